This is an optimization exercise on Yosys and OpenROAD, whose aim is small area, not a production implementation.
RTL that was checked went through simulation tests only; none was proved equivalent to the original.
Order is by start time. A run may have started before the one above it ended, and the first run may already hold edits.
Some runs may be left out. An edit can pass the tests and still lose a function that they never use.
Only the layout flow was run in runs 1 and 4 to 6; the RTL was not checked for function there.
Power is estimated from default activity; no workload was simulated.

==> run.sh <==
#!/bin/bash
# synth_recipe.tcl (not shown) runs the flow's synth.tcl, then flattens the netlist and writes it again
# the make line also repeats each setting of config.mk as NAME=value (left out here)
make -C /OpenROAD-flow-scripts/flow DESIGN_CONFIG=/design/flow/config.mk WORK_HOME=/design/flow/orfs CLKGATE_MAP_FILE= SYNTH_SCRIPT=/design/flow/synth_recipe.tcl finish
==> config.mk <==
export PLATFORM = sky130hd
export DESIGN_NAME = fi_inject_ctrl
export DESIGN_NICKNAME = fi_inject_ctrl
export VERILOG_FILES = /design/flow/design.v
export SDC_FILE = /design/flow/constraint.sdc
export NUM_CORES = 4
export LEC_CHECK = 0
export CAP_MARGIN = 20
export CORE_MARGIN = 2
export CORE_UTILIZATION = 40
export SLEW_MARGIN = 20
==> constraint.sdc <==
create_clock -name core_clock -period 6.0 [get_ports {dla_core_clk}]
set_input_delay 1.2000 -clock core_clock [delete_from_list [all_inputs] [get_ports {dla_core_clk}]]
set_output_delay 1.2000 -clock core_clock [all_outputs]
set_load 0.01 [all_outputs]
==> design.v <==
package fi_pkg;
  localparam int FI_MODE_W = 2;
  localparam int FI_MAX_W = 1024;
  localparam bit FI_HIT_EN = 1'b1;
  typedef enum logic [FI_MODE_W-1:0] {FI_FLIP, FI_SA0, FI_SA1, FI_DISARM} fi_mode_e;
  typedef enum logic [1:0] {ST_IDLE, ST_ARMED, ST_ACTIVE} fi_state_e;
  function automatic logic [FI_MAX_W-1:0] fi_apply(input logic [FI_MAX_W-1:0] d, input logic [FI_MAX_W-1:0] m, input logic [FI_MODE_W-1:0] mode);
    fi_apply = mode == FI_FLIP ? d ^ m : mode == FI_SA0 ? d & ~m : mode == FI_SA1 ? d | m : d;
  endfunction
endpackage
import fi_pkg::*;
module fi_channel
#(
  parameter int DATA_W = 32,
  parameter int CNT_W  = 32
) (
  input  logic              clk,
  input  logic              rst,
  input  logic              i_we,
  input  logic [FI_MODE_W-1:0] i_mode,
  input  logic [DATA_W-1:0] i_mask,
  input  logic [CNT_W-1:0]  i_start,
  input  logic [CNT_W-1:0]  i_dur,
  input  logic [CNT_W-1:0]  i_cnt,
  input  logic [DATA_W-1:0] i_data,
  output logic [CNT_W-1:0]  o_hits,
  output logic [DATA_W-1:0] o_data,
  output logic              o_apply,
  output logic              o_done
);
  logic [1:0]        r_state;
  logic [FI_MODE_W-1:0] r_mode;
  logic [DATA_W-1:0] r_mask, w_f;
  logic [CNT_W-1:0]  r_start, r_dur, r_rem;
  logic              w_load, w_last;
  assign w_load  = i_we && i_mode != FI_DISARM;
  assign o_apply = !rst && !w_load && (r_state == ST_ACTIVE || (r_state == ST_ARMED && i_cnt == r_start));
  assign w_last  = r_dur != '0 && (r_state == ST_ACTIVE ? r_rem == '0 : r_dur == CNT_W'(1));
  assign o_done  = o_apply && w_last && !i_we;
  assign w_f     = r_mode == FI_FLIP ? i_data ^ r_mask : r_mode == FI_SA0 ? i_data & ~r_mask : r_mode == FI_SA1 ? i_data | r_mask : i_data;
  assign o_data  = o_apply ? w_f : i_data;
  always_ff @(posedge clk) begin
    if (rst) begin
      r_state <= ST_IDLE;
      r_mode  <= FI_FLIP;
      r_mask  <= '0;
      r_start <= '0;
      r_dur   <= '0;
      r_rem   <= '0;
    end else if (i_we) begin
      r_state <= w_load ? ST_ARMED : ST_IDLE;
      if (w_load) begin
        r_mode  <= i_mode;
        r_mask  <= i_mask;
        r_start <= i_start;
        r_dur   <= i_dur;
      end
    end else if (o_apply) begin
      r_state <= w_last ? ST_IDLE : ST_ACTIVE;
      r_rem   <= r_state == ST_ARMED ? r_dur - CNT_W'(2) : r_rem - CNT_W'(1);
    end
  end
  logic [CNT_W-1:0] r_hits;
  always_ff @(posedge clk) begin
    if (rst || i_we) r_hits <= '0;
    else if (o_apply && w_f != i_data && r_hits != '1) r_hits <= r_hits + CNT_W'(1);
  end
  assign o_hits = r_hits;
endmodule
import fi_pkg::*;
module fi_inject_ctrl
#(
  parameter int DATA_W = 32,
  parameter int NUM_CH = 4,
  parameter int CNT_W  = 16
) (
  input  logic                                      dla_core_clk,
  input  logic                                      dla_core_rst,
  input  logic [NUM_CH*DATA_W-1:0]                  data_in,
  output logic [NUM_CH*DATA_W-1:0]                  data_out,
  input  logic                                      cfg_we,
  input  logic [(NUM_CH > 1 ? $clog2(NUM_CH) : 1)-1:0] cfg_ch,
  input  logic [FI_MODE_W-1:0]                      cfg_mode,
  input  logic [DATA_W-1:0]                         cfg_mask,
  input  logic [CNT_W-1:0]                          cfg_start,
  input  logic [CNT_W-1:0]                          cfg_dur,
  output logic [CNT_W-1:0]                          cycle_cnt,
  output logic [NUM_CH-1:0]                         inj_active,
  output logic [NUM_CH-1:0]                         inj_done
  ,
  output logic [NUM_CH*CNT_W-1:0]                   hit_cnt
);
  logic [CNT_W-1:0]         r_cnt;
  logic [NUM_CH*DATA_W-1:0] r_data_out, w_data_nxt;
  always_ff @(posedge dla_core_clk) begin
    r_cnt      <= dla_core_rst ? '0 : r_cnt + CNT_W'(1);
    r_data_out <= dla_core_rst ? '0 : w_data_nxt;
  end
  assign cycle_cnt = r_cnt;
  assign data_out  = r_data_out;
  for (genvar k = 0; k < NUM_CH; k++) begin : g_ch
    fi_channel #(.DATA_W(DATA_W), .CNT_W(CNT_W)) u_ch (
      .clk     (dla_core_clk),
      .rst     (dla_core_rst),
      .i_we    (cfg_we && int'(cfg_ch) == k),
      .i_mode  (cfg_mode),
      .i_mask  (cfg_mask),
      .i_start (cfg_start),
      .i_dur   (cfg_dur),
      .i_cnt   (r_cnt),
      .i_data  (data_in[k*DATA_W +: DATA_W]),
      .o_hits  (hit_cnt[k*CNT_W +: CNT_W]),
      .o_data  (w_data_nxt[k*DATA_W +: DATA_W]),
      .o_apply (inj_active[k]),
      .o_done  (inj_done[k])
    );
  end
endmodule
==> results of run 1 <==
==> Yosys cell counts, types with 5 or more instances <==
| master | instances | area share [%] |
|---|---|---|
| a221oi_1 | 5 | 0.12 |
| nand4_1 | 58 | 1.0 |
| ha_1 | 273 | 9.7 |
| o31ai_1 | 81 | 1.7 |
| xor2_1 | 110 | 2.7 |
| mux2_2 | 50 | 1.6 |
| or3_1 | 118 | 2.1 |
| buf_2 | 27 | 0.38 |
| buf_6 | 5 | 0.16 |
| o21ai_0 | 229 | 3.2 |
| a211oi_1 | 42 | 0.89 |
| mux2i_1 | 42 | 1.2 |
| a21oi_1 | 374 | 5.3 |
| nor3_1 | 84 | 1.2 |
| a32oi_1 | 5 | 0.12 |
| nand2_1 | 767 | 8.1 |
| a21o_1 | 9 | 0.19 |
| buf_4 | 14 | 0.30 |
| xnor2_1 | 260 | 6.4 |
| a22oi_1 | 17 | 0.36 |
| nor2_1 | 255 | 2.7 |
| o32ai_1 | 10 | 0.25 |
| nand2b_1 | 23 | 0.41 |
| mux4_2 | 70 | 4.5 |
| nand3_1 | 70 | 0.99 |
| or4_1 | 12 | 0.25 |
| and2_1 | 48 | 0.85 |
| nor3b_1 | 7 | 0.15 |
| a22o_1 | 7 | 0.17 |
| and3_1 | 21 | 0.37 |
| a31oi_1 | 14 | 0.25 |
| inv_1 | 369 | 3.9 |
| nand4b_1 | 7 | 0.17 |
| nor2b_1 | 21 | 0.37 |
| dfxtp_1 | 544 | 31 |
| o41ai_1 | 8 | 0.20 |
| a31o_2 | 9 | 0.22 |
| o22ai_1 | 16 | 0.28 |
| buf_1 | 52 | 0.55 |
| nor4_1 | 55 | 0.97 |
| o211ai_1 | 33 | 0.70 |
| clkbuf_1 | 181 | 1.9 |
| nand3b_1 | 12 | 0.25 |
==> kinds of logic (layout without fill, tap and decap cells) <==
family          count (synthesis)  after routing  synth area share [%]
compound gates                900            900                 15.11
xor+xnor                      370            370                 9.168
fa+ha+maj                     273            273                 9.664
buf+inv                       652            961                 7.278
flops                         544            544                 30.81
mux                           162            162                 7.242
other cells                     0              6                     0
simple gates                 1583           1583                 20.73
==> worst max-delay path, cell delays in order, from the launching register on <==
cell and delay [ns]:
dfxtp_1 0.49, buf_4 0.24, xnor2_1 0.13, nand4_1 0.12, nor4_1 0.41, a31oi_1 0.25, nor2_2 0.16, buf_4 0.30
inv_1 0.12, nor2_1 0.40, clkdlybuf4s50_1 0.63
==> cell type report <==
cell class / instances / area, um2
antenna: 6 / 15.01
clock buffer: 92 / 1922
clock inverter: 30 / 391.6
fill: 8611 / 45360
inverter: 373 / 1401
multi-input combinational: 3288 / 21960
sequential: 544 / 10910
tap: 1165 / 1458
timing repair buffer: 466 / 4552
==> registers in the layout (all words and copies together) (netlist names) <==
name	cells
r_cnt	16
g_ch.u_ch.r_rem	64
g_ch.u_ch.r_dur	64
g_ch.u_ch.r_state	8
g_ch.u_ch.r_mask	128
r_data_out	128
g_ch.u_ch.r_hits	64
g_ch.u_ch.r_start	64
g_ch.u_ch.r_mode	8
==> stage by stage <==
step / power, uW / util (%) / std cells
final: 10240 / 48.44 / 5964
after global routing: 10730 / 48.43 / 5962
after CTS: 10340 / 48.42 / 5958
after detailed placement: 6010 / 45.79 / 5836
after global placement: 5991 / 45.79 / 5836
after floorplan: 5231 / - / 4484
==> how the worst min path moves through the flow <==
stage,startpoint,end,cells past startpoint
floorplan,g_ch[0].u_ch.r_rem[15],g_ch[0].u_ch.r_rem[15],2
global placement,g_ch[3].u_ch.r_rem[9],g_ch[3].u_ch.r_rem[9],2
detailed placement,g_ch[1].u_ch.r_mask[15],g_ch[1].u_ch.r_mask[15],2
CTS,g_ch[1].u_ch.r_mask[27],g_ch[1].u_ch.r_mask[27],2
global route,g_ch[3].u_ch.r_mask[8],g_ch[3].u_ch.r_mask[8],2
finish,g_ch[1].u_ch.r_mask[31],g_ch[1].u_ch.r_mask[31],2
==> power groups by stage <==
stage	clock [uW]	sequential (uW)	combinational, uW
detailed placement	0	3970	2040
CTS	4400	3890	2060
floorplan	0	3950	1280
global placement	0	3970	2030
finish	4300	3890	2060
global route	4550	3910	2280
==> metal layers <==
layer	track usage, %	routed length, um	vias up
met4	9.536	3782	20
li1	-	-	15850
met5	0	136	-
met1	32.29	50050	15140
met2	39.48	53400	872
met3	4.265	7126	189
==> key figures, run 1 <==
Placed design
  • Dpl cell area: 40280 um2
  • HPWL after DPL: 82780 um
  • Port Buffers: 414
  • Worst slack, placed: 1.126 ns
  • Final RePlAce weighted congestion: 0.8652

Drt
  • DRC viols: 0
  • Initial DRC count: 2192
  • Drt pass-1 iters: 5
  • Via-per-instance ratio: 5.378
  • Vias: 32070
  • Remaining antenna violation count: 0
  • WL/cell: 19.20 um
  • Post-Route WL: 114500 um

CTS
  • # hold bufs at CTS: 0
  • Num CTS Buffers: 68
  • CTS max path bufs: 3
  • Skew-Pair Late Insertion Delay: 0.64 ns
  • Clock transition at path regs: 0.07 ns
  • # clock sinks: 544
  • Root buf cell: clkbuf_16
  • CTS tree: done
  • Post-CTS Setup Repair Bufs: 0
  • H-tree depth: 3
  • CTS resizes: 0

Critical path
  • R2R cell count: 12
  • RR Endpoint: g_ch[2].u_ch.r_hits[6]
  • Flop-to-flop setup slack: 1.74 ns
  • Max FO, Critical Path: 32
  • Critical path data required time: 4.80 ns
  • CP Capture Point: inj_done[2]
  • Crit. Startpoint: r_cnt[2]
  • CP arrival: 3.89 ns
  • Crit. End Element: output pin
  • FF-to-FF Start: r_cnt[2]
  • Crit path kind: flop to output pin
  • CP Launch Type: flop

Floorplanning
  • Die area: 90760 um2
  • I/O pin count: 415
  • Core ar.: 87970 um2
  • Die height: 301.3 um
  • Initial core utilization: 40.18%
  • Die W: 301.3 um
  • Row cnt: 109

Min path
  • Type of the worst min-delay path: flop to flop

Yosys
  • FFs w/ async S/R, synth: 0%
  • Number of synthesized flops with an enable pin: 0
  • Cells after synthesis: 4484
  • Mapped cell area: 35350 um2
  • Yosys warns: 2
  • #FFs+latches synth: 544
  • Mapped Nets: 4956
  • Syn_area_per_cell: 7.883 um2
  • Dominant synthesized flop cell: dfxtp_1
  • Sequential share of the synthesized area: 30.81%
  • Synth cell types: 81

STA
  • Fin crit period: 5.087 ns
  • RSZ-0062 raised after global routing: false
  • Relative slew slack: 26.72%
  • Worst-Margin Slew: 1.099 ns
  • Fmax: 196.6 MHz
  • Final period utilization: 84.78%
  • Sum Neg Setup Slack: 0 ns
  • Slew Viols, Final: 0
  • # setup viols final: 0
  • Final hold vios: 0
  • Final WS setup: 0.9133 ns
  • Fin Hold WS: 0.4524 ns
  • Layout Skew: 0.03797 ns

Job
  • Max cap viols: 0

Pwr
  • Flop pwr share: 38.0%
  • Pwr Density: 240.4 nW/um2
  • Switching pwr: 3025 uW
  • Max rail drop VDD: 183.7 uV
  • Lkg Pwr: 0.01561 uW
  • Logic gate share of total power: 20.1%
  • Clock power share: 42.0%
  • Pint: 7217 uW
  • Sw Share: 29.54%

Layout
  • Design Area, Final: 42610 um2
  • Most frequent cells in the layout: 765 x nand2_1, 537 x dfxtp_1, 413 x clkdlybuf4s50_1, 370 x a21oi_1, 369 x inv_1
  • Fin nets: 5213
  • Area grow syn2layout: 20.55%
  • Most common cell after layout, fill and taps aside: nand2_1
  • Fraction of layout cells with a size suffix above 1: 7.115%

Global route
  • Overall Global Routing Usage: 24.42%
  • Vias in the first global route: 29490
  • Pin count of the biggest net entering global routing: 174
  • First-pass GRT wire length: 172700 um
  • Gr ovfl total: 0
  • Number of antenna violations at the first check in global routing: 16

Run status
  • Outcome: no timing/DRC/antenna violations
==> run 2, diff against run 1 <==
==> design.v (replaced) <==
package fi_pkg;
  localparam int FI_MODE_W = 2;
  localparam logic [FI_MODE_W-1:0] FI_FLIP   = 2'd0;
  localparam logic [FI_MODE_W-1:0] FI_SA0    = 2'd1;
  localparam logic [FI_MODE_W-1:0] FI_SA1    = 2'd2;
  localparam logic [FI_MODE_W-1:0] FI_DISARM = 2'd3;
endpackage
import fi_pkg::*;
module fi_channel
#(
  parameter int DATA_W = 32,
  parameter int CNT_W  = 32
) (
  input  logic              clk,
  input  logic              rst,
  input  logic              i_we,
  input  logic              i_load,
  input  logic              i_clr,
  input  logic              i_set,
  input  logic              i_inf,
  input  logic [DATA_W-1:0] i_mask,
  input  logic [CNT_W-1:0]  i_start,
  input  logic [CNT_W-1:0]  i_end,
  input  logic [CNT_W-1:0]  i_cnt,
  input  logic [DATA_W-1:0] i_data,
  output logic [CNT_W-1:0]  o_hits,
  output logic [DATA_W-1:0] o_data,
  output logic              o_apply,
  output logic              o_done
);
  logic              r_armed, r_active, r_inf, r_clr, r_set;
  logic [DATA_W-1:0] r_mask;
  logic [CNT_W-1:0]  r_start, r_end;
  logic              w_last, w_clr, w_set, w_hit;
  logic [DATA_W-1:0] w_diff;
  assign o_apply = !rst && !i_load && (r_active || (r_armed && i_cnt == r_start));
  assign w_last  = !r_inf && i_cnt == r_end;
  assign o_done  = o_apply && w_last && !i_we;
  assign w_clr   = o_apply && r_clr;
  assign w_set   = o_apply && r_set;
  for (genvar i = 0; i < DATA_W; i++) begin : g_bit
    assign o_data[i] = i_data[i] ? !(rst || (r_mask[i] && w_clr)) : (r_mask[i] && w_set);
    assign w_diff[i] = r_mask[i] && (i_data[i] ? r_clr : r_set);
  end
  assign w_hit = |w_diff;
  always_ff @(posedge clk) begin
    if (i_we) begin
      r_clr   <= i_clr;
      r_set   <= i_set;
      r_inf   <= i_inf;
      r_mask  <= i_mask;
      r_start <= i_start;
      r_end   <= i_end;
    end
    if (rst) begin
      r_armed  <= 1'b0;
      r_active <= 1'b0;
    end else if (i_we) begin
      r_armed  <= i_load;
      r_active <= 1'b0;
    end else if (o_apply) begin
      r_armed  <= 1'b0;
      r_active <= !w_last;
    end
  end
  logic [CNT_W-1:0] r_hits;
  always_ff @(posedge clk) begin
    if (rst || i_we) r_hits <= '0;
    else if (o_apply && w_hit && r_hits != '1) r_hits <= r_hits + CNT_W'(1);
  end
  assign o_hits = r_hits;
endmodule
import fi_pkg::*;
module fi_inject_ctrl
#(
  parameter int DATA_W = 32,
  parameter int NUM_CH = 4,
  parameter int CNT_W  = 16
) (
  input  logic                                      dla_core_clk,
  input  logic                                      dla_core_rst,
  input  logic [NUM_CH*DATA_W-1:0]                  data_in,
  output logic [NUM_CH*DATA_W-1:0]                  data_out,
  input  logic                                      cfg_we,
  input  logic [(NUM_CH > 1 ? $clog2(NUM_CH) : 1)-1:0] cfg_ch,
  input  logic [FI_MODE_W-1:0]                      cfg_mode,
  input  logic [DATA_W-1:0]                         cfg_mask,
  input  logic [CNT_W-1:0]                          cfg_start,
  input  logic [CNT_W-1:0]                          cfg_dur,
  output logic [CNT_W-1:0]                          cycle_cnt,
  output logic [NUM_CH-1:0]                         inj_active,
  output logic [NUM_CH-1:0]                         inj_done
  ,
  output logic [NUM_CH*CNT_W-1:0]                   hit_cnt
);
  logic [CNT_W-1:0]         r_cnt, w_end;
  logic [NUM_CH*DATA_W-1:0] r_data_out, w_data_nxt;
  logic                     w_load, w_clr, w_set, w_inf;
  always_ff @(posedge dla_core_clk) begin
    r_cnt      <= dla_core_rst ? '0 : r_cnt + CNT_W'(1);
    r_data_out <= w_data_nxt;
  end
  assign cycle_cnt = r_cnt;
  assign data_out  = r_data_out;
  assign w_load = cfg_mode != FI_DISARM;
  assign w_clr  = cfg_mode == FI_FLIP || cfg_mode == FI_SA0;
  assign w_set  = cfg_mode == FI_FLIP || cfg_mode == FI_SA1;
  assign w_inf  = cfg_dur == '0;
  assign w_end  = cfg_start + cfg_dur - CNT_W'(1);
  for (genvar k = 0; k < NUM_CH; k++) begin : g_ch
    logic w_we;
    assign w_we = cfg_we && int'(cfg_ch) == k;
    fi_channel #(.DATA_W(DATA_W), .CNT_W(CNT_W)) u_ch (
      .clk     (dla_core_clk),
      .rst     (dla_core_rst),
      .i_we    (w_we),
      .i_load  (w_we && w_load),
      .i_clr   (w_clr),
      .i_set   (w_set),
      .i_inf   (w_inf),
      .i_mask  (cfg_mask),
      .i_start (cfg_start),
      .i_end   (w_end),
      .i_cnt   (r_cnt),
      .i_data  (data_in[k*DATA_W +: DATA_W]),
      .o_hits  (hit_cnt[k*CNT_W +: CNT_W]),
      .o_data  (w_data_nxt[k*DATA_W +: DATA_W]),
      .o_apply (inj_active[k]),
      .o_done  (inj_done[k])
    );
  end
endmodule
--- a/config.mk
+++ b/config.mk
@@ -9,3 +9,4 @@
 export CORE_MARGIN = 2
-export CORE_UTILIZATION = 40
+export CORE_UTILIZATION = 60
+export PLACE_DENSITY = 0.7
 export SLEW_MARGIN = 20
==> key figures, run 2 <==
Critical path
  • Buf/Inv on CP: 2 (-2)
  • Crit. End Element: output pin
  • Max stage delay cell, worst path: clkdlybuf4s50_1
  • CP Depth: 8 (-2)
  • Worst stage delay on the critical path: 0.58 ns (-0.05 ns)
  • Top delay family on crit path: simple AND/OR/NAND/NOR gates
  • R2R cell count: 8 (-4)
  • Crit path kind: input pin to output pin
  • Crit-path cells: clkdlybuf4s50_1 > and3b_4 > a21oi_1 > and4_1 > a21oi_1 > or4_1 > nor2_1 > clkdlybuf4s50_1
  • CP arrival: 3.95 ns (+0.06 ns)
  • Critical path data required time: 4.80 ns (about the same)
  • Max FO, Critical Path: 5 (-84%)
  • CP Launch Type: input pin

Yosys
  • Sequential share of the synthesized area: 57.67% (+27 points)
  • Synth cell types: 60 (-26%)
  • #FFs+latches synth: 484 (-11%)
  • FFs w/ async S/R, synth: 0% (unchanged)
  • Mapped cell area: 21450 um2 (-39%)
  • Synth top area share: 37.52% (+6.7 points)
  • Dominant cells by area after synthesis: edfxtp_1 38%, dfxtp_1 20%, a32o_1 6.0%
  • Yosys warns: 2 (unchanged)
  • Cells after synthesis: 1877 (-58%)
  • Most common cell in the netlist: edfxtp_1
  • Cell taking the most area after synthesis: edfxtp_1
  • Syn_area_per_cell: 11.43 um2 (+45%)
  • Mapped Nets: 2111 (-57%)
  • Commonest cells post-synth: 268 x edfxtp_1, 216 x dfxtp_1, 202 x nand2_1, 131 x nor2b_1, 128 x a32o_1
  • Number of synthesized flops with an enable pin: 268 (+268)
  • Dominant synthesized flop cell: edfxtp_1

CTS
  • # clock sinks: 484 (-11%)
  • Num CTS Buffers: 49 (-28%)
  • H-tree depth: 2 (-1)
  • CTS tree: done
  • Post-CTS Setup Repair Bufs: 0 (unchanged)
  • # hold bufs at CTS: 0 (unchanged)
  • Clock transition at path regs: 0.06 ns (about the same)
  • CTS resizes: 0 (unchanged)
  • Root buf cell: clkbuf_16
  • CTS max path bufs: 3 (unchanged)
  • Skew-Pair Late Insertion Delay: 0.59 ns (-0.05 ns)

Floorplanning
  • Initial core utilization: 60.60% (+20 points)
  • Die area: 37280 um2 (-59%)
  • Die W: 193.1 um (-36%)
  • Row cnt: 69 (-37%)
  • Die height: 193.1 um (-36%)
  • I/O pin count: 415 (unchanged)
  • Core ar.: 35400 um2 (-60%)

Run status
  • Outcome: no timing/DRC/antenna violations

Pwr
  • Max rail drop VDD: 231.5 uV (+26%)
  • Lkg Pwr: 0.009874 uW (-37%)
  • Pwr Density: 276.1 nW/um2 (+15%)
  • Power Total: 7581 uW (-26%)

Global route
  • Vias in the first global route: 16500 (-44%)
  • Overall Global Routing Usage: 36.91% (+12 points)
  • Gr ovfl total: 0 (unchanged)
  • First-pass GRT wire length: 100600 um (-42%)
  • Number of antenna violations at the first check in global routing: 16 (unchanged)
  • Pin count of the biggest net entering global routing: 81 (-53%)

Min path
  • Type of the worst min-delay path: flop to flop
  • Hold path depth: 2 (unchanged)

Drt
  • Vias: 17460 (-46%)
  • WL/cell: 25.21 um (+31%)
  • Initial DRC count: 1848 (-16%)
  • Post-Route WL: 70170 um (-39%)
  • DRC viols: 0 (unchanged)
  • Via-per-instance ratio: 6.272 (+17%)
  • Remaining antenna violation count: 0 (unchanged)
  • Drt pass-1 iters: 6 (+1)

Layout
  • Area grow syn2layout: 28.00%
  • Fraction of layout cells with a size suffix above 1: 5.197% (-1.9 points)
  • Regs by FF count: g_ch.u_ch.r_mask: 128 flops, r_data_out: 128 flops
  • Fill cells: 2325 (-73%)
  • Most frequent cells in the layout: 413 x clkdlybuf4s50_1, 268 x edfxtp_1, 216 x dfxtp_1, 202 x nand2_1, 131 x nor2b_1
  • Most common cell after layout, fill and taps aside: clkdlybuf4s50_1
  • Fin nets: 2502 (-52%)

Placed design
  • Port Buffers: 414 (unchanged)
  • Final RePlAce weighted congestion: 0.9449 (+9.2%)
  • HPWL after DPL: 51190 um (-38%)

STA
  • Fin Hold WS: 0.4935 ns (+0.04115 ns)
  • Fin crit period: 5.153 ns (+0.06657 ns)
  • Fmax: 194.1 MHz (-1.3%)
  • Layout Skew: 0.02067 ns (-0.01730 ns)
  • Relative slew slack: 25.78% (-0.94 points)
  • Sum Neg Setup Slack: 0 ns (unchanged)
  • # setup viols final: 0 (unchanged)
  • Final period utilization: 85.89% (+1.1 points)
  • Slew Viols, Final: 0 (unchanged)
  • RSZ-0062 raised after global routing: false
  • Final hold vios: 0 (unchanged)
  • Worst-Margin Slew: 1.113 ns (+0.01409 ns)

Job
  • Max cap viols: 0 (unchanged)
run 2: cell types whose count changed after synthesis, moves of 80 or more:
| cell | change |
|---|---|
| nand2_1 | -565 |
| ha_1 | -239 |
| a21oi_1 | -330 |
| a32o_1 | +127 |
| clkbuf_1 | -145 |
| or3_1 | -89 |
| dfxtp_1 | -328 |
| o21ai_0 | -207 |
| xnor2_1 | -193 |
| nor2_1 | -187 |
| nor2b_1 | +110 |
| o31ai_1 | -80 |
| inv_1 | -287 |
| edfxtp_1 | +268 |
run 2: worst paths after layout:
path              slack [ns]                   start                endpoint
setup / recovery        0.85               cfg_ch[0]             inj_done[2]
hold / removal          0.49  g_ch[0].u_ch.r_hits[5]  g_ch[0].u_ch.r_hits[5]
setup reg to reg        2.80                r_cnt[5]          r_data_out[57]
hold reg to reg         0.49  g_ch[0].u_ch.r_hits[5]  g_ch[0].u_ch.r_hits[5]
run 2: per-stage QoR:
step / setup slack [ns] / cells / utilization, % / instance area [um2]
floorplan: 0.5040 / 1877 / - / 21450
global placement: 0.9875 / 2678 / 73.02 / 25850
detailed placement: 0.9288 / 2678 / 73.10 / 25870
CTS: 0.8795 / 2770 / 77.46 / 27420
global route: 0.7603 / 2776 / 77.53 / 27440
finish: 0.8467 / 2783 / 77.58 / 27460
run 2: power by group:
part / internal [uW] / leakage (uW) / total, uW / switching [uW]
logic: 380 / 0.00488 / 817 / 437
registers: 3700 / 0.00424 / 3790 / 89.6
clock network: 1710 / 0.000756 / 2980 / 1270
total: 5790 / 0.00987 / 7580 / 1790
run 2: layout make-up:
| class | count | area, um2 | area share [%] |
|---|---|---|---|
| Tap cell | 461 | 576.8 | 2.101 |
| Clock buffer | 75 | 1416 | 5.158 |
| Timing Repair Buffer | 433 | 4282 | 15.59 |
| Multi-Input combinational cell | 1218 | 8342 | 30.38 |
| Clock inverter | 17 | 128.9 | 0.4693 |
| Antenna cell | 13 | 32.53 | 0.1185 |
| Inverter | 82 | 309.0 | 1.125 |
| Sequential cell | 484 | 12370 | 45.06 |
run 2: worst reg2reg max path: cells and delay by family, from the launching register on:
kind | cells | cell delay [ns]
buffers and inverters | 1 | 0.25
flip-flops | 1 | 0.84
AND/OR/NAND/NOR | 4 | 1.43
AO/OA/AOI/OAI | 2 | 0.40
XOR/XNOR | 1 | 0.15
run 2: kinds of logic after synthesis:
| logic type | synth area share (%) |
|---|---|
| adder cells (fa/ha/maj) | 2.076 |
| buffers and inverters | 3.750 |
| flip-flops | 57.67 |
| AND/OR/NAND/NOR | 16.47 |
| multiplexers | 1.213 |
| AO/OA/AOI/OAI | 12.41 |
| XOR/XNOR | 6.410 |
run 2: routing by layer:
layer | track usage [%] | share of wire [%] | up-vias
met1 | 43.90 | 35 | 8476
met4 | 19.52 | 5.6 | 18
met2 | 62.32 | 49 | 986
met5 | 0 | 0.17 | -
met3 | 8.814 | 9.7 | 203
li1 | - | - | 7773
==> run 3, diff against run 2 <==
==> flow/run.sh (new file) <==
#!/bin/bash
set -euo pipefail
cd "$(dirname "$0")/.."
export BUFFER_PORTS_ARGS="-buffer_cell sky130_fd_sc_hd__buf_1"
export CTS_ARGS="-sink_clustering_enable -repair_clock_nets -dont_use_dummy_load -buf_list {sky130_fd_sc_hd__clkbuf_4 sky130_fd_sc_hd__clkbuf_8} -sink_clustering_size 24"
bash standard.sh > standard_flow.log 2>&1
==> standard.sh (new file) <==
#!/bin/bash
# synth_recipe.tcl (not shown) runs the flow's synth.tcl, then flattens the netlist and writes it again
# the make line also repeats each setting of config.mk as NAME=value (left out here)
make -C /OpenROAD-flow-scripts/flow DESIGN_CONFIG=/design/flow/config.mk WORK_HOME=/design/flow/orfs CLKGATE_MAP_FILE= SYNTH_SCRIPT=/design/flow/synth_recipe.tcl "${@:-finish}"
removed: run.sh
==> key figures, run 3 <==
Run status
  • Outcome: no timing/DRC/antenna violations

Global route
  • Number of antenna violations at the first check in global routing: 11 (-5)
  • Gr ovfl total: 0 (unchanged)
  • Pin count of the biggest net entering global routing: 83 (+2.5%)
  • Overall Global Routing Usage: 35.28% (-1.6 points)
  • First-pass GRT wire length: 96320 um (-4.2%)
  • Vias in the first global route: 15880 (-3.8%)

Critical path
  • Crit path kind: flop to output pin
  • Worst stage delay on the critical path: 0.86 ns (+0.28 ns)
  • CP Launch Type: flop
  • Max stage delay cell, worst path: dfxtp_1
  • Flop-to-flop setup slack: 2.62 ns (-0.18 ns)
  • Crit. End Element: output pin
  • R2R cell count: 7 (-1)
  • Max FO, Critical Path: 14 (+9)
  • Crit-path cells: xor2_1 > nor4_1 > and4_1 > a21oi_2 > or4_1 > nor2_1 > buf_1
  • FF-to-FF Start: r_cnt[9]
  • RR Endpoint: r_data_out[121]
  • CP arrival: 3.43 ns (-0.52 ns)
  • Critical path data required time: 4.80 ns (about the same)

Yosys
  • Mapped Nets: 2111 (unchanged)
  • #FFs+latches synth: 484 (unchanged)
  • XOR/XNOR Fraction of Synth Area: 6.410% (unchanged)
  • Adder-Cell Fraction of Synth Area: 2.076% (unchanged)
  • Proportion of synthesized area in mux cells: 1.213% (unchanged)
  • Dominant cells by area after synthesis: edfxtp_1 38%, dfxtp_1 20%, a32o_1 6.0%
  • FFs w/ async S/R, synth: 0% (unchanged)
  • Most common cell in the netlist: edfxtp_1
  • Cells after synthesis: 1877 (unchanged)
  • Cell taking the most area after synthesis: edfxtp_1
  • Yosys warns: 2 (unchanged)
  • Commonest cells post-synth: 268 x edfxtp_1, 216 x dfxtp_1, 202 x nand2_1, 131 x nor2b_1, 128 x a32o_1
  • Number of synthesized flops with an enable pin: 268 (unchanged)
  • Synth top area share: 37.52% (unchanged)
  • Synth cell types: 60 (unchanged)
  • Simple-gate share of the synthesized area: 16.47% (unchanged)
  • Largest family of logic cells by synthesized area: simple AND/OR/NAND/NOR gates
  • Sequential share of the synthesized area: 57.67% (unchanged)
  • Mapped cell area: 21450 um2 (unchanged)
  • Syn_area_per_cell: 11.43 um2 (unchanged)
  • Dominant synthesized flop cell: edfxtp_1
  • Post-synthesis compound-gate area fraction: 12.41% (unchanged)

Pwr
  • Sw Share: 24.58% (+0.91 points)
  • Max rail drop VDD: 259.4 uV (+12%)
  • Pwr Density: 277.9 nW/um2 (+0.67%)
  • Lkg Pwr: 0.008624 uW (-13%)
  • Logic gate share of total power: 9.8% (-1.0 points)
  • Clock power share: 34.3% (-5.0 points)
  • Pint: 5111 uW (-12%)
  • Flop pwr share: 55.9% (+5.9 points)
  • Switching pwr: 1665 uW (-7.2%)

Min path
  • Hold Path Sink: g_ch[0].u_ch.r_hits[14]
  • Type of the worst min-delay path: flop to flop
  • Hold path start: g_ch[0].u_ch.r_hits[14]
  • Hold path depth: 2 (unchanged)

STA
  • Final period utilization: 77.16% (-8.7 points)
  • Sum Neg Setup Slack: 0 ns (unchanged)
  • Worst-Margin Slew: 1.165 ns (+0.05197 ns)
  • Relative slew slack: 21.30% (-4.5 points)
  • # setup viols final: 0 (unchanged)
  • Final hold vios: 0 (unchanged)
  • Layout Skew: 0.03794 ns (+0.01726 ns)
  • Slew Viols, Final: 0 (unchanged)
  • RSZ-0062 raised after global routing: false
  • Fmax: 216.0 MHz (+11%)
  • Fin crit period: 4.630 ns (-0.5234 ns)
  • Fin Hold WS: 0.4890 ns (-0.004492 ns)
  • Final WS setup: 1.370 ns (+0.5234 ns)

Layout
  • Most frequent cells in the layout: 413 x buf_1, 268 x edfxtp_1, 216 x dfxtp_1, 202 x nand2_1, 131 x nor2b_1
  • Design Area, Final: 24380 um2 (-11%)
  • Fin nets: 2530 (+1.1%)
  • Fill cells: 2802 (+21%)
  • Multi-input logic area: 8315 um2 (-0.31%)
  • Area grow syn2layout: 13.65%
  • Regs by FF count: g_ch.u_ch.r_mask: 128 flops, r_data_out: 128 flops
  • Storage cell area: 12370 um2 (unchanged)
  • Most common cell after layout, fill and taps aside: buf_1
  • Fraction of layout cells with a size suffix above 1: 5.711% (+0.51 points)

CTS
  • Num CTS Buffers: 80 (+63%)
  • CTS tree: done
  • H-tree depth: 3 (+1)
  • Root buf cell: clkbuf_8
  • # hold bufs at CTS: 0 (unchanged)
  • Skew-Pair Late Insertion Delay: 0.62 ns (+0.03 ns)
  • CTS resizes: 0 (unchanged)
  • CTS max path bufs: 3 (unchanged)
  • # clock sinks: 484 (unchanged)
  • Post-CTS Setup Repair Bufs: 0 (unchanged)
  • Clock transition at path regs: 0.06 ns (about the same)

Drt
  • Via-per-instance ratio: 6.167 (-1.7%)
  • WL/cell: 24.45 um (-3.0%)
  • Remaining antenna violation count: 0 (unchanged)
  • Post-Route WL: 67650 um (-3.6%)
  • Initial DRC count: 1806 (-2.3%)
  • DRC viols: 0 (unchanged)
  • Drt pass-1 iters: 6 (unchanged)
  • Vias: 17060 (-2.2%)

Floorplanning
  • Initial core utilization: 60.60% (unchanged)
  • I/O pin count: 415 (unchanged)
  • Die area: 37280 um2 (unchanged)
  • Row cnt: 69 (unchanged)
  • Die W: 193.1 um (unchanged)
  • Core ar.: 35400 um2 (unchanged)
  • Die height: 193.1 um (unchanged)

Placed design
  • Port Buffers: 414 (unchanged)
  • Worst slack, placed: 1.642 ns (+0.7131 ns)
  • Dpl cell area: 23250 um2 (-10%)
  • HPWL after DPL: 49730 um (-2.9%)
  • Final RePlAce weighted congestion: 0.9010 (-4.6%)

Job
  • Max cap viols: 0 (unchanged)
==> run 3: area by class of cell <==
type | instances | share of cell area (%)
Antenna cell | 12 | 0.1232
Clock buffer | 80 | 4.516
Inverter | 82 | 1.273
Multi-Input combinational cell | 1218 | 34.11
Sequential cell | 484 | 50.74
Tap cell | 461 | 2.366
Timing Repair Buffer | 430 | 6.872
==> run 3: kinds of logic after synthesis <==
group,Yosys count
AO/OA/AOI/OAI,326
multiplexers,26
adder cells (fa/ha/maj),35
XOR/XNOR,157
buffers and inverters,175
flip-flops,484
AND/OR/NAND/NOR,674
==> run 3: worst max-delay path by stage <==
| stage | slack, ns | startpoint | end | depth (start not counted) |
|---|---|---|---|---|
| 2_1_floorplan | 0.50 | cfg_we | inj_done[3] | 8 |
| 3_3_place_gp | 1.70 | dla_core_rst | inj_done[1] | 7 |
| 3_5_place_dp | 1.64 | cfg_start[1] | g_ch[3].u_ch.r_end[15] | 13 |
| 4_1_cts | 1.33 | r_cnt[7] | inj_done[0] | 7 |
| 5_1_grt | 1.22 | r_cnt[7] | inj_done[0] | 7 |
| 6_report | 1.37 | r_cnt[5] | inj_done[1] | 7 |
==> run 3: power groups by stage <==
stage          sequential, uW  combinational (uW)  clock (uW)
2_1_floorplan            3850                 353           0
4_1_cts                  3790                 655        2350
5_1_grt                  3800                 717        2490
3_5_place_dp             3860                 650           0
3_3_place_gp             3850                 640           0
6_report                 3790                 662        2320
==> run 3: critical path, delay by kind of cell, from the launching register on <==
kind                   cells  cell delay, ns
XOR/XNOR                   1            0.14
buffers and inverters      1            0.17
AO/OA/AOI/OAI              1            0.13
flip-flops                 1            0.86
AND/OR/NAND/NOR            4            1.51
==> run 3: metal layers <==
metal  global-route usage [%]  routed length, um
met3                    7.204               6078
met1                    44.26              25380
met2                    58.19              32760
met5                        0                 67
met4                    17.95               3369
==> run 3: per-stage QoR <==
| stage | instances | utilization, % | power [uW] |
|---|---|---|---|
| floorplan | 1877 | - | 4201 |
| global placement | 2675 | 65.66 | 4493 |
| detailed placement | 2675 | 65.68 | 4506 |
| CTS | 2755 | 68.79 | 6795 |
| global route | 2758 | 68.82 | 7010 |
| finish | 2767 | 68.88 | 6776 |
==> run 4, diff against run 3 <==
--- a/design.v
+++ b/design.v
@@ -22,4 +22,5 @@
   input  logic [CNT_W-1:0]  i_start,
-  input  logic [CNT_W-1:0]  i_end,
+  input  logic [CNT_W-1:0]  i_stop,
   input  logic [CNT_W-1:0]  i_cnt,
+  input  logic [CNT_W-1:0]  i_cnt_inc,
   input  logic [DATA_W-1:0] i_data,
@@ -32,7 +33,7 @@
   logic [DATA_W-1:0] r_mask;
-  logic [CNT_W-1:0]  r_start, r_end;
+  logic [CNT_W-1:0]  r_start, r_stop;
   logic              w_last, w_clr, w_set, w_hit;
   logic [DATA_W-1:0] w_diff;
-  assign o_apply = !rst && !i_load && (r_active || (r_armed && i_cnt == r_start));
-  assign w_last  = !r_inf && i_cnt == r_end;
+  assign o_apply = !rst && !i_load && (r_active || (r_armed && ~|(i_cnt ^ r_start)));
+  assign w_last  = !r_inf && ~|(i_cnt_inc ^ r_stop);
   assign o_done  = o_apply && w_last && !i_we;
@@ -52,3 +53,3 @@
       r_start <= i_start;
-      r_end   <= i_end;
+      r_stop  <= i_stop;
     end
@@ -66,6 +67,8 @@
   logic [CNT_W-1:0] r_hits;
-  always_ff @(posedge clk) begin
-    if (rst || i_we) r_hits <= '0;
-    else if (o_apply && w_hit && r_hits != '1) r_hits <= r_hits + CNT_W'(1);
+  logic [CNT_W:0]   w_t;
+  assign w_t[0] = o_apply && w_hit && !(&r_hits);
+  for (genvar i = 0; i < CNT_W; i++) begin : g_hit
+    assign w_t[i+1] = w_t[i] && r_hits[i];
   end
+  always_ff @(posedge clk) r_hits <= (rst || i_we) ? '0 : r_hits ^ w_t[CNT_W-1:0];
   assign o_hits = r_hits;
@@ -95,7 +98,15 @@
 );
-  logic [CNT_W-1:0]         r_cnt, w_end;
+  logic [CNT_W-1:0]         r_cnt, w_cnt_inc, w_stop;
+  logic [CNT_W:0]           w_ct;
+  logic [CNT_W-1:0]         w_sg, w_sp;
+  logic [CNT_W/4:0]         w_bc;
   logic [NUM_CH*DATA_W-1:0] r_data_out, w_data_nxt;
   logic                     w_load, w_clr, w_set, w_inf;
+  assign w_ct[0] = 1'b1;
+  for (genvar i = 0; i < CNT_W; i++) begin : g_cnt
+    assign w_ct[i+1]    = w_ct[i] && r_cnt[i];
+    assign w_cnt_inc[i] = r_cnt[i] ^ w_ct[i];
+  end
   always_ff @(posedge dla_core_clk) begin
-    r_cnt      <= dla_core_rst ? '0 : r_cnt + CNT_W'(1);
+    r_cnt      <= dla_core_rst ? '0 : w_cnt_inc;
     r_data_out <= w_data_nxt;
@@ -108,3 +119,14 @@
   assign w_inf  = cfg_dur == '0;
-  assign w_end  = cfg_start + cfg_dur - CNT_W'(1);
+  assign w_sg   = cfg_start & cfg_dur;
+  assign w_sp   = cfg_start ^ cfg_dur;
+  assign w_bc[0] = 1'b0;
+  for (genvar b = 0; b < CNT_W / 4; b++) begin : g_stop
+    logic [4:0] w_rc;
+    assign w_rc[0] = w_bc[b];
+    for (genvar i = 0; i < 4; i++) begin : g_bit
+      assign w_rc[i+1]      = w_sg[4*b+i] | (w_sp[4*b+i] & w_rc[i]);
+      assign w_stop[4*b+i]  = w_sp[4*b+i] ^ w_rc[i];
+    end
+    assign w_bc[b+1] = &w_sp[4*b +: 4] ? w_bc[b] : w_rc[4];
+  end
   for (genvar k = 0; k < NUM_CH; k++) begin : g_ch
@@ -113,18 +135,19 @@
     fi_channel #(.DATA_W(DATA_W), .CNT_W(CNT_W)) u_ch (
-      .clk     (dla_core_clk),
-      .rst     (dla_core_rst),
-      .i_we    (w_we),
-      .i_load  (w_we && w_load),
-      .i_clr   (w_clr),
-      .i_set   (w_set),
-      .i_inf   (w_inf),
-      .i_mask  (cfg_mask),
-      .i_start (cfg_start),
-      .i_end   (w_end),
-      .i_cnt   (r_cnt),
-      .i_data  (data_in[k*DATA_W +: DATA_W]),
-      .o_hits  (hit_cnt[k*CNT_W +: CNT_W]),
-      .o_data  (w_data_nxt[k*DATA_W +: DATA_W]),
-      .o_apply (inj_active[k]),
-      .o_done  (inj_done[k])
+      .clk       (dla_core_clk),
+      .rst       (dla_core_rst),
+      .i_we      (w_we),
+      .i_load    (w_we && w_load),
+      .i_clr     (w_clr),
+      .i_set     (w_set),
+      .i_inf     (w_inf),
+      .i_mask    (cfg_mask),
+      .i_start   (cfg_start),
+      .i_stop    (w_stop),
+      .i_cnt     (r_cnt),
+      .i_cnt_inc (w_cnt_inc),
+      .i_data    (data_in[k*DATA_W +: DATA_W]),
+      .o_hits    (hit_cnt[k*CNT_W +: CNT_W]),
+      .o_data    (w_data_nxt[k*DATA_W +: DATA_W]),
+      .o_apply   (inj_active[k]),
+      .o_done    (inj_done[k])
     );
==> flow/run.sh (replaced) <==
#!/bin/bash
set -euo pipefail
cd "$(dirname "$0")/.."
export BUFFER_PORTS_ARGS="-buffer_cell sky130_fd_sc_hd__buf_1"
export CTS_ARGS="-sink_clustering_enable -repair_clock_nets -dont_use_dummy_load -buf_list {sky130_fd_sc_hd__clkbuf_8}"
bash standard.sh > standard_flow.log 2>&1
==> key figures, run 4 <==
Run status
  • Outcome: finished with violations
  • Layout Check Failures: negative setup slack

CTS
  • Num CTS Buffers: 76 (-5.0%)
  • Skew-Pair Late Insertion Delay: 0.63 ns (about the same)
  • # clock sinks: 484 (unchanged)
  • Clock transition at path regs: 0.05 ns (about the same)
  • H-tree depth: 3 (unchanged)
  • CTS max path bufs: 3 (unchanged)
  • CTS tree: done
  • # hold bufs at CTS: 0 (unchanged)
  • Root buf cell: clkbuf_8

Placed design
  • Final RePlAce weighted congestion: 0.9507 (+5.5%)
  • Placed cells: 2407 (-10%)
  • Port Buffers: 414 (unchanged)
  • Dpl cell area: 22720 um2 (-2.3%)
  • HPWL after DPL: 45710 um (-8.1%)

Drt
  • Initial DRC count: 1428 (-21%)
  • Post-Route WL: 61490 um (-9.1%)
  • Vias: 15090 (-12%)
  • Remaining antenna violation count: 0 (unchanged)
  • Via-per-instance ratio: 6.061 (-1.7%)
  • Drt pass-1 iters: 6 (unchanged)
  • DRC viols: 0 (unchanged)
  • WL/cell: 24.70 um (+1.0%)

Yosys
  • Dominant cells by area after synthesis: edfxtp_1 39%, dfxtp_1 21%, ha_1 5.3%
  • Most common cell in the netlist: edfxtp_1
  • Dominant synthesized flop cell: edfxtp_1
  • Cell taking the most area after synthesis: edfxtp_1
  • Yosys warns: 2 (unchanged)
  • #FFs+latches synth: 484 (unchanged)
  • FFs w/ async S/R, synth: 0% (unchanged)
  • Mapped Nets: 1882 (-11%)
  • Syn_area_per_cell: 12.93 um2 (+13%)
  • Commonest cells post-synth: 268 x edfxtp_1, 216 x dfxtp_1, 102 x xor2_1, 90 x nand2_1, 90 x nor2b_1
  • Cells after synthesis: 1583 (-16%)
  • Synth top area share: 39.33% (+1.8 points)
  • Synth cell types: 50 (-17%)
  • Sequential share of the synthesized area: 60.47% (+2.8 points)
  • Number of synthesized flops with an enable pin: 268 (unchanged)
  • Mapped cell area: 20460 um2 (-4.6%)

Global route
  • Pin count of the biggest net entering global routing: 74 (-11%)
  • Vias in the first global route: 14650 (-7.7%)
  • Overall Global Routing Usage: 34.11% (-1.2 points)
  • Number of antenna violations at the first check in global routing: 5 (-6)
  • Gr ovfl total: 0 (unchanged)
  • First-pass GRT wire length: 88910 um (-7.7%)

Layout
  • Design Area, Final: 23960 um2 (-1.7%)
  • Most common cell after layout, fill and taps aside: buf_1
  • Area grow syn2layout: 17.08%
  • Final std cells w/o fill: 2490 (-10%)
  • Most frequent cells in the layout: 409 x buf_1, 268 x edfxtp_1, 213 x dfxtp_1, 101 x xor2_1
  • Fill cells: 2456 (-12%)
  • Fraction of layout cells with a size suffix above 1: 9.627% (+3.9 points)
  • Fin nets: 2337 (-7.6%)
  • Regs by FF count: g_ch.u_ch.r_mask: 128 flops, r_data_out: 128 flops

Min path
  • Hold Path Sink: g_ch[1].u_ch.r_armed
  • Hold path start: g_ch[1].u_ch.r_armed
  • Type of the worst min-delay path: flop to flop
  • Hold path depth: 2 (unchanged)

STA
  • RSZ-0062 raised after global routing: true
  • # setup viols final: 16 (+16)
  • Relative slew slack: 27.21% (+5.9 points)
  • Final hold vios: 0 (unchanged)
  • Fmax: 147.5 MHz (-32%)
  • Worst-Margin Slew: 1.092 ns (-0.07332 ns)
  • Fin crit period: 6.777 ns (+2.148 ns)
  • Layout Skew: 0.04389 ns (+0.005953 ns)
  • Final period utilization: 113.0% (+36 points)
  • Slew Viols, Final: 0 (unchanged)
  • Final WS setup: -0.7774 ns (-2.148 ns)

Critical path
  • FF-to-FF Start: g_ch[2].u_ch.r_mask[29]
  • CP Launch Type: input pin
  • Crit path kind: input pin to flop
  • Critical path data required time: 6.33 ns (+1.53 ns)
  • Crit. End Element: flop
  • Max FO, Critical Path: 4 (-10)
  • Flop-to-flop setup slack: 0.83 ns (-1.79 ns)
  • R2R cell count: 23 (+16)
  • CP arrival: 7.11 ns (+3.68 ns)
  • RR Endpoint: g_ch[2].u_ch.r_hits[15]

Pwr
  • Pwr Density: 275.5 nW/um2 (-0.88%)
  • Lkg Pwr: 0.008731 uW (+1.2%)
  • Max rail drop VDD: 203.3 uV (-22%)

Floorplanning
  • I/O pin count: 415 (unchanged)
  • Die height: 188.7 um (-2.3%)
  • Row cnt: 67 (-2.9%)
  • Core ar.: 33530 um2 (-5.3%)
  • Die W: 188.7 um (-2.3%)
  • Initial core utilization: 61.02% (+0.41 points)
  • Die area: 35590 um2 (-4.5%)

Job
  • Max cap viols: 0 (unchanged)
==> run 4: changes by cell type after synthesis, sizes merged, moves of 21 or more <==
cell,before,now
and2,12,50
a32o,128,75
nand2,202,90
mux2i,26,0
nor2b,131,90
xnor2,67,33
inv,82,41
a211o,1,32
o2bb2ai,0,21
nand3,46,15
nor2,68,10
or3,30,0
nand2b,0,53
ha,34,86
==> run 4: metal layers <==
metal / part of all wire (%) / track usage [%] / vias up / routed length (um)
met5: 0.021 / 0 / - / 13
met4: 5.7 / 20.16 / 2 / 3494
met3: 8.7 / 6.538 / 174 / 5333
met2: 49 / 57.42 / 782 / 30400
met1: 36 / 40.96 / 7334 / 22250
li1: - / - / 6801 / -
==> run 4: worst max path at each step <==
stage / from / end / slack [ns] / cells past startpoint
after floorplan: cfg_start[0] / g_ch[0].u_ch.r_stop[15] / -1.18 / 20
after global placement: cfg_start[0] / g_ch[0].u_ch.r_stop[15] / -1.45 / 21
after detailed placement: cfg_dur[0] / g_ch[3].u_ch.r_stop[15] / -1.51 / 21
after CTS: cfg_start[0] / g_ch[3].u_ch.r_stop[15] / -0.73 / 21
after global routing: cfg_dur[0] / g_ch[3].u_ch.r_stop[15] / -0.86 / 21
final: cfg_dur[0] / g_ch[3].u_ch.r_stop[15] / -0.78 / 21
==> run 4: repair_timing <==
action,in CTS,in global routing
hold endpoints to repair,0,0
gates resized for setup,24,18
setup buffers,1,0
pin swaps,10,6
endpoints found under the setup margin,20,20
==> run 4: cell families (layout without fill, tap and decap cells) <==
kind of cell               Yosys count  count (layout)  share of synthesized area (%)
and+or+nand+nor                    471             471                          13.37
muxes                                2               2                         0.1101
DFF                                484             484                          60.47
buffers and inverters              117             570                          2.740
other                                0               6                              0
AOI/OAI and AO/OA                  274             274                          10.87
adders and majority gates          100             100                          6.629
xor gates and xnor gates           135             135                          5.815
==> run 4: stage by stage <==
step	TNS, ns	utilization (%)	worst slack [ns]	total power, uW	hold WS (ns)
2_1_floorplan	-14.87	-	-1.181	4100	0.4375
3_3_place_gp	-18.17	67.77	-1.450	4392	0.4478
3_5_place_dp	-19.41	67.77	-1.512	4406	0.4533
4_1_cts	-6.646	71.18	-0.7293	6624	0.4609
5_1_grt	-8.516	71.43	-0.8623	6812	0.5037
6_report	-7.286	71.44	-0.7774	6599	0.4626
==> run 4: power by group <==
part           internal (uW)  switching [uW]
Clock                   1120            1130
Sequential              3680            75.6
Combinational            221             379
==> run 4: worst max-delay path: stages <==
cell	delay, ns
buf_8	0.10
ha_4	0.15
fa_2	0.33
fa_2	0.35
fa_2	0.34
inv_2	0.06
a41oi_2	0.04
fa_2	0.37
fa_2	0.36
fa_2	0.35
fa_2	0.33
mux2_4	0.28
fa_2	0.34
fa_2	0.34
fa_2	0.35
fa_2	0.33
mux2_4	0.27
fa_2	0.34
fa_2	0.36
fa_2	0.37
xnor2_2	0.16
==> run 4: final cells by class <==
| cell class | count | area, um2 | share of cell area (%) |
|---|---|---|---|
| timing repair buffer | 453 | 1888 | 7.882 |
| inverter | 41 | 157.7 | 0.6581 |
| clock buffer | 76 | 1046 | 4.366 |
| antenna | 6 | 15.01 | 0.06268 |
| sequential | 484 | 12380 | 51.67 |
| tap | 448 | 560.5 | 2.340 |
| multi-input combinational | 982 | 7910 | 33.02 |
==> run 5, diff against run 4 <==
--- a/design.v
+++ b/design.v
@@ -66,9 +66,12 @@
   end
-  logic [CNT_W-1:0] r_hits;
-  logic [CNT_W:0]   w_t;
-  assign w_t[0] = o_apply && w_hit && !(&r_hits);
+  logic [CNT_W-1:0] r_hits, w_t;
+  logic [CNT_W:0]   w_pre;
+  logic             w_inc;
+  assign w_pre[0] = 1'b1;
   for (genvar i = 0; i < CNT_W; i++) begin : g_hit
-    assign w_t[i+1] = w_t[i] && r_hits[i];
+    assign w_pre[i+1] = w_pre[i] && r_hits[i];
+    assign w_t[i]     = w_inc && w_pre[i];
   end
-  always_ff @(posedge clk) r_hits <= (rst || i_we) ? '0 : r_hits ^ w_t[CNT_W-1:0];
+  assign w_inc = o_apply && w_hit && !w_pre[CNT_W];
+  always_ff @(posedge clk) r_hits <= (rst || i_we) ? '0 : r_hits ^ w_t;
   assign o_hits = r_hits;
@@ -100,3 +103,2 @@
   logic [CNT_W:0]           w_ct;
-  logic [CNT_W-1:0]         w_sg, w_sp;
   logic [CNT_W/4:0]         w_bc;
@@ -119,13 +121,16 @@
   assign w_inf  = cfg_dur == '0;
-  assign w_sg   = cfg_start & cfg_dur;
-  assign w_sp   = cfg_start ^ cfg_dur;
   assign w_bc[0] = 1'b0;
   for (genvar b = 0; b < CNT_W / 4; b++) begin : g_stop
-    logic [4:0] w_rc;
-    assign w_rc[0] = w_bc[b];
+    logic [4:0] w_c0, w_c1;
+    logic [3:0] w_s0, w_s1;
+    assign w_c0[0] = 1'b0;
+    assign w_c1[0] = 1'b1;
     for (genvar i = 0; i < 4; i++) begin : g_bit
-      assign w_rc[i+1]      = w_sg[4*b+i] | (w_sp[4*b+i] & w_rc[i]);
-      assign w_stop[4*b+i]  = w_sp[4*b+i] ^ w_rc[i];
+      assign w_s0[i]   = cfg_start[4*b+i] ^ cfg_dur[4*b+i] ^ w_c0[i];
+      assign w_c0[i+1] = (cfg_start[4*b+i] & cfg_dur[4*b+i]) | (w_c0[i] & (cfg_start[4*b+i] ^ cfg_dur[4*b+i]));
+      assign w_s1[i]   = cfg_start[4*b+i] ^ cfg_dur[4*b+i] ^ w_c1[i];
+      assign w_c1[i+1] = (cfg_start[4*b+i] & cfg_dur[4*b+i]) | (w_c1[i] & (cfg_start[4*b+i] ^ cfg_dur[4*b+i]));
     end
-    assign w_bc[b+1] = &w_sp[4*b +: 4] ? w_bc[b] : w_rc[4];
+    assign w_stop[4*b +: 4] = w_bc[b] ? w_s1 : w_s0;
+    assign w_bc[b+1]        = w_bc[b] ? w_c1[4] : w_c0[4];
   end
==> flow/run.sh (replaced) <==
#!/bin/bash
set -euo pipefail
cd "$(dirname "$0")/.."
export BUFFER_PORTS_ARGS="-buffer_cell sky130_fd_sc_hd__buf_1"
export CTS_ARGS="-sink_clustering_enable -repair_clock_nets -dont_use_dummy_load -buf_list {sky130_fd_sc_hd__clkbuf_8 sky130_fd_sc_hd__clkbuf_16} -sink_clustering_size 20 -sink_clustering_max_diameter 50"
bash standard.sh > standard_flow.log 2>&1
==> key figures, run 5 <==
Run status
  • Outcome: no timing/DRC/antenna violations

Global route
  • Gr ovfl total: 0 (unchanged)
  • Vias in the first global route: 15270 (+4.2%)
  • First-pass GRT wire length: 92230 um (+3.7%)
  • Pin count of the biggest net entering global routing: 72 (-2.7%)
  • Number of antenna violations at the first check in global routing: 18 (+13)
  • Overall Global Routing Usage: 34.95% (+0.83 points)

Drt
  • DRC viols: 0 (unchanged)
  • Drt pass-1 iters: 6 (unchanged)
  • Initial DRC count: 1648 (+15%)
  • DRT met1 WL: 23370 um (+5.0%)
  • WL/cell: 24.88 um (+0.76%)
  • DR top layer: met5
  • Vias: 16110 (+6.7%)
  • DR WL met3: 5899 um (+11%)
  • Met2 wire len: 31360 um (+3.2%)
  • Via-per-instance ratio: 6.266 (+3.4%)
  • Post-Route WL: 63980 um (+4.0%)
  • Remaining antenna violation count: 0 (unchanged)

Layout
  • Most frequent cells in the layout: 412 x buf_1, 268 x edfxtp_1, 215 x dfxtp_1, 180 x nand2_1, 142 x nor2b_1
  • Fill cells: 2559 (+4.2%)
  • Most common cell after layout, fill and taps aside: buf_1
  • Regs by FF count: g_ch.u_ch.r_mask: 128 flops, r_data_out: 128 flops
  • Fraction of layout cells with a size suffix above 1: 5.400% (-4.2 points)
  • Final std cells w/o fill: 2571 (+3.3%)
  • Area grow syn2layout: 14.89%
  • Layout Utilization: 70.36% (-1.1 points)
  • Design Area, Final: 23710 um2 (-1.0%)
  • Fin nets: 2348 (+0.47%)

Critical path
  • Buf/Inv on CP: 1 (-1)
  • Max FO, Critical Path: 5 (+1)
  • CP arrival: 4.59 ns (-2.52 ns)
  • Max stage delay cell, worst path: dfxtp_4
  • Critical Path Most Common Cell: ha_1
  • Top delay family on crit path: adder cells
  • Crit-path cells: ha_1 > ha_1 > ha_1 > ha_1 > ha_1 > ha_1 > ha_1 > ha_2 > ha_1 > ha_1 > ha_1 > ha_1 > ha_2 > ha_4 > xnor2_1 > nand4_1 > nor4_4 > nand3_2 > nor2_4 > buf_6
  • Crit. End Element: output pin
  • CP Launch Type: flop
  • Crit path kind: flop to output pin
  • Critical path data required time: 4.80 ns (-1.53 ns)
  • Worst stage delay on the critical path: 0.36 ns (about the same)

Yosys
  • Number of synthesized flops with an enable pin: 268 (unchanged)
  • Mapped Nets: 1965 (+4.4%)
  • Syn_area_per_cell: 11.93 um2 (-7.7%)
  • Cells after synthesis: 1730 (+9.3%)
  • FFs w/ async S/R, synth: 0% (unchanged)
  • Mapped cell area: 20640 um2 (+0.86%)
  • Commonest cells post-synth: 268 x edfxtp_1, 216 x dfxtp_1, 180 x nand2_1, 142 x nor2b_1, 128 x a32o_1
  • Synth top area share: 39.00% (-0.34 points)
  • #FFs+latches synth: 484 (unchanged)
  • Cell taking the most area after synthesis: edfxtp_1
  • Yosys warns: 2 (unchanged)
  • Dominant cells by area after synthesis: edfxtp_1 39%, dfxtp_1 21%, a32o_1 6.2%
  • Dominant synthesized flop cell: edfxtp_1
  • Sequential share of the synthesized area: 59.95% (-0.52 points)
  • Most common cell in the netlist: edfxtp_1
  • Synth cell types: 59 (+18%)

CTS
  • Clock transition at path regs: 0.07 ns (+0.02 ns)
  • CTS max path bufs: 3 (unchanged)
  • Skew-Pair Late Insertion Delay: 0.57 ns (-0.06 ns)
  • Num CTS Buffers: 41 (-46%)
  • H-tree depth: 2 (-1)
  • # clock sinks: 484 (unchanged)
  • # hold bufs at CTS: 0 (unchanged)
  • Root buf cell: clkbuf_16
  • CTS tree: done

Pwr
  • Max rail drop VDD: 296.5 uV (+46%)
  • Pwr Density: 279.2 nW/um2 (+1.3%)
  • Power Total: 6619 uW (+0.30%)
  • Lkg Pwr: 0.007732 uW (-11%)

Floorplanning
  • Core ar.: 33700 um2 (+0.50%)
  • Die area: 35900 um2 (+0.84%)
  • Initial core utilization: 61.24% (+0.22 points)
  • I/O pin count: 415 (unchanged)
  • Die W: 189.5 um (+0.42%)
  • Die height: 189.5 um (+0.42%)
  • Row cnt: 67 (unchanged)

Placed design
  • Dpl cell area: 22500 um2 (-1.0%)
  • Final RePlAce weighted congestion: 0.9711 (+2.1%)
  • Port Buffers: 414 (unchanged)
  • HPWL after DPL: 47090 um (+3.0%)
  • Placed cells: 2517 (+4.6%)

STA
  • Fin crit period: 5.792 ns (-0.9851 ns)
  • Final period utilization: 96.54% (-16 points)
  • Worst-Margin Slew: 0.9432 ns (-0.1487 ns)
  • Fmax: 172.6 MHz (+17%)
  • Final hold vios: 0 (unchanged)
  • # setup viols final: 0 (-16)
  • Sum Neg Setup Slack: 0 ns (+7.286 ns)
  • Layout Skew: 0.04239 ns (-0.001496 ns)
  • Slew Viols, Final: 0 (unchanged)
  • RSZ-0062 raised after global routing: true
  • Relative slew slack: 36.30% (+9.1 points)

Job
  • Max cap viols: 0 (unchanged)

Min path
  • Type of the worst min-delay path: flop to flop
run 5: final timing paths:
path                          startpoint                endpoint  slack (ns)  cells after the start
setup / recovery                r_cnt[1]             inj_done[0]        0.21                     20
hold / removal    g_ch[0].u_ch.r_hits[3]  g_ch[0].u_ch.r_hits[3]        0.50                      2
setup reg to reg                r_cnt[1]   g_ch[0].u_ch.r_active        1.96                     20
hold reg to reg   g_ch[0].u_ch.r_hits[3]  g_ch[0].u_ch.r_hits[3]        0.50                      2
run 5: cell families (layout without fill, tap and decap cells):
logic type | after synthesis | after routing | synth area share [%]
XOR/XNOR | 139 | 139 | 5.899
other | 0 | 12 | 0
adder cells (fa/ha/maj) | 36 | 36 | 2.583
AO/OA/AOI/OAI | 317 | 317 | 12.59
buffers and inverters | 132 | 513 | 2.746
flip-flops | 484 | 484 | 59.95
AND/OR/NAND/NOR | 620 | 620 | 16.14
multiplexers | 2 | 2 | 0.09701
run 5: cell type report:
cell class | instances | area (um2) | share of cell area, %
Sequential cell | 484 | 12380 | 52.20
Clock buffer | 41 | 1026 | 4.327
Inverter | 42 | 160.2 | 0.6755
Timing Repair Buffer | 430 | 1683 | 7.098
Antenna cell | 12 | 30.03 | 0.1266
Tap cell | 448 | 560.5 | 2.364
Multi-Input combinational cell | 1114 | 7875 | 33.21
run 5: tightest hold or removal path: stages, from the launching register on:
cell and delay (ns):
dfxtp_1 0.33, o211ai_1 0.08, nand2_1 0.05
run 5: routing by layer:
layer	up-vias	track usage, %
li1	7251	-
met1	7836	42.23
met2	842	59.47
met3	165	7.099
met4	16	18.04
met5	-	0
run 5: per-stage QoR:
stage                     hold slack (ns)  worst slack (ns)
after floorplan                    0.4728          0.004186
after global placement             0.4772           -0.3143
after detailed placement           0.4941           -0.4568
after CTS                          0.5027           0.02225
after global routing               0.5289          -0.01414
final                              0.4968            0.2077
run 5: where the power goes:
group	total, uW	switching, uW	internal [uW]
combinational	587	379	208
sequential	3750	75.3	3680
clock	2280	1080	1200
total	6620	1530	5090
run 5: timing repair:
item | CTS | global route
pin swaps | 4 | 9
resized for setup | 14 | 18
endpoints found under the setup margin | 3 | 8
setup buffers | 0 | 1
==> run 6, diff against run 5 <==
==> flow/run.sh (replaced) <==
#!/bin/bash
set -euo pipefail
cd "$(dirname "$0")/.."
export BUFFER_PORTS_ARGS="-buffer_cell sky130_fd_sc_hd__buf_1"
export CTS_ARGS="-sink_clustering_enable -repair_clock_nets -dont_use_dummy_load -buf_list {sky130_fd_sc_hd__clkbuf_16} -sink_clustering_size 30 -sink_clustering_max_diameter 50"
bash standard.sh > standard_flow.log 2>&1
==> key figures, run 6 <==
Layout
  • Area grow syn2layout: 15.03%
  • Fraction of layout cells with a size suffix above 1: 5.682% (+0.28 points)
  • Most common cell after layout, fill and taps aside: buf_1
  • Fin nets: 2349 (+0.043%)
  • Design Area, Final: 23740 um2 (+0.12%)
  • Regs by FF count: g_ch.u_ch.r_mask: 128 flops, r_data_out: 128 flops
  • Most frequent cells in the layout: 411 x buf_1, 268 x edfxtp_1, 215 x dfxtp_1, 180 x nand2_1, 142 x nor2b_1

Drt
  • Met2 wire len: 31700 um (+1.1%)
  • DR WL met3: 5684 um (-3.6%)
  • Remaining antenna violation count: 0 (unchanged)
  • Initial DRC count: 1718 (+4.2%)
  • DRC viols: 0 (unchanged)
  • DR top layer: met5
  • WL/cell: 24.89 um (about the same)
  • Vias: 16070 (-0.25%)
  • Via-per-instance ratio: 6.245 (-0.33%)
  • Drt pass-1 iters: 5 (-1)
  • Post-Route WL: 64040 um (+0.10%)
  • DRT met1 WL: 23720 um (+1.5%)

Yosys
  • Most common cell in the netlist: edfxtp_1
  • Cells after synthesis: 1730 (unchanged)
  • Dominant synthesized flop cell: edfxtp_1
  • Mapped cell area: 20640 um2 (unchanged)
  • Commonest cells post-synth: 268 x edfxtp_1, 216 x dfxtp_1, 180 x nand2_1, 142 x nor2b_1, 128 x a32o_1
  • #FFs+latches synth: 484 (unchanged)
  • FFs w/ async S/R, synth: 0% (unchanged)
  • Sequential share of the synthesized area: 59.95% (unchanged)
  • Mapped Nets: 1965 (unchanged)
  • Synth top area share: 39.00% (unchanged)
  • Cell taking the most area after synthesis: edfxtp_1
  • Number of synthesized flops with an enable pin: 268 (unchanged)
  • Syn_area_per_cell: 11.93 um2 (unchanged)
  • Synth cell types: 59 (unchanged)
  • Yosys warns: 2 (unchanged)
  • Dominant cells by area after synthesis: edfxtp_1 39%, dfxtp_1 21%, a32o_1 6.2%

Critical path
  • Crit path kind: flop to output pin
  • R2R cell count: 20 (unchanged)
  • Critical path data required time: 4.80 ns (about the same)
  • CP arrival: 4.64 ns (+0.05 ns)
  • Crit. End Element: output pin
  • Max FO, Critical Path: 5 (unchanged)
  • CP Launch Type: flop

CTS
  • H-tree depth: 2 (unchanged)
  • CTS tree: done
  • Num CTS Buffers: 41 (unchanged)
  • # hold bufs at CTS: 0 (unchanged)
  • Skew-Pair Late Insertion Delay: 0.57 ns (about the same)
  • Root buf cell: clkbuf_16
  • # clock sinks: 484 (unchanged)
  • CTS max path bufs: 3 (unchanged)
  • Clock transition at path regs: 0.07 ns (about the same)

Placed design
  • Final RePlAce weighted congestion: 0.9711 (unchanged)
  • Dpl cell area: 22500 um2 (unchanged)
  • HPWL after DPL: 47090 um (unchanged)
  • Worst slack, placed: -0.4568 ns (unchanged)
  • Port Buffers: 414 (unchanged)

STA
  • Slew Viols, Final: 0 (unchanged)
  • Final hold vios: 0 (unchanged)
  • RSZ-0062 raised after global routing: false
  • Layout Skew: 0.03978 ns (-0.002612 ns)
  • # setup viols final: 0 (unchanged)
  • Worst-Margin Slew: 0.9553 ns (+0.01211 ns)
  • Final WS setup: 0.1621 ns (-0.04559 ns)
  • Fin crit period: 5.838 ns (+0.04559 ns)
  • Fmax: 171.3 MHz (-0.78%)
  • Relative slew slack: 36.31% (about the same)
  • Final period utilization: 97.30% (+0.76 points)

Run status
  • Outcome: no timing/DRC/antenna violations

Floorplanning
  • Core ar.: 33700 um2 (unchanged)
  • Die W: 189.5 um (unchanged)
  • I/O pin count: 415 (unchanged)
  • Die area: 35900 um2 (unchanged)
  • Row cnt: 67 (unchanged)
  • Die height: 189.5 um (unchanged)
  • Initial core utilization: 61.24% (unchanged)

Pwr
  • Lkg Pwr: 0.007734 uW (about the same)
  • Pwr Density: 279.0 nW/um2 (about the same)
  • Max rail drop VDD: 297.3 uV (+0.28%)

Min path
  • Hold path depth: 2 (unchanged)
  • Type of the worst min-delay path: flop to flop

Global route
  • Gr ovfl total: 0 (unchanged)
  • Number of antenna violations at the first check in global routing: 18 (unchanged)
  • Overall Global Routing Usage: 34.95% (about the same)
  • First-pass GRT wire length: 92290 um (about the same)
  • Vias in the first global route: 15200 (-0.42%)
  • Pin count of the biggest net entering global routing: 72 (unchanged)

Job
  • Max cap viols: 0 (unchanged)
[run 6: cell counts after synthesis]
No cell type changed its count.
[run 6: what timing repair did]
action / 4_1_cts / 5_1_grt
pin swaps: 4 / 13
endpoints found under the setup margin: 3 / 8
resized for setup: 14 / 24
setup buffers: 0 / 2
[run 6: final timing paths]
check,startpoint,to,slack [ns]
min,g_ch[0].u_ch.r_hits[3],g_ch[0].u_ch.r_hits[3],0.50
max,r_cnt[1],inj_done[3],0.16
max reg2reg,r_cnt[1],g_ch[3].u_ch.r_active,1.93
min reg2reg,g_ch[0].u_ch.r_hits[3],g_ch[0].u_ch.r_hits[3],0.50
[run 6: through the flow]
step,instances,TNS (ns),hold slack (ns),util [%],total power (uW)
final,2573,0,0.4953,70.44,6622
after global routing,2567,0,0.5289,70.40,6808
after CTS,2558,0,0.5027,70.03,6630
after detailed placement,2517,-2.368,0.4941,66.76,4387
after global placement,2516,-1.455,0.4772,66.73,4379
after floorplan,1730,0,0.4728,-,4091
[run 6: cell families after synthesis]
family | Yosys count | share of synthesized area, %
and+or+nand+nor | 620 | 16.14
DFF | 484 | 59.95
AOI/OAI and AO/OA | 317 | 12.59
xor gates and xnor gates | 139 | 5.899
buffers and inverters | 132 | 2.746
adders and majority gates | 36 | 2.583
muxes | 2 | 0.09701
[run 6: layout make-up]
type,instances,area (um2)
antenna,13,32.53
sequential,484,12380
tap,448,560.5
clock buffer,41,1026
timing repair buffer,431,1692
multi-input combinational,1114,7893
inverter,42,160.2
fill,2548,9961
[run 6: critical path: stages (launching register included)]
cell and delay (ns):
dfxtp_4 0.36, ha_1 0.18, ha_1 0.18, ha_1 0.18, ha_2 0.17, ha_2 0.17
ha_1 0.17, ha_1 0.18, ha_2 0.17, ha_1 0.18, ha_2 0.16, ha_2 0.16
ha_1 0.19, ha_2 0.19, ha_4 0.31, xnor2_2 0.11, nand4_1 0.17, nor4_4 0.37
nand3_2 0.16, nor2_2 0.18, buf_2 0.15
[run 6: per-layer routing]
layer,track usage [%],up-vias
li1,-,7260
met1,42.54,7840
met2,59.93,800
met3,7.618,157
met4,15.53,12
met5,0,-
[run 6: report_power, final]
group | switching, uW | total [uW] | internal, uW
Combinational | 379 | 587 | 208
Clock | 1080 | 2280 | 1200
Sequential | 75.3 | 3750 | 3680
==> run 7, diff against run 6 <==
--- a/design.v
+++ b/design.v
@@ -123,14 +123,13 @@
   for (genvar b = 0; b < CNT_W / 4; b++) begin : g_stop
-    logic [4:0] w_c0, w_c1;
-    logic [3:0] w_s0, w_s1;
-    assign w_c0[0] = 1'b0;
-    assign w_c1[0] = 1'b1;
+    logic [4:0] w_c, w_p;
+    logic [3:0] w_s;
+    assign w_c[0] = 1'b0;
+    assign w_p[0] = w_bc[b];
     for (genvar i = 0; i < 4; i++) begin : g_bit
-      assign w_s0[i]   = cfg_start[4*b+i] ^ cfg_dur[4*b+i] ^ w_c0[i];
-      assign w_c0[i+1] = (cfg_start[4*b+i] & cfg_dur[4*b+i]) | (w_c0[i] & (cfg_start[4*b+i] ^ cfg_dur[4*b+i]));
-      assign w_s1[i]   = cfg_start[4*b+i] ^ cfg_dur[4*b+i] ^ w_c1[i];
-      assign w_c1[i+1] = (cfg_start[4*b+i] & cfg_dur[4*b+i]) | (w_c1[i] & (cfg_start[4*b+i] ^ cfg_dur[4*b+i]));
+      assign w_s[i]          = cfg_start[4*b+i] ^ cfg_dur[4*b+i] ^ w_c[i];
+      assign w_c[i+1]        = (cfg_start[4*b+i] & cfg_dur[4*b+i]) | (w_c[i] & (cfg_start[4*b+i] ^ cfg_dur[4*b+i]));
+      assign w_stop[4*b+i]   = w_s[i] ^ w_p[i];
+      assign w_p[i+1]        = w_p[i] & w_s[i];
     end
-    assign w_stop[4*b +: 4] = w_bc[b] ? w_s1 : w_s0;
-    assign w_bc[b+1]        = w_bc[b] ? w_c1[4] : w_c0[4];
+    assign w_bc[b+1] = w_c[4] | w_p[4];
   end
==> flow/run.sh (replaced) <==
#!/bin/bash
set -euo pipefail
cd "$(dirname "$0")/.."
export BUFFER_PORTS_ARGS="-buffer_cell sky130_fd_sc_hd__buf_1"
export CTS_ARGS="-sink_clustering_enable -repair_clock_nets -dont_use_dummy_load -buf_list {sky130_fd_sc_hd__clkbuf_8} -sink_clustering_size 20 -sink_clustering_max_diameter 60"
bash standard.sh > standard_flow.log 2>&1
==> key figures, run 7 <==
Run status
  • Outcome: no timing/DRC/antenna violations

Layout
  • Final std cells w/o fill: 2544 (-1.1%)
  • Fraction of layout cells with a size suffix above 1: 4.794% (-0.89 points)
  • Layout Utilization: 67.50% (-2.9 points)
  • Regs by FF count: g_ch.u_ch.r_mask: 128 flops, r_data_out: 128 flops
  • Most frequent cells in the layout: 410 x buf_1, 268 x edfxtp_1, 215 x dfxtp_1, 144 x nand2_1, 142 x nor2b_1
  • Fin nets: 2331 (-0.77%)
  • Area grow syn2layout: 11.49%
  • Most common cell after layout, fill and taps aside: buf_1
  • Design Area, Final: 23140 um2 (-2.5%)

Yosys
  • Cell taking the most area after synthesis: edfxtp_1
  • XOR/XNOR Fraction of Synth Area: 5.738% (-0.16 points)
  • Dominant synthesized flop cell: edfxtp_1
  • Syn_area_per_cell: 12.10 um2 (+1.4%)
  • Synth cell types: 63 (+6.8%)
  • Mapped cell area: 20760 um2 (+0.59%)
  • Adder-Cell Fraction of Synth Area: 3.050% (+0.47 points)
  • Sequential share of the synthesized area: 59.60% (-0.35 points)
  • Cells after synthesis: 1716 (-0.81%)
  • Largest family of logic cells by synthesized area: simple AND/OR/NAND/NOR gates
  • Number of synthesized flops with an enable pin: 268 (unchanged)
  • Proportion of synthesized area in mux cells: 0.2893% (+0.19 points)
  • Dominant cells by area after synthesis: edfxtp_1 39%, dfxtp_1 21%, a32o_1 4.6%
  • Mapped Nets: 1959 (-0.31%)
  • Simple-gate share of the synthesized area: 15.57% (-0.56 points)
  • Yosys warns: 2 (unchanged)
  • FFs w/ async S/R, synth: 0% (unchanged)
  • Commonest cells post-synth: 268 x edfxtp_1, 216 x dfxtp_1, 144 x nand2_1, 142 x nor2b_1, 96 x a32o_1
  • Synth top area share: 38.77% (-0.23 points)
  • Most common cell in the netlist: edfxtp_1
  • #FFs+latches synth: 484 (unchanged)
  • Post-synthesis compound-gate area fraction: 13.10% (+0.52 points)

Global route
  • Global Route met1 Usage: 43.86% (+1.3 points)
  • GRT met3 Usage: 4.741% (-2.9 points)
  • Vias in the first global route: 14770 (-2.9%)
  • Overall Global Routing Usage: 33.48% (-1.5 points)
  • Number of antenna violations at the first check in global routing: 3 (-15)
  • Grt met2 use: 55.71% (-4.2 points)
  • GR peak layer: met2
  • First-pass GRT wire length: 89700 um (-2.8%)
  • Gr ovfl total: 0 (unchanged)
  • Pin count of the biggest net entering global routing: 99 (+38%)

Drt
  • Remaining antenna violation count: 0 (unchanged)
  • Drt pass-1 iters: 6 (+1)
  • WL/cell: 24.61 um (-1.1%)
  • Via-per-instance ratio: 6.249 (about the same)
  • Initial DRC count: 1387 (-19%)
  • DRC viols: 0 (unchanged)
  • Post-Route WL: 62600 um (-2.3%)
  • Vias: 15900 (-1.1%)

CTS
  • CTS max path bufs: 3 (unchanged)
  • Skew-Pair Late Insertion Delay: 0.58 ns (about the same)
  • # clock sinks: 484 (unchanged)
  • H-tree depth: 2 (unchanged)
  • Num CTS Buffers: 36 (-12%)
  • CTS tree: done
  • Clock transition at path regs: 0.12 ns (+0.05 ns)
  • Root buf cell: clkbuf_8

Placed design
  • Placed cells: 2504 (-0.52%)
  • Dpl cell area: 22540 um2 (+0.18%)
  • HPWL after DPL: 46390 um (-1.5%)
  • Final RePlAce weighted congestion: 0.9411 (-3.1%)
  • Port Buffers: 414 (unchanged)

STA
  • Final period utilization: 96.39% (-0.91 points)
  • Fmax: 172.9 MHz (+0.94%)
  • RSZ-0062 raised after global routing: false
  • Final hold vios: 0 (unchanged)
  • Layout Skew: 0.04807 ns (+0.008284 ns)
  • Slew Viols, Final: 0 (unchanged)
  • Fin crit period: 5.784 ns (-0.05439 ns)
  • Relative slew slack: 29.40% (-6.9 points)
  • # setup viols final: 0 (unchanged)
  • Worst-Margin Slew: 1.059 ns (+0.1037 ns)

Critical path
  • Critical path data required time: 4.80 ns (about the same)
  • Crit. End Element: output pin
  • Critical Path Most Common Cell: ha_1
  • Crit path kind: flop to output pin
  • CP Launch Type: flop
  • CP arrival: 4.58 ns (-0.06 ns)
  • Worst stage delay on the critical path: 0.34 ns (-0.03 ns)
  • Crit-path cells: ha_2 > ha_1 > ha_1 > ha_1 > ha_1 > ha_1 > ha_2 > ha_1 > ha_1 > ha_1 > ha_1 > ha_2 > ha_4 > ha_4 > xnor2_1 > nand4_1 > nor4_2 > nand3_2 > nor2_2 > clkbuf_2
  • Max FO, Critical Path: 5 (unchanged)
  • Max stage delay cell, worst path: dfxtp_2

Min path
  • Type of the worst min-delay path: flop to flop

Pwr
  • Lkg Pwr: 0.007722 uW (-0.16%)
  • Max rail drop VDD: 260.3 uV (-12%)
  • Pwr Density: 254.4 nW/um2 (-8.8%)

Job
  • Max cap viols: 0 (unchanged)

Floorplanning
  • Row cnt: 68 (+1.5%)
  • Core ar.: 34290 um2 (+1.7%)
  • Die height: 190.0 um (+0.29%)
  • I/O pin count: 415 (unchanged)
  • Die W: 190.0 um (+0.29%)
  • Initial core utilization: 60.54% (-0.70 points)
  • Die area: 36100 um2 (+0.58%)
[run 7: changes by cell type after synthesis, sizes merged, moves of 8 or more]
| cell | change |
|---|---|
| xor2 | +24 |
| buf | +17 |
| nand2 | -36 |
| xnor2 | -27 |
| a31oi | +12 |
| a22o | +32 |
| or4 | -9 |
| a21oi | +28 |
| o211ai | -13 |
| nand4 | -9 |
| a32o | -32 |
| inv | -16 |
| ha | +8 |
| clkbuf | -16 |
[run 7: worst max-delay path, delay by kind of cell, from the launching register on]
kind                     cells  cell delay (ns)
adder cells (fa/ha/maj)     14             2.65
AND/OR/NAND/NOR              4             0.72
flip-flops                   1             0.34
XOR/XNOR                     1             0.15
buffers and inverters        1             0.14
[run 7: where the power goes]
| group | switching, uW | internal, uW |
|---|---|---|
| logic | 377 | 210 |
| clock network | 1000 | 543 |
| registers | 79.2 | 3680 |
| total | 1460 | 4430 |
[run 7: final cells by class]
cell class | instances | area [um2]
flip-flops and latches | 484 | 12370
fillers | 2709 | 11140
multi-input cells | 1115 | 7946
repair buffers | 425 | 1655
well taps | 455 | 569.3
clock buffers | 36 | 495.5
inverters | 26 | 97.59
diodes | 3 | 7.507
[run 7: logic make-up after synthesis]
| group | after synthesis |
|---|---|
| DFF | 484 |
| muxes | 6 |
| and+or+nand+nor | 581 |
| buffers and inverters | 117 |
| xor gates and xnor gates | 136 |
| adders and majority gates | 44 |
| AOI/OAI and AO/OA | 348 |
[run 7: what timing repair did]
item	4_1_cts	5_1_grt
gates cloned	0	0
setup buffers	0	1
hold buffers	0	0
setup endpoints to repair	4	4
pin swaps	2	11
resized for setup	9	11
[run 7: path summary, 6_finish.rpt]
kind                                        startpoint                endpoint  slack [ns]  cells past startpoint
worst min-delay path            g_ch[3].u_ch.r_hits[5]  g_ch[3].u_ch.r_hits[5]        0.49                      2
worst max register to register                r_cnt[0]   g_ch[2].u_ch.r_active        1.85                     21
worst min register to register  g_ch[3].u_ch.r_hits[5]  g_ch[3].u_ch.r_hits[5]        0.49                      2
worst max-delay path                          r_cnt[0]             inj_done[3]        0.22                     20
[run 7: per-stage QoR]
step	power, uW	setup TNS, ns	setup WS, ns	hold WS, ns
2_1_floorplan	4109	0	0.5202	0.4588
3_3_place_gp	4397	0	0.1394	0.4723
3_5_place_dp	4406	-0.05289	-0.01327	0.4825
4_1_cts	5893	0	0.001292	0.4966
5_1_grt	6059	0	0.01014	0.5280
6_report	5888	0	0.2165	0.4914
[run 7: layer usage]
metal | part of all wire, % | up-vias
met2 | 48 | 780
li1 | - | 7191
met1 | 39 | 7779
met5 | 0.021 | -
met3 | 8.0 | 146
met4 | 4.7 | 2
==> run 8, diff against run 7 <==
==> flow/run.sh (replaced) <==
#!/bin/bash
set -euo pipefail
cd "$(dirname "$0")/.."
W=$(pwd)
R=$W/orfs/results/$FLOW_PLATFORM/fi_inject_ctrl/base
export BUFFER_PORTS_ARGS="-buffer_cell sky130_fd_sc_hd__buf_1"
export CTS_ARGS="-sink_clustering_enable -repair_clock_nets -dont_use_dummy_load -buf_list {sky130_fd_sc_hd__clkbuf_8} -sink_clustering_size 16 -sink_clustering_max_diameter 50"
bash standard.sh synth > standard_synth.log 2>&1
cp $R/1_2_yosys.v $W/standard_1_2_yosys.v
export REMAP_LIB=$FLOW_HOME/platforms/$FLOW_PLATFORM/lib/sky130_fd_sc_hd__tt_025C_1v80.lib
export REMAP_NETLIST=$W/standard_1_2_yosys.v
export REMAP_TOP=$FLOW_TOP
export REMAP_SCRIPT=$W/flow/remap.abc
export REMAP_OUT=$W/remap_1_2_yosys.v
export REMAP_STAT=$W/remap_stat.txt
export REMAP_SEQ="$(grep -oE 'sky130_fd_sc_hd__(df|edf|sdf|sedf|dl)[a-z0-9_]*' $REMAP_NETLIST | sort -u | tr '\n' ' ')"
export REMAP_DONT_USE="$(grep -oE -- '-dont_use [^ ]+' $W/orfs/logs/$FLOW_PLATFORM/fi_inject_ctrl/base/1_2_yosys.log | sort -u | tr '\n' ' ')"
"${YOSYS_EXE:-$FLOW_HOME/../tools/install/yosys/bin/yosys}" -c $W/flow/remap.tcl > remap_yosys.log 2>&1
cp $REMAP_OUT $R/1_2_yosys.v
bash standard.sh > standard_flow.log 2>&1
==> flow/remap.abc (new file) <==
&get -n
&st
&dch
&nf -R 1000
&put
&get -n
&st
&dch
&nf -R 1000
&put
==> flow/remap.tcl (new file) <==
# Re-map the combinational logic of the standard synthesis netlist for area.
# Registers are kept as they are (same instances, names and cells); only the
# logic between them is re-optimised by ABC and mapped again to the library.
set lib $::env(REMAP_LIB)
set netlist $::env(REMAP_NETLIST)
yosys read_liberty -ignore_miss_func -overwrite $lib
yosys read_verilog $netlist
yosys hierarchy -top $::env(REMAP_TOP)
# Keep every sequential cell as a black-box instance.
foreach m [split [string trim $::env(REMAP_SEQ)] " "] {
  if {$m ne ""} { yosys setattr -mod -set keep_hierarchy 1 $m }
}
yosys flatten
# Hide the wires flattening names after the cells' pins, so ports keep their names.
yosys rename -hide w:*.*
yosys opt_clean -purge
yosys abc -liberty $lib {*}$::env(REMAP_DONT_USE) -script $::env(REMAP_SCRIPT)
yosys opt_clean -purge
yosys hilomap -singleton -hicell sky130_fd_sc_hd__conb_1 HI -locell sky130_fd_sc_hd__conb_1 LO
yosys insbuf -buf sky130_fd_sc_hd__buf_4 A X
yosys splitnets
yosys opt_clean -purge
yosys select $::env(REMAP_TOP)
yosys tee -o $::env(REMAP_STAT) stat -liberty $lib
yosys write_verilog -noattr -nohex -nodec -selected $::env(REMAP_OUT)
==> key figures, run 8 <==
Run status
  • Outcome: no timing/DRC/antenna violations

Layout
  • Multi-input logic area: 6985 um2 (-12%)
  • Fin nets: 2384 (+2.3%)
  • Design Area, Final: 22680 um2 (-2.0%)
  • Most frequent cells in the layout: 413 x buf_1, 268 x edfxtp_1, 215 x dfxtp_1, 172 x nand2_1, 111 x o21ai_0
  • Fill cells: 2530 (-6.6%)
  • Fraction of layout cells with a size suffix above 1: 4.077% (-0.72 points)
  • Regs by FF count: g_ch.u_ch.r_mask: 128 flops, r_data_out: 128 flops
  • Area grow syn2layout: 15.38%
  • Most common cell after layout, fill and taps aside: buf_1
  • Layout Utilization: 70.07% (+2.6 points)
  • Storage cell area: 12370 um2 (unchanged)

Min path
  • Hold path depth: 2 (unchanged)
  • Type of the worst min-delay path: flop to flop

Drt
  • Remaining antenna violation count: 0 (unchanged)
  • Drt pass-1 iters: 8 (+2)
  • WL/cell: 22.88 um (-7.0%)
  • DRC viols: 0 (unchanged)
  • Via-per-instance ratio: 6.124 (-2.0%)
  • Initial DRC count: 1754 (+26%)
  • Post-Route WL: 60300 um (-3.7%)
  • Vias: 16140 (+1.5%)

Floorplanning
  • Initial core utilization: 60.73% (+0.19 points)
  • Die area: 34230 um2 (-5.2%)
  • Die height: 185.0 um (-2.6%)
  • Row cnt: 66 (-2.9%)
  • I/O pin count: 415 (unchanged)
  • Die W: 185.0 um (-2.6%)
  • Core ar.: 32370 um2 (-5.6%)

Global route
  • Overall Global Routing Usage: 34.59% (+1.1 points)
  • First-pass GRT wire length: 87330 um (-2.6%)
  • Vias in the first global route: 14990 (+1.5%)
  • Number of antenna violations at the first check in global routing: 9 (+6)
  • Pin count of the biggest net entering global routing: 76 (-23%)
  • Gr ovfl total: 0 (unchanged)

Critical path
  • Crit. Startpoint: r_cnt[11]
  • CP arrival: 4.57 ns (about the same)
  • CP Capture Point: inj_done[1]
  • CP Depth: 17 (-15%)
  • Crit path kind: flop to output pin
  • Max FO, Critical Path: 6 (+1)
  • R2R cell count: 17 (-19%)
  • Buf/Inv on CP: 2 (+1)
  • CP Launch Type: flop
  • Worst stage delay on the critical path: 0.50 ns (+0.16 ns)
  • RR Endpoint: g_ch[2].u_ch.r_hits[11]
  • Critical path data required time: 4.80 ns (about the same)
  • FF-to-FF Start: r_cnt[8]
  • Crit-path cells: clkinv_1 > a221o_1 > a2111oi_0 > nand4_1 > a2111oi_2 > nor2_1 > a21oi_2 > nand3_1 > a21oi_1 > o21ai_0 > nor3_1 > o21ai_0 > a21oi_1 > nand4_1 > nor3_2 > nor2b_1 > buf_1
  • Crit. End Element: output pin
  • Max stage delay cell, worst path: dfxtp_1
  • Top delay family on crit path: compound AO/OA/AOI/OAI gates
  • Flop-to-flop setup slack: 0.77 ns (-1.08 ns)

Placed design
  • Final RePlAce weighted congestion: 0.9635 (+2.4%)
  • HPWL after DPL: 44840 um (-3.3%)
  • Port Buffers: 414 (unchanged)
  • Dpl cell area: 21990 um2 (-2.4%)

Pwr
  • Clock power share: 27.6% (+1.4 points)
  • Lkg Pwr: 0.007515 uW (-2.7%)
  • Sw Share: 24.55% (-0.21 points)
  • Pint: 4503 uW (+1.6%)
  • Logic gate share of total power: 9.5% (-0.5 points)
  • Flop pwr share: 63.0% (-0.8 points)
  • Pwr Density: 263.1 nW/um2 (+3.4%)
  • Switching pwr: 1465 uW (+0.51%)
  • Max rail drop VDD: 188.7 uV (-27%)

CTS
  • CTS max path bufs: 3 (unchanged)
  • Num CTS Buffers: 43 (+19%)
  • CTS tree: done
  • Root buf cell: clkbuf_8
  • H-tree depth: 2 (unchanged)
  • # hold bufs at CTS: 0 (unchanged)
  • Skew-Pair Late Insertion Delay: 0.60 ns (+0.02 ns)
  • Clock transition at path regs: 0.09 ns (-0.03 ns)
  • # clock sinks: 484 (unchanged)

STA
  • Relative slew slack: 31.53% (+2.1 points)
  • Fin crit period: 5.772 ns (-0.01118 ns)
  • Fmax: 173.2 MHz (+0.19%)
  • RSZ-0062 raised after global routing: false
  • Slew Viols, Final: 0 (unchanged)
  • # setup viols final: 0 (unchanged)
  • Final period utilization: 96.21% (-0.19 points)
  • Final hold vios: 0 (unchanged)
  • Sum Neg Setup Slack: 0 ns (unchanged)
  • Layout Skew: 0.04334 ns (-0.004721 ns)
  • Worst-Margin Slew: 1.027 ns (-0.03197 ns)

Job
  • Max cap viols: 0 (unchanged)

Yosys
  • Cells after synthesis: 1700 (-0.93%)
  • Mapped cell area: 19660 um2 (-5.3%)
  • Syn_area_per_cell: 11.56 um2 (-4.4%)
  • Yosys warns: 2 (unchanged)
  • Mapped Nets: 1899 (-3.1%)
## run 8: how the worst min path moves through the flow
stage | to | slack [ns] | start
2_1_floorplan | g_ch[0].u_ch.r_armed | 0.46 | g_ch[0].u_ch.r_armed
3_3_place_gp | g_ch[1].u_ch.r_hits[15] | 0.46 | g_ch[1].u_ch.r_hits[15]
3_5_place_dp | g_ch[1].u_ch.r_hits[15] | 0.47 | g_ch[1].u_ch.r_hits[15]
4_1_cts | g_ch[1].u_ch.r_hits[15] | 0.48 | g_ch[1].u_ch.r_hits[15]
5_1_grt | g_ch[1].u_ch.r_hits[15] | 0.51 | g_ch[1].u_ch.r_hits[15]
6_report | g_ch[1].u_ch.r_hits[15] | 0.48 | g_ch[1].u_ch.r_hits[15]
## run 8: timing repair
item / 4_1_cts / 5_1_grt
pin swaps: 0 / 0
resized for setup: 3 / 15
setup endpoints to repair: 3 / 4
setup buffers: 0 / 1
cloned: 0 / 0
## run 8: routing by layer
layer  vias up  GRT usage (%)  share of wire, %
met5         -              0             0.048
met4         4          20.22               6.0
met3       179          6.685               9.1
met2       874          56.73                48
met1      7656          42.90                37
li1       7423              -                 -
## run 8: layout make-up
cell class / instances / share of cell area [%]
Multi-Input combinational cell: 1111 / 30.80
Timing Repair Buffer: 442 / 7.794
Sequential cell: 484 / 54.55
Tap cell: 442 / 2.438
Clock buffer: 43 / 2.609
Antenna cell: 10 / 0.1103
Inverter: 103 / 1.704
## run 8: through the flow
step / hold WS, ns / total power (uW) / instances / setup slack (ns)
after floorplan: 0.4631 / 4081 / 1700 / 0.08748
after global placement: 0.4572 / 4372 / 2581 / 0.5644
after detailed placement: 0.4681 / 4382 / 2581 / 0.4834
after CTS: 0.4828 / 5972 / 2624 / 0.08025
after global routing: 0.5095 / 6153 / 2631 / 0.01267
final: 0.4811 / 5969 / 2635 / 0.2277
## run 8: worst reg2reg max path, cell delays in order, from the launching register on
cell and delay, ns:
dfxtp_1 0.48, clkinv_1 0.27, a221oi_1 0.35, nand4_1 0.15
nor4_2 0.39, a31oi_1 0.21, a21oi_2 0.32, nand2_1 0.12
o21ai_0 0.75, a21boi_0 0.34, and3_1 0.24, and2_0 0.23
and3_1 0.26, and3_1 0.22, and2_0 0.27, and3_1 0.26
a21oi_1 0.09, a211oi_1 0.22
## run 8: power by group through the flow
stage / sequential (uW) / combinational (uW) / clock [uW]
after floorplan: 3830 / 250 / 0
after global placement: 3830 / 544 / 0
after detailed placement: 3830 / 552 / 0
after CTS: 3760 / 555 / 1660
after global routing: 3770 / 608 / 1770
final: 3760 / 564 / 1650
==> run 9, diff against run 8 <==
--- a/config.mk
+++ b/config.mk
@@ -9,4 +9,4 @@
 export CORE_MARGIN = 2
-export CORE_UTILIZATION = 60
-export PLACE_DENSITY = 0.7
+export CORE_UTILIZATION = 70
+export PLACE_DENSITY = 0.78
 export SLEW_MARGIN = 20
==> key figures, run 9 <==
Layout
  • Design Area, Final: 22520 um2 (-0.71%)
  • Area grow syn2layout: 14.56%
  • Final std cells w/o fill: 2563 (-2.7%)
  • Fin nets: 2382 (-0.084%)
  • Most frequent cells in the layout: 413 x buf_1, 268 x edfxtp_1, 215 x dfxtp_1, 172 x nand2_1, 111 x o21ai_0
  • Regs by FF count: g_ch.u_ch.r_mask: 128 flops, r_data_out: 128 flops
  • Most common cell after layout, fill and taps aside: buf_1
  • Fraction of layout cells with a size suffix above 1: 3.760% (-0.32 points)
  • Layout Utilization: 81.29% (+11 points)

Critical path
  • FF-to-FF Start: r_cnt[8]
  • Crit path kind: flop to output pin
  • CP Launch Type: flop
  • Flop-to-flop setup slack: 0.30 ns (-0.47 ns)
  • Crit. End Element: output pin
  • CP arrival: 4.63 ns (+0.06 ns)
  • Top delay family on crit path: compound AO/OA/AOI/OAI gates
  • Crit-path cells: clkinv_1 > a221oi_1 > nand4_1 > nor4_1 > a31oi_1 > a21oi_2 > o21ai_0 > a211oi_1 > o21ai_0 > a221oi_1 > o21ai_0 > a21oi_1 > o21ai_0 > nor3_1 > buf_1
  • Max stage delay cell, worst path: dfxtp_1
  • RR Endpoint: g_ch[2].u_ch.r_hits[11]
  • Crit. Startpoint: r_cnt[8]
  • Buf/Inv on CP: 2 (unchanged)
  • Critical Path Most Common Cell: o21ai_0
  • Critical path data required time: 4.80 ns (about the same)
  • Max FO, Critical Path: 6 (unchanged)
  • R2R cell count: 18 (+1)
  • Worst stage delay on the critical path: 0.47 ns (-0.03 ns)

Pwr
  • Flop pwr share: 63.5% (+0.5 points)
  • Max rail drop VDD: 259.0 uV (+37%)
  • Switching pwr: 1480 uW (+1.0%)
  • Logic gate share of total power: 9.7% (+0.2 points)
  • Sw Share: 24.98% (+0.43 points)
  • Clock power share: 26.8% (-0.8 points)
  • Lkg Pwr: 0.007490 uW (-0.33%)
  • Pwr Density: 263.1 nW/um2 (about the same)
  • Pint: 4445 uW (-1.3%)

STA
  • Final WS setup: 0.1724 ns (-0.05527 ns)
  • Fmax: 171.6 MHz (-0.95%)
  • Slew Viols, Final: 0 (unchanged)
  • Fin crit period: 5.828 ns (+0.05527 ns)
  • Final period utilization: 97.13% (+0.92 points)
  • RSZ-0062 raised after global routing: true
  • # setup viols final: 0 (unchanged)
  • Layout Skew: 0.03533 ns (-0.008013 ns)
  • Relative slew slack: 28.03% (-3.5 points)
  • Worst-Margin Slew: 1.080 ns (+0.05253 ns)
  • Final hold vios: 0 (unchanged)

Yosys
  • Mapped cell area: 19660 um2 (unchanged)
  • Syn_area_per_cell: 11.56 um2 (unchanged)
  • Yosys warns: 2 (unchanged)
  • Mapped Nets: 1899 (unchanged)
  • Cells after synthesis: 1700 (unchanged)

Min path
  • Type of the worst min-delay path: flop to flop
  • Hold path depth: 2 (unchanged)
  • Hold path start: g_ch[0].u_ch.r_hits[15]
  • Hold Path Sink: g_ch[0].u_ch.r_hits[15]

CTS
  • CTS tree: done
  • Num CTS Buffers: 39 (-9.3%)
  • Post-CTS Setup Repair Bufs: 0 (unchanged)
  • Root buf cell: clkbuf_8
  • # clock sinks: 484 (unchanged)
  • CTS max path bufs: 3 (unchanged)
  • H-tree depth: 2 (unchanged)
  • # hold bufs at CTS: 0 (unchanged)
  • Clock transition at path regs: 0.10 ns (about the same)
  • Skew-Pair Late Insertion Delay: 0.59 ns (about the same)

Placed design
  • Dpl cell area: 21930 um2 (-0.26%)
  • Placed cells: 2520 (-2.4%)
  • HPWL after DPL: 45630 um (+1.8%)
  • Worst slack, placed: 0.2424 ns (-0.2410 ns)
  • Final RePlAce weighted congestion: 0.9706 (+0.74%)
  • Port Buffers: 414 (unchanged)

Drt
  • Via-per-instance ratio: 6.647 (+8.5%)
  • Remaining antenna violation count: 0 (unchanged)
  • WL/cell: 24.52 um (+7.2%)
  • Initial DRC count: 2792 (+59%)
  • Post-Route WL: 62850 um (+4.2%)
  • Drt pass-1 iters: 7 (-1)
  • Vias: 17040 (+5.6%)
  • DRC viols: 0 (unchanged)

Floorplanning
  • Core ar.: 27710 um2 (-14%)
  • Row cnt: 61 (-7.6%)
  • Die height: 171.6 um (-7.3%)
  • Die area: 29440 um2 (-14%)
  • I/O pin count: 415 (unchanged)
  • Die W: 171.6 um (-7.3%)
  • Initial core utilization: 70.96% (+10 points)

Run status
  • Outcome: no timing/DRC/antenna violations

Global route
  • Vias in the first global route: 15620 (+4.2%)
  • Pin count of the biggest net entering global routing: 93 (+22%)
  • First-pass GRT wire length: 89550 um (+2.5%)
  • Number of antenna violations at the first check in global routing: 6 (-3)
  • Overall Global Routing Usage: 41.09% (+6.5 points)
  • Gr ovfl total: 0 (unchanged)

Job
  • Max cap viols: 0 (unchanged)
[run 9: worst max path at each step]
| stage | to | slack [ns] | depth (start not counted) |
|---|---|---|---|
| 2_1_floorplan | g_ch[0].u_ch.r_hits[7] | 0.09 | 14 |
| 3_5_place_dp | g_ch[2].u_ch.r_hits[11] | 0.24 | 18 |
| 4_1_cts | inj_done[1] | 0.004 | 17 |
| 6_report | inj_done[2] | 0.17 | 15 |
| 5_1_grt | inj_done[2] | -0.12 | 17 |
| 3_3_place_gp | inj_done[1] | 0.59 | 17 |
[run 9: repair_timing]
action | CTS | global route
hold endpoints to repair | 0 | 0
pin swaps | 0 | 0
setup endpoints to repair | 2 | 6
gates resized for setup | 4 | 9
[run 9: worst min-delay path: stages (launching register included)]
cell      delay, ns
dfxtp_1        0.34
clkinv_1       0.06
a21oi_1        0.05
[run 9: per-layer routing]
layer | track usage, % | vias to the layer above | part of all wire [%]
li1 | - | 7413 | -
met1 | 51.04 | 7889 | 34
met2 | 66.56 | 1417 | 47
met3 | 7.731 | 314 | 12
met4 | 26.31 | 4 | 7.5
met5 | 0 | - | 0.043
[run 9: layout make-up]
| class | count | area, um2 |
|---|---|---|
| Multi-Input combinational cell | 1111 | 6960 |
| Antenna cell | 4 | 10.01 |
| Timing Repair Buffer | 444 | 1783 |
| Tap cell | 378 | 473.0 |
| Sequential cell | 484 | 12370 |
| Clock buffer | 39 | 536.8 |
| Inverter | 103 | 386.6 |
| Fill cell | 1745 | 5182 |
[run 9: metrics by stage]
step	hold WS, ns	TNS (ns)	power [uW]
3_3_place_gp	0.4552	0	4364
5_1_grt	0.5072	-0.2156	6066
6_report	0.4792	0	5925
4_1_cts	0.4804	0	5883
2_1_floorplan	0.4631	0	4081
3_5_place_dp	0.4652	0	4383
[run 9: power groups by stage]
| stage | combinational (uW) | clock [uW] | sequential, uW |
|---|---|---|---|
| floorplan | 250 | 0 | 3830 |
| detailed placement | 552 | 0 | 3830 |
| global route | 610 | 1680 | 3770 |
| global placement | 537 | 0 | 3830 |
| finish | 575 | 1590 | 3760 |
| CTS | 555 | 1570 | 3760 |
==> run 10, diff against run 9 <==
--- a/flow/run.sh
+++ b/flow/run.sh
@@ -6,3 +6,3 @@
 export BUFFER_PORTS_ARGS="-buffer_cell sky130_fd_sc_hd__buf_1"
-export CTS_ARGS="-sink_clustering_enable -repair_clock_nets -dont_use_dummy_load -buf_list {sky130_fd_sc_hd__clkbuf_8} -sink_clustering_size 16 -sink_clustering_max_diameter 50"
+export CTS_ARGS="-sink_clustering_enable -repair_clock_nets -dont_use_dummy_load -buf_list {sky130_fd_sc_hd__clkbuf_8} -sink_clustering_size 18 -sink_clustering_max_diameter 55"
 bash standard.sh synth > standard_synth.log 2>&1
==> flow/remap.abc (replaced) <==
&get -n
&st
&dch
&nf -R 1000
&put
&get -n
&st
&dch
&nf -R 1000
&put
&get -n
&st
&dch
&nf -R 1000
&put
&get -n
&st
&dch
&nf -R 1000
&put
==> key figures, run 10 <==
Run status
  • Outcome: no timing/DRC/antenna violations

Layout
  • Final std cells w/o fill: 2541 (-0.86%)
  • Most frequent cells in the layout: 413 x buf_1, 268 x edfxtp_1, 214 x dfxtp_1, 209 x nand2_1, 95 x a21oi_1
  • Area grow syn2layout: 14.24%
  • Fin nets: 2351 (-1.3%)
  • Most common cell after layout, fill and taps aside: buf_1
  • Regs by FF count: g_ch.u_ch.r_mask: 128 flops, r_data_out: 128 flops
  • Fill cells: 1808 (+3.6%)
  • Fraction of layout cells with a size suffix above 1: 3.302% (-0.46 points)

Drt
  • Drt pass-1 iters: 9 (+2)
  • Vias: 16610 (-2.5%)
  • Initial DRC count: 2686 (-3.8%)
  • Remaining antenna violation count: 0 (unchanged)
  • WL/cell: 24.27 um (-1.0%)
  • Post-Route WL: 61680 um (-1.9%)
  • Via-per-instance ratio: 6.536 (-1.7%)
  • DRC viols: 0 (unchanged)

Pwr
  • Power Total: 5839 uW (-1.5%)
  • Pint: 4398 uW (-1.1%)
  • Sw Share: 24.67% (-0.31 points)
  • Pwr Density: 261.8 nW/um2 (-0.47%)
  • Switching pwr: 1440 uW (-2.7%)
  • Max rail drop VDD: 221.9 uV (-14%)
  • Flop pwr share: 64.4% (+0.9 points)
  • Logic gate share of total power: 9.6% (about the same)
  • Clock power share: 26.0% (-0.8 points)
  • Lkg Pwr: 0.007435 uW (-0.73%)

Global route
  • Overall Global Routing Usage: 41.61% (+0.52 points)
  • Vias in the first global route: 15630 (+0.11%)
  • Gr ovfl total: 0 (unchanged)
  • Pin count of the biggest net entering global routing: 90 (-3.2%)
  • First-pass GRT wire length: 90130 um (+0.65%)
  • Number of antenna violations at the first check in global routing: 11 (+5)

Yosys
  • Yosys warns: 2 (unchanged)
  • Mapped Nets: 1880 (-1.0%)
  • Mapped cell area: 19520 um2 (-0.73%)
  • Cells after synthesis: 1681 (-1.1%)
  • Syn_area_per_cell: 11.61 um2 (+0.40%)

CTS
  • Clock transition at path regs: 0.09 ns (about the same)
  • H-tree depth: 2 (unchanged)
  • # hold bufs at CTS: 0 (unchanged)
  • CTS tree: done
  • Root buf cell: clkbuf_8
  • Skew-Pair Late Insertion Delay: 0.59 ns (about the same)
  • Num CTS Buffers: 36 (-7.7%)
  • CTS max path bufs: 3 (unchanged)
  • # clock sinks: 484 (unchanged)

Critical path
  • Crit path kind: flop to output pin
  • CP Launch Type: flop
  • RR Endpoint: g_ch[0].u_ch.r_hits[11]
  • Max FO, Critical Path: 8 (+2)
  • Worst stage delay on the critical path: 0.52 ns (+0.05 ns)
  • FF-to-FF Start: r_cnt[11]
  • Crit-path cells: clkinv_1 > a221oi_1 > o211ai_1 > nor4_1 > nor4bb_1 > nor2_1 > a21oi_1 > nand4_1 > a21oi_1 > o2111ai_1 > a2111oi_0 > o2111ai_1 > nor2_1 > buf_1
  • Max stage delay cell, worst path: nor4bb_1
  • Crit. End Element: output pin
  • Critical path data required time: 4.80 ns (about the same)
  • Crit. Startpoint: r_cnt[11]
  • CP arrival: 4.59 ns (-0.04 ns)
  • R2R cell count: 15 (-3)
  • Top delay family on crit path: compound AO/OA/AOI/OAI gates
  • Buf/Inv on CP: 2 (unchanged)
  • Flop-to-flop setup slack: 0.79 ns (+0.49 ns)

Min path
  • Hold path depth: 2 (unchanged)
  • Hold path start: g_ch[0].u_ch.r_hits[15]
  • Type of the worst min-delay path: flop to flop
  • Hold Path Sink: g_ch[0].u_ch.r_hits[15]

Placed design
  • HPWL after DPL: 45180 um (-0.98%)
  • Final RePlAce weighted congestion: 1.006 (+3.6%)
  • Placed cells: 2492 (-1.1%)
  • Port Buffers: 414 (unchanged)
  • Worst slack, placed: 0.5728 ns (+0.3304 ns)

STA
  • # setup viols final: 0 (unchanged)
  • Fmax: 172.8 MHz (+0.68%)
  • Layout Skew: 0.04969 ns (+0.01436 ns)
  • Final WS setup: 0.2117 ns (+0.03927 ns)
  • Fin crit period: 5.788 ns (-0.03927 ns)
  • Worst-Margin Slew: 1.029 ns (-0.05078 ns)
  • Final hold vios: 0 (unchanged)
  • Final period utilization: 96.47% (-0.65 points)
  • Relative slew slack: 31.41% (+3.4 points)
  • Fin Hold WS: 0.5002 ns (+0.02096 ns)
  • Slew Viols, Final: 0 (unchanged)

Floorplanning
  • I/O pin count: 415 (unchanged)
  • Initial core utilization: 70.64% (-0.32 points)
  • Core ar.: 27630 um2 (-0.28%)
  • Die W: 171.0 um (-0.36%)
  • Die area: 29230 um2 (-0.71%)
  • Die height: 171.0 um (-0.36%)
  • Row cnt: 61 (unchanged)

Job
  • Max cap viols: 0 (unchanged)
-- run 10: worst max-delay path by stage --
stage | to | depth (start not counted) | slack (ns)
after floorplan | g_ch[0].u_ch.r_hits[7] | 12 | 0.27
after global placement | inj_done[3] | 17 | 0.73
after detailed placement | inj_done[3] | 17 | 0.57
after CTS | inj_done[3] | 17 | 0.06
after global routing | inj_done[3] | 17 | -0.01
final | inj_done[1] | 14 | 0.21
-- run 10: final cells by class --
| cell class | count | area (um2) | area share [%] |
|---|---|---|---|
| multi-input combinational | 1137 | 6985 | 31.33 |
| inverter | 58 | 221.5 | 0.9932 |
| sequential | 484 | 12370 | 55.50 |
| tap | 378 | 473.0 | 2.121 |
| clock buffer | 36 | 495.5 | 2.222 |
| antenna | 13 | 32.53 | 0.1459 |
| timing repair buffer | 435 | 1715 | 7.693 |
-- run 10: what timing repair did --
action / 4_1_cts / 5_1_grt
gates resized for setup: 1 / 13
endpoints found under the setup margin: 2 / 4
gates cloned: 0 / 0
setup buffers: 0 / 0
-- run 10: tightest hold or removal path, stage by stage (launching register included) --
cell,delay (ns)
dfxtp_1,0.35
clkinv_1,0.06
a21oi_1,0.05
-- run 10: stage by stage --
| stage | setup TNS, ns | cell area, um2 | util, % |
|---|---|---|---|
| after detailed placement | 0 | 21720 | 78.61 |
| after CTS | 0 | 22220 | 80.42 |
| after floorplan | 0 | 19540 | - |
| final | 0 | 22300 | 80.70 |
| after global routing | -0.01060 | 22280 | 80.63 |
| after global placement | 0 | 21720 | 78.61 |
-- run 10: power groups by stage --
stage               clock [uW]  combinational (uW)  sequential, uW
floorplan                    0                 246            3830
global placement             0                 526            3830
detailed placement           0                 540            3830
CTS                       1510                 543            3750
global route              1620                 597            3770
finish                    1520                 559            3760
-- run 10: layer usage --
| layer | part of all wire (%) | vias up | track usage, % |
|---|---|---|---|
| met2 | 47 | 1236 | 67.85 |
| li1 | - | 7317 | - |
| met4 | 7.5 | 4 | 27.30 |
| met3 | 12 | 280 | 10.04 |
| met1 | 34 | 7772 | 49.48 |
| met5 | 0.078 | - | 0 |
==> run 11, diff against run 10 <==
--- a/flow/run.sh
+++ b/flow/run.sh
@@ -6,3 +6,3 @@
 export BUFFER_PORTS_ARGS="-buffer_cell sky130_fd_sc_hd__buf_1"
-export CTS_ARGS="-sink_clustering_enable -repair_clock_nets -dont_use_dummy_load -buf_list {sky130_fd_sc_hd__clkbuf_8} -sink_clustering_size 18 -sink_clustering_max_diameter 55"
+export CTS_ARGS="-sink_clustering_enable -repair_clock_nets -dont_use_dummy_load -buf_list {sky130_fd_sc_hd__clkbuf_8} -sink_clustering_size 16 -sink_clustering_max_diameter 50"
 bash standard.sh synth > standard_synth.log 2>&1
==> key figures, run 11 <==
Run status
  • Outcome: no timing/DRC/antenna violations

Floorplanning
  • I/O pin count: 415 (unchanged)
  • Die W: 171.0 um (unchanged)
  • Row cnt: 61 (unchanged)
  • Die height: 171.0 um (unchanged)
  • Die area: 29230 um2 (unchanged)
  • Initial core utilization: 70.64% (unchanged)
  • Core ar.: 27630 um2 (unchanged)

Yosys
  • Yosys warns: 2 (unchanged)
  • Syn_area_per_cell: 11.61 um2 (unchanged)
  • Cells after synthesis: 1681 (unchanged)
  • Mapped Nets: 1880 (unchanged)
  • Mapped cell area: 19520 um2 (unchanged)

Pwr
  • Lkg Pwr: 0.007457 uW (+0.29%)
  • Max rail drop VDD: 231.9 uV (+4.5%)
  • Pwr Density: 264.0 nW/um2 (+0.82%)

Critical path
  • CP Depth: 17 (+3)
  • Flop-to-flop setup slack: 0.77 ns (-0.02 ns)
  • R2R cell count: 15 (unchanged)
  • Critical Path Most Common Cell: nand2_1
  • Crit. Startpoint: r_cnt[1]
  • FF-to-FF Start: r_cnt[11]
  • Crit path kind: flop to output pin
  • CP Launch Type: flop
  • Crit. End Element: output pin
  • Max FO, Critical Path: 6 (-2)
  • Crit-path cells: clkinvlp_4 > nor3_4 > and3_1 > nand2_1 > nor2_1 > nand2_1 > nor3_4 > nand2_1 > nor2_4 > nand2_1 > xor2_1 > a2111oi_2 > o21ai_0 > a211oi_1 > o211ai_1 > nor2_1 > buf_1
  • CP arrival: 4.51 ns (-0.08 ns)
  • Buf/Inv on CP: 2 (unchanged)
  • Critical path data required time: 4.80 ns (about the same)
  • Worst stage delay on the critical path: 0.43 ns (-0.09 ns)
  • RR Endpoint: g_ch[0].u_ch.r_hits[11]
  • CP Capture Point: inj_done[3]
  • Max stage delay cell, worst path: dfxtp_2
  • Top delay family on crit path: simple AND/OR/NAND/NOR gates

STA
  • Sum Neg Setup Slack: 0 ns (unchanged)
  • Fmax: 175.1 MHz (+1.4%)
  • Relative slew slack: 31.25% (-0.17 points)
  • Fin crit period: 5.710 ns (-0.07880 ns)
  • Layout Skew: 0.05023 ns (+0.0005405 ns)
  • Final period utilization: 95.16% (-1.3 points)
  • Worst-Margin Slew: 1.031 ns (+0.002491 ns)
  • Slew Viols, Final: 0 (unchanged)
  • Final hold vios: 0 (unchanged)
  • # setup viols final: 0 (unchanged)

Layout
  • Most common cell after layout, fill and taps aside: buf_1
  • Layout Utilization: 80.82% (+0.11 points)
  • Area grow syn2layout: 14.40%
  • Most frequent cells in the layout: 413 x buf_1, 268 x edfxtp_1, 214 x dfxtp_1, 209 x nand2_1, 95 x a21oi_1
  • Fraction of layout cells with a size suffix above 1: 3.484% (+0.18 points)
  • Fin nets: 2354 (+0.13%)
  • Fill cells: 1789 (-1.1%)
  • Regs by FF count: g_ch.u_ch.r_mask: 128 flops, r_data_out: 128 flops

Drt
  • Remaining antenna violation count: 0 (unchanged)
  • WL/cell: 24.40 um (+0.54%)
  • DRC viols: 0 (unchanged)
  • Vias: 16680 (+0.43%)
  • Initial DRC count: 2881 (+7.3%)
  • Via-per-instance ratio: 6.572 (+0.55%)
  • Drt pass-1 iters: 8 (-1)
  • Post-Route WL: 61940 um (+0.42%)

CTS
  • Root buf cell: clkbuf_8
  • Num CTS Buffers: 39 (+8.3%)
  • H-tree depth: 2 (unchanged)
  • CTS resizes: 1 (unchanged)
  • Post-CTS Setup Repair Bufs: 0 (unchanged)
  • Clock transition at path regs: 0.09 ns (about the same)
  • CTS max path bufs: 3 (unchanged)
  • # hold bufs at CTS: 0 (unchanged)
  • # clock sinks: 484 (unchanged)
  • Skew-Pair Late Insertion Delay: 0.59 ns (about the same)
  • CTS tree: done

Global route
  • First-pass GRT wire length: 91070 um (+1.0%)
  • Pin count of the biggest net entering global routing: 90 (unchanged)
  • Number of antenna violations at the first check in global routing: 10 (-1)
  • Overall Global Routing Usage: 41.89% (+0.28 points)
  • Vias in the first global route: 15810 (+1.2%)
  • Gr ovfl total: 0 (unchanged)

Placed design
  • Final RePlAce weighted congestion: 1.006 (unchanged)
  • HPWL after DPL: 45180 um (unchanged)
  • Port Buffers: 414 (unchanged)

Job
  • Max cap viols: 0 (unchanged)

Min path
  • Type of the worst min-delay path: flop to flop
run 11: cell count changes in the layout (fill, tap and decap cells not counted):
| cell | before | now |
|---|---|---|
| a2111oi_1 | 3 | 2 |
| a2111oi_2 | 0 | 1 |
| clkbuf_8 | 36 | 39 |
| diode_2 | 13 | 7 |
run 11: area by class of cell:
| class | count | area [um2] | area share, % |
|---|---|---|---|
| diodes | 7 | 17.52 | 0.07845 |
| flip-flops and latches | 484 | 12370 | 55.42 |
| inverters | 58 | 221.5 | 0.9918 |
| repair buffers | 435 | 1715 | 7.682 |
| multi-input cells | 1137 | 6990 | 31.31 |
| clock buffers | 39 | 536.8 | 2.404 |
| well taps | 378 | 473.0 | 2.118 |
run 11: metrics by stage:
step                      hold WS [ns]  instances  total power [uW]  worst slack, ns  cell area [um2]
after floorplan                 0.4631       1681              4075           0.2654            19540
after global placement          0.4706       2492              4352           0.7322            21720
after detailed placement        0.4871       2492              4370           0.5728            21720
after CTS                       0.5024       2531              5871          0.04172            22260
after global routing            0.5366       2536              6060        -0.004520            22320
final                           0.5010       2538              5894           0.2905            22330
run 11: where the power goes:
| part | switching, uW | leakage, uW | total [uW] | internal, uW |
|---|---|---|---|---|
| logic | 378 | 0.00294 | 561 | 182 |
| registers | 87.6 | 0.00423 | 3760 | 3670 |
| clock network | 988 | 0.000280 | 1570 | 585 |
run 11: how the worst min path moves through the flow:
stage	from	endpoint	slack, ns	cells past startpoint
2_1_floorplan	g_ch[3].u_ch.r_armed	g_ch[3].u_ch.r_armed	0.46	1
3_3_place_gp	g_ch[2].u_ch.r_hits[5]	g_ch[2].u_ch.r_hits[5]	0.47	1
3_5_place_dp	g_ch[0].u_ch.r_hits[6]	g_ch[0].u_ch.r_hits[6]	0.49	1
4_1_cts	g_ch[2].u_ch.r_hits[14]	g_ch[2].u_ch.r_hits[14]	0.50	2
5_1_grt	g_ch[1].u_ch.r_hits[2]	g_ch[1].u_ch.r_hits[2]	0.54	1
6_report	g_ch[0].u_ch.r_hits[15]	g_ch[0].u_ch.r_hits[15]	0.50	2
run 11: per-layer routing:
layer	vias up	part of all wire, %	track usage [%]
li1	7295	-	-
met1	7805	34	49.83
met2	1271	47	67.71
met3	305	12	10.83
met4	4	8.0	27.60
met5	-	0.037	0
run 11: tightest hold or removal path, stage by stage (launching register included):
cell and delay [ns]:
dfxtp_1 0.36, clkinv_1 0.06, a21oi_1 0.05
==> run 12, diff against run 11 <==
--- a/config.mk
+++ b/config.mk
@@ -7,3 +7,3 @@
 export LEC_CHECK = 0
-export CAP_MARGIN = 20
+export CAP_MARGIN = 5
 export CORE_MARGIN = 2
@@ -11,2 +11,2 @@
 export PLACE_DENSITY = 0.78
-export SLEW_MARGIN = 20
+export SLEW_MARGIN = 5
==> key figures, run 12 <==
Run status
  • Outcome: no timing/DRC/antenna violations

Floorplanning
  • Die area: 29230 um2 (unchanged)
  • Die W: 171.0 um (unchanged)
  • Row cnt: 61 (unchanged)
  • Initial core utilization: 70.64% (unchanged)
  • I/O pin count: 415 (unchanged)
  • Core ar.: 27630 um2 (unchanged)
  • Die height: 171.0 um (unchanged)

Min path
  • Type of the worst min-delay path: flop to flop
  • Hold path depth: 2 (unchanged)

Pwr
  • Max rail drop VDD: 232.1 uV (about the same)
  • Pwr Density: 264.1 nW/um2 (about the same)
  • Power Total: 5897 uW (about the same)
  • Lkg Pwr: 0.007457 uW (about the same)

Yosys
  • Mapped Nets: 1880 (unchanged)
  • Yosys warns: 2 (unchanged)
  • Syn_area_per_cell: 11.61 um2 (unchanged)
  • Mapped cell area: 19520 um2 (unchanged)
  • Cells after synthesis: 1681 (unchanged)

Critical path
  • R2R cell count: 15 (unchanged)
  • Critical path data required time: 4.80 ns (about the same)
  • Max FO, Critical Path: 6 (unchanged)
  • CP arrival: 4.49 ns (-0.02 ns)
  • Crit. End Element: output pin
  • CP Launch Type: flop
  • Crit path kind: flop to output pin

STA
  • Relative slew slack: 31.70% (+0.45 points)
  • Sum Neg Setup Slack: 0 ns (unchanged)
  • Fmax: 175.6 MHz (+0.26%)
  • Final period utilization: 94.91% (-0.25 points)
  • Slew Viols, Final: 0 (unchanged)
  • Worst-Margin Slew: 1.024 ns (-0.006802 ns)
  • Fin Hold WS: 0.5014 ns (+0.0003360 ns)
  • Layout Skew: 0.04813 ns (-0.002108 ns)
  • Fin crit period: 5.695 ns (-0.01487 ns)
  • Final hold vios: 0 (unchanged)
  • # setup viols final: 0 (unchanged)

Drt
  • WL/cell: 24.37 um (-0.12%)
  • Vias: 16670 (-0.066%)
  • Via-per-instance ratio: 6.565 (-0.11%)
  • DRC viols: 0 (unchanged)
  • Post-Route WL: 61890 um (about the same)
  • Initial DRC count: 2879 (-0.069%)
  • Remaining antenna violation count: 0 (unchanged)
  • Drt pass-1 iters: 7 (-1)

Layout
  • Multi-input logic area: 6989 um2 (about the same)
  • Storage cell area: 12370 um2 (unchanged)
  • Design Area, Final: 22330 um2 (about the same)
  • Most common cell after layout, fill and taps aside: buf_1
  • Regs by FF count: g_ch.u_ch.r_mask: 128 flops, r_data_out: 128 flops
  • Fin nets: 2354 (unchanged)
  • Fraction of layout cells with a size suffix above 1: 3.484% (unchanged)
  • Fill cells: 1789 (unchanged)
  • Most frequent cells in the layout: 413 x buf_1, 268 x edfxtp_1, 214 x dfxtp_1, 209 x nand2_1, 95 x a21oi_1
  • Area grow syn2layout: 14.41% (about the same)
  • Final std cells w/o fill: 2539 (+0.039%)

Placed design
  • Placed cells: 2492 (unchanged)
  • Port Buffers: 414 (unchanged)
  • HPWL after DPL: 45180 um (unchanged)
  • Final RePlAce weighted congestion: 1.006 (unchanged)
  • Dpl cell area: 21720 um2 (unchanged)

Global route
  • Gr ovfl total: 0 (unchanged)
  • Number of antenna violations at the first check in global routing: 10 (unchanged)
  • First-pass GRT wire length: 91070 um (unchanged)
  • Pin count of the biggest net entering global routing: 90 (unchanged)
  • Overall Global Routing Usage: 41.89% (unchanged)
  • Vias in the first global route: 15810 (unchanged)

CTS
  • CTS tree: done
  • Clock transition at path regs: 0.09 ns (about the same)
  • Skew-Pair Late Insertion Delay: 0.59 ns (about the same)
  • Post-CTS Setup Repair Bufs: 0 (unchanged)
  • Num CTS Buffers: 39 (unchanged)
  • Root buf cell: clkbuf_8
  • # hold bufs at CTS: 0 (unchanged)
  • CTS max path bufs: 3 (unchanged)
  • H-tree depth: 2 (unchanged)
  • # clock sinks: 484 (unchanged)

Job
  • Max cap viols: 0 (unchanged)
-- run 12: cell types whose count changed in the layout (fill, tap and decap cells not counted) --
cell,previous run,this run
a2111oi_0,5,6
a2111oi_1,2,1
diode_2,7,8
-- run 12: cell type report --
cell class | count | share of cell area [%]
multi-input cells | 1137 | 31.30
diodes | 8 | 0.08965
well taps | 378 | 2.118
flip-flops and latches | 484 | 55.42
repair buffers | 435 | 7.682
clock buffers | 39 | 2.404
inverters | 58 | 0.9918
-- run 12: path summary, 6_finish.rpt --
| kind | startpoint | to | slack, ns |
|---|---|---|---|
| hold reg to reg | g_ch[0].u_ch.r_hits[15] | g_ch[0].u_ch.r_hits[15] | 0.50 |
| setup / recovery | r_cnt[1] | inj_done[3] | 0.31 |
| hold / removal | g_ch[0].u_ch.r_hits[15] | g_ch[0].u_ch.r_hits[15] | 0.50 |
| setup reg to reg | r_cnt[11] | g_ch[0].u_ch.r_hits[11] | 0.78 |
-- run 12: layer usage --
metal	part of all wire, %	vias up	global-route usage, %
met5	0.018	-	0
met4	7.8	2	27.60
met3	12	296	10.83
met2	47	1284	67.71
met1	34	7798	49.83
li1	-	7289	-
-- run 12: repair_timing --
item | in CTS | in global routing
gates resized for setup | 1 | 14
gates cloned | 0 | 0
setup endpoints to repair | 2 | 4
-- run 12: through the flow --
stage,worst slack (ns),util [%]
after global routing,-0.004520,80.79
after global placement,0.7322,78.61
after CTS,0.04172,80.57
after detailed placement,0.5728,78.61
after floorplan,0.2654,-
final,0.3053,80.82
-- run 12: power by group --
| part | internal [uW] | switching [uW] | leakage (uW) |
|---|---|---|---|
| sequential | 3670 | 87.6 | 0.00423 |
| combinational | 182 | 378 | 0.00294 |
| clock | 585 | 991 | 0.000280 |
| total | 4440 | 1460 | 0.00746 |
-- run 12: critical path, cell delays in order, from the launching register on --
cell        delay, ns
dfxtp_2          0.43
clkinvlp_4       0.20
nor3_4           0.20
and3_1           0.25
nand2_1          0.10
nor2_1           0.20
nand2_1          0.17
nor3_4           0.21
nand2_1          0.17
nor2_4           0.21
nand2_1          0.10
xor2_1           0.25
a2111oi_2        0.41
o21ai_0          0.19
a211oi_1         0.26
o211ai_1         0.21
nor2_1           0.18
buf_1            0.17
==> run 13, diff against run 12 <==
--- a/flow/run.sh
+++ b/flow/run.sh
@@ -12,9 +12,18 @@
 export REMAP_TOP=$FLOW_TOP
-export REMAP_SCRIPT=$W/flow/remap.abc
-export REMAP_OUT=$W/remap_1_2_yosys.v
-export REMAP_STAT=$W/remap_stat.txt
 export REMAP_SEQ="$(grep -oE 'sky130_fd_sc_hd__(df|edf|sdf|sedf|dl)[a-z0-9_]*' $REMAP_NETLIST | sort -u | tr '\n' ' ')"
 export REMAP_DONT_USE="$(grep -oE -- '-dont_use [^ ]+' $W/orfs/logs/$FLOW_PLATFORM/fi_inject_ctrl/base/1_2_yosys.log | sort -u | tr '\n' ' ')"
-"${YOSYS_EXE:-$FLOW_HOME/../tools/install/yosys/bin/yosys}" -c $W/flow/remap.tcl > remap_yosys.log 2>&1
-cp $REMAP_OUT $R/1_2_yosys.v
+YOSYS="${YOSYS_EXE:-$FLOW_HOME/../tools/install/yosys/bin/yosys}"
+# Three ABC recipes (remap_a/b/c.abc); keep the netlist with the least cell area.
+best=""; best_area=""
+for r in a b c; do
+  export REMAP_SCRIPT=$W/flow/remap_$r.abc
+  export REMAP_OUT=$W/remap_${r}_1_2_yosys.v
+  export REMAP_STAT=$W/remap_${r}_stat.txt
+  "$YOSYS" -c $W/flow/remap.tcl > remap_${r}_yosys.log 2>&1
+  area=$(grep "Chip area" $REMAP_STAT | awk '{print $NF}')
+  echo "remap $r: $area" >> remap_choice.log
+  if [[ -z "$best" ]] || awk -v a="$area" -v b="$best_area" 'BEGIN{exit !(a<b)}'; then best=$r; best_area=$area; fi
+done
+echo "chosen: $best ($best_area)" >> remap_choice.log
+cp $W/remap_${best}_1_2_yosys.v $R/1_2_yosys.v
 bash standard.sh > standard_flow.log 2>&1
==> flow/remap_a.abc (new file) <==
&get -n
&st
&dch
&nf -R 1000
&put
&get -n
&st
&dch
&nf -R 1000
&put
&get -n
&st
&dch
&nf -R 1000
&put
&get -n
&st
&dch
&nf -R 1000
&put
==> flow/remap_b.abc (new file) <==
&get -n
&st
&dch -f
&nf -R 2000 -a
&put
&get -n
&st
&dch -f
&nf -R 2000 -a
&put
&get -n
&st
&dch -f
&nf -R 2000 -a
&put
&get -n
&st
&dch -f
&nf -R 2000 -a
&put
==> flow/remap_c.abc (new file) <==
&get -n
&st
&dch
&nf -R 1000
&put
&get -n
&st
&dch
&nf -R 1000
&put
--- a/config.mk
+++ b/config.mk
@@ -7,3 +7,3 @@
 export LEC_CHECK = 0
-export CAP_MARGIN = 5
+export CAP_MARGIN = 20
 export CORE_MARGIN = 2
@@ -11,2 +11,2 @@
 export PLACE_DENSITY = 0.78
-export SLEW_MARGIN = 5
+export SLEW_MARGIN = 20
removed: flow/remap.abc
==> key figures, run 13 <==
Critical path
  • Flop-to-flop setup slack: 0.77 ns (about the same)
  • Crit. End Element: output pin
  • CP Capture Point: inj_done[3]
  • RR Endpoint: g_ch[0].u_ch.r_hits[11]
  • CP arrival: 4.51 ns (+0.02 ns)
  • Worst stage delay on the critical path: 0.43 ns (about the same)
  • Critical path data required time: 4.80 ns (about the same)
  • Max FO, Critical Path: 6 (unchanged)
  • Max stage delay cell, worst path: dfxtp_2
  • Crit. Startpoint: r_cnt[1]
  • FF-to-FF Start: r_cnt[11]
  • CP Launch Type: flop
  • Crit path kind: flop to output pin
  • Critical Path Most Common Cell: nand2_1
  • R2R cell count: 15 (unchanged)
  • Crit-path cells: clkinvlp_4 > nor3_4 > and3_1 > nand2_1 > nor2_1 > nand2_1 > nor3_4 > nand2_1 > nor2_4 > nand2_1 > xor2_1 > a2111oi_2 > o21ai_0 > a211oi_1 > o211ai_1 > nor2_1 > buf_1

Floorplanning
  • Die area: 29230 um2 (unchanged)
  • Die height: 171.0 um (unchanged)
  • I/O pin count: 415 (unchanged)
  • Core ar.: 27630 um2 (unchanged)
  • Initial core utilization: 70.64% (unchanged)
  • Row cnt: 61 (unchanged)
  • Die W: 171.0 um (unchanged)

CTS
  • # hold bufs at CTS: 0 (unchanged)
  • Root buf cell: clkbuf_8
  • Skew-Pair Late Insertion Delay: 0.59 ns (about the same)
  • CTS tree: done
  • # clock sinks: 484 (unchanged)
  • Num CTS Buffers: 39 (unchanged)
  • H-tree depth: 2 (unchanged)
  • Clock transition at path regs: 0.09 ns (about the same)
  • CTS max path bufs: 3 (unchanged)

STA
  • Fmax: 175.1 MHz (-0.26%)
  • Layout Skew: 0.05023 ns (+0.002108 ns)
  • Fin Hold WS: 0.5010 ns (-0.0003360 ns)
  • Fin crit period: 5.710 ns (+0.01487 ns)
  • Final WS setup: 0.2905 ns (-0.01488 ns)
  • Sum Neg Setup Slack: 0 ns (unchanged)
  • Worst-Margin Slew: 1.031 ns (+0.006802 ns)
  • Final period utilization: 95.16% (+0.25 points)
  • Relative slew slack: 31.25% (-0.45 points)
  • # setup viols final: 0 (unchanged)
  • Final hold vios: 0 (unchanged)
  • Slew Viols, Final: 0 (unchanged)

Placed design
  • Dpl cell area: 21720 um2 (unchanged)
  • HPWL after DPL: 45180 um (unchanged)
  • Worst slack, placed: 0.5728 ns (unchanged)
  • Final RePlAce weighted congestion: 1.006 (unchanged)
  • Port Buffers: 414 (unchanged)

Yosys
  • Syn_area_per_cell: 11.61 um2 (unchanged)
  • Mapped cell area: 19520 um2 (unchanged)
  • Yosys warns: 2 (unchanged)
  • Mapped Nets: 1880 (unchanged)
  • Cells after synthesis: 1681 (unchanged)

Layout
  • Regs by FF count: g_ch.u_ch.r_mask: 128 flops, r_data_out: 128 flops
  • Fin nets: 2354 (unchanged)
  • Layout Utilization: 80.82% (about the same)
  • Fraction of layout cells with a size suffix above 1: 3.484% (unchanged)
  • Area grow syn2layout: 14.40% (about the same)
  • Design Area, Final: 22330 um2 (about the same)
  • Most common cell after layout, fill and taps aside: buf_1
  • Most frequent cells in the layout: 413 x buf_1, 268 x edfxtp_1, 214 x dfxtp_1, 209 x nand2_1, 95 x a21oi_1

Drt
  • Vias: 16680 (+0.066%)
  • Initial DRC count: 2881 (+0.069%)
  • Post-Route WL: 61940 um (about the same)
  • Remaining antenna violation count: 0 (unchanged)
  • Via-per-instance ratio: 6.572 (+0.11%)
  • DRC viols: 0 (unchanged)
  • WL/cell: 24.40 um (+0.12%)
  • Drt pass-1 iters: 8 (+1)

Pwr
  • Clock power share: 26.7% (about the same)
  • Lkg Pwr: 0.007457 uW (about the same)
  • Logic gate share of total power: 9.5% (about the same)
  • Flop pwr share: 63.8% (about the same)
  • Max rail drop VDD: 231.9 uV (about the same)
  • Pwr Density: 264.0 nW/um2 (about the same)
  • Sw Share: 24.67% (-0.037 points)
  • Pint: 4440 uW (about the same)
  • Switching pwr: 1454 uW (-0.20%)

Global route
  • Gr ovfl total: 0 (unchanged)
  • Pin count of the biggest net entering global routing: 90 (unchanged)
  • Vias in the first global route: 15810 (unchanged)
  • Number of antenna violations at the first check in global routing: 10 (unchanged)
  • Overall Global Routing Usage: 41.89% (unchanged)
  • First-pass GRT wire length: 91070 um (unchanged)

Min path
  • Type of the worst min-delay path: flop to flop
  • Hold path depth: 2 (unchanged)

Run status
  • Outcome: no timing/DRC/antenna violations

Job
  • Max cap viols: 0 (unchanged)
run 13: critical path, delay by kind of cell, from the launching register on:
kind | cells | cell delay (ns)
flip-flops | 1 | 0.43
AND/OR/NAND/NOR | 10 | 1.81
buffers and inverters | 2 | 0.38
AO/OA/AOI/OAI | 4 | 1.07
XOR/XNOR | 1 | 0.25
run 13: timing repair:
action | 4_1_cts | 5_1_grt
setup buffers | 0 | 0
endpoints found under the setup margin | 2 | 4
gates resized for setup | 1 | 14
run 13: how the worst min path moves through the flow:
| stage | end | slack [ns] | startpoint |
|---|---|---|---|
| final | g_ch[0].u_ch.r_hits[15] | 0.50 | g_ch[0].u_ch.r_hits[15] |
| after global routing | g_ch[1].u_ch.r_hits[2] | 0.54 | g_ch[1].u_ch.r_hits[2] |
| after CTS | g_ch[2].u_ch.r_hits[14] | 0.50 | g_ch[2].u_ch.r_hits[14] |
| after detailed placement | g_ch[0].u_ch.r_hits[6] | 0.49 | g_ch[0].u_ch.r_hits[6] |
| after global placement | g_ch[2].u_ch.r_hits[5] | 0.47 | g_ch[2].u_ch.r_hits[5] |
| after floorplan | g_ch[3].u_ch.r_armed | 0.46 | g_ch[3].u_ch.r_armed |
run 13: per-stage QoR:
stage	cells	total power, uW
floorplan	1681	4075
global placement	2492	4352
detailed placement	2492	4370
CTS	2531	5871
global route	2536	6060
finish	2538	5894
run 13: routing by layer:
metal  up-vias  GRT usage (%)  share of wire, %
li1       7295              -                 -
met1      7805          49.83                34
met2      1271          67.71                47
met3       305          10.83                12
met4         4          27.60               8.0
met5         -              0             0.037
run 13: power by group through the flow:
stage	Combinational, uW	Sequential, uW	Clock, uW
after CTS	544	3750	1570
after global routing	599	3770	1690
final	561	3760	1570
after floorplan	246	3830	0
after global placement	526	3830	0
after detailed placement	540	3830	0
run 13: layout make-up:
| class | count | area, um2 |
|---|---|---|
| antenna | 7 | 17.52 |
| clock buffer | 39 | 536.8 |
| fill | 1789 | 5300 |
| inverter | 58 | 221.5 |
| multi-input combinational | 1137 | 6990 |
| sequential | 484 | 12370 |
| tap | 378 | 473.0 |
| timing repair buffer | 435 | 1715 |
==> run 14, diff against run 13 <==
--- a/config.mk
+++ b/config.mk
@@ -9,4 +9,4 @@
 export CORE_MARGIN = 2
-export CORE_UTILIZATION = 70
-export PLACE_DENSITY = 0.78
+export CORE_UTILIZATION = 72
+export PLACE_DENSITY = 0.8
 export SLEW_MARGIN = 20
==> key figures, run 14 <==
STA
  • Slew Viols, Final: 0 (unchanged)
  • Final period utilization: 96.56% (+1.4 points)
  • Fmax: 172.6 MHz (-1.5%)
  • # setup viols final: 0 (unchanged)
  • Worst-Margin Slew: 1.034 ns (+0.002531 ns)
  • Relative slew slack: 31.08% (-0.17 points)
  • Fin Hold WS: 0.5064 ns (+0.005368 ns)
  • Layout Skew: 0.05377 ns (+0.003537 ns)
  • Final hold vios: 0 (unchanged)
  • RSZ-0062 raised after global routing: true
  • Fin crit period: 5.794 ns (+0.08409 ns)

Yosys
  • Mapped Nets: 1880 (unchanged)
  • Mapped cell area: 19520 um2 (unchanged)
  • Yosys warns: 2 (unchanged)
  • Cells after synthesis: 1681 (unchanged)
  • Syn_area_per_cell: 11.61 um2 (unchanged)

Layout
  • Most frequent cells in the layout: 413 x buf_1, 268 x edfxtp_1, 214 x dfxtp_1, 209 x nand2_1, 96 x a21oi_1
  • Most common cell after layout, fill and taps aside: buf_1
  • Fill cells: 1538 (-14%)
  • Fin nets: 2356 (+0.085%)
  • Design Area, Final: 22290 um2 (-0.16%)
  • Layout Utilization: 83.18% (+2.4 points)
  • Fraction of layout cells with a size suffix above 1: 3.434% (-0.050 points)
  • Regs by FF count: g_ch.u_ch.r_mask: 128 flops, r_data_out: 128 flops
  • Area grow syn2layout: 14.23%

Min path
  • Type of the worst min-delay path: flop to flop

Pwr
  • Sw Share: 24.63% (-0.040 points)
  • Clock power share: 26.8% (about the same)
  • Pwr Density: 265.1 nW/um2 (+0.43%)
  • Flop pwr share: 63.7% (about the same)
  • Switching pwr: 1456 uW (+0.11%)
  • Logic gate share of total power: 9.5% (about the same)
  • Pint: 4455 uW (+0.33%)
  • Max rail drop VDD: 310.3 uV (+34%)
  • Lkg Pwr: 0.007449 uW (-0.10%)
  • Power Total: 5911 uW (+0.28%)

Critical path
  • Crit-path cells: clkinv_1 > nor3_4 > and3_1 > nand2_1 > nor2_1 > nand2_1 > nor3_2 > nand2_1 > nor2_2 > nand2_1 > xor2_1 > a2111oi_0 > o21ai_0 > a211oi_1 > o211ai_1 > nor2_1 > buf_1
  • R2R cell count: 17 (+2)
  • Flop-to-flop setup slack: 0.80 ns (+0.03 ns)
  • RR Endpoint: g_ch[2].u_ch.r_hits[11]
  • Worst stage delay on the critical path: 0.44 ns (about the same)
  • FF-to-FF Start: r_cnt[8]
  • Max stage delay cell, worst path: a2111oi_0
  • Crit. Startpoint: r_cnt[2]
  • Critical path data required time: 4.80 ns (about the same)
  • CP Launch Type: flop
  • Max FO, Critical Path: 6 (unchanged)
  • CP arrival: 4.59 ns (+0.08 ns)
  • CP Capture Point: inj_done[3]
  • Crit. End Element: output pin
  • Crit path kind: flop to output pin
  • Critical Path Most Common Cell: nand2_1

Floorplanning
  • Die height: 168.6 um (-1.4%)
  • Core ar.: 26800 um2 (-3.0%)
  • Row cnt: 60 (-1.6%)
  • I/O pin count: 415 (unchanged)
  • Die W: 168.6 um (-1.4%)
  • Die area: 28440 um2 (-2.7%)
  • Initial core utilization: 72.82% (+2.2 points)

Drt
  • DRC viols: 0 (unchanged)
  • Drt pass-1 iters: 10 (+2)
  • WL/cell: 24.83 um (+1.7%)
  • Initial DRC count: 2808 (-2.5%)
  • Via-per-instance ratio: 6.730 (+2.4%)
  • Post-Route WL: 62320 um (+0.62%)
  • Remaining antenna violation count: 0 (unchanged)
  • Vias: 16890 (+1.3%)

Job
  • Max cap viols: 0 (unchanged)

CTS
  • Post-CTS Setup Repair Bufs: 0 (unchanged)
  • # hold bufs at CTS: 0 (unchanged)
  • Root buf cell: clkbuf_8
  • CTS resizes: 2 (+1)
  • CTS tree: done
  • Num CTS Buffers: 40 (+2.6%)
  • CTS max path bufs: 3 (unchanged)
  • H-tree depth: 2 (unchanged)
  • Skew-Pair Late Insertion Delay: 0.59 ns (about the same)
  • Clock transition at path regs: 0.09 ns (about the same)
  • # clock sinks: 484 (unchanged)

Global route
  • First-pass GRT wire length: 89890 um (-1.3%)
  • Overall Global Routing Usage: 42.42% (+0.53 points)
  • Number of antenna violations at the first check in global routing: 12 (+2)
  • Pin count of the biggest net entering global routing: 71 (-21%)
  • Vias in the first global route: 15670 (-0.90%)
  • Gr ovfl total: 0 (unchanged)

Placed design
  • Port Buffers: 414 (unchanged)
  • Final RePlAce weighted congestion: 0.9859 (-1.9%)
  • Dpl cell area: 21680 um2 (-0.18%)
  • HPWL after DPL: 45940 um (+1.7%)

Run status
  • Outcome: no timing/DRC/antenna violations
[run 14: cell type report]
class	instances	area (um2)	area share, %
multi-input combinational	1137	6965	31.24
timing repair buffer	436	1723	7.728
clock buffer	40	550.5	2.469
tap	341	426.7	1.914
sequential	484	12370	55.51
inverter	58	219.0	0.9822
antenna	14	35.03	0.1571
[run 14: power by group through the flow]
stage               combinational, uW  clock [uW]  sequential [uW]
floorplan                         246           0             3830
global placement                  523           0             3830
detailed placement                539           0             3830
CTS                               542        1570             3760
global route                      592        1680             3770
finish                            560        1590             3760
[run 14: critical path, delay by kind of cell (launching register included)]
kind,cells,cell delay [ns]
XOR/XNOR,1,0.24
AND/OR/NAND/NOR,10,1.93
flip-flops,1,0.43
AO/OA/AOI/OAI,4,0.99
buffers and inverters,2,0.40
[run 14: how the worst min path moves through the flow]
stage / endpoint / cells past startpoint / slack, ns / startpoint
final: g_ch[2].u_ch.r_hits[5] / 1 / 0.51 / g_ch[2].u_ch.r_hits[5]
after floorplan: g_ch[3].u_ch.r_armed / 1 / 0.46 / g_ch[3].u_ch.r_armed
after CTS: g_ch[3].u_ch.r_hits[5] / 1 / 0.50 / g_ch[3].u_ch.r_hits[5]
after detailed placement: g_ch[3].u_ch.r_hits[5] / 1 / 0.48 / g_ch[3].u_ch.r_hits[5]
after global routing: g_ch[2].u_ch.r_hits[15] / 2 / 0.53 / g_ch[2].u_ch.r_hits[15]
after global placement: g_ch[2].u_ch.r_hits[15] / 2 / 0.47 / g_ch[2].u_ch.r_hits[15]
[run 14: per-stage QoR]
stage                     TNS (ns)  worst slack, ns  instances
after floorplan                  0           0.2654       1681
after global placement           0           0.7304       2456
after detailed placement         0           0.4498       2456
after CTS                        0          0.07489       2496
after global routing       -0.2336          -0.1223       2502
final                            0           0.2064       2510
[run 14: layer usage]
metal	GRT usage, %	part of all wire [%]
met3	9.563	12
met1	50.72	33
met4	27.32	7.6
met5	0	0.043
met2	70.01	47

==> re-timing with driven ports <==
In the flow no input, the clock included, has a driving cell. The finished layouts below were timed again as built, in two steps.
Step 1, drivers: a clkbuf_16 drives dla_core_clk and a buf_2 each remaining input, both assumed.
Step 2 times the ports against the registers' clock, not the clock port: input delays grow and output delays shrink by t, the midpoint of the rising clock arrivals with the driver on.
Three values: ideal, step 1, step 2; two values: the first two.
run | t (ns) | slack for setup (ns) | worst data-port slew with drivers (ns) | pins driven straight from the clock port
run 1 | 0.684 | 0.913 / 0.848 / 0.996 | 0.17 | 1
run 2 | 0.637 | 0.847 / 0.807 / 0.807 | 0.14 | 1
run 3 | 0.655 | 1.370 / 1.319 / 1.570 | 0.13 | 1
run 4 | 0.663 | -0.777 / -0.766 / -1.429 | 0.10 | 1
run 5 | 0.604 | 0.208 / 0.151 / -0.283 | 0.14 | 1
run 6 | 0.603 | 0.162 / 0.107 / -0.285 | 0.14 | 1
run 7 | 0.611 | 0.216 / 0.162 / -0.029 | 0.09 | 1
run 8 | 0.628 | 0.228 / 0.179 / 0.523 | 0.11 | 1
run 9 | 0.625 | 0.172 / 0.120 / 0.079 | 0.14 | 1
run 10 | 0.610 | 0.212 / 0.166 / 0.490 | 0.16 | 1
run 11 | 0.609 | 0.290 / 0.241 / 0.544 | 0.16 | 1
run 12 | 0.615 | 0.305 / 0.256 / 0.536 | 0.16 | 1
run 13 | 0.609 | 0.290 / 0.241 / 0.544 | 0.16 | 1
run 14 | 0.617 | 0.206 / 0.154 / 0.498 | 0.13 | 1
With both steps, setup timing fails in run 5, run 6 and run 7, where it was met with ideal ports. For run 4, which loses most, drivers alone change the setup slack by +0.011 ns; drivers and shift together by -0.652 ns.
